What follows belongs to an exercise in optimizing a design on an open flow for small area, a short achievable clock period and few clock cycles per item; a production flow would make more cautious choices.
RTL that was checked went through simulation tests only; none was proved equivalent to the original.
Runs are listed by start time; runs that overlapped did not see each other's results, and the first one shown may already differ from the original design.
Some runs may be left out. An edit can pass the tests and still lose a function that they never use.
No functional check of the RTL was part of runs 1, 4, 5, 7 and 9.

===== run.sh =====
#!/bin/bash
# synth_recipe.tcl (not shown) runs the flow's synth.tcl, then flattens the netlist and writes it again
# the make line also repeats each setting of config.mk as NAME=value (left out here)
make -C /OpenROAD-flow-scripts/flow DESIGN_CONFIG=/design/flow/config.mk WORK_HOME=/design/flow/orfs CLKGATE_MAP_FILE= SYNTH_SCRIPT=/design/flow/synth_recipe.tcl finish

===== config.mk =====
export PLATFORM = sky130hd
export DESIGN_NAME = access_key_match_table
export DESIGN_NICKNAME = access_key_match_table
export VERILOG_FILES = /design/flow/design.v
export SDC_FILE = /design/flow/constraint.sdc
export NUM_CORES = 4
export LEC_CHECK = 0
export CAP_MARGIN = 20
export CORE_MARGIN = 2
export CORE_UTILIZATION = 40
export SLEW_MARGIN = 20

===== constraint.sdc =====
create_clock -name core_clock -period 5.0 [get_ports {i_clk}]
set_input_delay 1.0000 -clock core_clock [delete_from_list [all_inputs] [get_ports {i_clk}]]
set_output_delay 1.0000 -clock core_clock [all_outputs]
set_load 0.01 [all_outputs]

===== design.v =====
`timescale 1ns / 1ps
`default_nettype none
package akmt_pkg;
    localparam int CMD_W        = 3;
    localparam int KEY_FIELD_W  = 56;
    localparam int SLOT_FIELD_W = 5;
    localparam int STATUS_W     = 2;
    localparam int S_TDATA_W    = 64;
    localparam int M_TDATA_W    = 64;
    localparam int M_PAD_W      = M_TDATA_W - 1 - STATUS_W - 1 - KEY_FIELD_W;
    localparam int DEF_SLOTS    = 16;
    localparam int DEF_KEY_BITS = 56;
    typedef enum logic [CMD_W-1:0] {
        CMD_SET_MASTER   = 3'd0,
        CMD_ADD          = 3'd1,
        CMD_CHECK        = 3'd2,
        CMD_CHECK_MASTER = 3'd3,
        CMD_REMOVE       = 3'd4,
        CMD_READ_SLOT    = 3'd5
    } t_cmd;
    typedef enum logic [STATUS_W-1:0] {
        ST_OK    = 2'd0,
        ST_FULL  = 2'd1,
        ST_RANGE = 2'd2
    } t_status;
    typedef struct packed {
        logic [M_PAD_W-1:0]     pad;
        logic [KEY_FIELD_W-1:0] entry_key;
        logic                   entry_valid;
        t_status                status;
        logic                   granted;
    } t_mres;
    typedef enum logic [2:0] {
        C_JUMP,
        C_DISPATCH,
        C_EMPTY_OR_LAST,
        C_LAST,
        C_OUT_FREE
    } t_cond;
    typedef logic [3:0] t_upc;
    localparam t_upc U_IDLE = 4'd0;
    localparam t_upc U_SETM = 4'd1;
    localparam t_upc U_ADD  = 4'd2;
    localparam t_upc U_CHK  = 4'd3;
    localparam t_upc U_REM  = 4'd4;
    localparam t_upc U_MST  = 4'd5;
    localparam t_upc U_RDS  = 4'd6;
    localparam t_upc U_TAIL = 4'd7;
    localparam t_upc U_DONE = 4'd8;
    typedef struct packed {
        logic  in_rdy;
        logic  rd;
        logic  cmp;
        logic  clr;
        logic  cap;
        logic  wr;
        logic  add;
        logic  oor_chk;
        logic  idx_inc;
        logic  done;
        t_cond cond;
        t_upc  target;
    } t_ctrl;
    typedef struct packed {
        logic accept;
        logic empty;
        logic last;
        logic out_free;
    } t_flags;
endpackage
`default_nettype wire
`timescale 1ns / 1ps
`default_nettype none
import akmt_pkg::*;
module akmt_seq
(
    input  logic   i_clk,
    input  logic   i_rst_n,
    input  logic [3:0]  i_flags,   
    input  logic [2:0]  i_cmd,     
    output logic [16:0] o_ctrl     
);
    akmt_pkg::t_flags w_flags;
    function automatic logic [16:0] ucode(input logic [3:0] a);
        akmt_pkg::t_ctrl cw;
        cw        = '0;
        cw.cond   = C_JUMP;
        cw.target = U_IDLE;
        case (a)
            U_IDLE: begin
                cw.in_rdy = 1'b1;
                cw.cond   = C_DISPATCH;
            end
            U_SETM: begin
                cw.wr     = 1'b1;
                cw.target = U_DONE;
            end
            U_ADD: begin
                cw.add     = 1'b1;
                cw.idx_inc = 1'b1;
                cw.cond    = C_EMPTY_OR_LAST;
                cw.target  = U_DONE;
            end
            U_CHK: begin
                cw.rd      = 1'b1;
                cw.cmp     = 1'b1;
                cw.idx_inc = 1'b1;
                cw.cond    = C_LAST;
                cw.target  = U_TAIL;
            end
            U_REM: begin
                cw.rd      = 1'b1;
                cw.cmp     = 1'b1;
                cw.clr     = 1'b1;
                cw.idx_inc = 1'b1;
                cw.cond    = C_LAST;
                cw.target  = U_TAIL;
            end
            U_MST: begin
                cw.rd     = 1'b1;
                cw.cmp    = 1'b1;
                cw.target = U_TAIL;
            end
            U_RDS: begin
                cw.rd      = 1'b1;
                cw.cap     = 1'b1;
                cw.oor_chk = 1'b1;
                cw.target  = U_TAIL;
            end
            U_TAIL: begin
                cw.target = U_DONE;
            end
            U_DONE: begin
                cw.done   = 1'b1;
                cw.cond   = C_OUT_FREE;
                cw.target = U_IDLE;
            end
            default: begin
                cw.target = U_IDLE;
            end
        endcase
        ucode = cw;
    endfunction
    function automatic logic [3:0] dispatch(input logic [CMD_W-1:0] c);
        logic [3:0] a;
        case (c)
            CMD_SET_MASTER:   a = U_SETM;
            CMD_ADD:          a = U_ADD;
            CMD_CHECK:        a = U_CHK;
            CMD_CHECK_MASTER: a = U_MST;
            CMD_REMOVE:       a = U_REM;
            CMD_READ_SLOT:    a = U_RDS;
            default:          a = U_DONE;
        endcase
        dispatch = a;
    endfunction
    assign w_flags = i_flags;
    akmt_pkg::t_upc  r_upc;
    akmt_pkg::t_upc  n_upc;
    akmt_pkg::t_ctrl w_cw;
    always_comb begin
        w_cw = ucode(r_upc);
    end
    always_comb begin
        n_upc = r_upc;
        case (w_cw.cond)
            C_JUMP:          n_upc = w_cw.target;
            C_DISPATCH:      if (w_flags.accept) n_upc = dispatch(i_cmd);
            C_EMPTY_OR_LAST: if (w_flags.empty || w_flags.last) n_upc = w_cw.target;
            C_LAST:          if (w_flags.last) n_upc = w_cw.target;
            C_OUT_FREE:      if (w_flags.out_free) n_upc = w_cw.target;
            default:         n_upc = U_IDLE;
        endcase
    end
    always_ff @(posedge i_clk) begin
        if (!i_rst_n) begin
            r_upc <= U_IDLE;
        end else begin
            r_upc <= n_upc;
        end
    end
    assign o_ctrl = w_cw;
endmodule
`default_nettype wire
`timescale 1ns / 1ps
`default_nettype none
import akmt_pkg::*;
module access_key_match_table
#(
    parameter int SLOTS    = DEF_SLOTS,
    parameter int KEY_BITS = DEF_KEY_BITS
) (
    input  logic                 i_clk,
    input  logic                 i_rst_n,
    input  logic                 i_s_axis_tvalid,
    output logic                 o_s_axis_tready,
    input  logic [S_TDATA_W-1:0] i_s_axis_tdata,   
    input  logic [CMD_W-1:0]     i_s_axis_tuser,   
    output logic                 o_m_axis_tvalid,
    input  logic                 i_m_axis_tready,
    output logic [M_TDATA_W-1:0] o_m_axis_tdata    
);
    localparam int KW = (KEY_BITS < KEY_FIELD_W) ? KEY_BITS : KEY_FIELD_W;
    localparam int SW = (SLOTS > 1) ? $clog2(SLOTS) : 1;
    localparam logic [SW-1:0] LAST_IDX = SW'(SLOTS - 1);
    localparam logic [SLOT_FIELD_W:0] SLOTS_EXT = (SLOT_FIELD_W + 1)'(SLOTS);
    akmt_pkg::t_ctrl  w_cw;
    akmt_pkg::t_flags w_flags;
    akmt_pkg::t_cmd   w_cmd;
    logic [KW-1:0]           w_key;
    logic [SLOT_FIELD_W-1:0] w_slot;
    logic                    w_s_acc;
    logic                    w_slot_oor;
    logic                    w_rd_en;
    logic                    w_wr_en;
    logic                    w_empty;
    logic                    w_last;
    logic                    w_match;
    logic                    w_out_free;
    logic                    w_load;
    logic [KW-1:0]    r_key;
    logic [SW-1:0]    r_idx;
    logic             r_oor;
    logic [KW-1:0]    r_mem [SLOTS];
    logic [KW-1:0]    r_rdata;
    logic [SLOTS-1:0] r_valid;
    logic          r_p_rd;
    logic          r_p_cmp;
    logic          r_p_clr;
    logic          r_p_cap;
    logic [SW-1:0] r_p_idx;
    logic          r_p_vbit;
    logic          r_granted;
    akmt_pkg::t_status       r_status;
    logic          r_evalid;
    logic [KW-1:0] r_ekey;
    logic  r_out_valid;
    akmt_pkg::t_mres r_out;
    assign w_cmd      = akmt_pkg::t_cmd'(i_s_axis_tuser);
    assign w_key      = i_s_axis_tdata[KW-1:0];
    assign w_slot     = i_s_axis_tdata[KEY_FIELD_W +: SLOT_FIELD_W];
    assign w_slot_oor = ({1'b0, w_slot} >= SLOTS_EXT);
    assign w_s_acc    = i_s_axis_tvalid && o_s_axis_tready;
    assign w_empty    = !r_valid[r_idx];
    assign w_last     = (r_idx == LAST_IDX);
    assign w_out_free = !r_out_valid || i_m_axis_tready;
    assign w_rd_en    = w_cw.rd && !(w_cw.oor_chk && r_oor);
    assign w_wr_en    = w_cw.wr || (w_cw.add && w_empty);
    assign w_match    = r_p_vbit && (r_rdata == r_key);
    assign w_load     = w_cw.done && w_out_free;
    always_comb begin
        w_flags.accept   = w_s_acc;
        w_flags.empty    = w_empty;
        w_flags.last     = w_last;
        w_flags.out_free = w_out_free;
    end
    akmt_seq u_seq (
        .i_clk   (i_clk),
        .i_rst_n (i_rst_n),
        .i_flags (w_flags),
        .i_cmd   (w_cmd),
        .o_ctrl  (w_cw)
    );
    always_ff @(posedge i_clk) begin
        if (w_s_acc) begin
            r_key <= w_key;
            r_oor <= w_slot_oor;
            if (w_cmd == CMD_READ_SLOT && !w_slot_oor) begin
                r_idx <= w_slot[SW-1:0];
            end else begin
                r_idx <= '0;
            end
        end else if (w_cw.idx_inc && !w_last) begin
            r_idx <= r_idx + 1'b1;
        end
    end
    always_ff @(posedge i_clk) begin
        if (w_wr_en) begin
            r_mem[r_idx] <= r_key;
        end
    end
    always_ff @(posedge i_clk) begin
        if (w_rd_en) begin
            r_rdata <= r_mem[r_idx];
        end
    end
    always_ff @(posedge i_clk) begin
        if (!i_rst_n) begin
            r_valid <= '0;
        end else begin
            if (w_wr_en) begin
                r_valid[r_idx] <= 1'b1;
            end
            if (r_p_rd && r_p_clr && w_match) begin
                r_valid[r_p_idx] <= 1'b0;
            end
        end
    end
    always_ff @(posedge i_clk) begin
        if (!i_rst_n) begin
            r_p_rd <= 1'b0;
        end else begin
            r_p_rd <= w_rd_en;
        end
    end
    always_ff @(posedge i_clk) begin
        r_p_cmp  <= w_cw.cmp;
        r_p_clr  <= w_cw.clr;
        r_p_cap  <= w_cw.cap;
        r_p_idx  <= r_idx;
        r_p_vbit <= r_valid[r_idx];
    end
    always_ff @(posedge i_clk) begin
        if (w_s_acc) begin
            r_granted <= 1'b0;
            r_status  <= ST_OK;
            r_evalid  <= 1'b0;
            r_ekey    <= '0;
        end else begin
            if (r_p_rd && r_p_cmp && w_match) begin
                r_granted <= 1'b1;
            end
            if (r_p_rd && r_p_cap) begin
                r_evalid <= r_p_vbit;
                r_ekey   <= r_p_vbit ? r_rdata : '0;
            end
            if (w_cw.add && !w_empty && w_last) begin
                r_status <= ST_FULL;
            end
            if (w_cw.oor_chk && r_oor) begin
                r_status <= ST_RANGE;
            end
        end
    end
    always_ff @(posedge i_clk) begin
        if (!i_rst_n) begin
            r_out_valid <= 1'b0;
        end else if (w_load) begin
            r_out_valid <= 1'b1;
        end else if (i_m_axis_tready) begin
            r_out_valid <= 1'b0;
        end
    end
    always_ff @(posedge i_clk) begin
        if (w_load) begin
            r_out.pad         <= '0;
            r_out.entry_key   <= KEY_FIELD_W'(r_ekey);
            r_out.entry_valid <= r_evalid;
            r_out.status      <= r_status;
            r_out.granted     <= r_granted;
        end
    end
    assign o_s_axis_tready = w_cw.in_rdy && i_rst_n;
    assign o_m_axis_tvalid = r_out_valid;
    assign o_m_axis_tdata  = r_out;
endmodule
`default_nettype wire

==> impl_metrics.yaml, run 1 <==
synth:
  synth-seq-area-share_pct: 77.58
  synth_ff_type: "edfxtp_1"
  ys_ff_latch: 1174
  synth-edff-count: 1073
  ys_warn_count: 2
  synthArstFlopShare_pct: 0
  ys_types: 63
  synth.avg_cell_area_um2: 21.40
  synth.cell_area_um2: 44140
  syn_inst: 2063
setup_path:
  startpoint_type: "flip-flop"
  endpoint_kind: "flip-flop"
  worstPathArrival_ns: 4.40
  rrSetupSlack_ns: 0.96
  reg2reg_to: "r_mem[8][46]"
  path_max_fanout: 29
  cp.required_ns: 5.36
  r2r_start: "r_idx[3]"
  critical_path_class: "flip-flop to flip-flop"
  reg2regPathDepth: 7
sta:
  drv_slew: 0
  fin_tns_setup_ns: 0
  fin_crit_ns: 4.037
  setup_violations: 0
  tightest_slew_ns: 1.062
  period_share_pct: 80.73
  fin_skew_ns: 0.02231
  finalHoldViolCount: 0
  grt_setup_unrepaired: "false"
  max_slew_margin_pct: 29.22
  fmax_mhz: 247.7
placement:
  gp_congestion: 0.7929
  post-dp-hpwl_mm: 58.92
  port-buffer-count: 129
floorplan:
  num_rows: 121
  dieWidth_um: 336.2
  die_h_um: 336.2
  dieArea_um2: 113000
  io_pins: 137
  initial_core_util_pct: 40.44
  core-area_um2: 109200
global_routing:
  grt_pass1_vias: 21940
  grt_pass1_wl_mm: 154.2
  grt_max_degree: 89
  overflow: 0
  antenna_found_initial: 3
  grt_usage_pct: 18.95
route:
  firstDrtPassIters: 6
  via_per_inst: 5.537
  ant_nets: 0
  drc_errors: 0
  routed_wl_mm: 106.0
  wl_per_cell_um: 27.67
  vias: 21210
  drt_iter0_markers: 2415
clock_tree:
  cts-resized-gates: 0
  clk_path_buf_depth: 3
  cts_made_buffers: 117
  tritoncts: "built"
  clockRootBuffer: "clkbuf_16"
  post_cts_buffers: 0
  h-tree-depth: 3
  cts.reportedPaths.clkPinSlew_ns: 0.06
  clkLatencyLatePin_ns: 0.69
  cts.sink_count: 1174
  cts_hold_buf: 0
worst_hold_path:
  hold_path.class: "flip-flop to flip-flop"
  holdPathEnd: "r_p_cmp"
  hold_path_depth: 0
  hold_path_startpoint: "w_cw[14]"
finish:
  syn_to_final_growth_pct: 16.37
  drive_above_1_share_pct: 23.02
  diodes: 0
  fin_nets: 2334
run:
  drv_cap: 0
outcome:
  status: "no timing/DRC/antenna violations"
[synth_stat cells, drive strengths merged, types with 12 or more instances]
cell	instances	area share [%]
xor2	22	0.44
nand2	83	0.71
ha	13	0.37
nand3	63	0.71
clkbuf	61	0.52
and3	19	0.27
xnor2	36	0.71
inv	37	0.31
nand4	12	0.17
o211ai	16	0.28
a221oi	16	0.32
mux4	282	14
edfxtp	1073	73
nor2	15	0.13
dfxtp	101	4.6
buf	48	0.54
a21oi	62	0.70
[worst max-delay path, stage by stage (launching register included)]
cell and delay [ns]:
edfxtp_1 0.61, buf_4 0.52, o2111ai_1 0.21, a31o_2 0.29
a21boi_2 0.55, or2_2 0.42, and3_4 0.70, buf_4 0.37
[metrics by stage]
step	utilization (%)	cells	area [um^2]	setup slack (ns)	hold slack, ns
finish	47.06	3830	51370	0.9633	0.3276
global route	47.06	3830	51370	0.7791	0.3433
CTS	47.06	3830	51370	1.011	0.3324
detailed placement	43.54	3607	47530	0.8893	0.3132
global placement	43.52	3606	47500	0.8887	0.3236
floorplan	-	2066	44150	0.6021	0.3096
[area by class of cell]
class	count	area (um^2)
Sequential cell	1174	34240
Clock buffer	160	3244
Multi-Input combinational cell	746	9397
Timing Repair Buffer	174	1899
Fill cell	8947	57790
Inverter	37	143.9
Tap cell	1476	1847
Clock inverter	63	590.6
[worst max-delay path by stage]
| stage | from | depth (start not counted) | endpoint | slack (ns) |
|---|---|---|---|---|
| final | r_idx[3] | 7 | r_mem[8][46] | 0.96 |
| after global routing | r_idx[3] | 7 | r_mem[8][37] | 0.78 |
| after CTS | r_idx[3] | 7 | r_mem[8][37] | 1.01 |
| after detailed placement | i_rst_n | 11 | u_seq.w_cw[4] | 0.89 |
| after global placement | i_rst_n | 11 | u_seq.w_cw[4] | 0.89 |
| after floorplan | i_m_axis_tready | 2 | r_out[0] | 0.60 |
[cells in the final DEF, fill, tap and decap left out, types with 32 or more instances in the layout]
master	count
edfxtp_1	1073
nand2_1	82
xnor2_1	36
inv_1	35
mux4_2	282
dfxtp_1	100
a21oi_1	62
clkbuf_1	32
clkinv_2	33
clkdlybuf4s50_1	129
clkbuf_16	121
nand3_1	63
[flip-flops by register name (all words and copies together), names as in the netlist, 8 cells and up]
signal	flops
r_mem	896
r_out	60
r_ekey	56
r_key	56
r_rdata	56
r_valid	16
w_cw	8
[cells by family after synthesis]
kind of cell | synth area share, %
muxes | 14.68
and+or+nand+nor | 2.744
xor gates and xnor gates | 1.151
AOI/OAI and AO/OA | 2.101
DFF | 77.58
adders and majority gates | 0.3685
buffers and inverters | 1.372
other | 0.008496
[routing by layer]
| metal | GRT usage [%] | part of all wire (%) | vias up |
|---|---|---|---|
| met2 | 31.17 | 49 | 748 |
| met5 | 0 | 0 | - |
| li1 | - | - | 8913 |
| met1 | 26.93 | 43 | 11430 |
| met3 | 2.636 | 6.1 | 116 |
| met4 | 4.360 | 1.5 | 0 |
Power of run 1 is not shown: the default activity estimate is doubtful for this run.
==> run 2: changes to the inputs <==
==> design.v (replaced) <==
`timescale 1ns / 1ps
`default_nettype none
package akmt_pkg;
    localparam int CMD_W        = 3;
    localparam int KEY_FIELD_W  = 56;
    localparam int SLOT_FIELD_W = 5;
    localparam int STATUS_W     = 2;
    localparam int S_TDATA_W    = 64;
    localparam int M_TDATA_W    = 64;
    localparam int M_PAD_W      = M_TDATA_W - 1 - STATUS_W - 1 - KEY_FIELD_W;
    localparam int DEF_SLOTS    = 16;
    localparam int DEF_KEY_BITS = 56;
    typedef enum logic [CMD_W-1:0] {
        CMD_SET_MASTER   = 3'd0,
        CMD_ADD          = 3'd1,
        CMD_CHECK        = 3'd2,
        CMD_CHECK_MASTER = 3'd3,
        CMD_REMOVE       = 3'd4,
        CMD_READ_SLOT    = 3'd5
    } t_cmd;
    typedef enum logic [STATUS_W-1:0] {
        ST_OK    = 2'd0,
        ST_FULL  = 2'd1,
        ST_RANGE = 2'd2
    } t_status;
    typedef struct packed {
        logic [M_PAD_W-1:0]     pad;
        logic [KEY_FIELD_W-1:0] entry_key;
        logic                   entry_valid;
        t_status                status;
        logic                   granted;
    } t_mres;
    typedef enum logic [2:0] {
        C_JUMP,
        C_DISPATCH,
        C_EMPTY_OR_LAST,
        C_LAST,
        C_OUT_FREE
    } t_cond;
    typedef logic [3:0] t_upc;
    localparam t_upc U_IDLE = 4'd0;
    localparam t_upc U_SETM = 4'd1;
    localparam t_upc U_ADD  = 4'd2;
    localparam t_upc U_CHK  = 4'd3;
    localparam t_upc U_REM  = 4'd4;
    localparam t_upc U_MST  = 4'd5;
    localparam t_upc U_RDS  = 4'd6;
    localparam t_upc U_TAIL = 4'd7;
    localparam t_upc U_DONE = 4'd8;
    typedef struct packed {
        logic  in_rdy;
        logic  rd;
        logic  cmp;
        logic  clr;
        logic  cap;
        logic  wr;
        logic  add;
        logic  oor_chk;
        logic  idx_inc;
        logic  done;
        t_cond cond;
        t_upc  target;
    } t_ctrl;
    typedef struct packed {
        logic accept;
        logic empty;
        logic last;
        logic out_free;
    } t_flags;
endpackage
`default_nettype wire
`timescale 1ns / 1ps
`default_nettype none
module access_key_match_table
(
    input  logic        i_clk,
    input  logic        i_rst_n,
    input  logic        i_s_axis_tvalid,
    output logic        o_s_axis_tready,
    input  logic [63:0] i_s_axis_tdata,    
    input  logic [2:0]  i_s_axis_tuser,    
    output logic        o_m_axis_tvalid,
    input  logic        i_m_axis_tready,
    output logic [63:0] o_m_axis_tdata     
);
    localparam int SLOTS = 16;
    localparam int KW    = 56;
    logic          r_a_valid;
    logic [KW-1:0] r_a_key;
    logic [3:0]    r_a_slot;
    logic          r_a_setm;
    logic          r_a_add;
    logic          r_a_chk;
    logic          r_a_mst;
    logic          r_a_rem;
    logic          r_a_rds;
    logic          r_a_oor;
    logic          r_o_valid;
    logic          r_o_granted;
    logic [1:0]    r_o_status;
    logic          r_o_evalid;
    logic [KW-1:0] r_o_ekey;
    logic [KW-1:0]    r_mem [SLOTS];
    logic [SLOTS-1:0] r_valid;
    logic w_acc;
    logic w_exec;
    assign w_exec          = r_a_valid && (!r_o_valid || i_m_axis_tready);
    assign o_s_axis_tready = i_rst_n && (!(r_a_valid && r_o_valid) || i_m_axis_tready);
    assign w_acc           = i_s_axis_tvalid && o_s_axis_tready;
    always_ff @(posedge i_clk) begin
        if (!i_rst_n) begin
            r_a_valid <= 1'b0;
        end else if (w_acc) begin
            r_a_valid <= 1'b1;
        end else if (w_exec) begin
            r_a_valid <= 1'b0;
        end
    end
    always_ff @(posedge i_clk) begin
        if (w_acc) begin
            r_a_key  <= i_s_axis_tdata[KW-1:0];
            r_a_slot <= i_s_axis_tdata[59:56];
            r_a_oor  <= i_s_axis_tdata[60];
            r_a_setm <= (i_s_axis_tuser == 3'd0);
            r_a_add  <= (i_s_axis_tuser == 3'd1);
            r_a_chk  <= (i_s_axis_tuser == 3'd2);
            r_a_mst  <= (i_s_axis_tuser == 3'd3);
            r_a_rem  <= (i_s_axis_tuser == 3'd4);
            r_a_rds  <= (i_s_axis_tuser == 3'd5);
        end
    end
    logic [SLOTS-1:0] w_match;
    logic [SLOTS-1:0] w_free_first;
    logic [SLOTS-1:0] w_wr;
    logic             w_any;
    logic             w_full;
    logic [KW-1:0]    w_rkey;
    logic             w_rvalid;
    logic             w_granted;
    logic [1:0]       w_status;
    logic             w_evalid;
    always_comb begin
        for (int j = 0; j < SLOTS; j++) begin
            w_match[j] = r_valid[j] && (r_mem[j] == r_a_key);
        end
    end
    assign w_any  = |w_match;
    assign w_full = &r_valid;
    assign w_free_first = ~r_valid & (r_valid + 1'b1);
    assign w_rkey   = r_mem[r_a_slot];
    assign w_rvalid = r_valid[r_a_slot];
    assign w_granted = ((r_a_chk || r_a_rem) && w_any) || (r_a_mst && w_match[0]);
    assign w_status  = {r_a_rds && r_a_oor, r_a_add && w_full};
    assign w_evalid  = r_a_rds && !r_a_oor && w_rvalid;
    always_comb begin
        for (int j = 0; j < SLOTS; j++) begin
            w_wr[j] = w_exec && ((r_a_add && w_free_first[j]) || (r_a_setm && j == 0));
        end
    end
    always_ff @(posedge i_clk) begin
        for (int j = 0; j < SLOTS; j++) begin
            if (w_wr[j]) begin
                r_mem[j] <= r_a_key;
            end
        end
    end
    always_ff @(posedge i_clk) begin
        if (!i_rst_n) begin
            r_valid <= '0;
        end else if (w_exec) begin
            for (int j = 0; j < SLOTS; j++) begin
                if (w_wr[j]) begin
                    r_valid[j] <= 1'b1;
                end else if (r_a_rem && w_match[j]) begin
                    r_valid[j] <= 1'b0;
                end
            end
        end
    end
    always_ff @(posedge i_clk) begin
        if (!i_rst_n) begin
            r_o_valid <= 1'b0;
        end else if (w_exec) begin
            r_o_valid <= 1'b1;
        end else if (i_m_axis_tready) begin
            r_o_valid <= 1'b0;
        end
    end
    always_ff @(posedge i_clk) begin
        if (w_exec) begin
            r_o_granted <= w_granted;
            r_o_status  <= w_status;
            r_o_evalid  <= w_evalid;
            r_o_ekey    <= w_evalid ? w_rkey : '0;
        end
    end
    assign o_m_axis_tvalid = r_o_valid;
    assign o_m_axis_tdata  = {4'b0000, r_o_ekey, r_o_evalid, r_o_status, r_o_granted};
endmodule
`default_nettype wire
==> impl_metrics.yaml, run 2 <==
synth:
  yosys.area_share.adder_pct: 0
  synth-edff-count: 1023
  synth.cell_area_um2: 47470
  synth-xor-area-share_pct: 14.56
  ys_types: 60
  synthSimpleGateAreaFrac_pct: 7.043
  synth-compound-area-share_pct: 9.953
  yosysMostFrequentCell: "edfxtp_1"
  synth.avg_cell_area_um2: 14.16
  synthArstFlopShare_pct: 0
  synth_area_leaders: "edfxtp_1 (65%), xnor2_1 (8.8%), xor2_1 (5.8%)"
  synth-seq-area-share_pct: 65.47
  yosys.area.top_type: "edfxtp_1"
  synth.top_cell.area_share_pct: 64.71
  synth_comb_area_leader: "XOR/XNOR gates"
  syn_inst: 3353
  synth_commonest_cells: "edfxtp_1 (1,023), xnor2_1 (475), xor2_1 (314), a22oi_1 (310), nand4_1 (212)"
  synth_ff_type: "edfxtp_1"
  ys_warn_count: 2
  muxShareOfSynthArea_pct: 0.2583
  ys_ff_latch: 1041
clock_tree:
  clockRootBuffer: "clkbuf_16"
  tritoncts: "built"
  cts.reportedPaths.clkPinSlew_ns: 0.06
  cts_hold_buf: 0
  clkLatencyLatePin_ns: 0.76
  post_cts_buffers: 0
  clk_path_buf_depth: 3
  cts-resized-gates: 0
  cts_made_buffers: 116
  cts.sink_count: 1041
  h-tree-depth: 3
route:
  wl_per_cell_um: 49.17
  via_per_inst: 6.794
  ant_nets: 0
  drt_iter0_markers: 7560
  routed_wl_mm: 256.5
  drc_errors: 0
  vias: 35440
  firstDrtPassIters: 8
setup_path:
  crit_chain: "xnor2_1 > nand4_1 > nor4_1 > nand4_1 > nor4_2 > or4_1 > nor4_1 > nor2_1"
  startpoint_type: "flip-flop"
  endpoint_kind: "flip-flop"
  cp.required_ns: 5.59
  path_buf_inv: 0
  cp_top_family: "simple AND/OR/NAND/NOR gates"
  path_max_fanout: 25
  critical_path_class: "flip-flop to flip-flop"
  slowest_delay_ns: 0.96
  worstPathArrival_ns: 4.69
  crit_slowest_cell: "edfxtp_1"
finish:
  top_register: "r_mem"
  final_util_pct: 47.26
  layout_common_cells: "edfxtp_1 (1,023), xnor2_1 (475), xor2_1 (314)"
  layout_commonest_cell: "edfxtp_1"
  syn_to_final_growth_pct: 17.40
  finalNonFillerCells: 5217
  fillers: 10470
  largest_reg_flops: 896
  reg.largest.list: "r_mem: 896 flops, r_a_key: 56 flops, r_o_ekey: 56 flops"
  fin_nets: 3648
  drive_above_1_share_pct: 11.51
  seqCellArea_um2: 31080
  multi_input_area_um2: 15410
floorplan:
  dieWidth_um: 348.5
  initial_core_util_pct: 40.26
  core-area_um2: 117900
  io_pins: 137
  dieArea_um2: 121400
  die_h_um: 348.5
  num_rows: 126
sta:
  grt_setup_unrepaired: "false"
  fin_crit_ns: 4.102
  finalHoldViolCount: 0
  drv_slew: 0
  fmax_mhz: 243.8
  max_slew_margin_pct: 14.89
  fin_hold_ws_ns: 0.5193
  fin_skew_ns: 0.04111
  tightest_slew_ns: 1.265
  period_share_pct: 82.05
  setup_violations: 0
placement:
  post-dp-hpwl_mm: 187.8
  placed_cells: 4994
  gp_congestion: 1.117
  port-buffer-count: 129
worst_hold_path:
  hold_path.class: "flip-flop to flip-flop"
global_routing:
  grt_pass1_wl_mm: 327.3
  overflow: 0
  antenna_found_initial: 22
  grt_pass1_vias: 32190
  grt_usage_pct: 41.50
  grt_max_degree: 58
run:
  drv_cap: 0
outcome:
  status: "no timing/DRC/antenna violations"
run 2: per-layer routing:
metal	up-vias	GRT usage (%)	wire length (um)
met5	-	0.4402	221
met2	3173	58.44	105100
met3	642	13.20	34860
li1	13500	-	-
met4	24	28.66	21960
met1	18110	54.25	94400
run 2: final timing paths:
kind,start,slack (ns),cells past startpoint,end
min reg2reg,r_a_valid,0.52,1,r_o_valid
max reg2reg,r_a_key[22],0.90,8,r_o_granted
min,r_a_valid,0.52,1,r_o_valid
max,r_a_key[22],0.90,8,r_o_granted
run 2: cells by family (layout without fill, tap and decap cells):
| family | Yosys count | count (layout) |
|---|---|---|
| xor gates and xnor gates | 789 | 789 |
| and+or+nand+nor | 584 | 584 |
| muxes | 6 | 6 |
| other | 1 | 11 |
| DFF | 1041 | 1041 |
| buffers and inverters | 290 | 608 |
| AOI/OAI and AO/OA | 642 | 642 |
run 2: final cells by class:
type	count	area share, %
Clock buffer	135	5.375
Clock inverter	80	1.410
Antenna cell	7	0.03143
Timing Repair Buffer	331	5.896
Multi-Input combinational cell	2025	27.65
Sequential cell	1041	55.77
Tap cell	1536	3.448
Inverter	62	0.4198
run 2: per-stage QoR:
step                TNS (ns)  instance area (um^2)  worst slack (ns)
global placement           0                 51870            0.6937
floorplan            -160.02                 47540            -1.405
CTS                        0                 55710             1.056
detailed placement         0                 51920            0.9576
global route               0                 55710            0.8836
finish                     0                 55730            0.8976
Testbench counts for the RTL of run 2, summed over its fixed seeds: cycles 8,016, items 8,000.
Power of run 2 is not shown: the default activity estimate is doubtful for this run.
==> run 3: changes to the inputs <==
--- a/config.mk
+++ b/config.mk
@@ -7,2 +7,3 @@
 export LEC_CHECK = 0
+export ABC_CLOCK_PERIOD_IN_PS = 2000
 export CAP_MARGIN = 20
@@ -10,2 +11,3 @@
 export CORE_UTILIZATION = 40
+export SETUP_SLACK_MARGIN = 2.6
 export SLEW_MARGIN = 20
==> impl_metrics.yaml, run 3 <==
global_routing:
  overflow: 0
  grt_usage_pct: 45.32
  grt_max_degree: 58
  antenna_found_initial: 26
  grt_pass1_vias: 33760
  grt_pass1_wl_mm: 353.6
synth:
  synth-seq-area-share_pct: 65.47
  synth-compound-area-share_pct: 9.953
  ys_ff_latch: 1041
  synth.cell_area_um2: 47470
  synthArstFlopShare_pct: 0
  synth.top_cell.area_share_pct: 64.71
  yosys.area.top_type: "edfxtp_1"
  ys_warn_count: 2
  synth_area_leaders: "edfxtp_1 (65%), xnor2_1 (8.8%), xor2_1 (5.8%)"
  yosys.area_share.adder_pct: 0
  synth-xor-area-share_pct: 14.56
  muxShareOfSynthArea_pct: 0.2583
  synth_ff_type: "edfxtp_1"
  synth_commonest_cells: "edfxtp_1 (1,023), xnor2_1 (475), xor2_1 (314), a22oi_1 (310), nand4_1 (212)"
  ys_types: 60
  syn_inst: 3353
  synth.avg_cell_area_um2: 14.16
  yosysMostFrequentCell: "edfxtp_1"
  synth-edff-count: 1023
  synthSimpleGateAreaFrac_pct: 7.043
  synth_comb_area_leader: "XOR/XNOR gates"
sta:
  finalHoldViolCount: 0
  tightest_slew_ns: 1.141
  drv_slew: 0
  fin_hold_ws_ns: 0.5386
  fmax_mhz: 302.8
  setup_violations: 0
  fin_tns_setup_ns: 0
  max_slew_margin_pct: 23.22
  fin_skew_ns: 0.05457
  period_share_pct: 66.05
  grt_setup_unrepaired: "true"
  fin_crit_ns: 3.302
  setup_slack_ns: 1.698
clock_tree:
  tritoncts: "built"
  cts.sink_count: 1041
  clkLatencyLatePin_ns: 0.77
  clk_path_buf_depth: 3
  clockRootBuffer: "clkbuf_16"
  h-tree-depth: 3
  cts_hold_buf: 0
  cts.reportedPaths.clkPinSlew_ns: 0.06
  cts_made_buffers: 116
finish:
  fillers: 9967
  layout_commonest_cell: "edfxtp_1"
  drive_above_1_share_pct: 27.05
  reg.largest.list: "r_mem: 896 flops, r_a_key: 56 flops, r_o_ekey: 56 flops"
  fin_nets: 3914
  final_cell_area_um2: 61880
  layout_common_cells: "edfxtp_1 (1,023), xnor2_1 (369), buf_4 (297)"
  syn_to_final_growth_pct: 30.36
  top_register: "r_mem"
  largest_reg_flops: 896
outcome:
  status: "no timing/DRC/antenna violations"
route:
  via_per_inst: 6.873
  ant_nets: 0
  routed_wl_mm: 283.0
  drc_errors: 0
  wl_per_cell_um: 51.59
  drt_iter0_markers: 7427
  firstDrtPassIters: 6
  vias: 37700
setup_path:
  path_max_fanout: 29
  critical_path_class: "flip-flop to flip-flop"
  cp.required_ns: 5.47
  worstPathArrival_ns: 3.78
  endpoint_kind: "flip-flop"
  startpoint_type: "flip-flop"
floorplan:
  initial_core_util_pct: 40.26
  dieArea_um2: 121400
  io_pins: 137
  num_rows: 126
  die_h_um: 348.5
  core-area_um2: 117900
  dieWidth_um: 348.5
worst_hold_path:
  hold_path.class: "flip-flop to flip-flop"
placement:
  post-dp-hpwl_mm: 194.3
  place_ws_ns: 0.6983
  post_dp_cell_area_um2: 52110
  gp_congestion: 1.063
  port-buffer-count: 129
run:
  drv_cap: 0
[run 3: cell counts after synthesis]
No cell type changed its count.
[run 3: layer usage]
metal	up-vias	track usage, %	part of all wire [%]
li1	14070	-	-
met1	19380	58.35	36
met2	3471	65.10	42
met3	765	15.15	14
met4	24	29.73	8.6
met5	-	0	0.057
[run 3: path summary, 6_finish.rpt]
check	from	end	slack, ns	cells after the start
min	r_a_key[29]	r_mem[14][29]	0.54	0
min reg2reg	r_a_key[29]	r_mem[14][29]	0.54	0
max reg2reg	r_a_key[53]	r_o_granted	1.70	10
max	r_a_key[53]	r_o_granted	1.70	10
[run 3: per-stage QoR]
| stage | std cells | util [%] |
|---|---|---|
| 5_1_grt | 5477 | 52.46 |
| 2_1_floorplan | 3356 | - |
| 4_1_cts | 5441 | 51.19 |
| 3_3_place_gp | 5014 | 44.18 |
| 3_5_place_dp | 5014 | 44.19 |
| 6_report | 5486 | 52.48 |
[run 3: critical path: stages, from the launching register on]
cell and delay, ns:
edfxtp_1 0.38, buf_6 0.31, inv_1 0.28, a2bb2oi_1 0.20, and3_1 0.19, nand4_1 0.35
nor3_2 0.14, buf_4 0.20, or4b_4 0.55, nor4_4 0.32, nor2_1 0.06
[run 3: cell type report]
cell class                      instances  area (um^2)  area share (%)
Inverter                               62        252.7          0.4084
Timing Repair inverter                  1        8.758         0.01415
Tap cell                             1536         1922           3.106
Clock inverter                         71        689.4           1.114
Sequential cell                      1041        31110           50.27
Multi-Input combinational cell       2026        18310           29.59
Clock buffer                          145         3063           4.949
Antenna cell                            9        22.52         0.03639
Timing Repair Buffer                  595         6504           10.51
[run 3: kinds of logic after synthesis]
| logic type | count (synthesis) |
|---|---|
| DFF | 1041 |
| xor gates and xnor gates | 789 |
| AOI/OAI and AO/OA | 642 |
| and+or+nand+nor | 584 |
| buffers and inverters | 290 |
| muxes | 6 |
| other | 1 |
[run 3: timing repair]
action	CTS	global route
endpoints found under the setup margin	1038	369
gates cloned	18	7
resized for setup	571	233
pin swaps	133	99
setup buffers	193	29
Power of run 3 is not shown: the default activity estimate is doubtful for this run.
==> run 4: changes to the inputs <==
--- a/design.v
+++ b/design.v
@@ -90,2 +90,3 @@
     logic [3:0]    r_a_slot;
+    logic          r_a_oor;
     logic          r_a_setm;
@@ -96,3 +97,12 @@
     logic          r_a_rds;
-    logic          r_a_oor;
+    logic             r_b_valid;
+    logic [SLOTS-1:0] r_b_eq;
+    logic [3:0]       r_b_slot;
+    logic             r_b_oor;
+    logic             r_b_add;
+    logic             r_b_cmp;     
+    logic             r_b_mst;
+    logic             r_b_rem;
+    logic             r_b_rds;
+    logic             r_b_setm;
     logic          r_o_valid;
@@ -106,4 +116,7 @@
     logic w_exec;
-    assign w_exec          = r_a_valid && (!r_o_valid || i_m_axis_tready);
-    assign o_s_axis_tready = i_rst_n && (!(r_a_valid && r_o_valid) || i_m_axis_tready);
+    logic w_move;
+    assign w_exec          = r_b_valid && (!r_o_valid || i_m_axis_tready);
+    assign w_move          = r_a_valid && (!r_b_valid || !r_o_valid || i_m_axis_tready);
+    assign o_s_axis_tready = i_rst_n &&
+                             (!(r_a_valid && r_b_valid && r_o_valid) || i_m_axis_tready);
     assign w_acc           = i_s_axis_tvalid && o_s_axis_tready;
@@ -114,3 +127,3 @@
             r_a_valid <= 1'b1;
-        end else if (w_exec) begin
+        end else if (w_move) begin
             r_a_valid <= 1'b0;
@@ -131,6 +144,36 @@
     end
+    logic [SLOTS-1:0] w_eq;
+    always_comb begin
+        for (int j = 0; j < SLOTS; j++) begin
+            w_eq[j] = (r_mem[j] == r_a_key);
+        end
+    end
+    always_ff @(posedge i_clk) begin
+        if (!i_rst_n) begin
+            r_b_valid <= 1'b0;
+        end else if (w_move) begin
+            r_b_valid <= 1'b1;
+        end else if (w_exec) begin
+            r_b_valid <= 1'b0;
+        end
+    end
+    always_ff @(posedge i_clk) begin
+        if (w_move) begin
+            r_b_eq   <= w_eq;
+            r_b_slot <= r_a_slot;
+            r_b_oor  <= r_a_oor;
+            r_b_add  <= r_a_add;
+            r_b_cmp  <= r_a_chk || r_a_rem;
+            r_b_mst  <= r_a_mst;
+            r_b_rem  <= r_a_rem;
+            r_b_rds  <= r_a_rds;
+            r_b_setm <= r_a_setm;
+        end
+    end
     logic [SLOTS-1:0] w_match;
     logic [SLOTS-1:0] w_free_first;
+    logic [SLOTS-1:0] w_set;
+    logic [SLOTS-1:0] w_valid_x;    
+    logic [SLOTS-1:0] w_valid_n;
     logic [SLOTS-1:0] w_wr;
-    logic             w_any;
     logic             w_full;
@@ -141,18 +184,18 @@
     logic             w_evalid;
+    assign w_match      = r_valid & r_b_eq;
+    assign w_full       = &r_valid;
+    assign w_free_first = ~r_valid & (r_valid + 1'b1);
+    assign w_set        = ({SLOTS{r_b_add}} & w_free_first) |
+                          {{(SLOTS-1){1'b0}}, r_b_setm};
+    assign w_valid_x    = r_b_valid ? ((r_valid & ~({SLOTS{r_b_rem}} & w_match)) | w_set)
+                                    : r_valid;
+    assign w_valid_n    = w_exec ? w_valid_x : r_valid;
+    assign w_rkey   = r_mem[r_b_slot];
+    assign w_rvalid = r_valid[r_b_slot];
+    assign w_granted = (r_b_cmp && (|w_match)) || (r_b_mst && w_match[0]);
+    assign w_status  = {r_b_rds && r_b_oor, r_b_add && w_full};
+    assign w_evalid  = r_b_rds && !r_b_oor && w_rvalid;
     always_comb begin
         for (int j = 0; j < SLOTS; j++) begin
-            w_match[j] = r_valid[j] && (r_mem[j] == r_a_key);
-        end
-    end
-    assign w_any  = |w_match;
-    assign w_full = &r_valid;
-    assign w_free_first = ~r_valid & (r_valid + 1'b1);
-    assign w_rkey   = r_mem[r_a_slot];
-    assign w_rvalid = r_valid[r_a_slot];
-    assign w_granted = ((r_a_chk || r_a_rem) && w_any) || (r_a_mst && w_match[0]);
-    assign w_status  = {r_a_rds && r_a_oor, r_a_add && w_full};
-    assign w_evalid  = r_a_rds && !r_a_oor && w_rvalid;
-    always_comb begin
-        for (int j = 0; j < SLOTS; j++) begin
-            w_wr[j] = w_exec && ((r_a_add && w_free_first[j]) || (r_a_setm && j == 0));
+            w_wr[j] = w_move && ((r_a_add && !w_valid_x[j]) || (r_a_setm && j == 0));
         end
@@ -169,10 +212,4 @@
             r_valid <= '0;
-        end else if (w_exec) begin
-            for (int j = 0; j < SLOTS; j++) begin
-                if (w_wr[j]) begin
-                    r_valid[j] <= 1'b1;
-                end else if (r_a_rem && w_match[j]) begin
-                    r_valid[j] <= 1'b0;
-                end
-            end
+        end else begin
+            r_valid <= w_valid_n;
         end
--- a/config.mk
+++ b/config.mk
@@ -7,3 +7,2 @@
 export LEC_CHECK = 0
-export ABC_CLOCK_PERIOD_IN_PS = 2000
 export CAP_MARGIN = 20
@@ -11,3 +10,3 @@
 export CORE_UTILIZATION = 40
-export SETUP_SLACK_MARGIN = 2.6
+export SETUP_SLACK_MARGIN = 2.5
 export SLEW_MARGIN = 20
==> impl_metrics.yaml, run 4 <==
synth:
  ys_ff_latch: 1069
  synth.avg_cell_area_um2: 13.89
  yosysMostFrequentCell: "edfxtp_1"
  synth-xor-area-share_pct: 15.62
  synth_area_leaders: "edfxtp_1 (63%), xor2_1 (11%), xnor2_1 (4.9%)"
  synth.top_cell.area_share_pct: 62.89
  synth-seq-area-share_pct: 63.65
  synth-compound-area-share_pct: 8.805
  ys_types: 75
  synthSimpleGateAreaFrac_pct: 7.762
  synth_commonest_cells: "edfxtp_1 (1,050), xor2_1 (613), xnor2_1 (281), a22oi_1 (248), nor4_1 (177)"
  synth.cell_area_um2: 50130
  synth-edff-count: 1050
  ys_warn_count: 2
  muxShareOfSynthArea_pct: 1.450
  yosys.area_share.adder_pct: 0
  syn_inst: 3609
  yosys.area.top_type: "edfxtp_1"
  synthArstFlopShare_pct: 0
  synth_comb_area_leader: "XOR/XNOR gates"
  synth_ff_type: "edfxtp_1"
setup_path:
  critical_path_class: "flip-flop to flip-flop"
  crit_end: "r_b_eq[13]"
  reg2regPathDepth: 7
  reg2reg_to: "r_b_eq[13]"
  worstPathArrival_ns: 3.75
  r2r_start: "r_a_key[47]"
  rrSetupSlack_ns: 1.91
  endpoint_kind: "flip-flop"
  cp.required_ns: 5.66
  critPathLaunch: "r_a_key[47]"
  path_max_fanout: 8
  startpoint_type: "flip-flop"
finish:
  layout_common_cells: "edfxtp_1 (1,050), xor2_1 (586), buf_4 (369)"
  top_register: "r_mem"
  drive_above_1_share_pct: 31.71
  syn_to_final_growth_pct: 34.34
  largest_reg_flops: 896
  layout_commonest_cell: "edfxtp_1"
  fin_nets: 4292
  reg.largest.list: "r_mem: 896 flops, r_a_key: 56 flops, r_o_ekey: 56 flops"
sta:
  fin_crit_ns: 3.088
  tightest_slew_ns: 1.254
  grt_setup_unrepaired: "true"
  max_slew_margin_pct: 16.14
  setup_violations: 0
  finalHoldViolCount: 0
  period_share_pct: 61.76
  fin_tns_setup_ns: 0
  drv_slew: 0
  fmax_mhz: 323.8
  fin_skew_ns: 0.02189
route:
  routed_wl_mm: 302.5
  via_per_inst: 6.796
  firstDrtPassIters: 9
  ant_nets: 0
  drc_errors: 0
  drt_iter0_markers: 7782
  vias: 40570
  wl_per_cell_um: 50.67
floorplan:
  io_pins: 137
  initial_core_util_pct: 40.44
  dieArea_um2: 128200
  die_h_um: 358.0
  core-area_um2: 124000
  num_rows: 129
  dieWidth_um: 358.0
run:
  drv_cap: 0
clock_tree:
  tritoncts: "built"
  clockRootBuffer: "clkbuf_16"
  cts.reportedPaths.clkPinSlew_ns: 0.06
  cts.sink_count: 1069
  cts_made_buffers: 131
  clkLatencyLatePin_ns: 0.80
  clk_path_buf_depth: 3
  h-tree-depth: 4
placement:
  gp_congestion: 1.105
  port-buffer-count: 129
  post-dp-hpwl_mm: 206.1
global_routing:
  grt_max_degree: 57
  grt_pass1_wl_mm: 373.7
  antenna_found_initial: 32
  grt_usage_pct: 45.62
  overflow: 0
  grt_pass1_vias: 36360
worst_hold_path:
  hold_path.class: "flip-flop to flip-flop"
outcome:
  status: "no timing/DRC/antenna violations"
[run 4: kinds of logic after synthesis]
group | count (synthesis)
and+or+nand+nor | 701
DFF | 1069
xor gates and xnor gates | 894
buffers and inverters | 282
AOI/OAI and AO/OA | 598
muxes | 64
other | 1
[run 4: worst max-delay path, stage by stage, from the launching register on]
cell	delay (ns)
edfxtp_1	0.41
buf_12	0.17
xnor2_1	0.70
nand4_1	0.28
nor4_4	0.75
nand3_2	0.20
nor3_4	0.25
buf_6	0.15
[run 4: routing by layer]
layer / up-vias / track usage, % / share of wire [%]
li1: 15070 / - / -
met1: 20850 / 57.61 / 36
met2: 3660 / 64.33 / 40
met3: 970 / 16.73 / 14
met4: 20 / 32.95 / 9.7
met5: - / 0 / 0.044
[run 4: how the worst min path moves through the flow]
stage	start	cells past startpoint	slack, ns	to
finish	r_a_rds	0	0.42	r_b_rds
global route	r_a_rds	0	0.44	r_b_rds
CTS	r_a_rds	0	0.42	r_b_rds
detailed placement	r_a_slot[3]	0	0.41	r_b_slot[3]
global placement	r_a_mst	0	0.41	r_b_mst
floorplan	r_a_mst	0	0.40	r_b_mst
[run 4: area by class of cell]
| type | count | area, um^2 |
|---|---|---|
| repair buffers | 741 | 8280 |
| multi-input cells | 2263 | 20950 |
| clock inverters | 70 | 595.6 |
| inverters | 15 | 66.31 |
| well taps | 1637 | 2048 |
| flip-flops and latches | 1069 | 31920 |
| fillers | 10350 | 56610 |
| clock buffers | 162 | 3458 |
| diodes | 12 | 30.03 |
[run 4: stage by stage]
step                cell area [um^2]  setup slack, ns  instances  util (%)  hold WS [ns]
floorplan                      50290            1.828       3612         -        0.4003
global placement               54590            1.099       5334     44.04        0.4051
detailed placement             54630            1.117       5334     44.07        0.4124
CTS                            64180            2.143       5818     51.77        0.4230
global route                   67320            2.085       5957     54.31        0.4372
finish                         67350            1.912       5969     54.33        0.4153
[run 4: what timing repair did]
action                     in CTS  in global routing
cloned                         16                 13
hold buffers                    0                  0
setup buffers                 236                126
pin swaps                     129                181
setup endpoints to repair     747                357
gates resized for setup       596                347
Power of run 4 is not shown: the default activity estimate is doubtful for this run.
==> run 5: changes to the inputs <==
--- a/design.v
+++ b/design.v
@@ -98,5 +98,6 @@
     logic             r_b_valid;
-    logic [SLOTS-1:0] r_b_eq;
-    logic [3:0]       r_b_slot;
-    logic             r_b_oor;
+    logic [SLOTS-1:0] r_b_eq_lo;   
+    logic [SLOTS-1:0] r_b_eq_hi;   
+    logic [SLOTS-1:0] r_b_sel;     
+    logic             r_b_range;   
     logic             r_b_add;
@@ -105,3 +106,2 @@
     logic             r_b_rem;
-    logic             r_b_rds;
     logic             r_b_setm;
@@ -114,2 +114,4 @@
     logic [SLOTS-1:0] r_valid;
+    logic r_rst_n;      
+    logic r_ok;         
     logic w_acc;
@@ -117,15 +119,18 @@
     logic w_move;
+    logic w_a_valid_n;
+    logic w_b_valid_n;
+    logic w_o_valid_n;
     assign w_exec          = r_b_valid && (!r_o_valid || i_m_axis_tready);
     assign w_move          = r_a_valid && (!r_b_valid || !r_o_valid || i_m_axis_tready);
-    assign o_s_axis_tready = i_rst_n &&
-                             (!(r_a_valid && r_b_valid && r_o_valid) || i_m_axis_tready);
+    assign o_s_axis_tready = i_rst_n && (r_ok || i_m_axis_tready);
     assign w_acc           = i_s_axis_tvalid && o_s_axis_tready;
-    always_ff @(posedge i_clk) begin
-        if (!i_rst_n) begin
-            r_a_valid <= 1'b0;
-        end else if (w_acc) begin
-            r_a_valid <= 1'b1;
-        end else if (w_move) begin
-            r_a_valid <= 1'b0;
-        end
+    assign w_a_valid_n = w_acc || (r_rst_n && r_a_valid && !w_move);
+    assign w_b_valid_n = r_rst_n && (w_move || (r_b_valid && !w_exec));
+    assign w_o_valid_n = i_rst_n && r_rst_n && (w_exec || (r_o_valid && !i_m_axis_tready));
+    always_ff @(posedge i_clk) begin
+        r_rst_n   <= i_rst_n;
+        r_ok      <= !(w_a_valid_n && w_b_valid_n && w_o_valid_n);
+        r_a_valid <= w_a_valid_n;
+        r_b_valid <= w_b_valid_n;
+        r_o_valid <= w_o_valid_n;
     end
@@ -144,15 +149,8 @@
     end
-    logic [SLOTS-1:0] w_eq;
+    logic [SLOTS-1:0] w_eq_lo;
+    logic [SLOTS-1:0] w_eq_hi;
     always_comb begin
         for (int j = 0; j < SLOTS; j++) begin
-            w_eq[j] = (r_mem[j] == r_a_key);
-        end
-    end
-    always_ff @(posedge i_clk) begin
-        if (!i_rst_n) begin
-            r_b_valid <= 1'b0;
-        end else if (w_move) begin
-            r_b_valid <= 1'b1;
-        end else if (w_exec) begin
-            r_b_valid <= 1'b0;
+            w_eq_lo[j] = (r_mem[j][27:0]  == r_a_key[27:0]);
+            w_eq_hi[j] = (r_mem[j][55:28] == r_a_key[55:28]);
         end
@@ -161,5 +159,8 @@
         if (w_move) begin
-            r_b_eq   <= w_eq;
-            r_b_slot <= r_a_slot;
-            r_b_oor  <= r_a_oor;
+            r_b_eq_lo <= w_eq_lo;
+            r_b_eq_hi <= w_eq_hi;
+            for (int j = 0; j < SLOTS; j++) begin
+                r_b_sel[j] <= r_a_rds && !r_a_oor && (r_a_slot == 4'(j));
+            end
+            r_b_range <= r_a_rds && r_a_oor;
             r_b_add  <= r_a_add;
@@ -168,3 +169,2 @@
             r_b_rem  <= r_a_rem;
-            r_b_rds  <= r_a_rds;
             r_b_setm <= r_a_setm;
@@ -179,4 +179,4 @@
     logic             w_full;
+    logic [SLOTS-1:0] w_rsel;
     logic [KW-1:0]    w_rkey;
-    logic             w_rvalid;
     logic             w_granted;
@@ -184,3 +184,3 @@
     logic             w_evalid;
-    assign w_match      = r_valid & r_b_eq;
+    assign w_match      = r_valid & r_b_eq_lo & r_b_eq_hi;
     assign w_full       = &r_valid;
@@ -192,7 +192,12 @@
     assign w_valid_n    = w_exec ? w_valid_x : r_valid;
-    assign w_rkey   = r_mem[r_b_slot];
-    assign w_rvalid = r_valid[r_b_slot];
+    assign w_rsel = r_b_sel & r_valid;
+    always_comb begin
+        w_rkey = '0;
+        for (int j = 0; j < SLOTS; j++) begin
+            w_rkey = w_rkey | ({KW{w_rsel[j]}} & r_mem[j]);
+        end
+    end
     assign w_granted = (r_b_cmp && (|w_match)) || (r_b_mst && w_match[0]);
-    assign w_status  = {r_b_rds && r_b_oor, r_b_add && w_full};
-    assign w_evalid  = r_b_rds && !r_b_oor && w_rvalid;
+    assign w_status  = {r_b_range, r_b_add && w_full};
+    assign w_evalid  = |w_rsel;
     always_comb begin
@@ -210,3 +215,3 @@
     always_ff @(posedge i_clk) begin
-        if (!i_rst_n) begin
+        if (!r_rst_n) begin
             r_valid <= '0;
@@ -214,11 +219,2 @@
             r_valid <= w_valid_n;
-        end
-    end
-    always_ff @(posedge i_clk) begin
-        if (!i_rst_n) begin
-            r_o_valid <= 1'b0;
-        end else if (w_exec) begin
-            r_o_valid <= 1'b1;
-        end else if (i_m_axis_tready) begin
-            r_o_valid <= 1'b0;
         end
@@ -230,3 +226,3 @@
             r_o_evalid  <= w_evalid;
-            r_o_ekey    <= w_evalid ? w_rkey : '0;
+            r_o_ekey    <= w_rkey;
         end
--- a/config.mk
+++ b/config.mk
@@ -9,4 +9,6 @@
 export CORE_MARGIN = 2
-export CORE_UTILIZATION = 40
-export SETUP_SLACK_MARGIN = 2.5
+export CORE_UTILIZATION = 65
+export CTS_CLUSTER_DIAMETER = 60
+export CTS_CLUSTER_SIZE = 20
+export SETUP_SLACK_MARGIN = 2.3
 export SLEW_MARGIN = 20
==> impl_metrics.yaml, run 5 <==
setup_path:
  startpoint_type: "flip-flop"
  slowest_delay_ns: 0.65
  reg2reg_to: "r_b_eq_lo[9]"
  r2r_start: "r_a_key[9]"
  rrSetupSlack_ns: 2.05
  crit_end: "r_b_eq_lo[9]"
  path_buf_inv: 1
  critical_path_class: "flip-flop to flip-flop"
  crit_chain: "buf_4 > xor2_1 > nor4_2 > nand4_1 > nor4_2"
  crit_slowest_cell: "nor4_2"
  path_depth: 5
  endpoint_kind: "flip-flop"
  path_max_fanout: 32
  cp_top_family: "simple AND/OR/NAND/NOR gates"
  cp.required_ns: 5.41
  critPathLaunch: "r_a_key[9]"
  reg2regPathDepth: 5
  worstPathArrival_ns: 3.36
  cp_common_cell: "nor4_2"
synth:
  synthArstFlopShare_pct: 0
  synth-seq-area-share_pct: 66.89
  synth-edff-count: 1077
  yosysMostFrequentCell: "edfxtp_1"
  synth_area_leaders: "edfxtp_1 (66%), xor2_1 (9.2%), xnor2_1 (6.9%)"
  syn_inst: 3231
  ys_types: 53
  synth.avg_cell_area_um2: 15.16
  ys_warn_count: 2
  ys_ff_latch: 1098
  synth.top_cell.area_share_pct: 66.03
  synth_ff_type: "edfxtp_1"
  yosys.area.top_type: "edfxtp_1"
  synth.cell_area_um2: 48980
  synth_commonest_cells: "edfxtp_1 (1,077), xor2_1 (512), xnor2_1 (384), a22o_1 (225), a221oi_1 (224)"
placement:
  placed_cells: 4251
  post-dp-hpwl_mm: 131.4
  port-buffer-count: 129
  gp_congestion: 1.086
clock_tree:
  cts_made_buffers: 78
  cts_hold_buf: 0
  h-tree-depth: 3
  cts.reportedPaths.clkPinSlew_ns: 0.08
  clk_path_buf_depth: 3
  clockRootBuffer: "clkbuf_16"
  tritoncts: "built"
  clkLatencyLatePin_ns: 0.68
  cts.sink_count: 1098
sta:
  finalHoldViolCount: 0
  drv_slew: 0
  fin_skew_ns: 0.02525
  fin_tns_setup_ns: 0
  fmax_mhz: 338.5
  setup_violations: 0
  tightest_slew_ns: 1.088
  grt_setup_unrepaired: "false"
  max_slew_margin_pct: 26.96
  period_share_pct: 59.08
  fin_crit_ns: 2.954
floorplan:
  dieWidth_um: 278.5
  core-area_um2: 74570
  die_h_um: 278.5
  num_rows: 100
  dieArea_um2: 77570
  initial_core_util_pct: 65.68
  io_pins: 137
finish:
  syn_to_final_growth_pct: 14.45
  reg.largest.list: "r_mem: 896 flops, r_a_key: 56 flops, r_o_ekey: 56 flops"
  layout_common_cells: "edfxtp_1 (1,077), xor2_1 (512), xnor2_1 (381)"
  fin_nets: 3544
  top_register: "r_mem"
  largest_reg_flops: 896
  layout_commonest_cell: "edfxtp_1"
  finalNonFillerCells: 4501
  drive_above_1_share_pct: 14.10
  final_util_pct: 75.17
global_routing:
  grt_usage_pct: 49.57
  grt_pass1_vias: 31950
  antenna_found_initial: 23
  overflow: 0
  grt_max_degree: 57
  grt_pass1_wl_mm: 260.9
route:
  vias: 35390
  drc_errors: 0
  via_per_inst: 7.863
  routed_wl_mm: 195.5
  firstDrtPassIters: 8
  drt_iter0_markers: 8655
  wl_per_cell_um: 43.42
  ant_nets: 0
outcome:
  status: "no timing/DRC/antenna violations"
run:
  drv_cap: 0
worst_hold_path:
  hold_path.class: "flip-flop to flip-flop"
==> run 5: worst min path at each step <==
stage,endpoint,start,slack (ns),depth (start not counted)
detailed placement,r_o_status[1],r_b_range,0.41,0
global route,r_o_status[1],r_b_range,0.45,0
finish,r_o_status[1],r_b_range,0.44,0
global placement,r_b_mst,r_a_mst,0.41,0
floorplan,r_b_mst,r_a_mst,0.40,0
CTS,r_o_status[1],r_b_range,0.44,0
==> run 5: repair_timing <==
| action | CTS | global route |
|---|---|---|
| gates resized for setup | 60 | 30 |
| pin swaps | 0 | 5 |
| endpoints found under the setup margin | 642 | 107 |
| setup buffers | 76 | 35 |
==> run 5: routing by layer <==
metal | GRT usage [%] | routed length, um | vias to the layer above
met4 | 17.27 | 10140 | 28
met5 | 0 | 383 | -
met2 | 67.92 | 78520 | 4115
met3 | 25.67 | 40990 | 721
li1 | - | - | 13140
met1 | 68.03 | 65410 | 17390
==> run 5: through the flow <==
stage	hold slack [ns]	instance area [um^2]	worst slack, ns
detailed placement	0.4112	51950	1.280
global placement	0.4089	51930	1.413
global route	0.4489	56040	2.236
finish	0.4428	56060	2.046
CTS	0.4431	55540	2.062
floorplan	0.4003	49160	0.6746
==> run 5: layout make-up <==
class | instances | area, um^2
tap | 969 | 1212
antenna | 6 | 15.01
timing repair buffer | 382 | 3498
fill | 4449 | 18510
sequential | 1098 | 32760
multi-input combinational | 1906 | 15890
inverter | 7 | 31.28
clock buffer | 86 | 2046
clock inverter | 47 | 601.8
==> run 5: cell families (layout without fill, tap and decap cells) <==
kind of cell / after synthesis / count (layout) / synth area share [%]
other: 1 / 10 / 0.007656
and+or+nand+nor: 497 / 497 / 6.064
xor gates and xnor gates: 896 / 896 / 16.02
buffers and inverters: 230 / 522 / 2.146
AOI/OAI and AO/OA: 509 / 509 / 8.874
DFF: 1098 / 1098 / 66.89
==> run 5: worst register-to-register path, stage by stage, from the launching register on <==
cell and delay (ns):
edfxtp_1 0.34, buf_4 0.40, xor2_1 0.26, nor4_2 0.65, nand4_1 0.53, nor4_2 0.51
Power of run 5 is not shown: the default activity estimate is doubtful for this run.
==> run 6: changes to the inputs <==
--- a/design.v
+++ b/design.v
@@ -98,4 +98,3 @@
     logic             r_b_valid;
-    logic [SLOTS-1:0] r_b_eq_lo;   
-    logic [SLOTS-1:0] r_b_eq_hi;   
+    logic [SLOTS-1:0] r_b_eq;
     logic [SLOTS-1:0] r_b_sel;     
@@ -149,8 +148,6 @@
     end
-    logic [SLOTS-1:0] w_eq_lo;
-    logic [SLOTS-1:0] w_eq_hi;
+    logic [SLOTS-1:0] w_eq;
     always_comb begin
         for (int j = 0; j < SLOTS; j++) begin
-            w_eq_lo[j] = (r_mem[j][27:0]  == r_a_key[27:0]);
-            w_eq_hi[j] = (r_mem[j][55:28] == r_a_key[55:28]);
+            w_eq[j] = (r_mem[j] == r_a_key);
         end
@@ -159,4 +156,3 @@
         if (w_move) begin
-            r_b_eq_lo <= w_eq_lo;
-            r_b_eq_hi <= w_eq_hi;
+            r_b_eq   <= w_eq;
             for (int j = 0; j < SLOTS; j++) begin
@@ -184,3 +180,3 @@
     logic             w_evalid;
-    assign w_match      = r_valid & r_b_eq_lo & r_b_eq_hi;
+    assign w_match      = r_valid & r_b_eq;
     assign w_full       = &r_valid;
--- a/config.mk
+++ b/config.mk
@@ -9,6 +9,6 @@
 export CORE_MARGIN = 2
-export CORE_UTILIZATION = 65
+export CORE_UTILIZATION = 40
 export CTS_CLUSTER_DIAMETER = 60
 export CTS_CLUSTER_SIZE = 20
-export SETUP_SLACK_MARGIN = 2.3
+export SETUP_SLACK_MARGIN = 2.5
 export SLEW_MARGIN = 20
==> impl_metrics.yaml, run 6 <==
outcome:
  status: "no timing/DRC/antenna violations"
synth:
  synth_area_leaders: "edfxtp_1 (65%), xor2_1 (16%), a22oi_1 (6.8%)"
  ys_warn_count: 2
  synthSimpleGateAreaFrac_pct: 7.793
  muxShareOfSynthArea_pct: 0
  synth-compound-area-share_pct: 7.726
  synth-xor-area-share_pct: 15.96
  yosys.area_share.adder_pct: 0
  synth-seq-area-share_pct: 65.66
  synth.cell_area_um2: 49160
  synth_ff_type: "edfxtp_1"
  synth-edff-count: 1061
  synth.avg_cell_area_um2: 14.41
  syn_inst: 3413
  ys_ff_latch: 1082
  ys_types: 54
  yosysMostFrequentCell: "edfxtp_1"
  synthArstFlopShare_pct: 0
  synth_comb_area_leader: "XOR/XNOR gates"
  synth.top_cell.area_share_pct: 64.80
  synth_commonest_cells: "edfxtp_1 (1,061), xor2_1 (896), a22oi_1 (446), nor4_1 (246), nand2_1 (220)"
  yosys.area.top_type: "edfxtp_1"
run:
  drv_cap: 0
sta:
  drv_slew: 0
  finalHoldViolCount: 0
  fmax_mhz: 372.7
  grt_setup_unrepaired: "true"
  fin_skew_ns: 0.04902
  fin_tns_setup_ns: 0
  setup_slack_ns: 2.317
  period_share_pct: 53.66
  fin_crit_ns: 2.683
  tightest_slew_ns: 1.307
  setup_violations: 0
  max_slew_margin_pct: 12.59
route:
  drt_iter0_markers: 7450
  met2_length_mm: 98.89
  wl_met3_mm: 35.13
  routed_wl_mm: 241.9
  top_layer_used: "met5"
  vias: 35520
  wl_per_cell_um: 44.41
  met1Wirelength_mm: 85.40
  firstDrtPassIters: 9
  via_per_inst: 6.520
  drc_errors: 0
  ant_nets: 0
finish:
  reg.largest.list: "r_mem: 896 flops, r_a_key: 56 flops, r_o_ekey: 56 flops"
  drive_above_1_share_pct: 18.20
  top_register: "r_mem"
  layout_commonest_cell: "edfxtp_1"
  largest_reg_flops: 896
  syn_to_final_growth_pct: 20.35
  finalNonFillerCells: 5447
  fillers: 10500
  fin_nets: 3785
  layout_common_cells: "edfxtp_1 (1,061), xor2_1 (876), a22oi_1 (442)"
clock_tree:
  cts.reportedPaths.clkPinSlew_ns: 0.08
  clockRootBuffer: "clkbuf_16"
  h-tree-depth: 3
  cts.sink_count: 1082
  tritoncts: "built"
  clk_path_buf_depth: 3
  clkLatencyLatePin_ns: 0.77
  cts_made_buffers: 106
floorplan:
  die_h_um: 354.6
  initial_core_util_pct: 40.34
  dieArea_um2: 125700
  num_rows: 128
  io_pins: 137
  dieWidth_um: 354.6
  core-area_um2: 121900
global_routing:
  grt_pass1_wl_mm: 312.8
  grt_max_degree: 57
  overflow: 0
  grt_pass1_vias: 32220
  antenna_found_initial: 26
  grt_usage_pct: 37.83
placement:
  post-dp-hpwl_mm: 161.6
  port-buffer-count: 129
  placed_cells: 5096
  place_ws_ns: 1.353
  gp_congestion: 1.185
setup_path:
  path_max_fanout: 5
  reg2regPathDepth: 6
  critical_path_class: "flip-flop to flip-flop"
  worstPathArrival_ns: 3.31
  endpoint_kind: "flip-flop"
  startpoint_type: "flip-flop"
  cp.required_ns: 5.62
worst_hold_path:
  hold_path.class: "flip-flop to flip-flop"
  hold_path_depth: 0
-- run 6: cell types whose count changed after synthesis, moves of 18 or more --
cell / previous run / this run
a221oi_1: 224 / 2
a22o_1: 225 / 0
a22oi_1: 0 / 446
buf_1: 20 / 2
buf_4: 6 / 32
buf_6: 1 / 35
clkbuf_1: 70 / 28
nand2_1: 23 / 220
nand4_1: 192 / 79
nor4_1: 163 / 246
or3_1: 3 / 24
or4_1: 2 / 33
xnor2_1: 384 / 0
xor2_1: 512 / 896
-- run 6: repair_timing --
action	in CTS	in global routing
pin swaps	23	20
cloned	14	0
setup buffers	109	12
endpoints found under the setup margin	588	275
gates resized for setup	224	87
hold buffers	0	0
-- run 6: final cells by class --
class / count / area [um^2] / area share (%)
Inverter: 4 / 20.02 / 0.03383
Tap cell: 1625 / 2033 / 3.436
Antenna cell: 15 / 37.54 / 0.06344
Clock buffer: 110 / 2731 / 4.616
Multi-Input combinational cell: 2119 / 17130 / 28.95
Timing Repair Buffer: 401 / 3814 / 6.445
Sequential cell: 1082 / 32290 / 54.58
Clock inverter: 91 / 1107 / 1.871
-- run 6: logic make-up (layout without fill, tap and decap cells) --
logic type / count (synthesis) / after routing
flops: 1082 / 1082
compound gates: 503 / 503
other cells: 1 / 19
simple gates: 702 / 716
xor+xnor: 896 / 896
buf+inv: 229 / 606
-- run 6: worst paths after layout --
| path | start | end | slack, ns |
|---|---|---|---|
| worst min register to register | r_a_mst | r_b_mst | 0.43 |
| worst max register to register | r_a_key[31] | r_b_eq[15] | 2.32 |
| worst min-delay path | r_a_mst | r_b_mst | 0.43 |
| worst max-delay path | r_a_key[31] | r_b_eq[15] | 2.32 |
-- run 6: per-layer routing --
| layer | global-route usage [%] | vias to the layer above |
|---|---|---|
| met3 | 14.75 | 720 |
| met5 | 0.7170 | - |
| met2 | 52.88 | 3248 |
| met4 | 27.36 | 24 |
| met1 | 47.53 | 17840 |
| li1 | - | 13680 |
-- run 6: critical path, cell delays in order, from the launching register on --
cell and delay [ns]:
edfxtp_1 0.57, buf_4 0.24, xor2_1 0.19, nor4_2 0.54
nand4_1 0.36, nor4_1 0.40, buf_4 0.24
-- run 6: stage by stage --
stage          util (%)  instance area [um^2]  hold WS [ns]
2_1_floorplan         -                 49380        0.4003
3_3_place_gp      43.24                 52690        0.4080
3_5_place_dp      43.26                 52720        0.4155
4_1_cts           47.98                 58470        0.4300
5_1_grt           48.52                 59140        0.4320
6_report          48.55                 59170        0.4266
Testbench counts for the RTL of run 6, summed over its fixed seeds: cycles 8,024, items 8,000.
Power of run 6 is not shown: the default activity estimate is doubtful for this run.
==> run 7: changes to the inputs <==
--- a/design.v
+++ b/design.v
@@ -98,3 +98,3 @@
     logic             r_b_valid;
-    logic [SLOTS-1:0] r_b_eq;
+    logic [3:0][SLOTS-1:0] r_b_eq;  
     logic [SLOTS-1:0] r_b_sel;     
@@ -113,2 +113,3 @@
     logic [SLOTS-1:0] r_valid;
+    logic [SLOTS-1:0] w_valid_n;   
     logic r_rst_n;      
@@ -148,6 +149,8 @@
     end
-    logic [SLOTS-1:0] w_eq;
+    logic [3:0][SLOTS-1:0] w_eq;
     always_comb begin
-        for (int j = 0; j < SLOTS; j++) begin
-            w_eq[j] = (r_mem[j] == r_a_key);
+        for (int q = 0; q < 4; q++) begin
+            for (int j = 0; j < SLOTS; j++) begin
+                w_eq[q][j] = (r_mem[j][14*q +: 14] == r_a_key[14*q +: 14]);
+            end
         end
@@ -156,5 +159,5 @@
         if (w_move) begin
-            r_b_eq   <= w_eq;
+            r_b_eq    <= w_eq;
             for (int j = 0; j < SLOTS; j++) begin
-                r_b_sel[j] <= r_a_rds && !r_a_oor && (r_a_slot == 4'(j));
+                r_b_sel[j] <= r_a_rds && !r_a_oor && (r_a_slot == 4'(j)) && w_valid_n[j];
             end
@@ -172,3 +175,2 @@
     logic [SLOTS-1:0] w_valid_x;    
-    logic [SLOTS-1:0] w_valid_n;
     logic [SLOTS-1:0] w_wr;
@@ -180,3 +182,3 @@
     logic             w_evalid;
-    assign w_match      = r_valid & r_b_eq;
+    assign w_match      = r_valid & r_b_eq[0] & r_b_eq[1] & r_b_eq[2] & r_b_eq[3];
     assign w_full       = &r_valid;
@@ -188,3 +190,3 @@
     assign w_valid_n    = w_exec ? w_valid_x : r_valid;
-    assign w_rsel = r_b_sel & r_valid;
+    assign w_rsel = r_b_sel;
     always_comb begin
--- a/config.mk
+++ b/config.mk
@@ -9,6 +9,6 @@
 export CORE_MARGIN = 2
-export CORE_UTILIZATION = 40
-export CTS_CLUSTER_DIAMETER = 60
+export CORE_UTILIZATION = 50
+export CTS_CLUSTER_DIAMETER = 100
 export CTS_CLUSTER_SIZE = 20
-export SETUP_SLACK_MARGIN = 2.5
+export SETUP_SLACK_MARGIN = 2.6
 export SLEW_MARGIN = 20
==> impl_metrics.yaml, run 7 <==
floorplan:
  dieWidth_um: 320.2
  io_pins: 137
  core-area_um2: 98710
  dieArea_um2: 102500
  num_rows: 115
  initial_core_util_pct: 50.65
  die_h_um: 320.2
route:
  drt_iter0_markers: 5080
  via_per_inst: 6.697
  ant_nets: 0
  routed_wl_mm: 169.4
  wl_per_cell_um: 35.22
  firstDrtPassIters: 6
  drc_errors: 0
  vias: 32210
synth:
  ys_types: 59
  synthSimpleGateAreaFrac_pct: 6.187
  synth_area_leaders: "edfxtp_1 (67%), xnor2_1 (11%), xor2_1 (4.5%)"
  synth-xor-area-share_pct: 15.70
  yosys.area_share.adder_pct: 0.02002
  synth.top_cell.area_share_pct: 66.61
  yosysMostFrequentCell: "edfxtp_1"
  synth-seq-area-share_pct: 67.45
  ys_ff_latch: 1130
  synth.cell_area_um2: 49990
  ys_warn_count: 2
  synth_ff_type: "edfxtp_1"
  synth_commonest_cells: "edfxtp_1 (1,109), xnor2_1 (640), xor2_1 (256), a221oi_1 (224), a22o_1 (224)"
  synthArstFlopShare_pct: 0
  synth-edff-count: 1109
  muxShareOfSynthArea_pct: 0
  yosys.area.top_type: "edfxtp_1"
  syn_inst: 3301
  synth-compound-area-share_pct: 8.672
  synth.avg_cell_area_um2: 15.14
  synth_comb_area_leader: "XOR/XNOR gates"
finish:
  multi_input_area_um2: 15700
  syn_to_final_growth_pct: 12.43
  finalNonFillerCells: 4810
  top_register: "r_mem"
  largest_reg_flops: 896
  fin_nets: 3570
  fillers: 7897
  layout_commonest_cell: "edfxtp_1"
  seqCellArea_um2: 33730
  drive_above_1_share_pct: 10.45
  reg.largest.list: "r_mem: 896 flops, r_b_eq: 64 flops"
  layout_common_cells: "edfxtp_1 (1,109), xnor2_1 (640), xor2_1 (256)"
placement:
  place_ws_ns: 0.6314
  post-dp-hpwl_mm: 107.1
  gp_congestion: 0.9362
  placed_cells: 4614
  port-buffer-count: 129
sta:
  fin_skew_ns: 0.02666
  period_share_pct: 49.11
  drv_slew: 0
  fin_tns_setup_ns: 0
  setup_violations: 0
  fin_hold_ws_ns: 0.4409
  grt_setup_unrepaired: "false"
  tightest_slew_ns: 0.9803
  setup_slack_ns: 2.544
  fin_crit_ns: 2.456
  finalHoldViolCount: 0
  max_slew_margin_pct: 34.14
  fmax_mhz: 407.2
global_routing:
  grt_pass1_vias: 30870
  grt_util_met1_pct: 48.55
  grt_usage_pct: 32.58
  overflow: 0
  grt_max_degree: 63
  use_met2_pct: 48.79
  antenna_found_initial: 6
  grt_use_met3_pct: 5.935
  grt-busiest-layer: "met2"
  grt_pass1_wl_mm: 237.2
clock_tree:
  clk_path_buf_depth: 3
  cts_made_buffers: 66
  cts.sink_count: 1130
  cts.reportedPaths.clkPinSlew_ns: 0.08
  h-tree-depth: 3
  cts_hold_buf: 0
  tritoncts: "built"
  clkLatencyLatePin_ns: 0.67
  clockRootBuffer: "clkbuf_16"
setup_path:
  crit_chain: "buf_4 > xnor2_1 > nand4_1 > nor3_1"
  reg2regPathDepth: 4
  critPathLaunch: "r_a_key[43]"
  crit_slowest_cell: "nor3_1"
  critical_path_class: "flip-flop to flip-flop"
  endpoint_kind: "flip-flop"
  slowest_delay_ns: 0.80
  rrSetupSlack_ns: 2.54
  reg2reg_to: "r_b_eq[63]"
  path_buf_inv: 1
  path_max_fanout: 32
  cp.required_ns: 5.33
  crit_end: "r_b_eq[63]"
  cp_top_family: "simple AND/OR/NAND/NOR gates"
  worstPathArrival_ns: 2.79
  startpoint_type: "flip-flop"
  path_depth: 4
  r2r_start: "r_a_key[43]"
run:
  drv_cap: 0
outcome:
  status: "no timing/DRC/antenna violations"
worst_hold_path:
  hold_path.class: "flip-flop to flip-flop"
run 7: changes by cell type in the layout (fill, tap and decap cells not counted), sizes merged, moves of 111 or more:
cell / change
nand4: +111
nand2: -203
a22o: +224
xor2: -640
a22oi: -452
nor4: -175
a221oi: +222
xnor2: +640
run 7: what timing repair did:
item | CTS | global route
resized for setup | 139 | 28
setup buffers | 80 | 16
pin swaps | 10 | 0
setup endpoints to repair | 1113 | 235
gates cloned | 8 | 0
run 7: how the worst min path moves through the flow:
| stage | startpoint | end | slack [ns] | cells past startpoint |
|---|---|---|---|---|
| floorplan | r_a_mst | r_b_mst | 0.40 | 0 |
| global placement | r_b_range | r_o_status[1] | 0.42 | 0 |
| detailed placement | r_a_mst | r_b_mst | 0.41 | 0 |
| CTS | r_b_range | r_o_status[1] | 0.44 | 0 |
| global route | r_b_range | r_o_status[1] | 0.45 | 0 |
| finish | r_a_mst | r_b_mst | 0.44 | 0 |
run 7: cells by family (layout without fill, tap and decap cells):
logic type | count (synthesis) | in the layout
buf+inv | 229 | 442
other cells | 1 | 6
compound gates | 508 | 508
flops | 1130 | 1130
fa+ha+maj | 1 | 1
simple gates | 536 | 540
xor+xnor | 896 | 896
run 7: through the flow:
step           cell area, um^2  utilization [%]
2_1_floorplan            50120                -
3_3_place_gp             53090            53.79
4_1_cts                  55950            56.69
6_report                 56210            56.95
5_1_grt                  56200            56.94
3_5_place_dp             53110            53.80
run 7: area by class of cell:
type / instances / area share (%)
clock buffers: 86 / 3.185
inverters: 5 / 0.03339
multi-input cells: 1949 / 27.92
repair buffers: 347 / 5.926
diodes: 2 / 0.008904
flip-flops and latches: 1130 / 60.00
well taps: 1287 / 2.865
clock inverters: 4 / 0.05565
run 7: routing by layer:
| layer | vias to the layer above | part of all wire (%) |
|---|---|---|
| met5 | - | 0.012 |
| met3 | 260 | 11 |
| li1 | 13220 | - |
| met1 | 16700 | 42 |
| met4 | 2 | 3.2 |
| met2 | 2029 | 44 |
Power of run 7 is not shown: the default activity estimate is doubtful for this run.
==> run 8: changes to the inputs <==
--- a/design.v
+++ b/design.v
@@ -98,3 +98,4 @@
     logic             r_b_valid;
-    logic [3:0][SLOTS-1:0] r_b_eq;  
+    logic [SLOTS-1:0] r_b_eq_lo;   
+    logic [SLOTS-1:0] r_b_eq_hi;   
     logic [SLOTS-1:0] r_b_sel;     
@@ -149,8 +150,8 @@
     end
-    logic [3:0][SLOTS-1:0] w_eq;
+    logic [SLOTS-1:0] w_eq_lo;
+    logic [SLOTS-1:0] w_eq_hi;
     always_comb begin
-        for (int q = 0; q < 4; q++) begin
-            for (int j = 0; j < SLOTS; j++) begin
-                w_eq[q][j] = (r_mem[j][14*q +: 14] == r_a_key[14*q +: 14]);
-            end
+        for (int j = 0; j < SLOTS; j++) begin
+            w_eq_lo[j] = (r_mem[j][27:0]  == r_a_key[27:0]);
+            w_eq_hi[j] = (r_mem[j][55:28] == r_a_key[55:28]);
         end
@@ -159,3 +160,4 @@
         if (w_move) begin
-            r_b_eq    <= w_eq;
+            r_b_eq_lo <= w_eq_lo;
+            r_b_eq_hi <= w_eq_hi;
             for (int j = 0; j < SLOTS; j++) begin
@@ -182,3 +184,3 @@
     logic             w_evalid;
-    assign w_match      = r_valid & r_b_eq[0] & r_b_eq[1] & r_b_eq[2] & r_b_eq[3];
+    assign w_match      = r_valid & r_b_eq_lo & r_b_eq_hi;
     assign w_full       = &r_valid;
==> impl_metrics.yaml, run 8 <==
route:
  drt_iter0_markers: 7663
  firstDrtPassIters: 8
  wl_per_cell_um: 41.74
  ant_nets: 0
  via_per_inst: 7.086
  vias: 33990
  drc_errors: 0
  routed_wl_mm: 200.2
finish:
  reg.largest.list: "r_mem: 896 flops, r_a_key: 56 flops, r_o_ekey: 56 flops"
  drive_above_1_share_pct: 14.25
  layout_common_cells: "edfxtp_1 (1,077), xor2_1 (503), xnor2_1 (374)"
  layout_commonest_cell: "edfxtp_1"
  top_register: "r_mem"
  fillers: 7587
  final_cell_area_um2: 56480
  fin_nets: 3564
  largest_reg_flops: 896
  final_util_pct: 58.32
  syn_to_final_growth_pct: 15.57
  multi_input_area_um2: 16320
  seqCellArea_um2: 32770
placement:
  gp_congestion: 1.043
  post-dp-hpwl_mm: 132.3
  post_dp_cell_area_um2: 52240
  port-buffer-count: 129
synth:
  synthArstFlopShare_pct: 0
  synth-edff-count: 1077
  synth_commonest_cells: "edfxtp_1 (1,077), xor2_1 (512), xnor2_1 (384), a221oi_1 (224), a22o_1 (224)"
  synth.cell_area_um2: 48870
  ys_ff_latch: 1098
  ys_warn_count: 2
  synth_ff_type: "edfxtp_1"
  ys_types: 54
  yosys.area.top_type: "edfxtp_1"
  synth.avg_cell_area_um2: 15.14
  synth_area_leaders: "edfxtp_1 (66%), xor2_1 (9.2%), xnor2_1 (6.9%)"
  yosysMostFrequentCell: "edfxtp_1"
  synth-seq-area-share_pct: 67.04
  synth.top_cell.area_share_pct: 66.18
  syn_inst: 3227
setup_path:
  critical_path_class: "flip-flop to flip-flop"
  worstPathArrival_ns: 3.05
  critPathLaunch: "r_a_key[48]"
  cp.required_ns: 5.51
  rrSetupSlack_ns: 2.46
  startpoint_type: "flip-flop"
  path_max_fanout: 11
  r2r_start: "r_a_key[48]"
  endpoint_kind: "flip-flop"
clock_tree:
  h-tree-depth: 2
  clockRootBuffer: "clkbuf_16"
  cts_made_buffers: 60
  cts.reportedPaths.clkPinSlew_ns: 0.09
  tritoncts: "built"
  cts_hold_buf: 0
  clkLatencyLatePin_ns: 0.72
  clk_path_buf_depth: 3
  cts.sink_count: 1098
global_routing:
  grt_usage_pct: 38.96
  grt_pass1_vias: 30820
  overflow: 0
  antenna_found_initial: 12
  grt_pass1_wl_mm: 264.0
  grt_max_degree: 58
sta:
  fin_crit_ns: 2.542
  finalHoldViolCount: 0
  fin_skew_ns: 0.02576
  drv_slew: 0
  period_share_pct: 50.85
  max_slew_margin_pct: 28.55
  fin_tns_setup_ns: 0
  fmax_mhz: 393.3
  fin_hold_ws_ns: 0.4274
  grt_setup_unrepaired: "true"
  setup_violations: 0
  tightest_slew_ns: 1.064
outcome:
  status: "no timing/DRC/antenna violations"
run:
  drv_cap: 0
floorplan:
  io_pins: 137
  die_h_um: 316.6
  core-area_um2: 96850
  dieArea_um2: 100300
  dieWidth_um: 316.6
  initial_core_util_pct: 50.46
  num_rows: 114
worst_hold_path:
  hold_path_startpoint: "r_b_range"
  hold_path.class: "flip-flop to flip-flop"
-- run 8: cell count changes after synthesis, sizes merged, moves of 7 or more --
cell / change
nand3: -64
a21oi: -7
edfxtp: -32
xnor2: -256
nor4: +99
and3: -12
xor2: +256
nor3: -68
-- run 8: worst max-delay path, cell delays in order, from the launching register on --
cell and delay (ns):
edfxtp_1 0.52, buf_4 0.25, xor2_1 0.18, nor4_2 0.44, nand4_1 0.51, nor4_2 0.45
-- run 8: repair_timing --
item                       in CTS  in global routing
setup endpoints to repair    1005                285
gates cloned                    0                  8
resized for setup             221                 81
pin swaps                      13                 23
setup buffers                  98                 56
hold endpoints to repair        0                  0
-- run 8: path summary, 6_finish.rpt --
| check | to | cells after the start |
|---|---|---|
| max | r_b_eq_hi[3] | 5 |
| min | r_o_status[1] | 0 |
| max reg2reg | r_b_eq_hi[3] | 5 |
| min reg2reg | r_o_status[1] | 0 |
-- run 8: per-stage QoR --
step           std cells  setup WS, ns
2_1_floorplan       3230         1.194
3_3_place_gp        4545         1.277
3_5_place_dp        4545         1.259
4_1_cts             4729         2.369
5_1_grt             4793         2.493
6_report            4796         2.458
-- run 8: cell type report --
cell class / instances / area share, %
sequential: 1098 / 58.02
multi-input combinational: 1904 / 28.89
timing repair buffer: 425 / 7.346
clock buffer: 85 / 2.862
tap: 1276 / 2.827
inverter: 4 / 0.04430
antenna: 3 / 0.01329
clock inverter: 1 / 0.006646
-- run 8: metal layers --
| metal | vias to the layer above | part of all wire [%] | GRT usage, % |
|---|---|---|---|
| met1 | 17310 | 39 | 57.74 |
| met4 | 16 | 3.1 | 9.413 |
| met3 | 400 | 18 | 15.50 |
| li1 | 13150 | - | - |
| met5 | - | 0.049 | 0 |
| met2 | 3114 | 40 | 53.49 |
-- run 8: cell families (layout without fill, tap and decap cells) --
family                 after synthesis  after routing  share of synthesized area [%]
AND/OR/NAND/NOR                    500            500                          6.116
AO/OA/AOI/OAI                      503            503                          8.784
XOR/XNOR                           896            896                          16.06
flip-flops                        1098           1098                          67.04
buffers and inverters              228            515                          1.979
multiplexers                         1              1                        0.02048
other                                1              7                       0.007673
Testbench counts for the RTL of run 8, summed over its fixed seeds: cycles 8,024, items 8,000.
Power of run 8 is not shown: the default activity estimate is doubtful for this run.
==> run 9: changes to the inputs <==
--- a/design.v
+++ b/design.v
@@ -98,4 +98,3 @@
     logic             r_b_valid;
-    logic [SLOTS-1:0] r_b_eq_lo;   
-    logic [SLOTS-1:0] r_b_eq_hi;   
+    logic [3:0][SLOTS-1:0] r_b_eq;  
     logic [SLOTS-1:0] r_b_sel;     
@@ -150,8 +149,8 @@
     end
-    logic [SLOTS-1:0] w_eq_lo;
-    logic [SLOTS-1:0] w_eq_hi;
+    logic [3:0][SLOTS-1:0] w_eq;
     always_comb begin
-        for (int j = 0; j < SLOTS; j++) begin
-            w_eq_lo[j] = (r_mem[j][27:0]  == r_a_key[27:0]);
-            w_eq_hi[j] = (r_mem[j][55:28] == r_a_key[55:28]);
+        for (int q = 0; q < 4; q++) begin
+            for (int j = 0; j < SLOTS; j++) begin
+                w_eq[q][j] = (r_mem[j][14*q +: 14] == r_a_key[14*q +: 14]);
+            end
         end
@@ -160,4 +159,3 @@
         if (w_move) begin
-            r_b_eq_lo <= w_eq_lo;
-            r_b_eq_hi <= w_eq_hi;
+            r_b_eq    <= w_eq;
             for (int j = 0; j < SLOTS; j++) begin
@@ -178,2 +176,3 @@
     logic [SLOTS-1:0] w_wr;
+    logic             w_rd0_wait;
     logic             w_full;
@@ -184,3 +183,3 @@
     logic             w_evalid;
-    assign w_match      = r_valid & r_b_eq_lo & r_b_eq_hi;
+    assign w_match      = r_valid & r_b_eq[0] & r_b_eq[1] & r_b_eq[2] & r_b_eq[3];
     assign w_full       = &r_valid;
@@ -202,5 +201,7 @@
     assign w_evalid  = |w_rsel;
+    assign w_rd0_wait = r_b_valid && r_b_sel[0] && !w_exec;
     always_comb begin
         for (int j = 0; j < SLOTS; j++) begin
-            w_wr[j] = w_move && ((r_a_add && !w_valid_x[j]) || (r_a_setm && j == 0));
+            w_wr[j] = r_a_valid && ((r_a_add && !w_valid_x[j]) ||
+                                    (r_a_setm && j == 0 && !w_rd0_wait));
         end
--- a/config.mk
+++ b/config.mk
@@ -12,3 +12,3 @@
 export CTS_CLUSTER_SIZE = 20
-export SETUP_SLACK_MARGIN = 2.6
+export SETUP_SLACK_MARGIN = 2.75
 export SLEW_MARGIN = 20
==> impl_metrics.yaml, run 9 <==
synth:
  synth-edff-count: 1109
  synth_area_leaders: "edfxtp_1 (67%), xnor2_1 (11%), xor2_1 (4.5%)"
  synth-seq-area-share_pct: 67.55
  synth_ff_type: "edfxtp_1"
  synth-xor-area-share_pct: 15.72
  synth_commonest_cells: "edfxtp_1 (1,109), xnor2_1 (640), xor2_1 (256), a221oi_1 (224), a22o_1 (224)"
  synth-compound-area-share_pct: 8.569
  synth.top_cell.area_share_pct: 66.71
  synth.cell_area_um2: 49920
  synthArstFlopShare_pct: 0
  ys_ff_latch: 1130
  synth_comb_area_leader: "XOR/XNOR gates"
  ys_types: 50
  syn_inst: 3301
  synthSimpleGateAreaFrac_pct: 6.246
  yosys.area_share.adder_pct: 0.02005
  synth.avg_cell_area_um2: 15.12
  yosys.area.top_type: "edfxtp_1"
  ys_warn_count: 2
  muxShareOfSynthArea_pct: 0
  yosysMostFrequentCell: "edfxtp_1"
sta:
  fin_tns_setup_ns: 0
  max_slew_margin_pct: 34.08
  grt_setup_unrepaired: "true"
  fin_skew_ns: 0.01997
  fin_hold_ws_ns: 0.4317
  setup_slack_ns: 2.558
  fmax_mhz: 409.5
  fin_crit_ns: 2.442
  drv_slew: 0
  tightest_slew_ns: 0.9867
  period_share_pct: 48.84
  finalHoldViolCount: 0
  setup_violations: 0
finish:
  fin_nets: 3629
  layout_common_cells: "edfxtp_1 (1,109), xnor2_1 (639), xor2_1 (256)"
  reg.largest.list: "r_mem: 896 flops, r_b_eq: 64 flops"
  multi_input_area_um2: 15900
  fillers: 7785
  syn_to_final_growth_pct: 14.48
  seqCellArea_um2: 33740
  largest_reg_flops: 896
  drive_above_1_share_pct: 14.58
  layout_commonest_cell: "edfxtp_1"
  top_register: "r_mem"
route:
  via_per_inst: 6.741
  firstDrtPassIters: 6
  routed_wl_mm: 177.9
  drt_iter0_markers: 5503
  ant_nets: 0
  wl_per_cell_um: 36.58
  vias: 32770
  drc_errors: 0
global_routing:
  antenna_found_initial: 6
  grt_pass1_vias: 31070
  overflow: 0
  grt_pass1_wl_mm: 241.5
  grt_max_degree: 81
  grt_usage_pct: 33.48
clock_tree:
  clockRootBuffer: "clkbuf_16"
  cts_made_buffers: 66
  h-tree-depth: 3
  cts.reportedPaths.clkPinSlew_ns: 0.08
  cts_hold_buf: 0
  clk_path_buf_depth: 3
  tritoncts: "built"
  cts.sink_count: 1130
  clkLatencyLatePin_ns: 0.67
floorplan:
  num_rows: 115
  dieWidth_um: 320.0
  initial_core_util_pct: 50.58
  die_h_um: 320.0
  dieArea_um2: 102400
  io_pins: 137
  core-area_um2: 98710
worst_hold_path:
  hold_path.class: "flip-flop to flip-flop"
placement:
  post-dp-hpwl_mm: 108.3
  place_ws_ns: 1.447
  port-buffer-count: 129
  gp_congestion: 0.9162
setup_path:
  startpoint_type: "input pin"
  path_max_fanout: 4
  worstPathArrival_ns: 1.44
  critical_path_class: "input pin to output port"
  endpoint_kind: "output port"
  cp.required_ns: 4.00
run:
  drv_cap: 0
outcome:
  status: "no timing/DRC/antenna violations"
run 9: changes by cell type after synthesis, sizes merged, moves of 13 or more:
| cell | before | now |
|---|---|---|
| nor3 | 10 | 78 |
| edfxtp | 1077 | 1109 |
| nor4 | 170 | 73 |
| xor2 | 512 | 256 |
| xnor2 | 384 | 640 |
| and3 | 10 | 23 |
| nand3 | 22 | 86 |
run 9: path summary, 6_finish.rpt:
| check | slack [ns] | startpoint | cells after the start | to |
|---|---|---|---|---|
| min reg2reg | 0.43 | r_b_range | 0 | r_o_status[1] |
| max reg2reg | 2.60 | r_b_add | 10 | r_mem[6][24] |
| max | 2.56 | i_m_axis_tready | 3 | o_s_axis_tready |
| min | 0.43 | r_b_range | 0 | r_o_status[1] |
run 9: worst max-delay path: stages:
cell and delay (ns):
buf_4 0.14, o21a_1 0.17, buf_2 0.13
run 9: cells by family after synthesis:
| group | Yosys count |
|---|---|
| flip-flops | 1130 |
| XOR/XNOR | 896 |
| AND/OR/NAND/NOR | 546 |
| AO/OA/AOI/OAI | 501 |
| buffers and inverters | 226 |
| adder cells (fa/ha/maj) | 1 |
| other | 1 |
run 9: final cells by class:
type	count	share of cell area, %
flip-flops and latches	1130	59.04
multi-input cells	1954	27.83
repair buffers	400	7.067
clock inverters	4	0.09852
well taps	1287	2.818
diodes	1	0.004379
clock buffers	80	3.093
inverters	6	0.05254
run 9: per-layer routing:
metal / up-vias / routed length [um] / global-route usage [%]
met5: - / 47 / 0
met4: 8 / 4769 / 9.619
met3: 264 / 21100 / 6.180
met2: 2202 / 78560 / 49.54
met1: 16970 / 73400 / 50.61
li1: 13330 / - / -
run 9: per-stage QoR:
step / cells / area (um^2) / util (%)
floorplan: 3304 / 50140 / -
detailed placement: 4619 / 53090 / 53.78
global route: 4861 / 57150 / 57.90
global placement: 4619 / 53090 / 53.78
CTS: 4816 / 56190 / 56.93
finish: 4862 / 57150 / 57.90
run 9: what timing repair did:
item                                    CTS  global route
endpoints found under the setup margin  970           581
pin swaps                                15            16
setup buffers                           101            32
gates resized for setup                 353            85
cloned                                   12            13
Power of run 9 is not shown: the default activity estimate is doubtful for this run.
==> run 10: changes to the inputs <==
--- a/design.v
+++ b/design.v
@@ -87,21 +87,29 @@
     localparam int KW    = 56;
-    logic          r_a_valid;
-    logic [KW-1:0] r_a_key;
-    logic [3:0]    r_a_slot;
-    logic          r_a_oor;
-    logic          r_a_setm;
-    logic          r_a_add;
-    logic          r_a_chk;
-    logic          r_a_mst;
-    logic          r_a_rem;
-    logic          r_a_rds;
-    logic             r_b_valid;
-    logic [3:0][SLOTS-1:0] r_b_eq;  
-    logic [SLOTS-1:0] r_b_sel;     
-    logic             r_b_range;   
-    logic             r_b_add;
-    logic             r_b_cmp;     
-    logic             r_b_mst;
-    logic             r_b_rem;
-    logic             r_b_setm;
+    logic [KW-1:0] w_key;
+    logic [3:0]    w_slot;
+    logic          w_oor;
+    logic          w_setm;
+    logic          w_add;
+    logic          w_chk;
+    logic          w_mst;
+    logic          w_rem;
+    logic          w_rds;
+    assign w_key  = i_s_axis_tdata[KW-1:0];
+    assign w_slot = i_s_axis_tdata[59:56];
+    assign w_oor  = i_s_axis_tdata[60];
+    assign w_setm = (i_s_axis_tuser == 3'd0);
+    assign w_add  = (i_s_axis_tuser == 3'd1);
+    assign w_chk  = (i_s_axis_tuser == 3'd2);
+    assign w_mst  = (i_s_axis_tuser == 3'd3);
+    assign w_rem  = (i_s_axis_tuser == 3'd4);
+    assign w_rds  = (i_s_axis_tuser == 3'd5);
+    logic                  r_b_valid;
+    logic [3:0][SLOTS-1:0] r_b_eq;      
+    logic [SLOTS-1:0]      r_b_sel;     
+    logic                  r_b_range;   
+    logic                  r_b_add;
+    logic                  r_b_cmp;     
+    logic                  r_b_mst;
+    logic                  r_b_rem;
+    logic                  r_b_setm;
     logic          r_o_valid;
@@ -113,2 +121,3 @@
     logic [SLOTS-1:0] r_valid;
+    logic [SLOTS-1:0] w_valid_x;   
     logic [SLOTS-1:0] w_valid_n;   
@@ -118,4 +127,2 @@
     logic w_exec;
-    logic w_move;
-    logic w_a_valid_n;
     logic w_b_valid_n;
@@ -123,7 +130,5 @@
     assign w_exec          = r_b_valid && (!r_o_valid || i_m_axis_tready);
-    assign w_move          = r_a_valid && (!r_b_valid || !r_o_valid || i_m_axis_tready);
-    assign o_s_axis_tready = i_rst_n && (r_ok || i_m_axis_tready);
+    assign o_s_axis_tready = i_rst_n && r_rst_n && (r_ok || i_m_axis_tready);
     assign w_acc           = i_s_axis_tvalid && o_s_axis_tready;
-    assign w_a_valid_n = w_acc || (r_rst_n && r_a_valid && !w_move);
-    assign w_b_valid_n = r_rst_n && (w_move || (r_b_valid && !w_exec));
+    assign w_b_valid_n = r_rst_n && (w_acc || (r_b_valid && !w_exec));
     assign w_o_valid_n = i_rst_n && r_rst_n && (w_exec || (r_o_valid && !i_m_axis_tready));
@@ -131,19 +136,5 @@
         r_rst_n   <= i_rst_n;
-        r_ok      <= !(w_a_valid_n && w_b_valid_n && w_o_valid_n);
-        r_a_valid <= w_a_valid_n;
+        r_ok      <= !(w_b_valid_n && w_o_valid_n);
         r_b_valid <= w_b_valid_n;
         r_o_valid <= w_o_valid_n;
-    end
-    always_ff @(posedge i_clk) begin
-        if (w_acc) begin
-            r_a_key  <= i_s_axis_tdata[KW-1:0];
-            r_a_slot <= i_s_axis_tdata[59:56];
-            r_a_oor  <= i_s_axis_tdata[60];
-            r_a_setm <= (i_s_axis_tuser == 3'd0);
-            r_a_add  <= (i_s_axis_tuser == 3'd1);
-            r_a_chk  <= (i_s_axis_tuser == 3'd2);
-            r_a_mst  <= (i_s_axis_tuser == 3'd3);
-            r_a_rem  <= (i_s_axis_tuser == 3'd4);
-            r_a_rds  <= (i_s_axis_tuser == 3'd5);
-        end
     end
@@ -153,3 +144,3 @@
             for (int j = 0; j < SLOTS; j++) begin
-                w_eq[q][j] = (r_mem[j][14*q +: 14] == r_a_key[14*q +: 14]);
+                w_eq[q][j] = (r_mem[j][14*q +: 14] == w_key[14*q +: 14]);
             end
@@ -158,13 +149,13 @@
     always_ff @(posedge i_clk) begin
-        if (w_move) begin
-            r_b_eq    <= w_eq;
+        if (w_acc) begin
+            r_b_eq <= w_eq;
             for (int j = 0; j < SLOTS; j++) begin
-                r_b_sel[j] <= r_a_rds && !r_a_oor && (r_a_slot == 4'(j)) && w_valid_n[j];
+                r_b_sel[j] <= w_rds && !w_oor && (w_slot == 4'(j)) && w_valid_n[j];
             end
-            r_b_range <= r_a_rds && r_a_oor;
-            r_b_add  <= r_a_add;
-            r_b_cmp  <= r_a_chk || r_a_rem;
-            r_b_mst  <= r_a_mst;
-            r_b_rem  <= r_a_rem;
-            r_b_setm <= r_a_setm;
+            r_b_range <= w_rds && w_oor;
+            r_b_add   <= w_add;
+            r_b_cmp   <= w_chk || w_rem;
+            r_b_mst   <= w_mst;
+            r_b_rem   <= w_rem;
+            r_b_setm  <= w_setm;
         end
@@ -174,7 +165,4 @@
     logic [SLOTS-1:0] w_set;
-    logic [SLOTS-1:0] w_valid_x;    
     logic [SLOTS-1:0] w_wr;
-    logic             w_rd0_wait;
     logic             w_full;
-    logic [SLOTS-1:0] w_rsel;
     logic [KW-1:0]    w_rkey;
@@ -191,3 +179,2 @@
     assign w_valid_n    = w_exec ? w_valid_x : r_valid;
-    assign w_rsel = r_b_sel;
     always_comb begin
@@ -195,3 +182,3 @@
         for (int j = 0; j < SLOTS; j++) begin
-            w_rkey = w_rkey | ({KW{w_rsel[j]}} & r_mem[j]);
+            w_rkey = w_rkey | ({KW{r_b_sel[j]}} & r_mem[j]);
         end
@@ -200,8 +187,6 @@
     assign w_status  = {r_b_range, r_b_add && w_full};
-    assign w_evalid  = |w_rsel;
-    assign w_rd0_wait = r_b_valid && r_b_sel[0] && !w_exec;
+    assign w_evalid  = |r_b_sel;
     always_comb begin
         for (int j = 0; j < SLOTS; j++) begin
-            w_wr[j] = r_a_valid && ((r_a_add && !w_valid_x[j]) ||
-                                    (r_a_setm && j == 0 && !w_rd0_wait));
+            w_wr[j] = w_acc && ((w_add && !w_valid_x[j]) || (w_setm && j == 0));
         end
@@ -211,3 +196,3 @@
             if (w_wr[j]) begin
-                r_mem[j] <= r_a_key;
+                r_mem[j] <= w_key;
             end
==> flow/run.sh (new file) <==
#!/bin/bash
# The standard layout (standard.sh, standard synthesis included), with one
# change: the buffers that global placement puts on every input and output port
# are a plain buffer cell (buf_2) instead of the delay cell buffer_ports picks
# by default. Every port still gets its buffer; the resizer may size it later.
set -euo pipefail
export BUFFER_PORTS_ARGS="-buffer_cell sky130_fd_sc_hd__buf_2"
bash standard.sh "BUFFER_PORTS_ARGS=-buffer_cell sky130_fd_sc_hd__buf_2" finish > standard.log 2>&1
==> standard.sh (new file) <==
#!/bin/bash
# synth_recipe.tcl (not shown) runs the flow's synth.tcl, then flattens the netlist and writes it again
# the make line also repeats each setting of config.mk as NAME=value (left out here)
make -C /OpenROAD-flow-scripts/flow DESIGN_CONFIG=/design/flow/config.mk WORK_HOME=/design/flow/orfs CLKGATE_MAP_FILE= SYNTH_SCRIPT=/design/flow/synth_recipe.tcl "${@:-finish}"
removed: run.sh
==> impl_metrics.yaml, run 10 <==
route:
  vias: 31060
  routed_wl_mm: 164.2
  wl_per_cell_um: 35.73
  firstDrtPassIters: 6
  via_per_inst: 6.762
  drt_iter0_markers: 4793
  ant_nets: 0
  drc_errors: 0
sta:
  tightest_slew_ns: 0.8027
  period_share_pct: 48.76
  fmax_mhz: 410.1
  fin_skew_ns: 0.02752
  fin_crit_ns: 2.438
  fin_tns_setup_ns: 0
  grt_setup_unrepaired: "true"
  setup_violations: 0
  finalHoldViolCount: 0
  max_slew_margin_pct: 45.79
  drv_slew: 0
floorplan:
  core-area_um2: 94870
  io_pins: 137
  dieArea_um2: 98150
  initial_core_util_pct: 50.41
  dieWidth_um: 313.3
  die_h_um: 313.3
  num_rows: 113
worst_hold_path:
  hold_path.class: "flip-flop to flip-flop"
  hold_path_depth: 0
  hold_path_startpoint: "r_b_range"
  holdPathEnd: "r_o_status[1]"
setup_path:
  startpoint_type: "input pin"
  crit_slowest_cell: "o211a_4"
  reg2reg_to: "r_mem[15][26]"
  crit_chain: "buf_6 > o211a_4 > buf_6"
  cp_common_cell: "buf_6"
  path_max_fanout: 3
  r2r_start: "r_rst_n"
  rrSetupSlack_ns: 2.67
  critical_path_class: "input pin to output port"
  cp.required_ns: 4.00
  endpoint_kind: "output port"
  slowest_delay_ns: 0.22
  worstPathArrival_ns: 1.44
  path_buf_inv: 2
  reg2regPathDepth: 9
  cp_top_family: "buffers and inverters"
clock_tree:
  cts.reportedPaths.clkPinSlew_ns: 0.09
  cts_hold_buf: 0
  cts_made_buffers: 59
  tritoncts: "built"
  clockRootBuffer: "clkbuf_16"
  clkLatencyLatePin_ns: 0.68
  h-tree-depth: 2
  clk_path_buf_depth: 3
  cts.sink_count: 1062
placement:
  placed_cells: 4475
  post-dp-hpwl_mm: 103.7
  port-buffer-count: 129
  gp_congestion: 0.9280
outcome:
  status: "no timing/DRC/antenna violations"
synth:
  synthArstFlopShare_pct: 0
  synth-seq-area-share_pct: 66.26
  synth-edff-count: 1042
  ys_types: 47
  syn_inst: 3221
  synth_area_leaders: "edfxtp_1 (65%), xnor2_1 (12%), xor2_1 (4.7%)"
  synth.top_cell.area_share_pct: 65.42
  synth.avg_cell_area_um2: 14.85
  ys_warn_count: 2
  yosys.area.top_type: "edfxtp_1"
  synth.cell_area_um2: 47830
  synth_commonest_cells: "edfxtp_1 (1,042), xnor2_1 (641), xor2_1 (256), a221oi_1 (224), a22o_1 (224)"
  synth_ff_type: "edfxtp_1"
  yosysMostFrequentCell: "edfxtp_1"
  ys_ff_latch: 1062
global_routing:
  grt_pass1_wl_mm: 227.0
  grt_max_degree: 66
  grt_pass1_vias: 29710
  antenna_found_initial: 6
  overflow: 0
  grt_usage_pct: 32.44
finish:
  fillers: 7685
  largest_reg_flops: 896
  drive_above_1_share_pct: 11.78
  reg.largest.list: "r_mem: 896 flops, r_b_eq: 64 flops, r_o_ekey: 56 flops"
  top_register: "r_mem"
  syn_to_final_growth_pct: 10.12
  fin_nets: 3375
  finalNonFillerCells: 4594
  layout_commonest_cell: "edfxtp_1"
  layout_common_cells: "edfxtp_1 (1,042), xnor2_1 (641), xor2_1 (256)"
run:
  drv_cap: 0
run 10: logic make-up (layout without fill, tap and decap cells):
logic type | after synthesis | in the layout | synth area share [%]
flip-flops | 1062 | 1062 | 66.26
buffers and inverters | 227 | 330 | 2.004
XOR/XNOR | 897 | 897 | 16.43
AO/OA/AOI/OAI | 501 | 501 | 8.936
AND/OR/NAND/NOR | 532 | 533 | 6.346
other | 1 | 5 | 0.007841
multiplexers | 1 | 1 | 0.02093
run 10: routing by layer:
layer,part of all wire [%],global-route usage (%),wire length (um),up-vias
met4,3.3,9.004,5476,10
li1,-,-,-,12650
met2,45,49.16,73390,2019
met1,41,48.23,66880,16090
met3,11,5.889,18350,296
met5,0.041,0,67,-
run 10: layout make-up:
class / count / area [um^2] / area share, %
tap: 1265 / 1583 / 3.005
multi-input combinational: 1936 / 15650 / 29.71
timing repair inverter: 2 / 13.76 / 0.02613
inverter: 6 / 52.55 / 0.09977
antenna: 1 / 2.502 / 0.004751
sequential: 1062 / 31710 / 60.21
clock inverter: 3 / 25.02 / 0.04751
timing repair buffer: 237 / 2029 / 3.853
clock buffer: 82 / 1605 / 3.048
run 10: what timing repair did:
action | in CTS | in global routing
endpoints found under the setup margin | 1087 | 544
gates resized for setup | 96 | 82
setup buffers | 17 | 6
pin swaps | 5 | 10
cloned | 3 | 7
run 10: worst max path at each step:
stage                          from         endpoint  slack, ns  cells past startpoint
floorplan           i_m_axis_tready     r_mem[15][0]       0.69                      5
CTS                 i_m_axis_tready  o_s_axis_tready       2.54                      3
finish              i_m_axis_tready  o_s_axis_tready       2.56                      3
detailed placement  i_m_axis_tready     r_mem[9][51]       1.28                      7
global route        i_m_axis_tready  o_s_axis_tready       2.55                      3
global placement    i_m_axis_tready     r_mem[9][45]       1.32                      7
run 10: stage by stage:
step | setup WS, ns | area [um^2] | utilization (%) | hold slack, ns
after detailed placement | 1.278 | 49990 | 52.70 | 0.4151
after global routing | 2.552 | 52670 | 55.52 | 0.4557
after CTS | 2.541 | 52200 | 55.02 | 0.4357
after global placement | 1.319 | 49990 | 52.70 | 0.4128
after floorplan | 0.6898 | 48000 | - | 0.4003
final | 2.562 | 52670 | 55.52 | 0.4304
Testbench counts for the RTL of run 10, summed over its fixed seeds: cycles 8,016, items 8,000.
Power of run 10 is not shown: the default activity estimate is doubtful for this run.
==> run 11: changes to the inputs <==
==> run.sh (new file) <==
#!/bin/bash
# synth_recipe.tcl (not shown) runs the flow's synth.tcl, then flattens the netlist and writes it again
# the make line also repeats each setting of config.mk as NAME=value (left out here)
make -C /OpenROAD-flow-scripts/flow DESIGN_CONFIG=/design/flow/config.mk WORK_HOME=/design/flow/orfs CLKGATE_MAP_FILE= SYNTH_SCRIPT=/design/flow/synth_recipe.tcl finish
--- a/config.mk
+++ b/config.mk
@@ -12,3 +12,3 @@
 export CTS_CLUSTER_SIZE = 20
-export SETUP_SLACK_MARGIN = 2.75
+export SETUP_SLACK_MARGIN = 2.6
 export SLEW_MARGIN = 20
removed: flow/run.sh
removed: standard.sh
==> impl_metrics.yaml, run 11 <==
floorplan:
  core-area_um2: 94870
  dieWidth_um: 313.3
  dieArea_um2: 98150
  num_rows: 113
  io_pins: 137
  initial_core_util_pct: 50.41
  die_h_um: 313.3
setup_path:
  rrSetupSlack_ns: 2.60
  path_max_fanout: 3
  critical_path_class: "input pin to output port"
  startpoint_type: "input pin"
  cp.required_ns: 4.00
  endpoint_kind: "output port"
  worstPathArrival_ns: 1.43
global_routing:
  grt_use_met3_pct: 6.722
  grt_util_met1_pct: 49.93
  grt-busiest-layer: "met2"
  grt_usage_pct: 33.86
  grt_max_degree: 83
  grt_pass1_vias: 29900
  use_met2_pct: 50.77
  grt_pass1_wl_mm: 233.5
  overflow: 0
  antenna_found_initial: 3
synth:
  ys_ff_latch: 1062
  synth_area_leaders: "edfxtp_1 (65%), xnor2_1 (12%), xor2_1 (4.7%)"
  ys_types: 47
  synth-seq-area-share_pct: 66.26
  synth.top_cell.area_share_pct: 65.42
  synth-edff-count: 1042
  synth_ff_type: "edfxtp_1"
  synth.avg_cell_area_um2: 14.85
  synthArstFlopShare_pct: 0
  synth.cell_area_um2: 47830
  yosysMostFrequentCell: "edfxtp_1"
  syn_inst: 3221
  yosys.area.top_type: "edfxtp_1"
  ys_warn_count: 2
  synth_commonest_cells: "edfxtp_1 (1,042), xnor2_1 (641), xor2_1 (256), a221oi_1 (224), a22o_1 (224)"
sta:
  fmax_mhz: 410.8
  grt_setup_unrepaired: "true"
  setup_slack_ns: 2.565
  fin_tns_setup_ns: 0
  tightest_slew_ns: 0.8893
  setup_violations: 0
  fin_skew_ns: 0.01894
  fin_crit_ns: 2.435
  period_share_pct: 48.69
  max_slew_margin_pct: 40.72
  finalHoldViolCount: 0
  drv_slew: 0
route:
  wl_per_cell_um: 36.74
  via_per_inst: 6.782
  ant_nets: 0
  firstDrtPassIters: 6
  drc_errors: 0
  vias: 31500
  routed_wl_mm: 170.6
  drt_iter0_markers: 5294
clock_tree:
  tritoncts: "built"
  h-tree-depth: 2
  clk_path_buf_depth: 3
  clockRootBuffer: "clkbuf_16"
  cts.reportedPaths.clkPinSlew_ns: 0.08
  cts_made_buffers: 59
  clkLatencyLatePin_ns: 0.71
  cts.sink_count: 1062
finish:
  fin_nets: 3434
  drive_above_1_share_pct: 10.62
  largest_reg_flops: 896
  syn_to_final_growth_pct: 12.38
  diodes: 0
  finalNonFillerCells: 4644
  final_util_pct: 56.66
  layout_commonest_cell: "edfxtp_1"
  layout_common_cells: "edfxtp_1 (1,042), xnor2_1 (640), xor2_1 (256)"
  top_register: "r_mem"
  reg.largest.list: "r_mem: 896 flops, r_b_eq: 64 flops, r_o_ekey: 56 flops"
run:
  drv_cap: 0
placement:
  placed_cells: 4529
  port-buffer-count: 129
  gp_congestion: 0.9762
  place_ws_ns: 1.024
  post-dp-hpwl_mm: 105.9
outcome:
  status: "no timing/DRC/antenna violations"
worst_hold_path:
  hold_path.class: "input pin to flip-flop"
run 11: cells by family (layout without fill, tap and decap cells):
group / after synthesis / count (layout) / share of synthesized area (%)
AOI/OAI and AO/OA: 501 / 501 / 8.936
xor gates and xnor gates: 897 / 897 / 16.43
buffers and inverters: 227 / 382 / 2.004
DFF: 1062 / 1062 / 66.26
muxes: 1 / 1 / 0.02093
other: 1 / 4 / 0.007841
and+or+nand+nor: 532 / 532 / 6.346
run 11: final cells by class:
cell class	count	area, um^2
sequential	1062	31700
tap	1265	1583
clock buffer	71	1521
fill	7607	41120
clock inverter	6	50.05
timing repair buffer	299	3206
inverter	6	31.28
multi-input combinational	1935	15660
run 11: through the flow:
stage          cell area (um^2)  hold WS [ns]
2_1_floorplan             48000        0.4003
3_3_place_gp              51140        0.4138
3_5_place_dp              51150        0.4205
4_1_cts                   53460        0.4079
5_1_grt                   53750        0.4371
6_report                  53750        0.4345
run 11: per-layer routing:
layer	wire, um	vias to the layer above
met5	39	-
met4	5892	6
met3	20420	325
met2	75670	2177
met1	68600	16200
li1	-	12790
run 11: worst paths after layout:
| path | start | endpoint | cells after the start |
|---|---|---|---|
| max reg2reg | r_b_valid | r_b_sel[14] | 5 |
| max | i_m_axis_tready | o_s_axis_tready | 3 |
| min reg2reg | r_b_range | r_o_status[1] | 0 |
| min | i_rst_n | r_rst_n | 1 |
run 11: worst max-delay path, cell delays in order:
cell and delay, ns:
buf_6 0.09, o211a_4 0.22, buf_6 0.12
run 11: repair_timing:
action                     in CTS  in global routing
pin swaps                       8                  5
setup buffers                  25                  3
cloned                          5                  5
hold buffers                    0                  0
setup endpoints to repair    1165                903
gates resized for setup       280                 79
Power of run 11 is not shown: the default activity estimate is doubtful for this run.
==> run 12: changes to the inputs <==
--- a/design.v
+++ b/design.v
@@ -123,2 +123,3 @@
     logic [SLOTS-1:0] w_valid_n;   
+    logic [SLOTS-1:0] w_valid_r;   
     logic r_rst_n;      
@@ -130,5 +131,5 @@
     assign w_exec          = r_b_valid && (!r_o_valid || i_m_axis_tready);
-    assign o_s_axis_tready = i_rst_n && r_rst_n && (r_ok || i_m_axis_tready);
+    assign o_s_axis_tready = i_rst_n && (r_ok || i_m_axis_tready);
     assign w_acc           = i_s_axis_tvalid && o_s_axis_tready;
-    assign w_b_valid_n = r_rst_n && (w_acc || (r_b_valid && !w_exec));
+    assign w_b_valid_n = w_acc || (r_rst_n && r_b_valid && !w_exec);
     assign w_o_valid_n = i_rst_n && r_rst_n && (w_exec || (r_o_valid && !i_m_axis_tready));
@@ -152,3 +153,3 @@
             for (int j = 0; j < SLOTS; j++) begin
-                r_b_sel[j] <= w_rds && !w_oor && (w_slot == 4'(j)) && w_valid_n[j];
+                r_b_sel[j] <= w_rds && !w_oor && (w_slot == 4'(j)) && w_valid_r[j];
             end
@@ -179,2 +180,3 @@
     assign w_valid_n    = w_exec ? w_valid_x : r_valid;
+    assign w_valid_r    = r_rst_n ? w_valid_n : '0;
     always_comb begin
@@ -190,3 +192,3 @@
         for (int j = 0; j < SLOTS; j++) begin
-            w_wr[j] = w_acc && ((w_add && !w_valid_x[j]) || (w_setm && j == 0));
+            w_wr[j] = w_acc && ((w_add && !w_valid_r[j]) || (w_setm && j == 0));
         end
@@ -201,7 +203,3 @@
     always_ff @(posedge i_clk) begin
-        if (!r_rst_n) begin
-            r_valid <= '0;
-        end else begin
-            r_valid <= w_valid_n;
-        end
+        r_valid <= w_valid_r;
     end
==> flow/run.sh (new file) <==
#!/bin/bash
# The standard layout (standard.sh, standard synthesis included), with one
# change: the buffers that global placement puts on every input and output port
# are a plain buffer cell (buf_2) instead of the delay cell buffer_ports picks
# by default. Every port still gets its buffer; the resizer may size it later.
set -euo pipefail
export BUFFER_PORTS_ARGS="-buffer_cell sky130_fd_sc_hd__buf_2"
bash standard.sh "BUFFER_PORTS_ARGS=-buffer_cell sky130_fd_sc_hd__buf_2" finish > standard.log 2>&1
==> standard.sh (new file) <==
#!/bin/bash
# synth_recipe.tcl (not shown) runs the flow's synth.tcl, then flattens the netlist and writes it again
# the make line also repeats each setting of config.mk as NAME=value (left out here)
make -C /OpenROAD-flow-scripts/flow DESIGN_CONFIG=/design/flow/config.mk WORK_HOME=/design/flow/orfs CLKGATE_MAP_FILE= SYNTH_SCRIPT=/design/flow/synth_recipe.tcl "${@:-finish}"
--- a/config.mk
+++ b/config.mk
@@ -12,3 +12,3 @@
 export CTS_CLUSTER_SIZE = 20
-export SETUP_SLACK_MARGIN = 2.6
+export SETUP_SLACK_MARGIN = 2.8
 export SLEW_MARGIN = 20
removed: run.sh
==> impl_metrics.yaml, run 12 <==
synth:
  syn_inst: 3175
  ys_warn_count: 2
  synth_area_leaders: "edfxtp_1 (66%), xnor2_1 (12%), xor2_1 (4.7%)"
  synth-edff-count: 1042
  synth_commonest_cells: "edfxtp_1 (1,042), xnor2_1 (641), xor2_1 (256), a221oi_1 (224), a22o_1 (224)"
  synth_ff_type: "edfxtp_1"
  synth.top_cell.area_share_pct: 65.68
  ys_ff_latch: 1062
  yosysMostFrequentCell: "edfxtp_1"
  synth-seq-area-share_pct: 66.52
  yosys.area.top_type: "edfxtp_1"
  ys_types: 47
  synth.cell_area_um2: 47640
  synth.avg_cell_area_um2: 15.01
  synthArstFlopShare_pct: 0
finish:
  reg.largest.list: "r_mem: 896 flops, r_b_eq: 64 flops, r_o_ekey: 56 flops"
  layout_commonest_cell: "edfxtp_1"
  syn_to_final_growth_pct: 13.91
  fin_nets: 3417
  finalNonFillerCells: 4650
  final_cell_area_um2: 54270
  drive_above_1_share_pct: 14.84
  layout_common_cells: "edfxtp_1 (1,042), xnor2_1 (641), xor2_1 (256)"
  largest_reg_flops: 896
  top_register: "r_mem"
route:
  firstDrtPassIters: 5
  drt_iter0_markers: 4595
  wl_per_cell_um: 35.63
  drc_errors: 0
  vias: 30970
  via_per_inst: 6.660
  ant_nets: 0
  routed_wl_mm: 165.7
setup_path:
  worstPathArrival_ns: 1.41
  cp.required_ns: 4.00
  path_buf_inv: 2
  rrSetupSlack_ns: 2.69
  crit_slowest_cell: "o21a_4"
  critical_path_class: "input pin to output port"
  endpoint_kind: "output port"
  slowest_delay_ns: 0.20
  crit_chain: "buf_8 > o21a_4 > buf_6"
  cp_top_family: "buffers and inverters"
  path_max_fanout: 2
  startpoint_type: "input pin"
sta:
  drv_slew: 0
  setup_violations: 0
  grt_setup_unrepaired: "true"
  fmax_mhz: 414.4
  finalHoldViolCount: 0
  tightest_slew_ns: 1.069
  period_share_pct: 48.27
  fin_crit_ns: 2.413
  fin_tns_setup_ns: 0
  fin_skew_ns: 0.02594
  max_slew_margin_pct: 28.74
clock_tree:
  clkLatencyLatePin_ns: 0.71
  tritoncts: "built"
  cts_made_buffers: 59
  h-tree-depth: 2
  cts.reportedPaths.clkPinSlew_ns: 0.09
  cts.sink_count: 1062
  clockRootBuffer: "clkbuf_16"
  clk_path_buf_depth: 3
  cts_hold_buf: 0
floorplan:
  die_h_um: 312.7
  io_pins: 137
  dieArea_um2: 97770
  core-area_um2: 94730
  initial_core_util_pct: 50.29
  dieWidth_um: 312.7
  num_rows: 113
global_routing:
  grt-busiest-layer: "met2"
  grt_util_met1_pct: 47.18
  grt_max_degree: 74
  antenna_found_initial: 6
  grt_usage_pct: 31.73
  overflow: 0
  grt_pass1_wl_mm: 222.3
  grt_use_met3_pct: 4.916
  use_met2_pct: 48.94
  grt_pass1_vias: 29050
placement:
  placed_cells: 4434
  post_dp_cell_area_um2: 49890
  port-buffer-count: 129
  post-dp-hpwl_mm: 104.0
  gp_congestion: 0.9479
run:
  drv_cap: 0
outcome:
  status: "no timing/DRC/antenna violations"
worst_hold_path:
  hold_path.class: "flip-flop to flip-flop"
## run 12: changes by cell type after synthesis, sizes merged, moves of 4 or more
cell,delta
nor2,-17
a21oi,-13
o22a,-7
or3,+4
o221a,+8
nor3,-7
nand2,-8
a31oi,-5
nand3,+5
## run 12: cell type report
type / instances / area [um^2]
well taps: 1265 / 1583
inverters: 6 / 26.28
clock buffers: 94 / 1618
fillers: 7543 / 40460
multi-input cells: 1888 / 15620
clock inverters: 4 / 42.54
flip-flops and latches: 1062 / 31710
repair buffers: 329 / 3660
diodes: 2 / 5.005
## run 12: kinds of logic (layout without fill, tap and decap cells)
family	after synthesis	after routing	synth area share (%)
flip-flops	1062	1062	66.52
XOR/XNOR	897	897	16.49
AND/OR/NAND/NOR	508	509	6.214
AO/OA/AOI/OAI	478	478	8.732
buffers and inverters	229	433	2.038
other	1	6	0.007871
## run 12: final timing paths
| kind | depth (start not counted) | startpoint | to |
|---|---|---|---|
| worst min register to register | 0 | r_b_range | r_o_status[1] |
| worst min-delay path | 0 | r_b_range | r_o_status[1] |
| worst max-delay path | 3 | i_m_axis_tready | o_s_axis_tready |
| worst max register to register | 6 | r_valid[10] | r_mem[10][16] |
## run 12: timing repair
item,CTS,global route
cloned,4,39
resized for setup,112,153
setup buffers,28,45
endpoints found under the hold margin,0,0
endpoints found under the setup margin,1037,942
pin swaps,18,26
## run 12: routing by layer
metal / up-vias / routed length [um]
li1: 12720 / -
met1: 16100 / 67380
met2: 1901 / 76210
met3: 242 / 16560
met4: 6 / 5479
met5: - / 39
## run 12: per-stage QoR
step | hold WS [ns] | setup slack, ns | util [%]
floorplan | 0.4003 | 0.8646 | -
global placement | 0.4050 | 1.431 | 52.67
detailed placement | 0.4119 | 1.380 | 52.67
CTS | 0.4183 | 2.568 | 55.23
global route | 0.4317 | 2.579 | 57.28
finish | 0.4332 | 2.587 | 57.29
Testbench counts for the RTL of run 12, summed over its fixed seeds: cycles 8,016, items 8,000.
Power of run 12 is not shown: the default activity estimate is doubtful for this run.
==> run 13: changes to the inputs <==
--- a/config.mk
+++ b/config.mk
@@ -12,3 +12,3 @@
 export CTS_CLUSTER_SIZE = 20
-export SETUP_SLACK_MARGIN = 2.8
+export SETUP_SLACK_MARGIN = 2.6
 export SLEW_MARGIN = 20
==> impl_metrics.yaml, run 13 <==
global_routing:
  grt_max_degree: 83
  overflow: 0
  grt_use_met3_pct: 7.384
  use_met2_pct: 47.41
  grt_util_met1_pct: 45.47
  antenna_found_initial: 12
  grt-busiest-layer: "met2"
  grt_usage_pct: 31.61
  grt_pass1_vias: 29110
  grt_pass1_wl_mm: 220.1
finish:
  syn_to_final_growth_pct: 9.310
  largest_reg_flops: 896
  layout_common_cells: "edfxtp_1 (1,042), xnor2_1 (641), xor2_1 (256)"
  drive_above_1_share_pct: 10.90
  fin_nets: 3323
  final_util_pct: 54.98
  multi_input_area_um2: 15270
  fillers: 7728
  top_register: "r_mem"
  seqCellArea_um2: 31700
  reg.largest.list: "r_mem: 896 flops, r_b_eq: 64 flops, r_o_ekey: 56 flops"
  layout_commonest_cell: "edfxtp_1"
floorplan:
  initial_core_util_pct: 50.29
  io_pins: 137
  core-area_um2: 94730
  num_rows: 113
  die_h_um: 312.7
  dieArea_um2: 97770
  dieWidth_um: 312.7
setup_path:
  critPathLaunch: "i_s_axis_tdata[39]"
  rrSetupSlack_ns: 2.60
  endpoint_kind: "flip-flop"
  startpoint_type: "input pin"
  critical_path_class: "input pin to flip-flop"
  r2r_start: "r_valid[8]"
  cp.required_ns: 5.46
  worstPathArrival_ns: 2.90
  path_max_fanout: 32
clock_tree:
  cts_hold_buf: 0
  clk_path_buf_depth: 3
  clkLatencyLatePin_ns: 0.69
  cts.reportedPaths.clkPinSlew_ns: 0.10
  cts.sink_count: 1062
  tritoncts: "built"
  clockRootBuffer: "clkbuf_16"
  h-tree-depth: 2
  cts_made_buffers: 59
route:
  vias: 30310
  drc_errors: 0
  firstDrtPassIters: 6
  wl_per_cell_um: 34.78
  routed_wl_mm: 158.9
  ant_nets: 0
  via_per_inst: 6.632
  drt_iter0_markers: 4496
synth:
  synth_area_leaders: "edfxtp_1 (66%), xnor2_1 (12%), xor2_1 (4.7%)"
  yosysMostFrequentCell: "edfxtp_1"
  ys_types: 47
  synthArstFlopShare_pct: 0
  synth-edff-count: 1042
  synth-xor-area-share_pct: 16.49
  synth_ff_type: "edfxtp_1"
  yosys.area.top_type: "edfxtp_1"
  synthSimpleGateAreaFrac_pct: 6.214
  synth_comb_area_leader: "XOR/XNOR gates"
  ys_ff_latch: 1062
  synth-seq-area-share_pct: 66.52
  yosys.area_share.adder_pct: 0
  ys_warn_count: 2
  muxShareOfSynthArea_pct: 0
  synth-compound-area-share_pct: 8.732
  syn_inst: 3175
  synth.top_cell.area_share_pct: 65.68
  synth_commonest_cells: "edfxtp_1 (1,042), xnor2_1 (641), xor2_1 (256), a221oi_1 (224), a22o_1 (224)"
  synth.avg_cell_area_um2: 15.01
  synth.cell_area_um2: 47640
sta:
  fmax_mhz: 408.6
  finalHoldViolCount: 0
  fin_skew_ns: 0.02666
  max_slew_margin_pct: 41.16
  grt_setup_unrepaired: "true"
  drv_slew: 0
  setup_violations: 0
  fin_crit_ns: 2.447
  fin_tns_setup_ns: 0
  period_share_pct: 48.95
  tightest_slew_ns: 0.8826
worst_hold_path:
  hold_path_startpoint: "r_b_range"
  hold_path.class: "flip-flop to flip-flop"
placement:
  gp_congestion: 0.9961
  port-buffer-count: 129
  post-dp-hpwl_mm: 103.6
run:
  drv_cap: 0
outcome:
  status: "no timing/DRC/antenna violations"
run 13: per-stage QoR:
step           area (um^2)  std cells  hold slack (ns)  setup WS, ns
3_3_place_gp         49780       4426           0.4134         1.450
3_5_place_dp         49780       4426           0.4056         1.369
4_1_cts              51930       4563           0.4257         2.576
5_1_grt              52070       4568           0.4454         2.586
6_report             52080       4570           0.4291         2.553
2_1_floorplan        47860       3178           0.4003        0.8646
run 13: repair_timing:
item / CTS / global route
gates resized for setup: 38 / 29
pin swaps: 6 / 2
cloned: 2 / 1
endpoints found under the setup margin: 776 / 440
setup buffers: 24 / 3
hold endpoints to repair: 0 / 0
run 13: cell type report:
type	instances	share of cell area [%]
Timing Repair Buffer	235	3.392
Antenna cell	3	0.01442
Clock inverter	1	0.03844
Sequential cell	1062	60.87
Tap cell	1265	3.039
Multi-Input combinational cell	1888	29.31
Inverter	6	0.05045
Clock buffer	110	3.284
run 13: per-layer routing:
| metal | wire, um | part of all wire (%) |
|---|---|---|
| met5 | 73 | 0.046 |
| met4 | 6254 | 3.9 |
| met3 | 17740 | 11 |
| met1 | 64050 | 40 |
| met2 | 70830 | 45 |
run 13: cell families after synthesis:
logic type,Yosys count
AO/OA/AOI/OAI,478
flip-flops,1062
XOR/XNOR,897
other,1
buffers and inverters,229
AND/OR/NAND/NOR,508
run 13: critical path, stage by stage:
cell and delay (ns):
buf_2 0.61, xor2_1 0.14, nor4_1 0.50, nand3_1 0.23
nor3_1 0.42
run 13: final timing paths:
check | end | cells after the start
setup / recovery | r_b_eq[45] | 5
hold / removal | r_o_status[1] | 0
setup reg to reg | r_mem[8][34] | 5
hold reg to reg | r_o_status[1] | 0
Power of run 13 is not shown: the default activity estimate is doubtful for this run.
==> run 14: changes to the inputs <==
--- a/config.mk
+++ b/config.mk
@@ -9,6 +9,7 @@
 export CORE_MARGIN = 2
-export CORE_UTILIZATION = 50
+export CORE_UTILIZATION = 70
 export CTS_CLUSTER_DIAMETER = 100
-export CTS_CLUSTER_SIZE = 20
-export SETUP_SLACK_MARGIN = 2.6
+export CTS_CLUSTER_SIZE = 24
+export PLACE_DENSITY = 0.8
+export SETUP_SLACK_MARGIN = 2.7
 export SLEW_MARGIN = 20
==> impl_metrics.yaml, run 14 <==
placement:
  place_ws_ns: 1.316
  gp_congestion: 0.9978
  port-buffer-count: 129
  post-dp-hpwl_mm: 94.01
clock_tree:
  h-tree-depth: 2
  clockRootBuffer: "clkbuf_16"
  clk_path_buf_depth: 3
  cts_made_buffers: 50
  clkLatencyLatePin_ns: 0.65
  cts.reportedPaths.clkPinSlew_ns: 0.10
  tritoncts: "built"
  cts.sink_count: 1062
finish:
  top_register: "r_mem"
  reg.largest.list: "r_mem: 896 flops, r_b_eq: 64 flops, r_o_ekey: 56 flops"
  fin_nets: 3316
  layout_commonest_cell: "edfxtp_1"
  largest_reg_flops: 896
  fillers: 4057
  layout_common_cells: "edfxtp_1 (1,042), xnor2_1 (641), xor2_1 (256)"
  syn_to_final_growth_pct: 8.486
  final_util_pct: 76.82
  drive_above_1_share_pct: 10.90
floorplan:
  num_rows: 95
  dieWidth_um: 264.9
  initial_core_util_pct: 70.81
  core-area_um2: 67280
  die_h_um: 264.9
  io_pins: 137
  dieArea_um2: 70160
synth:
  synth-seq-area-share_pct: 66.52
  syn_inst: 3175
  synthArstFlopShare_pct: 0
  synth_area_leaders: "edfxtp_1 (66%), xnor2_1 (12%), xor2_1 (4.7%)"
  ys_warn_count: 2
  yosysMostFrequentCell: "edfxtp_1"
  synth_commonest_cells: "edfxtp_1 (1,042), xnor2_1 (641), xor2_1 (256), a221oi_1 (224), a22o_1 (224)"
  synth_ff_type: "edfxtp_1"
  ys_types: 47
  synth.avg_cell_area_um2: 15.01
  yosys.area.top_type: "edfxtp_1"
  synth-edff-count: 1042
  synth.cell_area_um2: 47640
  synth.top_cell.area_share_pct: 65.68
  ys_ff_latch: 1062
sta:
  max_slew_margin_pct: 30.64
  setup_violations: 0
  period_share_pct: 48.62
  grt_setup_unrepaired: "true"
  drv_slew: 0
  fin_crit_ns: 2.431
  fin_skew_ns: 0.02303
  fmax_mhz: 411.3
  finalHoldViolCount: 0
  fin_tns_setup_ns: 0
  tightest_slew_ns: 1.040
  setup_slack_ns: 2.569
worst_hold_path:
  hold_path.class: "flip-flop to flip-flop"
route:
  ant_nets: 0
  vias: 31430
  via_per_inst: 7.547
  drt_iter0_markers: 6008
  wl_per_cell_um: 35.95
  firstDrtPassIters: 10
  drc_errors: 0
  routed_wl_mm: 149.7
global_routing:
  grt_pass1_wl_mm: 210.0
  grt_pass1_vias: 29830
  grt_max_degree: 82
  overflow: 0
  grt_usage_pct: 41.72
  grt_use_met3_pct: 8.407
  grt_util_met1_pct: 59.46
  use_met2_pct: 63.62
  antenna_found_initial: 6
  grt-busiest-layer: "met2"
setup_path:
  cp.required_ns: 5.32
  endpoint_kind: "flip-flop"
  path_max_fanout: 47
  worstPathArrival_ns: 2.75
  startpoint_type: "flip-flop"
  critical_path_class: "flip-flop to flip-flop"
outcome:
  status: "no timing/DRC/antenna violations"
run:
  drv_cap: 0
-- run 14: cell counts after synthesis --
No cell type changed its count.
-- run 14: stage by stage --
| stage | hold WS, ns | cells | cell area [um^2] |
|---|---|---|---|
| after global routing | 0.4649 | 4159 | 51670 |
| final | 0.4535 | 4165 | 51680 |
| after CTS | 0.4591 | 4138 | 51190 |
| after detailed placement | 0.4292 | 4021 | 49260 |
| after global placement | 0.4150 | 4021 | 49260 |
| after floorplan | 0.4003 | 3178 | 47860 |
-- run 14: cell type report --
class	instances	area, um^2	share of cell area [%]
flip-flops and latches	1062	31690	61.32
multi-input cells	1889	15320	29.64
repair buffers	236	2046	3.958
clock buffers	91	1469	2.842
well taps	873	1092	2.113
inverters	6	26.28	0.05084
clock inverters	1	20.02	0.03873
diodes	7	17.52	0.03389
-- run 14: cells by family after synthesis --
logic type	synth area share (%)
AOI/OAI and AO/OA	8.732
xor gates and xnor gates	16.49
and+or+nand+nor	6.214
DFF	66.52
buffers and inverters	2.038
other	0.007871
-- run 14: final timing paths --
check	start	to	slack, ns	cells past startpoint
worst max-delay path	r_b_sel[0]	r_o_ekey[21]	2.57	4
worst min-delay path	r_b_range	r_o_status[1]	0.45	0
worst max register to register	r_b_sel[0]	r_o_ekey[21]	2.57	4
worst min register to register	r_b_range	r_o_status[1]	0.45	0
-- run 14: worst max-delay path: stages, from the launching register on --
cell	delay [ns]
edfxtp_1	0.51
buf_12	0.22
a22o_1	0.32
a221oi_1	0.62
nand4_1	0.31
-- run 14: repair_timing --
item / CTS / global route
resized for setup: 48 / 56
setup buffers: 23 / 9
hold buffers: 0 / 0
endpoints found under the setup margin: 963 / 630
pin swaps: 9 / 3
gates cloned: 2 / 11
-- run 14: routing by layer --
metal	vias up	wire length [um]
li1	12510	-
met1	15630	52200
met2	2818	66840
met3	471	21950
met4	2	8721
met5	-	13
Power of run 14 is not shown: the default activity estimate is doubtful for this run.
==> run 15: changes to the inputs <==
--- a/config.mk
+++ b/config.mk
@@ -9,7 +9,7 @@
 export CORE_MARGIN = 2
-export CORE_UTILIZATION = 70
+export CORE_UTILIZATION = 60
 export CTS_CLUSTER_DIAMETER = 100
 export CTS_CLUSTER_SIZE = 24
-export PLACE_DENSITY = 0.8
-export SETUP_SLACK_MARGIN = 2.7
+export PLACE_DENSITY = 0.7
+export SETUP_SLACK_MARGIN = 2.8
 export SLEW_MARGIN = 20
==> impl_metrics.yaml, run 15 <==
outcome:
  status: "no timing/DRC/antenna violations"
route:
  drc_errors: 0
  firstDrtPassIters: 8
  ant_nets: 0
  wl_per_cell_um: 35.09
  routed_wl_mm: 153.2
  drt_iter0_markers: 5003
  vias: 31000
  via_per_inst: 7.099
run:
  drv_cap: 0
floorplan:
  core-area_um2: 78740
  num_rows: 103
  die_h_um: 285.8
  initial_core_util_pct: 60.50
  dieArea_um2: 81670
  dieWidth_um: 285.8
  io_pins: 137
worst_hold_path:
  hold_path_startpoint: "r_b_range"
  holdPathEnd: "r_o_status[1]"
  hold_path.class: "flip-flop to flip-flop"
  hold_path_depth: 0
synth:
  yosys.area.top_type: "edfxtp_1"
  synth_ff_type: "edfxtp_1"
  synth.avg_cell_area_um2: 15.01
  synth_commonest_cells: "edfxtp_1 (1,042), xnor2_1 (641), xor2_1 (256), a221oi_1 (224), a22o_1 (224)"
  yosysMostFrequentCell: "edfxtp_1"
  synth.top_cell.area_share_pct: 65.68
  synth-seq-area-share_pct: 66.52
  synth-edff-count: 1042
  ys_types: 47
  synthArstFlopShare_pct: 0
  synth_area_leaders: "edfxtp_1 (66%), xnor2_1 (12%), xor2_1 (4.7%)"
  syn_inst: 3175
  synth.cell_area_um2: 47640
  ys_warn_count: 2
  ys_ff_latch: 1062
setup_path:
  startpoint_type: "input pin"
  endpoint_kind: "output port"
  rrSetupSlack_ns: 2.71
  r2r_start: "r_valid[0]"
  path_max_fanout: 2
  cp.required_ns: 4.00
  critical_path_class: "input pin to output port"
  reg2reg_to: "r_mem[0][34]"
  critPathLaunch: "i_m_axis_tready"
  reg2regPathDepth: 7
  worstPathArrival_ns: 1.40
clock_tree:
  tritoncts: "built"
  cts.sink_count: 1062
  clk_path_buf_depth: 3
  cts_hold_buf: 0
  cts_made_buffers: 50
  cts.reportedPaths.clkPinSlew_ns: 0.09
  clkLatencyLatePin_ns: 0.67
  clockRootBuffer: "clkbuf_16"
  h-tree-depth: 2
sta:
  tightest_slew_ns: 0.9126
  fin_tns_setup_ns: 0
  fmax_mhz: 416.6
  fin_crit_ns: 2.400
  max_slew_margin_pct: 39.16
  drv_slew: 0
  setup_violations: 0
  finalHoldViolCount: 0
  grt_setup_unrepaired: "true"
  fin_skew_ns: 0.03367
  period_share_pct: 48.01
finish:
  top_register: "r_mem"
  fillers: 5646
  layout_common_cells: "edfxtp_1 (1,042), xnor2_1 (641), xor2_1 (256)"
  reg.largest.list: "r_mem: 896 flops, r_b_eq: 64 flops, r_o_ekey: 56 flops"
  fin_nets: 3345
  final_cell_area_um2: 52750
  finalNonFillerCells: 4367
  syn_to_final_growth_pct: 10.73
  largest_reg_flops: 896
  drive_above_1_share_pct: 12.73
  layout_commonest_cell: "edfxtp_1"
global_routing:
  grt_pass1_wl_mm: 211.1
  grt_usage_pct: 35.95
  grt_max_degree: 58
  overflow: 0
  antenna_found_initial: 7
  grt_pass1_vias: 29180
placement:
  gp_congestion: 0.9773
  port-buffer-count: 129
  post_dp_cell_area_um2: 49580
  placed_cells: 4211
  post-dp-hpwl_mm: 98.21
-- run 15: cells by family (layout without fill, tap and decap cells) --
group	after synthesis	in the layout	share of synthesized area, %
AOI/OAI and AO/OA	478	478	8.732
xor gates and xnor gates	897	897	16.49
buffers and inverters	229	365	2.038
DFF	1062	1062	66.52
other	1	5	0.007871
and+or+nand+nor	508	510	6.214
-- run 15: area by class of cell --
class | instances | area, um^2 | area share [%]
multi-input cells | 1889 | 15520 | 29.41
clock buffers | 93 | 1476 | 2.799
repair buffers | 265 | 2689 | 5.097
diodes | 1 | 2.502 | 0.004744
clock inverters | 1 | 20.02 | 0.03795
inverters | 6 | 26.28 | 0.04981
flip-flops and latches | 1062 | 31710 | 60.11
well taps | 1050 | 1314 | 2.490
-- run 15: through the flow --
step / util, % / setup slack, ns / hold slack [ns]
2_1_floorplan: - / 0.8646 / 0.4003
3_5_place_dp: 62.96 / 0.9062 / 0.4277
6_report: 66.99 / 2.600 / 0.4426
3_3_place_gp: 62.96 / 0.9971 / 0.4093
5_1_grt: 66.99 / 2.594 / 0.4476
4_1_cts: 65.74 / 2.576 / 0.4496
-- run 15: per-layer routing --
layer	wire length, um	part of all wire (%)	GRT usage (%)
met1	59410	39	52.05
met2	68730	45	54.54
met3	18450	12	7.927
met4	6442	4.2	12.04
met5	195	0.13	0
-- run 15: worst max-delay path by stage --
stage	end	cells after the start
after floorplan	r_mem[0][0]	5
after global placement	r_mem[5][31]	5
after detailed placement	r_mem[5][34]	5
after CTS	o_s_axis_tready	3
after global routing	o_s_axis_tready	3
final	o_s_axis_tready	3
-- run 15: timing repair --
| item | CTS | global route |
|---|---|---|
| gates cloned | 4 | 22 |
| setup buffers | 25 | 10 |
| endpoints found under the setup margin | 1040 | 902 |
| gates resized for setup | 98 | 108 |
| pin swaps | 12 | 15 |
-- run 15: worst max-delay path, cell delays in order --
cell and delay, ns:
buf_8 0.10, o21a_4 0.19, buf_6 0.11
Power of run 15 is not shown: the default activity estimate is doubtful for this run.
==> run 16: changes to the inputs <==
--- a/config.mk
+++ b/config.mk
@@ -9,6 +9,6 @@
 export CORE_MARGIN = 2
-export CORE_UTILIZATION = 60
+export CORE_UTILIZATION = 70
 export CTS_CLUSTER_DIAMETER = 100
 export CTS_CLUSTER_SIZE = 24
-export PLACE_DENSITY = 0.7
+export PLACE_DENSITY = 0.8
 export SETUP_SLACK_MARGIN = 2.8
==> impl_metrics.yaml, run 16 <==
setup_path:
  reg2regPathDepth: 6
  worstPathArrival_ns: 1.40
  rrSetupSlack_ns: 2.69
  crit_slowest_cell: "o21a_4"
  endpoint_kind: "output port"
  path_buf_inv: 2
  crit_chain: "buf_8 > o21a_4 > buf_6"
  path_max_fanout: 2
  slowest_delay_ns: 0.19
  reg2reg_to: "r_mem[8][34]"
  critical_path_class: "input pin to output port"
  r2r_start: "r_valid[8]"
  startpoint_type: "input pin"
  cp.required_ns: 4.00
  cp_top_family: "buffers and inverters"
worst_hold_path:
  hold_path_startpoint: "r_b_range"
  hold_path.class: "flip-flop to flip-flop"
  hold_path_depth: 0
  holdPathEnd: "r_o_status[1]"
finish:
  top_register: "r_mem"
  fin_nets: 3351
  reg.largest.list: "r_mem: 896 flops, r_b_eq: 64 flops, r_o_ekey: 56 flops"
  syn_to_final_growth_pct: 10.21
  layout_common_cells: "edfxtp_1 (1,042), xnor2_1 (641), xor2_1 (256)"
  largest_reg_flops: 896
  fillers: 3884
  final_cell_area_um2: 52510
  drive_above_1_share_pct: 13.04
  layout_commonest_cell: "edfxtp_1"
clock_tree:
  clk_path_buf_depth: 3
  cts.sink_count: 1062
  clkLatencyLatePin_ns: 0.66
  tritoncts: "built"
  cts.reportedPaths.clkPinSlew_ns: 0.10
  clockRootBuffer: "clkbuf_16"
  h-tree-depth: 2
  cts_made_buffers: 50
synth:
  synth_area_leaders: "edfxtp_1 (66%), xnor2_1 (12%), xor2_1 (4.7%)"
  synth_ff_type: "edfxtp_1"
  syn_inst: 3175
  ys_types: 47
  synth-seq-area-share_pct: 66.52
  synth-edff-count: 1042
  synth.avg_cell_area_um2: 15.01
  synth.top_cell.area_share_pct: 65.68
  synthArstFlopShare_pct: 0
  ys_ff_latch: 1062
  ys_warn_count: 2
  synth_commonest_cells: "edfxtp_1 (1,042), xnor2_1 (641), xor2_1 (256), a221oi_1 (224), a22o_1 (224)"
  yosys.area.top_type: "edfxtp_1"
  yosysMostFrequentCell: "edfxtp_1"
  synth.cell_area_um2: 47640
global_routing:
  grt_pass1_vias: 29540
  grt_pass1_wl_mm: 209.3
  grt_usage_pct: 41.60
  antenna_found_initial: 7
  overflow: 0
  grt_max_degree: 82
sta:
  finalHoldViolCount: 0
  tightest_slew_ns: 1.132
  drv_slew: 0
  setup_violations: 0
  fin_tns_setup_ns: 0
  fin_crit_ns: 2.398
  grt_setup_unrepaired: "true"
  fmax_mhz: 417.1
  period_share_pct: 47.95
  fin_skew_ns: 0.02766
  max_slew_margin_pct: 24.51
placement:
  port-buffer-count: 129
  post_dp_cell_area_um2: 49330
  gp_congestion: 0.9968
  post-dp-hpwl_mm: 94.79
floorplan:
  core-area_um2: 67280
  io_pins: 137
  dieWidth_um: 264.9
  dieArea_um2: 70160
  num_rows: 95
  die_h_um: 264.9
  initial_core_util_pct: 70.81
route:
  top_layer_used: "met5"
  wl_per_cell_um: 36.18
  drc_errors: 0
  via_per_inst: 7.572
  routed_wl_mm: 151.4
  wl_met3_mm: 21.95
  met2_length_mm: 66.86
  vias: 31700
  met1Wirelength_mm: 53.81
  firstDrtPassIters: 5
  ant_nets: 0
  drt_iter0_markers: 6049
run:
  drv_cap: 0
outcome:
  status: "no timing/DRC/antenna violations"
## run 16: changes by cell type in the layout (fill, tap and decap cells not counted), moves of 9 or more
cell and change:
dfxtp_2 -9, clkbuf_1 -10, nor3_1 -14, dfxtp_1 +9, buf_12 -11, buf_6 +13
nor3_2 +13
## run 16: timing repair
action / in CTS / in global routing
hold buffers: 0 / 0
gates cloned: 5 / 17
setup buffers: 30 / 12
gates resized for setup: 98 / 103
pin swaps: 11 / 10
endpoints found under the setup margin: 979 / 811
## run 16: cell type report
| cell class | count | area, um^2 | area share, % |
|---|---|---|---|
| Sequential cell | 1062 | 31700 | 60.37 |
| Clock inverter | 1 | 20.02 | 0.03813 |
| Antenna cell | 1 | 2.502 | 0.004766 |
| Tap cell | 873 | 1092 | 2.080 |
| Multi-Input combinational cell | 1888 | 15600 | 29.70 |
| Inverter | 6 | 26.28 | 0.05004 |
| Clock buffer | 83 | 1439 | 2.740 |
| Timing Repair Buffer | 272 | 2635 | 5.018 |
## run 16: worst max-delay path by stage
stage | start | end | slack, ns | cells after the start
floorplan | i_m_axis_tready | r_mem[0][0] | 0.86 | 5
global placement | i_s_axis_tuser[0] | r_mem[15][23] | 1.38 | 5
detailed placement | i_s_axis_tuser[0] | r_mem[15][27] | 1.36 | 5
CTS | i_m_axis_tready | o_s_axis_tready | 2.59 | 3
global route | i_m_axis_tready | o_s_axis_tready | 2.59 | 3
finish | i_m_axis_tready | o_s_axis_tready | 2.60 | 3
## run 16: logic make-up (layout without fill, tap and decap cells)
kind of cell    count (synthesis)  in the layout  synth area share [%]
compound gates                478            478                 8.732
other cells                     1              5              0.007871
simple gates                  508            509                 6.214
flops                        1062           1062                 66.52
xor+xnor                      897            897                 16.49
buf+inv                       229            362                 2.038
## run 16: worst reg2reg max path, cell delays in order (launching register included)
cell and delay, ns:
dfxtp_1 0.48, and3_2 0.32, nand3_1 0.29, o221a_2 0.39, nor2_4 0.11, buf_6 0.21
buf_12 0.21
## run 16: through the flow
| stage | instances | hold slack, ns | utilization, % | setup WS [ns] |
|---|---|---|---|---|
| final | 4186 | 0.4361 | 78.05 | 2.602 |
| after global routing | 4185 | 0.4420 | 78.04 | 2.595 |
| after CTS | 4156 | 0.4426 | 76.65 | 2.586 |
| after detailed placement | 4037 | 0.4065 | 73.32 | 1.362 |
| after global placement | 4037 | 0.4121 | 73.32 | 1.383 |
| after floorplan | 3178 | 0.4003 | - | 0.8646 |
## run 16: per-layer routing
| metal | GRT usage [%] | vias up |
|---|---|---|
| met5 | 0 | - |
| met4 | 16.86 | 12 |
| met3 | 8.063 | 464 |
| met2 | 62.40 | 2963 |
| met1 | 60.88 | 15680 |
| li1 | - | 12580 |
Power of run 16 is not shown: the default activity estimate is doubtful for this run.

## separate check: timing with driven ports
In the flow no input, the clock included, has a driving cell. The finished layouts below were timed again as built, in two steps. Step 1, drivers: a clkbuf_16 drives i_clk and a buf_2 each remaining input, both assumed. Step 2, shift: input delay + t, output delay - t, t = (earliest + latest rising clock arrival at the registers) / 2. This alone moves slack from input paths to output paths. Three values: ideal ports, drivers, drivers and shift; two values: the first two.
run	t, ns	setup WS [ns]	latest minus earliest clock arrival (ns)	worst slew at a driven data input, ns
run 1	0.750	0.963 / 0.963 / 0.854	0.024 / 0.025	0.05
run 2	0.814	0.898 / 0.898 / 0.851	0.041 / 0.041	0.05
run 3	0.830	1.698 / 1.698 / 1.698	0.059 / 0.059	0.08
run 4	0.875	1.912 / 1.912 / 1.781	0.025 / 0.025	0.06
run 5	0.733	2.046 / 2.046 / 1.749	0.036 / 0.036	0.05
run 6	0.823	2.317 / 2.317 / 1.832	0.051 / 0.052	0.06
run 7	0.728	2.544 / 2.544 / 1.955	0.028 / 0.028	0.05
run 8	0.772	2.458 / 2.458 / 1.997	0.034 / 0.033	0.07
run 9	0.726	2.558 / 2.533 / 2.151	0.021 / 0.021	0.04
run 10	0.744	2.562 / 2.520 / 1.992	0.034 / 0.034	0.07
run 11	0.776	2.565 / 2.530 / 1.843	0.022 / 0.023	0.10
run 12	0.757	2.587 / 2.545 / 1.927	0.028 / 0.028	0.14
run 13	0.748	2.553 / 2.553 / 1.843	0.033 / 0.033	0.14
run 14	0.708	2.569 / 2.547 / 1.885	0.025 / 0.025	0.17
run 15	0.722	2.600 / 2.550 / 1.997	0.034 / 0.033	0.11
run 16	0.717	2.602 / 2.553 / 1.924	0.028 / 0.028	0.13
After both steps every run listed still meets setup and hold. The setup slack of run 11, which loses most, moves by -0.035 ns with the drivers and by -0.722 ns with both steps.
